From an optimization exercise on the open Yosys and OpenROAD flow, aimed at small area, a short achievable clock period and few clock cycles; shortcuts taken in it are not production practice. RTL that was checked went through simulation tests only; none was proved equivalent to the original. Order is by start time. A run may have started before the one above it ended, and the first run may already hold edits. The series may have gaps, and a smaller design here may also do less where the tests do not look. For run 5, only the layout was checked, not whether the RTL still works. No activity file was given, so power comes from the tool's default toggle rates.

### flow/design.v
module muldiv_engine #(
    parameter int MULT_CYCLES = 5,
    parameter int DIV_CYCLES  = 10
) (
    input  logic        clk,
    input  logic        reset,
    input  logic        start,
    input  logic [2:0]  op,
    input  logic [31:0] d1,
    input  logic [31:0] d2,
    input  logic        flush,
    output logic        busy,
    output logic [31:0] hi,
    output logic [31:0] lo
);
    localparam int MAX_CYCLES = (MULT_CYCLES > DIV_CYCLES) ? MULT_CYCLES : DIV_CYCLES;
    localparam int CNT_W      = $clog2(MAX_CYCLES + 1);
    localparam logic [2:0] OP_MULT  = 3'd1;
    localparam logic [2:0] OP_MULTU = 3'd2;
    localparam logic [2:0] OP_DIV   = 3'd3;
    localparam logic [2:0] OP_DIVU  = 3'd4;
    localparam logic [2:0] OP_MTHI  = 3'd5;
    localparam logic [2:0] OP_MTLO  = 3'd6;
    typedef enum logic {IDLE, RUN} state_t;
    state_t             state_reg, state_next;
    logic [CNT_W-1:0]   cnt_reg, cnt_next;
    logic [31:0]        hi_reg, hi_next, lo_reg, lo_next;
    logic [31:0]        hi_p_reg, hi_p_next, lo_p_reg, lo_p_next;
    logic               commit_en_reg, commit_en_next;
    logic        accept;
    logic        is_signed;
    logic [63:0] mul_a, mul_b, product;
    logic        a_neg, b_neg;
    logic [31:0] a_mag, b_mag, div_b, q_mag, r_mag, quotient, remainder;
    assign busy = (state_reg == RUN);
    assign hi   = hi_reg;
    assign lo   = lo_reg;
    assign accept    = start && !flush && !busy && (op != 3'd0) && (op != 3'd7);
    assign is_signed = (op == OP_MULT) || (op == OP_DIV);
    assign mul_a   = {{32{is_signed & d1[31]}}, d1};
    assign mul_b   = {{32{is_signed & d2[31]}}, d2};
    assign product = mul_a * mul_b;
    assign a_neg     = is_signed & d1[31];
    assign b_neg     = is_signed & d2[31];
    assign a_mag     = a_neg ? (32'd0 - d1) : d1;
    assign b_mag     = b_neg ? (32'd0 - d2) : d2;
    assign div_b     = (d2 == 32'd0) ? 32'd1 : b_mag;
    assign q_mag     = a_mag / div_b;
    assign r_mag     = a_mag % div_b;
    assign quotient  = (a_neg ^ b_neg) ? (32'd0 - q_mag) : q_mag;
    assign remainder = a_neg ? (32'd0 - r_mag) : r_mag;
    always_comb begin
        state_next     = state_reg;
        cnt_next       = cnt_reg;
        hi_next        = hi_reg;
        lo_next        = lo_reg;
        hi_p_next      = hi_p_reg;
        lo_p_next      = lo_p_reg;
        commit_en_next = commit_en_reg;
        case (state_reg)
            IDLE: begin
                if (accept) begin
                    case (op)
                        OP_MULT, OP_MULTU: begin
                            hi_p_next      = product[63:32];
                            lo_p_next      = product[31:0];
                            commit_en_next = 1'b1;
                            cnt_next       = CNT_W'(MULT_CYCLES);
                            state_next     = RUN;
                        end
                        OP_DIV, OP_DIVU: begin
                            hi_p_next      = remainder;
                            lo_p_next      = quotient;
                            commit_en_next = (d2 != 32'd0);
                            cnt_next       = CNT_W'(DIV_CYCLES);
                            state_next     = RUN;
                        end
                        OP_MTHI: hi_next = d1;
                        OP_MTLO: lo_next = d1;
                        default: ;
                    endcase
                end
            end
            RUN: begin
                cnt_next = cnt_reg - 1'b1;
                if (cnt_reg == CNT_W'(1)) begin
                    state_next = IDLE;
                    if (commit_en_reg) begin
                        hi_next = hi_p_reg;
                        lo_next = lo_p_reg;
                    end
                end
            end
            default: state_next = IDLE;
        endcase
    end
    always_ff @(posedge clk) begin
        if (reset) begin
            state_reg     <= IDLE;
            cnt_reg       <= '0;
            hi_reg        <= '0;
            lo_reg        <= '0;
            hi_p_reg      <= '0;
            lo_p_reg      <= '0;
            commit_en_reg <= 1'b0;
        end else begin
            state_reg     <= state_next;
            cnt_reg       <= cnt_next;
            hi_reg        <= hi_next;
            lo_reg        <= lo_next;
            hi_p_reg      <= hi_p_next;
            lo_p_reg      <= lo_p_next;
            commit_en_reg <= commit_en_next;
        end
    end
endmodule
### flow/run.sh
#!/bin/bash
# synth_recipe.tcl (not shown) runs the flow's synth.tcl, then flattens the netlist and writes it again
# the make line also repeats each setting of config.mk as NAME=value (left out here)
make -C /OpenROAD-flow-scripts/flow DESIGN_CONFIG=/design/flow/config.mk WORK_HOME=/design/flow/orfs CLKGATE_MAP_FILE= SYNTH_SCRIPT=/design/flow/synth_recipe.tcl finish
### flow/config.mk
export PLATFORM = sky130hd
export DESIGN_NAME = muldiv_engine
export DESIGN_NICKNAME = muldiv_engine
export VERILOG_FILES = /design/flow/design.v
export SDC_FILE = /design/flow/constraint.sdc
export NUM_CORES = 4
export LEC_CHECK = 0
export CAP_MARGIN = 20
export CORE_MARGIN = 2
export CORE_UTILIZATION = 40
export SLEW_MARGIN = 20
### flow/constraint.sdc
create_clock -name core_clock -period 130.0 [get_ports {clk}]
set_input_delay 26.0000 -clock core_clock [delete_from_list [all_inputs] [get_ports {clk}]]
set_output_delay 26.0000 -clock core_clock [all_outputs]
set_load 0.01 [all_outputs]
==> metrics.csv, run 1 <==
stage,metric,value,unit
layout,area of the multi-input gates,68700,µm²
cts,maximum root-to-sink buffer count,2,
timing,Least-Margin Pin Slew,1.303,ns
worst_setup_path,Startpoint Class,input pin,
worst_setup_path,CP endpoint kind,register,
worst_setup_path,CP Max Fanout,43,
worst_setup_path,cell mode on critical path,ha_1,
floorplan,die footprint,198500,µm²
synth,simple-gate share of the synthesized area,20.43,%
worst_setup_path,"Slowest-stage cell, CP",nor4_1,
synth,most common cell in the netlist,nand2_1,
layout,Reg area,2686,µm²
synth,syn_nets,12090,
cts,CTS sink cnt,134,
synth,Syn Area/Cell,7.689,µm²
timing,Final Critical Period,126.13,ns
synth,synth unique cells,107,
run,count of max-cap constraint violations,0,
routing,via count,76710,
layout,proportion of layout cells with a drive suffix above 1,5.453,%
routing,drt initial violations,7595,
global_routing,antenna violations before repair,27,
synth,largest cells by area after synthesis,"fa_1, ha_1, nand2_1",
placed_design,Port Buf Inserts,135,
synth,multiplexer area fraction after synthesis,0.7751,%
timing,Peak Freq,7.928,MHz
floorplan,IO Pins,136,
cts,Root Driver,clkbuf_16,
routing,Vias/cell,6.115,
floorplan,Starting Density,40.11,%
global_routing,largest net degree at the start of global routing,74,
placed_design,routability-driven placement congestion ratio,1.047,
global_routing,vias in the first global route,77910,
routing,number of iterations in the first detailed-routing pass,6,
timing,Slew headroom,12.51,%
cts,H-tree levels,4,
cts,"Clk Latency, worst-skew pair",0.51,ns
global_routing,grt total ovfl,0,
synth,XOR/XNOR Fraction of Synth Area,6.210,%
routing,post-detailed-route count of antenna-violating nets,0,
floorplan,Core Rows,162,
synth,#FFs+latches synth,134,
cts,clk slew on worst S/H paths,0.07,ns
layout,nets@finish,11930,
worst_setup_path,critical path class,input pin to register,
layout,Area Growth Syn to Fin,6.047,%
synth,largest family of logic cells by synthesized area,adder cells,
placed_design,dpl hpwl,288900,µm
cts,TritonCTS clock tree,built,
floorplan,Die Ht,445.5,µm
routing,DR DRC count,0,
synth,number of synthesized flops with an enable pin,0,
global_routing,first-pass GRT wire length,534100,µm
worst_setup_path,"Data required, critical path",130.40,ns
synth,top cell type's share of synthesized area,28.91,%
synth,ys flop type,dfxtp_1,
synth,"Cell Area, Synth",77970,µm²
synth,ys async rst share,0,%
global_routing,Total GRT Usage,36.49,%
routing,"wirelength, routed",364000,µm
synth,Synth Warn #,1,
timing,final hold vios,0,
synth,largest area contributor in the netlist,fa_1,
timing,Slew Limit Fails,0,
worst_setup_path,Worst Path Arrival,126.53,ns
timing,fin crit share,97.03,%
synth,adder-cell share of the synthesized area,40.91,%
timing,Final setup viols,0,
outcome,outcome,timing/DRC/antenna clean,
worst_setup_path,CP max stage delay,1.06,ns
synth,sequential area share after synthesis,3.441,%
timing,TNS Setup,0,ns
synth,compound-cell area share of the yosys netlist,19.31,%
floorplan,Die X,445.5,µm
layout,number of fill cells,19870,
routing,DR WL/cell,29.02,µm
synth,most frequent cells after synthesis,"nand2_1, inv_1, fa_1, nor2_1, ha_1",
timing,skew final,0.02080,ns
synth,Mapped Cells,10140,
timing,RSZ-0062 raised after global routing,no,
cts,clock buffer count from CTS,17,
floorplan,Core Area,194400,µm²
hold_path,Hold Path Class,register to register,
cells in the final DEF (no fill, tap or decap), drive strengths merged, types with 73 or more instances in the layout:
cell / Yosys / final
and2: 278 / 278
ha: 748 / 748
nand4: 73 / 73
o21ai: 395 / 395
nand2: 1413 / 1413
clkdlybuf4s50: 0 / 74
nand2b: 94 / 94
xnor2: 339 / 339
fa: 1126 / 1126
nand3: 145 / 145
a31oi: 103 / 103
nor3: 186 / 186
inv: 1315 / 1322
nor2b: 83 / 83
a21oi: 665 / 665
dfxtp: 134 / 134
nor2: 760 / 760
a211oi: 163 / 163
a21o: 200 / 200
buf: 142 / 261
xor2: 213 / 213
o21a: 128 / 128
or3: 88 / 88
through the flow:
stage	std cells	area [µm²]	utilization, %	hold WS [ns]	worst slack [ns]
after floorplan	10140	77970	-	0.4323	24.97
after CTS	12540	82630	42.51	0.4537	6.192
final	12550	82680	42.54	0.4568	3.865
after detailed placement	12510	82030	42.20	0.4434	6.116
after global placement	12500	81980	42.18	0.4395	6.173
after global routing	12540	82680	42.53	0.4794	0.2768
kinds of logic after synthesis:
group / count (synthesis)
AND/OR/NAND/NOR: 3419
AO/OA/AOI/OAI: 2278
adder cells (fa/ha/maj): 1874
buffers and inverters: 1827
XOR/XNOR: 552
flip-flops: 134
multiplexers: 56
worst paths after layout:
path	start	to	slack [ns]	cells after the start
worst max-delay path	d2[9]	hi_p_reg[24]$_SDFFE_PP0P_	3.87	317
worst min-delay path	lo_p_reg[6]$_SDFFE_PP0P_	lo_p_reg[6]$_SDFFE_PP0P_	0.46	2
worst max register to register	state_reg$_SDFF_PP0_	lo_p_reg[23]$_SDFFE_PP0P_	126.01	6
worst min register to register	lo_p_reg[6]$_SDFFE_PP0P_	lo_p_reg[6]$_SDFFE_PP0P_	0.46	2
worst max-delay path, delay by kind of cell:
family / cells / cell delay (ns)
AOI/OAI and AO/OA: 155 / 49.28
buffers and inverters: 30 / 8.93
and+or+nand+nor: 94 / 28.49
xor gates and xnor gates: 2 / 0.79
adders and majority gates: 31 / 10.81
muxes: 5 / 1.70
what timing repair did:
action,CTS,global route
hold buffers,0,0
setup buffers,0,0
setup endpoints to repair,0,31
resized for setup,0,4
hold endpoints to repair,0,0
metal layers:
metal  vias up  GRT usage, %  share of wire (%)
met5         -             0              0.017
met4        10         23.91                7.9
met3       935         5.176                7.5
met2      3733         58.39                 45
met1     38450         45.97                 40
li1      33580             -                  -
layout make-up:
type	count	share of cell area (%)
Inverter	1315	5.970
Clock inverter	13	0.1634
Multi-Input combinational cell	8179	83.09
Clock buffer	19	0.5614
Timing Repair Buffer	335	3.089
Sequential cell	134	3.249
Tap cell	2542	3.847
Antenna cell	9	0.02724
Testbench counts, summed over its fixed seeds: cycles 24,023.
Power of run 1 is not shown: default switching activity piles up to over one toggle a cycle in this logic, so the estimate is an artifact.
==> run 2, diff against run 1 <==
==> flow/design.v (replaced) <==
module muldiv_engine #(
    parameter int MULT_CYCLES = 5,
    parameter int DIV_CYCLES  = 10
) (
    input  logic        clk,
    input  logic        reset,
    input  logic        start,
    input  logic [2:0]  op,
    input  logic [31:0] d1,
    input  logic [31:0] d2,
    input  logic        flush,
    output logic        busy,
    output logic [31:0] hi,
    output logic [31:0] lo
);
    localparam int KM = 8;               
    localparam int KD = 2;               
    localparam int DW = 32 + KD - 1;     
    localparam logic [2:0] OP_MULT  = 3'd1;
    localparam logic [2:0] OP_MULTU = 3'd2;
    localparam logic [2:0] OP_DIV   = 3'd3;
    localparam logic [2:0] OP_DIVU  = 3'd4;
    localparam logic [2:0] OP_MTHI  = 3'd5;
    localparam logic [2:0] OP_MTLO  = 3'd6;
    localparam logic [2:0] S_IDLE = 3'd0;
    localparam logic [2:0] S_MUL  = 3'd1;
    localparam logic [2:0] S_DPRE = 3'd2;
    localparam logic [2:0] S_DIV  = 3'd3;
    localparam logic [2:0] S_POST = 3'd4;
    logic [2:0]    state_reg;
    logic [5:0]    cnt_reg;
    logic [31:0]   hi_reg, lo_reg;
    logic [DW-1:0] x_reg;                
    logic          sgn_reg;              
    logic          negq_reg, negr_reg;   
    assign busy = (state_reg != S_IDLE);
    assign hi   = hi_reg;
    assign lo   = lo_reg;
    logic accept;
    assign accept = start && !flush && !busy && (op != 3'd0) && (op != 3'd7);
    logic [32:0] m_acc [0:KM];
    logic [KM-1:0] m_out;
    logic        m_last;
    assign m_last = (cnt_reg == 6'd1);
    assign m_acc[0] = {sgn_reg & hi_reg[31], hi_reg};
    genvar r, j;
    generate
        for (r = 0; r < KM; r++) begin : g_mrow
            logic        b, sub;
            logic [32:0] pp, s;
            logic [33:0] c;
            assign b   = lo_reg[r];
            assign sub = (r == KM - 1) ? (sgn_reg & m_last & b) : 1'b0;
            assign pp  = ({sgn_reg & x_reg[31], x_reg[31:0]} & {33{b}}) ^ {33{sub}};
            assign c[0] = sub;
            for (j = 0; j < 33; j++) begin : g_fa
                assign s[j]   = m_acc[r][j] ^ pp[j] ^ c[j];
                assign c[j+1] = (m_acc[r][j] & pp[j]) | (m_acc[r][j] & c[j]) | (pp[j] & c[j]);
            end
            assign m_acc[r+1] = {sgn_reg & s[32], s[32:1]};
            assign m_out[r]   = s[0];
        end
    endgenerate
    logic        neg_a, neg_b;
    logic [31:0] neg_hi, neg_lo, abs_a, abs_b;
    logic [5:0]  clz_a, clz_b;
    logic [6:0]  sdiff;
    logic [5:0]  steps;                
    logic [DW-1:0] b_aligned;
    assign neg_hi = 32'd0 - hi_reg;
    assign neg_lo = 32'd0 - lo_reg;
    assign neg_a  = sgn_reg & lo_reg[31];
    assign neg_b  = sgn_reg & hi_reg[31];
    assign abs_a  = neg_a ? neg_lo : lo_reg;
    assign abs_b  = neg_b ? neg_hi : hi_reg;
    function automatic logic [5:0] clz32(input logic [31:0] v);
        logic [5:0] n;
        integer i;
        n = 6'd32;
        for (i = 0; i < 32; i = i + 1)
            if (v[i]) n = 31 - i;
        clz32 = n;
    endfunction
    assign clz_a = clz32(abs_a);
    assign clz_b = clz32(abs_b);
    assign sdiff = {1'b0, clz_b} - {1'b0, clz_a};    
    assign steps = 6'((({1'b0, sdiff[5:0]} + 7'(KD)) / KD) * KD);
    assign b_aligned = DW'(abs_b) << (steps - 6'd1);
    logic [31:0]   d_rem [0:KD];
    logic [DW-1:0] d_div [0:KD];
    logic [KD-1:0] d_q;
    assign d_rem[0] = hi_reg;
    assign d_div[0] = x_reg;
    generate
        for (r = 0; r < KD; r++) begin : g_drow
            logic [32:0] diff;
            logic        ge;
            assign diff = {1'b0, d_rem[r]} - {1'b0, d_div[r][31:0]};
            if (DW > 32) begin : g_w
                assign ge = ~diff[32] & ~|d_div[r][DW-1:32];
            end else begin : g_n
                assign ge = ~diff[32];
            end
            assign d_rem[r+1] = ge ? diff[31:0] : d_rem[r];
            assign d_div[r+1] = d_div[r] >> 1;
            assign d_q[KD-1-r] = ge;
        end
    endgenerate
    always_ff @(posedge clk) begin
        if (reset) begin
            state_reg <= S_IDLE;
            hi_reg    <= '0;
            lo_reg    <= '0;
        end else begin
            case (state_reg)
                S_IDLE: if (accept) begin
                    case (op)
                        OP_MULT, OP_MULTU: begin
                            sgn_reg   <= (op == OP_MULT);
                            x_reg     <= DW'(d1);
                            lo_reg    <= d2;
                            hi_reg    <= '0;
                            cnt_reg   <= 6'(32 / KM);
                            state_reg <= S_MUL;
                        end
                        OP_DIV, OP_DIVU: if (d2 != 32'd0) begin
                            sgn_reg   <= (op == OP_DIV);
                            hi_reg    <= d2;
                            lo_reg    <= d1;
                            state_reg <= S_DPRE;
                        end
                        OP_MTHI: hi_reg <= d1;
                        OP_MTLO: lo_reg <= d1;
                        default: ;
                    endcase
                end
                S_MUL: begin
                    hi_reg  <= m_acc[KM][31:0];
                    lo_reg  <= {m_out, lo_reg[31:KM]};
                    cnt_reg <= cnt_reg - 6'd1;
                    if (m_last) state_reg <= S_IDLE;
                end
                S_DPRE: begin
                    negq_reg <= neg_a ^ neg_b;
                    negr_reg <= neg_a;
                    if (sdiff[6]) begin
                        hi_reg    <= lo_reg;
                        lo_reg    <= '0;
                        state_reg <= S_IDLE;
                    end else begin
                        hi_reg    <= abs_a;
                        lo_reg    <= '0;
                        x_reg     <= b_aligned;
                        cnt_reg   <= steps / KD;
                        state_reg <= S_DIV;
                    end
                end
                S_DIV: begin
                    hi_reg  <= d_rem[KD];
                    lo_reg  <= {lo_reg[31-KD:0], d_q};
                    x_reg   <= d_div[KD];
                    cnt_reg <= cnt_reg - 6'd1;
                    if (cnt_reg == 6'd1) state_reg <= (negq_reg | negr_reg) ? S_POST : S_IDLE;
                end
                S_POST: begin
                    if (negq_reg) lo_reg <= neg_lo;
                    if (negr_reg) hi_reg <= neg_hi;
                    state_reg <= S_IDLE;
                end
                default: state_reg <= S_IDLE;
            endcase
        end
    end
endmodule
--- a/flow/config.mk
+++ b/flow/config.mk
@@ -7,2 +7,3 @@
 export LEC_CHECK = 0
+export ABC_AREA = 1
 export CAP_MARGIN = 20
==> metrics.csv, run 2 <==
stage,metric,value,unit,change
timing,RSZ-0062 raised after global routing,no,,
synth,Synth Warn #,4,,+3
power,NetSw,0.3294,mW,
worst_setup_path,CP Max Fanout,35,,-19%
routing,"wirelength, routed",104800,µm,-71%
routing,DR DRC count,0,,unchanged
worst_setup_path,"Data required, critical path",130.31,ns,-0.09 ns
power,Clk pwr share,6.1,%,
synth,most common cell in the netlist,nand2_1,,
layout,proportion of layout cells with a drive suffix above 1,5.042,%,-0.41 points
power,Peak supply drop,0.03991,mV,
timing,fin crit share,23.49,%,-74 points
routing,Vias/cell,5.748,,-6.0%
timing,Final Critical Period,30.54,ns,-95.59 ns
floorplan,IO Pins,136,,unchanged
power,Lkg Pwr,12.54,nW,
layout,most frequent cells in the layout,"nand2_1, inv_1, o21ai_0",,
cts,Root Driver,clkbuf_16,,
timing,Peak Freq,32.74,MHz,+310%
cts,clk slew on worst S/H paths,0.09,ns,+0.02 ns
cts,total setup buffers inserted after CTS,0,,unchanged
floorplan,Starting Density,40.44,%,+0.33 points
layout,final non-filler cell total,4249,,-66%
synth,syn_nets,3878,,-68%
synth,top cell type's share of synthesized area,22.03,%,-6.9 points
layout,max FFs per register,33,,
timing,Slew Limit Fails,0,,unchanged
outcome,outcome,timing/DRC/antenna clean,,
placed_design,placed insts,4231,,-66%
worst_setup_path,Startpoint Class,input pin,,
synth,Mapped Cells,3474,,-66%
worst_setup_path,FF-to-FF setup slack,106.91,ns,-19.10 ns
synth,largest area contributor in the netlist,fa_1,,
run,count of max-cap constraint violations,0,,unchanged
synth,most frequent cells after synthesis,"nand2_1, inv_1, o21ai_0, fa_1, a21oi_1",,
global_routing,Total GRT Usage,35.30,%,-1.2 points
worst_setup_path,CP endpoint kind,register,,
worst_setup_path,critical path class,input pin to register,,
hold_path,Hold Path Class,register to register,,
cts,TritonCTS clock tree,built,,
cts,"Gates resized, CTS repair",0,,unchanged
worst_setup_path,Worst Path Arrival,30.85,ns,-95.68 ns
routing,via count,24430,,-68%
layout,"most common cell after layout, fill and taps aside",nand2_1,,
power,Gate power share,84.8,%,
routing,drt initial violations,3115,,-59%
power,sequential power share,9.1,%,
synth,sequential area share after synthesis,11.41,%,+8.0 points
timing,Slew headroom,24.39,%,+12 points
cts,"Clk Latency, worst-skew pair",0.38,ns,-0.13 ns
routing,post-detailed-route count of antenna-violating nets,0,,unchanged
power,Net Sw Frac,64.14,%,
cts,clock buffer count from CTS,9,,-8
power,Int Pwr,0.1841,mW,
timing,Least-Margin Pin Slew,1.133,ns,-0.1702 ns
layout,Area Growth Syn to Fin,9.876,%,
floorplan,Die X,242.8,µm,-46%
routing,number of iterations in the first detailed-routing pass,6,,unchanged
timing,TNS Setup,0,ns,unchanged
synth,"Cell Area, Synth",22800,µm²,-71%
synth,#FFs+latches synth,109,,-19%
global_routing,vias in the first global route,22630,,-71%
timing,Final setup viols,0,,unchanged
floorplan,Die Ht,242.8,µm,-46%
global_routing,grt total ovfl,0,,unchanged
cts,cts hold-fix bufs,0,,unchanged
layout,nets@finish,3890,,-67%
floorplan,die footprint,58940,µm²,-70%
routing,DR WL/cell,24.67,µm,-15%
synth,number of synthesized flops with an enable pin,42,,+42
synth,ys async rst share,0,%,unchanged
global_routing,first-pass GRT wire length,153400,µm,-71%
global_routing,antenna violations before repair,7,,-74%
synth,ys flop type,dfxtp_1,,
cts,CTS sink cnt,109,,-19%
synth,Syn Area/Cell,6.564,µm²,-15%
power,PD cells,20.50,nW/µm²,
timing,final hold vios,0,,unchanged
synth,synth unique cells,63,,-41%
timing,skew final,0.01454,ns,-0.006255 ns
synth,largest cells by area after synthesis,"fa_1, nand2_1, inv_1",,
placed_design,routability-driven placement congestion ratio,1.029,,-1.8%
global_routing,largest net degree at the start of global routing,57,,-23%
floorplan,Core Rows,87,,-46%
cts,maximum root-to-sink buffer count,2,,unchanged
placed_design,dpl hpwl,85760,µm,-70%
cts,H-tree levels,3,,-1
layout,number of fill cells,6111,,-69%
placed_design,Port Buf Inserts,135,,unchanged
floorplan,Core Area,56390,µm²,-71%
run 2: cell count changes after synthesis, moves of 273 or more:
| cell | change |
|---|---|
| fa_1 | -875 |
| inv_1 | -723 |
| ha_1 | -666 |
| nor2_1 | -600 |
| nand2_1 | -472 |
| a21oi_1 | -470 |
| xnor2_1 | -314 |
| and2_1 | -273 |
run 2: kinds of logic after synthesis:
family | after synthesis | synth area share [%]
mux | 5 | 0.2195
flops | 109 | 11.41
compound gates | 713 | 18.23
xor+xnor | 82 | 3.149
buf+inv | 810 | 14.02
fa+ha+maj | 333 | 26.53
simple gates | 1422 | 26.43
run 2: layout make-up:
class | count | area [µm²] | area share, %
Sequential cell | 109 | 2604 | 10.39
Inverter | 608 | 2291 | 9.143
Clock inverter | 5 | 62.56 | 0.2497
Timing Repair Buffer | 203 | 1857 | 7.410
Antenna cell | 2 | 5.005 | 0.01997
Tap cell | 756 | 945.9 | 3.775
Clock buffer | 11 | 254.0 | 1.014
Multi-Input combinational cell | 2555 | 17040 | 68.00
run 2: per-layer routing:
| layer | track usage (%) | up-vias | wire length, µm |
|---|---|---|---|
| met5 | 0 | - | 53 |
| li1 | - | 11130 | - |
| met2 | 49.97 | 1462 | 42410 |
| met4 | 23.66 | 8 | 8725 |
| met3 | 6.435 | 301 | 11220 |
| met1 | 48.82 | 11520 | 42420 |
run 2: worst paths after layout:
| path | from | endpoint | depth (start not counted) |
|---|---|---|---|
| setup / recovery | op[2] | hi_reg[0]$_SDFFE_PP0P_ | 12 |
| hold / removal | negq_reg$_DFFE_PP_ | state_reg[2]$_SDFFE_PP0P_ | 2 |
| setup reg to reg | lo_reg[0]$_SDFFE_PP0P_ | hi_reg[30]$_SDFFE_PP0P_ | 61 |
| hold reg to reg | negq_reg$_DFFE_PP_ | state_reg[2]$_SDFFE_PP0P_ | 2 |
run 2: worst max-delay path, stage by stage:
cell,delay [ns]
clkdlybuf4s50_1,0.55
inv_1,0.08
o21ai_1,0.77
clkinv_1,1.07
nand2_1,0.28
nor3_1,0.11
o21ai_0,0.21
nand3_1,0.09
buf_4,0.27
inv_1,0.87
o311ai_0,0.34
a21oi_1,0.18
run 2: metrics by stage:
stage	hold WS, ns	instance area (µm²)	power (mW)	util [%]	worst slack (ns)
2_1_floorplan	0.4918	22800	0.3477	-	99.76
3_3_place_gp	0.5421	24740	0.4702	43.87	99.37
3_5_place_dp	0.5500	24740	0.4688	43.87	99.27
4_1_cts	0.5692	25050	0.5016	44.43	99.64
5_1_grt	0.6119	25050	0.5551	44.43	99.23
6_report	0.5606	25060	0.5136	44.44	99.46
run 2: power groups by stage:
| stage | combinational [mW] | sequential, mW | clock, mW |
|---|---|---|---|
| final | 0.436 | 0.0466 | 0.0313 |
| after global routing | 0.477 | 0.0465 | 0.0318 |
| after CTS | 0.425 | 0.0460 | 0.0309 |
| after detailed placement | 0.422 | 0.0468 | 0 |
| after global placement | 0.423 | 0.0469 | 0 |
| after floorplan | 0.304 | 0.0440 | 0 |
Testbench counts for the RTL of run 2, summed over its fixed seeds: cycles 16,244.
==> run 3, diff against run 2 <==
--- a/flow/design.v
+++ b/flow/design.v
@@ -15,4 +15,4 @@
 );
-    localparam int KM = 8;               
-    localparam int KD = 2;               
+    localparam int KM = 16;              
+    localparam int KD = 4;               
     localparam int DW = 32 + KD - 1;     
@@ -26,3 +26,3 @@
     localparam logic [2:0] S_MUL  = 3'd1;
-    localparam logic [2:0] S_DPRE = 3'd2;
+    localparam logic [2:0] S_DIV1 = 3'd2;
     localparam logic [2:0] S_DIV  = 3'd3;
@@ -40,25 +40,881 @@
     assign accept = start && !flush && !busy && (op != 3'd0) && (op != 3'd7);
-    logic [32:0] m_acc [0:KM];
-    logic [KM-1:0] m_out;
+    logic        macc_s_reg;           
+    logic        bprev_reg;            
+    logic [32:0] macc, mx;
+    logic [16:0] mb;
+    logic        mcorr;
+    logic [49:0] mv;
     logic        m_last;
     assign m_last = (cnt_reg == 6'd1);
-    assign m_acc[0] = {sgn_reg & hi_reg[31], hi_reg};
-    genvar r, j;
-    generate
-        for (r = 0; r < KM; r++) begin : g_mrow
-            logic        b, sub;
-            logic [32:0] pp, s;
-            logic [33:0] c;
-            assign b   = lo_reg[r];
-            assign sub = (r == KM - 1) ? (sgn_reg & m_last & b) : 1'b0;
-            assign pp  = ({sgn_reg & x_reg[31], x_reg[31:0]} & {33{b}}) ^ {33{sub}};
-            assign c[0] = sub;
-            for (j = 0; j < 33; j++) begin : g_fa
-                assign s[j]   = m_acc[r][j] ^ pp[j] ^ c[j];
-                assign c[j+1] = (m_acc[r][j] & pp[j]) | (m_acc[r][j] & c[j]) | (pp[j] & c[j]);
-            end
-            assign m_acc[r+1] = {sgn_reg & s[32], s[32:1]};
-            assign m_out[r]   = s[0];
-        end
-    endgenerate
+    assign macc   = {macc_s_reg, hi_reg};
+    assign mx     = {sgn_reg & x_reg[31], x_reg[31:0]};
+    assign mb     = {lo_reg[15:0], bprev_reg};
+    assign mcorr  = ~sgn_reg & m_last & lo_reg[15];
+    wire bo0 = mb[1] ^ mb[0];
+    wire bt0 = (mb[2] & ~mb[1] & ~mb[0]) | (~mb[2] & mb[1] & mb[0]);
+    wire bn0 = mb[2];
+    wire [33:0] pp0;
+    assign pp0[0] = ((bo0 & mx[0]) | (bt0 & 1'b0)) ^ bn0;
+    assign pp0[1] = ((bo0 & mx[1]) | (bt0 & mx[0])) ^ bn0;
+    assign pp0[2] = ((bo0 & mx[2]) | (bt0 & mx[1])) ^ bn0;
+    assign pp0[3] = ((bo0 & mx[3]) | (bt0 & mx[2])) ^ bn0;
+    assign pp0[4] = ((bo0 & mx[4]) | (bt0 & mx[3])) ^ bn0;
+    assign pp0[5] = ((bo0 & mx[5]) | (bt0 & mx[4])) ^ bn0;
+    assign pp0[6] = ((bo0 & mx[6]) | (bt0 & mx[5])) ^ bn0;
+    assign pp0[7] = ((bo0 & mx[7]) | (bt0 & mx[6])) ^ bn0;
+    assign pp0[8] = ((bo0 & mx[8]) | (bt0 & mx[7])) ^ bn0;
+    assign pp0[9] = ((bo0 & mx[9]) | (bt0 & mx[8])) ^ bn0;
+    assign pp0[10] = ((bo0 & mx[10]) | (bt0 & mx[9])) ^ bn0;
+    assign pp0[11] = ((bo0 & mx[11]) | (bt0 & mx[10])) ^ bn0;
+    assign pp0[12] = ((bo0 & mx[12]) | (bt0 & mx[11])) ^ bn0;
+    assign pp0[13] = ((bo0 & mx[13]) | (bt0 & mx[12])) ^ bn0;
+    assign pp0[14] = ((bo0 & mx[14]) | (bt0 & mx[13])) ^ bn0;
+    assign pp0[15] = ((bo0 & mx[15]) | (bt0 & mx[14])) ^ bn0;
+    assign pp0[16] = ((bo0 & mx[16]) | (bt0 & mx[15])) ^ bn0;
+    assign pp0[17] = ((bo0 & mx[17]) | (bt0 & mx[16])) ^ bn0;
+    assign pp0[18] = ((bo0 & mx[18]) | (bt0 & mx[17])) ^ bn0;
+    assign pp0[19] = ((bo0 & mx[19]) | (bt0 & mx[18])) ^ bn0;
+    assign pp0[20] = ((bo0 & mx[20]) | (bt0 & mx[19])) ^ bn0;
+    assign pp0[21] = ((bo0 & mx[21]) | (bt0 & mx[20])) ^ bn0;
+    assign pp0[22] = ((bo0 & mx[22]) | (bt0 & mx[21])) ^ bn0;
+    assign pp0[23] = ((bo0 & mx[23]) | (bt0 & mx[22])) ^ bn0;
+    assign pp0[24] = ((bo0 & mx[24]) | (bt0 & mx[23])) ^ bn0;
+    assign pp0[25] = ((bo0 & mx[25]) | (bt0 & mx[24])) ^ bn0;
+    assign pp0[26] = ((bo0 & mx[26]) | (bt0 & mx[25])) ^ bn0;
+    assign pp0[27] = ((bo0 & mx[27]) | (bt0 & mx[26])) ^ bn0;
+    assign pp0[28] = ((bo0 & mx[28]) | (bt0 & mx[27])) ^ bn0;
+    assign pp0[29] = ((bo0 & mx[29]) | (bt0 & mx[28])) ^ bn0;
+    assign pp0[30] = ((bo0 & mx[30]) | (bt0 & mx[29])) ^ bn0;
+    assign pp0[31] = ((bo0 & mx[31]) | (bt0 & mx[30])) ^ bn0;
+    assign pp0[32] = ((bo0 & mx[32]) | (bt0 & mx[31])) ^ bn0;
+    assign pp0[33] = ((bo0 & mx[32]) | (bt0 & mx[32])) ^ bn0;
+    wire bo1 = mb[3] ^ mb[2];
+    wire bt1 = (mb[4] & ~mb[3] & ~mb[2]) | (~mb[4] & mb[3] & mb[2]);
+    wire bn1 = mb[4];
+    wire [33:0] pp1;
+    assign pp1[0] = ((bo1 & mx[0]) | (bt1 & 1'b0)) ^ bn1;
+    assign pp1[1] = ((bo1 & mx[1]) | (bt1 & mx[0])) ^ bn1;
+    assign pp1[2] = ((bo1 & mx[2]) | (bt1 & mx[1])) ^ bn1;
+    assign pp1[3] = ((bo1 & mx[3]) | (bt1 & mx[2])) ^ bn1;
+    assign pp1[4] = ((bo1 & mx[4]) | (bt1 & mx[3])) ^ bn1;
+    assign pp1[5] = ((bo1 & mx[5]) | (bt1 & mx[4])) ^ bn1;
+    assign pp1[6] = ((bo1 & mx[6]) | (bt1 & mx[5])) ^ bn1;
+    assign pp1[7] = ((bo1 & mx[7]) | (bt1 & mx[6])) ^ bn1;
+    assign pp1[8] = ((bo1 & mx[8]) | (bt1 & mx[7])) ^ bn1;
+    assign pp1[9] = ((bo1 & mx[9]) | (bt1 & mx[8])) ^ bn1;
+    assign pp1[10] = ((bo1 & mx[10]) | (bt1 & mx[9])) ^ bn1;
+    assign pp1[11] = ((bo1 & mx[11]) | (bt1 & mx[10])) ^ bn1;
+    assign pp1[12] = ((bo1 & mx[12]) | (bt1 & mx[11])) ^ bn1;
+    assign pp1[13] = ((bo1 & mx[13]) | (bt1 & mx[12])) ^ bn1;
+    assign pp1[14] = ((bo1 & mx[14]) | (bt1 & mx[13])) ^ bn1;
+    assign pp1[15] = ((bo1 & mx[15]) | (bt1 & mx[14])) ^ bn1;
+    assign pp1[16] = ((bo1 & mx[16]) | (bt1 & mx[15])) ^ bn1;
+    assign pp1[17] = ((bo1 & mx[17]) | (bt1 & mx[16])) ^ bn1;
+    assign pp1[18] = ((bo1 & mx[18]) | (bt1 & mx[17])) ^ bn1;
+    assign pp1[19] = ((bo1 & mx[19]) | (bt1 & mx[18])) ^ bn1;
+    assign pp1[20] = ((bo1 & mx[20]) | (bt1 & mx[19])) ^ bn1;
+    assign pp1[21] = ((bo1 & mx[21]) | (bt1 & mx[20])) ^ bn1;
+    assign pp1[22] = ((bo1 & mx[22]) | (bt1 & mx[21])) ^ bn1;
+    assign pp1[23] = ((bo1 & mx[23]) | (bt1 & mx[22])) ^ bn1;
+    assign pp1[24] = ((bo1 & mx[24]) | (bt1 & mx[23])) ^ bn1;
+    assign pp1[25] = ((bo1 & mx[25]) | (bt1 & mx[24])) ^ bn1;
+    assign pp1[26] = ((bo1 & mx[26]) | (bt1 & mx[25])) ^ bn1;
+    assign pp1[27] = ((bo1 & mx[27]) | (bt1 & mx[26])) ^ bn1;
+    assign pp1[28] = ((bo1 & mx[28]) | (bt1 & mx[27])) ^ bn1;
+    assign pp1[29] = ((bo1 & mx[29]) | (bt1 & mx[28])) ^ bn1;
+    assign pp1[30] = ((bo1 & mx[30]) | (bt1 & mx[29])) ^ bn1;
+    assign pp1[31] = ((bo1 & mx[31]) | (bt1 & mx[30])) ^ bn1;
+    assign pp1[32] = ((bo1 & mx[32]) | (bt1 & mx[31])) ^ bn1;
+    assign pp1[33] = ((bo1 & mx[32]) | (bt1 & mx[32])) ^ bn1;
+    wire bo2 = mb[5] ^ mb[4];
+    wire bt2 = (mb[6] & ~mb[5] & ~mb[4]) | (~mb[6] & mb[5] & mb[4]);
+    wire bn2 = mb[6];
+    wire [33:0] pp2;
+    assign pp2[0] = ((bo2 & mx[0]) | (bt2 & 1'b0)) ^ bn2;
+    assign pp2[1] = ((bo2 & mx[1]) | (bt2 & mx[0])) ^ bn2;
+    assign pp2[2] = ((bo2 & mx[2]) | (bt2 & mx[1])) ^ bn2;
+    assign pp2[3] = ((bo2 & mx[3]) | (bt2 & mx[2])) ^ bn2;
+    assign pp2[4] = ((bo2 & mx[4]) | (bt2 & mx[3])) ^ bn2;
+    assign pp2[5] = ((bo2 & mx[5]) | (bt2 & mx[4])) ^ bn2;
+    assign pp2[6] = ((bo2 & mx[6]) | (bt2 & mx[5])) ^ bn2;
+    assign pp2[7] = ((bo2 & mx[7]) | (bt2 & mx[6])) ^ bn2;
+    assign pp2[8] = ((bo2 & mx[8]) | (bt2 & mx[7])) ^ bn2;
+    assign pp2[9] = ((bo2 & mx[9]) | (bt2 & mx[8])) ^ bn2;
+    assign pp2[10] = ((bo2 & mx[10]) | (bt2 & mx[9])) ^ bn2;
+    assign pp2[11] = ((bo2 & mx[11]) | (bt2 & mx[10])) ^ bn2;
+    assign pp2[12] = ((bo2 & mx[12]) | (bt2 & mx[11])) ^ bn2;
+    assign pp2[13] = ((bo2 & mx[13]) | (bt2 & mx[12])) ^ bn2;
+    assign pp2[14] = ((bo2 & mx[14]) | (bt2 & mx[13])) ^ bn2;
+    assign pp2[15] = ((bo2 & mx[15]) | (bt2 & mx[14])) ^ bn2;
+    assign pp2[16] = ((bo2 & mx[16]) | (bt2 & mx[15])) ^ bn2;
+    assign pp2[17] = ((bo2 & mx[17]) | (bt2 & mx[16])) ^ bn2;
+    assign pp2[18] = ((bo2 & mx[18]) | (bt2 & mx[17])) ^ bn2;
+    assign pp2[19] = ((bo2 & mx[19]) | (bt2 & mx[18])) ^ bn2;
+    assign pp2[20] = ((bo2 & mx[20]) | (bt2 & mx[19])) ^ bn2;
+    assign pp2[21] = ((bo2 & mx[21]) | (bt2 & mx[20])) ^ bn2;
+    assign pp2[22] = ((bo2 & mx[22]) | (bt2 & mx[21])) ^ bn2;
+    assign pp2[23] = ((bo2 & mx[23]) | (bt2 & mx[22])) ^ bn2;
+    assign pp2[24] = ((bo2 & mx[24]) | (bt2 & mx[23])) ^ bn2;
+    assign pp2[25] = ((bo2 & mx[25]) | (bt2 & mx[24])) ^ bn2;
+    assign pp2[26] = ((bo2 & mx[26]) | (bt2 & mx[25])) ^ bn2;
+    assign pp2[27] = ((bo2 & mx[27]) | (bt2 & mx[26])) ^ bn2;
+    assign pp2[28] = ((bo2 & mx[28]) | (bt2 & mx[27])) ^ bn2;
+    assign pp2[29] = ((bo2 & mx[29]) | (bt2 & mx[28])) ^ bn2;
+    assign pp2[30] = ((bo2 & mx[30]) | (bt2 & mx[29])) ^ bn2;
+    assign pp2[31] = ((bo2 & mx[31]) | (bt2 & mx[30])) ^ bn2;
+    assign pp2[32] = ((bo2 & mx[32]) | (bt2 & mx[31])) ^ bn2;
+    assign pp2[33] = ((bo2 & mx[32]) | (bt2 & mx[32])) ^ bn2;
+    wire bo3 = mb[7] ^ mb[6];
+    wire bt3 = (mb[8] & ~mb[7] & ~mb[6]) | (~mb[8] & mb[7] & mb[6]);
+    wire bn3 = mb[8];
+    wire [33:0] pp3;
+    assign pp3[0] = ((bo3 & mx[0]) | (bt3 & 1'b0)) ^ bn3;
+    assign pp3[1] = ((bo3 & mx[1]) | (bt3 & mx[0])) ^ bn3;
+    assign pp3[2] = ((bo3 & mx[2]) | (bt3 & mx[1])) ^ bn3;
+    assign pp3[3] = ((bo3 & mx[3]) | (bt3 & mx[2])) ^ bn3;
+    assign pp3[4] = ((bo3 & mx[4]) | (bt3 & mx[3])) ^ bn3;
+    assign pp3[5] = ((bo3 & mx[5]) | (bt3 & mx[4])) ^ bn3;
+    assign pp3[6] = ((bo3 & mx[6]) | (bt3 & mx[5])) ^ bn3;
+    assign pp3[7] = ((bo3 & mx[7]) | (bt3 & mx[6])) ^ bn3;
+    assign pp3[8] = ((bo3 & mx[8]) | (bt3 & mx[7])) ^ bn3;
+    assign pp3[9] = ((bo3 & mx[9]) | (bt3 & mx[8])) ^ bn3;
+    assign pp3[10] = ((bo3 & mx[10]) | (bt3 & mx[9])) ^ bn3;
+    assign pp3[11] = ((bo3 & mx[11]) | (bt3 & mx[10])) ^ bn3;
+    assign pp3[12] = ((bo3 & mx[12]) | (bt3 & mx[11])) ^ bn3;
+    assign pp3[13] = ((bo3 & mx[13]) | (bt3 & mx[12])) ^ bn3;
+    assign pp3[14] = ((bo3 & mx[14]) | (bt3 & mx[13])) ^ bn3;
+    assign pp3[15] = ((bo3 & mx[15]) | (bt3 & mx[14])) ^ bn3;
+    assign pp3[16] = ((bo3 & mx[16]) | (bt3 & mx[15])) ^ bn3;
+    assign pp3[17] = ((bo3 & mx[17]) | (bt3 & mx[16])) ^ bn3;
+    assign pp3[18] = ((bo3 & mx[18]) | (bt3 & mx[17])) ^ bn3;
+    assign pp3[19] = ((bo3 & mx[19]) | (bt3 & mx[18])) ^ bn3;
+    assign pp3[20] = ((bo3 & mx[20]) | (bt3 & mx[19])) ^ bn3;
+    assign pp3[21] = ((bo3 & mx[21]) | (bt3 & mx[20])) ^ bn3;
+    assign pp3[22] = ((bo3 & mx[22]) | (bt3 & mx[21])) ^ bn3;
+    assign pp3[23] = ((bo3 & mx[23]) | (bt3 & mx[22])) ^ bn3;
+    assign pp3[24] = ((bo3 & mx[24]) | (bt3 & mx[23])) ^ bn3;
+    assign pp3[25] = ((bo3 & mx[25]) | (bt3 & mx[24])) ^ bn3;
+    assign pp3[26] = ((bo3 & mx[26]) | (bt3 & mx[25])) ^ bn3;
+    assign pp3[27] = ((bo3 & mx[27]) | (bt3 & mx[26])) ^ bn3;
+    assign pp3[28] = ((bo3 & mx[28]) | (bt3 & mx[27])) ^ bn3;
+    assign pp3[29] = ((bo3 & mx[29]) | (bt3 & mx[28])) ^ bn3;
+    assign pp3[30] = ((bo3 & mx[30]) | (bt3 & mx[29])) ^ bn3;
+    assign pp3[31] = ((bo3 & mx[31]) | (bt3 & mx[30])) ^ bn3;
+    assign pp3[32] = ((bo3 & mx[32]) | (bt3 & mx[31])) ^ bn3;
+    assign pp3[33] = ((bo3 & mx[32]) | (bt3 & mx[32])) ^ bn3;
+    wire bo4 = mb[9] ^ mb[8];
+    wire bt4 = (mb[10] & ~mb[9] & ~mb[8]) | (~mb[10] & mb[9] & mb[8]);
+    wire bn4 = mb[10];
+    wire [33:0] pp4;
+    assign pp4[0] = ((bo4 & mx[0]) | (bt4 & 1'b0)) ^ bn4;
+    assign pp4[1] = ((bo4 & mx[1]) | (bt4 & mx[0])) ^ bn4;
+    assign pp4[2] = ((bo4 & mx[2]) | (bt4 & mx[1])) ^ bn4;
+    assign pp4[3] = ((bo4 & mx[3]) | (bt4 & mx[2])) ^ bn4;
+    assign pp4[4] = ((bo4 & mx[4]) | (bt4 & mx[3])) ^ bn4;
+    assign pp4[5] = ((bo4 & mx[5]) | (bt4 & mx[4])) ^ bn4;
+    assign pp4[6] = ((bo4 & mx[6]) | (bt4 & mx[5])) ^ bn4;
+    assign pp4[7] = ((bo4 & mx[7]) | (bt4 & mx[6])) ^ bn4;
+    assign pp4[8] = ((bo4 & mx[8]) | (bt4 & mx[7])) ^ bn4;
+    assign pp4[9] = ((bo4 & mx[9]) | (bt4 & mx[8])) ^ bn4;
+    assign pp4[10] = ((bo4 & mx[10]) | (bt4 & mx[9])) ^ bn4;
+    assign pp4[11] = ((bo4 & mx[11]) | (bt4 & mx[10])) ^ bn4;
+    assign pp4[12] = ((bo4 & mx[12]) | (bt4 & mx[11])) ^ bn4;
+    assign pp4[13] = ((bo4 & mx[13]) | (bt4 & mx[12])) ^ bn4;
+    assign pp4[14] = ((bo4 & mx[14]) | (bt4 & mx[13])) ^ bn4;
+    assign pp4[15] = ((bo4 & mx[15]) | (bt4 & mx[14])) ^ bn4;
+    assign pp4[16] = ((bo4 & mx[16]) | (bt4 & mx[15])) ^ bn4;
+    assign pp4[17] = ((bo4 & mx[17]) | (bt4 & mx[16])) ^ bn4;
+    assign pp4[18] = ((bo4 & mx[18]) | (bt4 & mx[17])) ^ bn4;
+    assign pp4[19] = ((bo4 & mx[19]) | (bt4 & mx[18])) ^ bn4;
+    assign pp4[20] = ((bo4 & mx[20]) | (bt4 & mx[19])) ^ bn4;
+    assign pp4[21] = ((bo4 & mx[21]) | (bt4 & mx[20])) ^ bn4;
+    assign pp4[22] = ((bo4 & mx[22]) | (bt4 & mx[21])) ^ bn4;
+    assign pp4[23] = ((bo4 & mx[23]) | (bt4 & mx[22])) ^ bn4;
+    assign pp4[24] = ((bo4 & mx[24]) | (bt4 & mx[23])) ^ bn4;
+    assign pp4[25] = ((bo4 & mx[25]) | (bt4 & mx[24])) ^ bn4;
+    assign pp4[26] = ((bo4 & mx[26]) | (bt4 & mx[25])) ^ bn4;
+    assign pp4[27] = ((bo4 & mx[27]) | (bt4 & mx[26])) ^ bn4;
+    assign pp4[28] = ((bo4 & mx[28]) | (bt4 & mx[27])) ^ bn4;
+    assign pp4[29] = ((bo4 & mx[29]) | (bt4 & mx[28])) ^ bn4;
+    assign pp4[30] = ((bo4 & mx[30]) | (bt4 & mx[29])) ^ bn4;
+    assign pp4[31] = ((bo4 & mx[31]) | (bt4 & mx[30])) ^ bn4;
+    assign pp4[32] = ((bo4 & mx[32]) | (bt4 & mx[31])) ^ bn4;
+    assign pp4[33] = ((bo4 & mx[32]) | (bt4 & mx[32])) ^ bn4;
+    wire bo5 = mb[11] ^ mb[10];
+    wire bt5 = (mb[12] & ~mb[11] & ~mb[10]) | (~mb[12] & mb[11] & mb[10]);
+    wire bn5 = mb[12];
+    wire [33:0] pp5;
+    assign pp5[0] = ((bo5 & mx[0]) | (bt5 & 1'b0)) ^ bn5;
+    assign pp5[1] = ((bo5 & mx[1]) | (bt5 & mx[0])) ^ bn5;
+    assign pp5[2] = ((bo5 & mx[2]) | (bt5 & mx[1])) ^ bn5;
+    assign pp5[3] = ((bo5 & mx[3]) | (bt5 & mx[2])) ^ bn5;
+    assign pp5[4] = ((bo5 & mx[4]) | (bt5 & mx[3])) ^ bn5;
+    assign pp5[5] = ((bo5 & mx[5]) | (bt5 & mx[4])) ^ bn5;
+    assign pp5[6] = ((bo5 & mx[6]) | (bt5 & mx[5])) ^ bn5;
+    assign pp5[7] = ((bo5 & mx[7]) | (bt5 & mx[6])) ^ bn5;
+    assign pp5[8] = ((bo5 & mx[8]) | (bt5 & mx[7])) ^ bn5;
+    assign pp5[9] = ((bo5 & mx[9]) | (bt5 & mx[8])) ^ bn5;
+    assign pp5[10] = ((bo5 & mx[10]) | (bt5 & mx[9])) ^ bn5;
+    assign pp5[11] = ((bo5 & mx[11]) | (bt5 & mx[10])) ^ bn5;
+    assign pp5[12] = ((bo5 & mx[12]) | (bt5 & mx[11])) ^ bn5;
+    assign pp5[13] = ((bo5 & mx[13]) | (bt5 & mx[12])) ^ bn5;
+    assign pp5[14] = ((bo5 & mx[14]) | (bt5 & mx[13])) ^ bn5;
+    assign pp5[15] = ((bo5 & mx[15]) | (bt5 & mx[14])) ^ bn5;
+    assign pp5[16] = ((bo5 & mx[16]) | (bt5 & mx[15])) ^ bn5;
+    assign pp5[17] = ((bo5 & mx[17]) | (bt5 & mx[16])) ^ bn5;
+    assign pp5[18] = ((bo5 & mx[18]) | (bt5 & mx[17])) ^ bn5;
+    assign pp5[19] = ((bo5 & mx[19]) | (bt5 & mx[18])) ^ bn5;
+    assign pp5[20] = ((bo5 & mx[20]) | (bt5 & mx[19])) ^ bn5;
+    assign pp5[21] = ((bo5 & mx[21]) | (bt5 & mx[20])) ^ bn5;
+    assign pp5[22] = ((bo5 & mx[22]) | (bt5 & mx[21])) ^ bn5;
+    assign pp5[23] = ((bo5 & mx[23]) | (bt5 & mx[22])) ^ bn5;
+    assign pp5[24] = ((bo5 & mx[24]) | (bt5 & mx[23])) ^ bn5;
+    assign pp5[25] = ((bo5 & mx[25]) | (bt5 & mx[24])) ^ bn5;
+    assign pp5[26] = ((bo5 & mx[26]) | (bt5 & mx[25])) ^ bn5;
+    assign pp5[27] = ((bo5 & mx[27]) | (bt5 & mx[26])) ^ bn5;
+    assign pp5[28] = ((bo5 & mx[28]) | (bt5 & mx[27])) ^ bn5;
+    assign pp5[29] = ((bo5 & mx[29]) | (bt5 & mx[28])) ^ bn5;
+    assign pp5[30] = ((bo5 & mx[30]) | (bt5 & mx[29])) ^ bn5;
+    assign pp5[31] = ((bo5 & mx[31]) | (bt5 & mx[30])) ^ bn5;
+    assign pp5[32] = ((bo5 & mx[32]) | (bt5 & mx[31])) ^ bn5;
+    assign pp5[33] = ((bo5 & mx[32]) | (bt5 & mx[32])) ^ bn5;
+    wire bo6 = mb[13] ^ mb[12];
+    wire bt6 = (mb[14] & ~mb[13] & ~mb[12]) | (~mb[14] & mb[13] & mb[12]);
+    wire bn6 = mb[14];
+    wire [33:0] pp6;
+    assign pp6[0] = ((bo6 & mx[0]) | (bt6 & 1'b0)) ^ bn6;
+    assign pp6[1] = ((bo6 & mx[1]) | (bt6 & mx[0])) ^ bn6;
+    assign pp6[2] = ((bo6 & mx[2]) | (bt6 & mx[1])) ^ bn6;
+    assign pp6[3] = ((bo6 & mx[3]) | (bt6 & mx[2])) ^ bn6;
+    assign pp6[4] = ((bo6 & mx[4]) | (bt6 & mx[3])) ^ bn6;
+    assign pp6[5] = ((bo6 & mx[5]) | (bt6 & mx[4])) ^ bn6;
+    assign pp6[6] = ((bo6 & mx[6]) | (bt6 & mx[5])) ^ bn6;
+    assign pp6[7] = ((bo6 & mx[7]) | (bt6 & mx[6])) ^ bn6;
+    assign pp6[8] = ((bo6 & mx[8]) | (bt6 & mx[7])) ^ bn6;
+    assign pp6[9] = ((bo6 & mx[9]) | (bt6 & mx[8])) ^ bn6;
+    assign pp6[10] = ((bo6 & mx[10]) | (bt6 & mx[9])) ^ bn6;
+    assign pp6[11] = ((bo6 & mx[11]) | (bt6 & mx[10])) ^ bn6;
+    assign pp6[12] = ((bo6 & mx[12]) | (bt6 & mx[11])) ^ bn6;
+    assign pp6[13] = ((bo6 & mx[13]) | (bt6 & mx[12])) ^ bn6;
+    assign pp6[14] = ((bo6 & mx[14]) | (bt6 & mx[13])) ^ bn6;
+    assign pp6[15] = ((bo6 & mx[15]) | (bt6 & mx[14])) ^ bn6;
+    assign pp6[16] = ((bo6 & mx[16]) | (bt6 & mx[15])) ^ bn6;
+    assign pp6[17] = ((bo6 & mx[17]) | (bt6 & mx[16])) ^ bn6;
+    assign pp6[18] = ((bo6 & mx[18]) | (bt6 & mx[17])) ^ bn6;
+    assign pp6[19] = ((bo6 & mx[19]) | (bt6 & mx[18])) ^ bn6;
+    assign pp6[20] = ((bo6 & mx[20]) | (bt6 & mx[19])) ^ bn6;
+    assign pp6[21] = ((bo6 & mx[21]) | (bt6 & mx[20])) ^ bn6;
+    assign pp6[22] = ((bo6 & mx[22]) | (bt6 & mx[21])) ^ bn6;
+    assign pp6[23] = ((bo6 & mx[23]) | (bt6 & mx[22])) ^ bn6;
+    assign pp6[24] = ((bo6 & mx[24]) | (bt6 & mx[23])) ^ bn6;
+    assign pp6[25] = ((bo6 & mx[25]) | (bt6 & mx[24])) ^ bn6;
+    assign pp6[26] = ((bo6 & mx[26]) | (bt6 & mx[25])) ^ bn6;
+    assign pp6[27] = ((bo6 & mx[27]) | (bt6 & mx[26])) ^ bn6;
+    assign pp6[28] = ((bo6 & mx[28]) | (bt6 & mx[27])) ^ bn6;
+    assign pp6[29] = ((bo6 & mx[29]) | (bt6 & mx[28])) ^ bn6;
+    assign pp6[30] = ((bo6 & mx[30]) | (bt6 & mx[29])) ^ bn6;
+    assign pp6[31] = ((bo6 & mx[31]) | (bt6 & mx[30])) ^ bn6;
+    assign pp6[32] = ((bo6 & mx[32]) | (bt6 & mx[31])) ^ bn6;
+    assign pp6[33] = ((bo6 & mx[32]) | (bt6 & mx[32])) ^ bn6;
+    wire bo7 = mb[15] ^ mb[14];
+    wire bt7 = (mb[16] & ~mb[15] & ~mb[14]) | (~mb[16] & mb[15] & mb[14]);
+    wire bn7 = mb[16];
+    wire [33:0] pp7;
+    assign pp7[0] = ((bo7 & mx[0]) | (bt7 & 1'b0)) ^ bn7;
+    assign pp7[1] = ((bo7 & mx[1]) | (bt7 & mx[0])) ^ bn7;
+    assign pp7[2] = ((bo7 & mx[2]) | (bt7 & mx[1])) ^ bn7;
+    assign pp7[3] = ((bo7 & mx[3]) | (bt7 & mx[2])) ^ bn7;
+    assign pp7[4] = ((bo7 & mx[4]) | (bt7 & mx[3])) ^ bn7;
+    assign pp7[5] = ((bo7 & mx[5]) | (bt7 & mx[4])) ^ bn7;
+    assign pp7[6] = ((bo7 & mx[6]) | (bt7 & mx[5])) ^ bn7;
+    assign pp7[7] = ((bo7 & mx[7]) | (bt7 & mx[6])) ^ bn7;
+    assign pp7[8] = ((bo7 & mx[8]) | (bt7 & mx[7])) ^ bn7;
+    assign pp7[9] = ((bo7 & mx[9]) | (bt7 & mx[8])) ^ bn7;
+    assign pp7[10] = ((bo7 & mx[10]) | (bt7 & mx[9])) ^ bn7;
+    assign pp7[11] = ((bo7 & mx[11]) | (bt7 & mx[10])) ^ bn7;
+    assign pp7[12] = ((bo7 & mx[12]) | (bt7 & mx[11])) ^ bn7;
+    assign pp7[13] = ((bo7 & mx[13]) | (bt7 & mx[12])) ^ bn7;
+    assign pp7[14] = ((bo7 & mx[14]) | (bt7 & mx[13])) ^ bn7;
+    assign pp7[15] = ((bo7 & mx[15]) | (bt7 & mx[14])) ^ bn7;
+    assign pp7[16] = ((bo7 & mx[16]) | (bt7 & mx[15])) ^ bn7;
+    assign pp7[17] = ((bo7 & mx[17]) | (bt7 & mx[16])) ^ bn7;
+    assign pp7[18] = ((bo7 & mx[18]) | (bt7 & mx[17])) ^ bn7;
+    assign pp7[19] = ((bo7 & mx[19]) | (bt7 & mx[18])) ^ bn7;
+    assign pp7[20] = ((bo7 & mx[20]) | (bt7 & mx[19])) ^ bn7;
+    assign pp7[21] = ((bo7 & mx[21]) | (bt7 & mx[20])) ^ bn7;
+    assign pp7[22] = ((bo7 & mx[22]) | (bt7 & mx[21])) ^ bn7;
+    assign pp7[23] = ((bo7 & mx[23]) | (bt7 & mx[22])) ^ bn7;
+    assign pp7[24] = ((bo7 & mx[24]) | (bt7 & mx[23])) ^ bn7;
+    assign pp7[25] = ((bo7 & mx[25]) | (bt7 & mx[24])) ^ bn7;
+    assign pp7[26] = ((bo7 & mx[26]) | (bt7 & mx[25])) ^ bn7;
+    assign pp7[27] = ((bo7 & mx[27]) | (bt7 & mx[26])) ^ bn7;
+    assign pp7[28] = ((bo7 & mx[28]) | (bt7 & mx[27])) ^ bn7;
+    assign pp7[29] = ((bo7 & mx[29]) | (bt7 & mx[28])) ^ bn7;
+    assign pp7[30] = ((bo7 & mx[30]) | (bt7 & mx[29])) ^ bn7;
+    assign pp7[31] = ((bo7 & mx[31]) | (bt7 & mx[30])) ^ bn7;
+    assign pp7[32] = ((bo7 & mx[32]) | (bt7 & mx[31])) ^ bn7;
+    assign pp7[33] = ((bo7 & mx[32]) | (bt7 & mx[32])) ^ bn7;
+    wire ms1 = macc[0] ^ bn0 ^ pp0[0];
+    wire mc2 = (macc[0] & bn0) | (macc[0] & pp0[0]) | (bn0 & pp0[0]);
+    wire ms3 = macc[1] ^ pp0[1] ^ mc2;
+    wire mc4 = (macc[1] & pp0[1]) | (macc[1] & mc2) | (pp0[1] & mc2);
+    wire ms5 = macc[2] ^ bn1 ^ pp0[2];
+    wire mc6 = (macc[2] & bn1) | (macc[2] & pp0[2]) | (bn1 & pp0[2]);
+    wire ms7 = pp1[0] ^ ms5 ^ mc4;
+    wire mc8 = (pp1[0] & ms5) | (pp1[0] & mc4) | (ms5 & mc4);
+    wire ms9 = macc[3] ^ pp0[3] ^ pp1[1];
+    wire mc10 = (macc[3] & pp0[3]) | (macc[3] & pp1[1]) | (pp0[3] & pp1[1]);
+    wire ms11 = mc6 ^ ms9 ^ mc8;
+    wire mc12 = (mc6 & ms9) | (mc6 & mc8) | (ms9 & mc8);
+    wire ms13 = macc[4] ^ bn2 ^ pp0[4];
+    wire mc14 = (macc[4] & bn2) | (macc[4] & pp0[4]) | (bn2 & pp0[4]);
+    wire ms15 = pp1[2] ^ pp2[0] ^ mc10;
+    wire mc16 = (pp1[2] & pp2[0]) | (pp1[2] & mc10) | (pp2[0] & mc10);
+    wire ms17 = ms13 ^ ms15 ^ mc12;
+    wire mc18 = (ms13 & ms15) | (ms13 & mc12) | (ms15 & mc12);
+    wire ms19 = macc[5] ^ pp0[5] ^ pp1[3];
+    wire mc20 = (macc[5] & pp0[5]) | (macc[5] & pp1[3]) | (pp0[5] & pp1[3]);
+    wire ms21 = pp2[1] ^ mc14 ^ ms19;
+    wire mc22 = (pp2[1] & mc14) | (pp2[1] & ms19) | (mc14 & ms19);
+    wire ms23 = mc16 ^ ms21 ^ mc18;
+    wire mc24 = (mc16 & ms21) | (mc16 & mc18) | (ms21 & mc18);
+    wire ms25 = macc[6] ^ bn3 ^ pp0[6];
+    wire mc26 = (macc[6] & bn3) | (macc[6] & pp0[6]) | (bn3 & pp0[6]);
+    wire ms27 = pp1[4] ^ pp2[2] ^ pp3[0];
+    wire mc28 = (pp1[4] & pp2[2]) | (pp1[4] & pp3[0]) | (pp2[2] & pp3[0]);
+    wire ms29 = mc20 ^ ms25 ^ ms27;
+    wire mc30 = (mc20 & ms25) | (mc20 & ms27) | (ms25 & ms27);
+    wire ms31 = mc22 ^ ms29 ^ mc24;
+    wire mc32 = (mc22 & ms29) | (mc22 & mc24) | (ms29 & mc24);
+    wire ms33 = macc[7] ^ pp0[7] ^ pp1[5];
+    wire mc34 = (macc[7] & pp0[7]) | (macc[7] & pp1[5]) | (pp0[7] & pp1[5]);
+    wire ms35 = pp2[3] ^ pp3[1] ^ mc26;
+    wire mc36 = (pp2[3] & pp3[1]) | (pp2[3] & mc26) | (pp3[1] & mc26);
+    wire ms37 = mc28 ^ ms33 ^ mc30;
+    wire mc38 = (mc28 & ms33) | (mc28 & mc30) | (ms33 & mc30);
+    wire ms39 = ms35 ^ ms37 ^ mc32;
+    wire mc40 = (ms35 & ms37) | (ms35 & mc32) | (ms37 & mc32);
+    wire ms41 = macc[8] ^ bn4 ^ pp0[8];
+    wire mc42 = (macc[8] & bn4) | (macc[8] & pp0[8]) | (bn4 & pp0[8]);
+    wire ms43 = pp1[6] ^ pp2[4] ^ pp3[2];
+    wire mc44 = (pp1[6] & pp2[4]) | (pp1[6] & pp3[2]) | (pp2[4] & pp3[2]);
+    wire ms45 = pp4[0] ^ mc34 ^ ms41;
+    wire mc46 = (pp4[0] & mc34) | (pp4[0] & ms41) | (mc34 & ms41);
+    wire ms47 = ms43 ^ mc36 ^ ms45;
+    wire mc48 = (ms43 & mc36) | (ms43 & ms45) | (mc36 & ms45);
+    wire ms49 = mc38 ^ ms47 ^ mc40;
+    wire mc50 = (mc38 & ms47) | (mc38 & mc40) | (ms47 & mc40);
+    wire ms51 = macc[9] ^ pp0[9] ^ pp1[7];
+    wire mc52 = (macc[9] & pp0[9]) | (macc[9] & pp1[7]) | (pp0[9] & pp1[7]);
+    wire ms53 = pp2[5] ^ pp3[3] ^ pp4[1];
+    wire mc54 = (pp2[5] & pp3[3]) | (pp2[5] & pp4[1]) | (pp3[3] & pp4[1]);
+    wire ms55 = mc42 ^ mc44 ^ ms51;
+    wire mc56 = (mc42 & mc44) | (mc42 & ms51) | (mc44 & ms51);
+    wire ms57 = ms53 ^ mc46 ^ ms55;
+    wire mc58 = (ms53 & mc46) | (ms53 & ms55) | (mc46 & ms55);
+    wire ms59 = mc48 ^ ms57 ^ mc50;
+    wire mc60 = (mc48 & ms57) | (mc48 & mc50) | (ms57 & mc50);
+    wire ms61 = macc[10] ^ bn5 ^ pp0[10];
+    wire mc62 = (macc[10] & bn5) | (macc[10] & pp0[10]) | (bn5 & pp0[10]);
+    wire ms63 = pp1[8] ^ pp2[6] ^ pp3[4];
+    wire mc64 = (pp1[8] & pp2[6]) | (pp1[8] & pp3[4]) | (pp2[6] & pp3[4]);
+    wire ms65 = pp4[2] ^ pp5[0] ^ mc52;
+    wire mc66 = (pp4[2] & pp5[0]) | (pp4[2] & mc52) | (pp5[0] & mc52);
+    wire ms67 = mc54 ^ ms61 ^ ms63;
+    wire mc68 = (mc54 & ms61) | (mc54 & ms63) | (ms61 & ms63);
+    wire ms69 = mc56 ^ ms65 ^ ms67;
+    wire mc70 = (mc56 & ms65) | (mc56 & ms67) | (ms65 & ms67);
+    wire ms71 = mc58 ^ ms69 ^ mc60;
+    wire mc72 = (mc58 & ms69) | (mc58 & mc60) | (ms69 & mc60);
+    wire ms73 = macc[11] ^ pp0[11] ^ pp1[9];
+    wire mc74 = (macc[11] & pp0[11]) | (macc[11] & pp1[9]) | (pp0[11] & pp1[9]);
+    wire ms75 = pp2[7] ^ pp3[5] ^ pp4[3];
+    wire mc76 = (pp2[7] & pp3[5]) | (pp2[7] & pp4[3]) | (pp3[5] & pp4[3]);
+    wire ms77 = pp5[1] ^ mc62 ^ mc64;
+    wire mc78 = (pp5[1] & mc62) | (pp5[1] & mc64) | (mc62 & mc64);
+    wire ms79 = ms73 ^ ms75 ^ mc66;
+    wire mc80 = (ms73 & ms75) | (ms73 & mc66) | (ms75 & mc66);
+    wire ms81 = mc68 ^ ms77 ^ mc70;
+    wire mc82 = (mc68 & ms77) | (mc68 & mc70) | (ms77 & mc70);
+    wire ms83 = ms79 ^ ms81 ^ mc72;
+    wire mc84 = (ms79 & ms81) | (ms79 & mc72) | (ms81 & mc72);
+    wire ms85 = macc[12] ^ bn6 ^ pp0[12];
+    wire mc86 = (macc[12] & bn6) | (macc[12] & pp0[12]) | (bn6 & pp0[12]);
+    wire ms87 = pp1[10] ^ pp2[8] ^ pp3[6];
+    wire mc88 = (pp1[10] & pp2[8]) | (pp1[10] & pp3[6]) | (pp2[8] & pp3[6]);
+    wire ms89 = pp4[4] ^ pp5[2] ^ pp6[0];
+    wire mc90 = (pp4[4] & pp5[2]) | (pp4[4] & pp6[0]) | (pp5[2] & pp6[0]);
+    wire ms91 = mc74 ^ mc76 ^ ms85;
+    wire mc92 = (mc74 & mc76) | (mc74 & ms85) | (mc76 & ms85);
+    wire ms93 = ms87 ^ ms89 ^ mc78;
+    wire mc94 = (ms87 & ms89) | (ms87 & mc78) | (ms89 & mc78);
+    wire ms95 = ms91 ^ mc80 ^ ms93;
+    wire mc96 = (ms91 & mc80) | (ms91 & ms93) | (mc80 & ms93);
+    wire ms97 = mc82 ^ ms95 ^ mc84;
+    wire mc98 = (mc82 & ms95) | (mc82 & mc84) | (ms95 & mc84);
+    wire ms99 = macc[13] ^ pp0[13] ^ pp1[11];
+    wire mc100 = (macc[13] & pp0[13]) | (macc[13] & pp1[11]) | (pp0[13] & pp1[11]);
+    wire ms101 = pp2[9] ^ pp3[7] ^ pp4[5];
+    wire mc102 = (pp2[9] & pp3[7]) | (pp2[9] & pp4[5]) | (pp3[7] & pp4[5]);
+    wire ms103 = pp5[3] ^ pp6[1] ^ mc86;
+    wire mc104 = (pp5[3] & pp6[1]) | (pp5[3] & mc86) | (pp6[1] & mc86);
+    wire ms105 = mc88 ^ mc90 ^ ms101;
+    wire mc106 = (mc88 & mc90) | (mc88 & ms101) | (mc90 & ms101);
+    wire ms107 = ms99 ^ mc92 ^ ms103;
+    wire mc108 = (ms99 & mc92) | (ms99 & ms103) | (mc92 & ms103);
+    wire ms109 = ms105 ^ mc94 ^ ms107;
+    wire mc110 = (ms105 & mc94) | (ms105 & ms107) | (mc94 & ms107);
+    wire ms111 = mc96 ^ ms109 ^ mc98;
+    wire mc112 = (mc96 & ms109) | (mc96 & mc98) | (ms109 & mc98);
+    wire ms113 = macc[14] ^ bn7 ^ pp0[14];
+    wire mc114 = (macc[14] & bn7) | (macc[14] & pp0[14]) | (bn7 & pp0[14]);
+    wire ms115 = pp1[12] ^ pp2[10] ^ pp3[8];
+    wire mc116 = (pp1[12] & pp2[10]) | (pp1[12] & pp3[8]) | (pp2[10] & pp3[8]);
+    wire ms117 = pp4[6] ^ pp5[4] ^ pp6[2];
+    wire mc118 = (pp4[6] & pp5[4]) | (pp4[6] & pp6[2]) | (pp5[4] & pp6[2]);
+    wire ms119 = pp7[0] ^ mc100 ^ mc102;
+    wire mc120 = (pp7[0] & mc100) | (pp7[0] & mc102) | (mc100 & mc102);
+    wire ms121 = ms113 ^ ms115 ^ ms117;
+    wire mc122 = (ms113 & ms115) | (ms113 & ms117) | (ms115 & ms117);
+    wire ms123 = mc104 ^ mc106 ^ ms119;
+    wire mc124 = (mc104 & mc106) | (mc104 & ms119) | (mc106 & ms119);
+    wire ms125 = ms121 ^ mc108 ^ ms123;
+    wire mc126 = (ms121 & mc108) | (ms121 & ms123) | (mc108 & ms123);
+    wire ms127 = mc110 ^ ms125 ^ mc112;
+    wire mc128 = (mc110 & ms125) | (mc110 & mc112) | (ms125 & mc112);
+    wire ms129 = macc[15] ^ pp0[15] ^ pp1[13];
+    wire mc130 = (macc[15] & pp0[15]) | (macc[15] & pp1[13]) | (pp0[15] & pp1[13]);
+    wire ms131 = pp2[11] ^ pp3[9] ^ pp4[7];
+    wire mc132 = (pp2[11] & pp3[9]) | (pp2[11] & pp4[7]) | (pp3[9] & pp4[7]);
+    wire ms133 = pp5[5] ^ pp6[3] ^ pp7[1];
+    wire mc134 = (pp5[5] & pp6[3]) | (pp5[5] & pp7[1]) | (pp6[3] & pp7[1]);
+    wire ms135 = mc114 ^ mc116 ^ mc118;
+    wire mc136 = (mc114 & mc116) | (mc114 & mc118) | (mc116 & mc118);
+    wire ms137 = ms129 ^ ms131 ^ ms133;
+    wire mc138 = (ms129 & ms131) | (ms129 & ms133) | (ms131 & ms133);
+    wire ms139 = mc120 ^ mc122 ^ ms135;
+    wire mc140 = (mc120 & mc122) | (mc120 & ms135) | (mc122 & ms135);
+    wire ms141 = ms137 ^ mc124 ^ ms139;
+    wire mc142 = (ms137 & mc124) | (ms137 & ms139) | (mc124 & ms139);
+    wire ms143 = mc126 ^ ms141 ^ mc128;
+    wire mc144 = (mc126 & ms141) | (mc126 & mc128) | (ms141 & mc128);
+    wire ms145 = macc[16] ^ (mcorr & mx[0]) ^ pp0[16];
+    wire mc146 = (macc[16] & (mcorr & mx[0])) | (macc[16] & pp0[16]) | ((mcorr & mx[0]) & pp0[16]);
+    wire ms147 = pp1[14] ^ pp2[12] ^ pp3[10];
+    wire mc148 = (pp1[14] & pp2[12]) | (pp1[14] & pp3[10]) | (pp2[12] & pp3[10]);
+    wire ms149 = pp4[8] ^ pp5[6] ^ pp6[4];
+    wire mc150 = (pp4[8] & pp5[6]) | (pp4[8] & pp6[4]) | (pp5[6] & pp6[4]);
+    wire ms151 = pp7[2] ^ mc130 ^ mc132;
+    wire mc152 = (pp7[2] & mc130) | (pp7[2] & mc132) | (mc130 & mc132);
+    wire ms153 = mc134 ^ ms145 ^ ms147;
+    wire mc154 = (mc134 & ms145) | (mc134 & ms147) | (ms145 & ms147);
+    wire ms155 = ms149 ^ mc136 ^ mc138;
+    wire mc156 = (ms149 & mc136) | (ms149 & mc138) | (mc136 & mc138);
+    wire ms157 = ms151 ^ ms153 ^ mc140;
+    wire mc158 = (ms151 & ms153) | (ms151 & mc140) | (ms153 & mc140);
+    wire ms159 = ms155 ^ mc142 ^ ms157;
+    wire mc160 = (ms155 & mc142) | (ms155 & ms157) | (mc142 & ms157);
+    wire ms161 = macc[17] ^ (mcorr & mx[1]) ^ pp0[17];
+    wire mc162 = (macc[17] & (mcorr & mx[1])) | (macc[17] & pp0[17]) | ((mcorr & mx[1]) & pp0[17]);
+    wire ms163 = pp1[15] ^ pp2[13] ^ pp3[11];
+    wire mc164 = (pp1[15] & pp2[13]) | (pp1[15] & pp3[11]) | (pp2[13] & pp3[11]);
+    wire ms165 = pp4[9] ^ pp5[7] ^ pp6[5];
+    wire mc166 = (pp4[9] & pp5[7]) | (pp4[9] & pp6[5]) | (pp5[7] & pp6[5]);
+    wire ms167 = pp7[3] ^ mc146 ^ mc148;
+    wire mc168 = (pp7[3] & mc146) | (pp7[3] & mc148) | (mc146 & mc148);
+    wire ms169 = mc150 ^ ms161 ^ ms163;
+    wire mc170 = (mc150 & ms161) | (mc150 & ms163) | (ms161 & ms163);
+    wire ms171 = ms165 ^ mc152 ^ mc154;
+    wire mc172 = (ms165 & mc152) | (ms165 & mc154) | (mc152 & mc154);
+    wire ms173 = ms167 ^ ms169 ^ mc156;
+    wire mc174 = (ms167 & ms169) | (ms167 & mc156) | (ms169 & mc156);
+    wire ms175 = ms171 ^ mc158 ^ ms173;
+    wire mc176 = (ms171 & mc158) | (ms171 & ms173) | (mc158 & ms173);
+    wire ms177 = macc[18] ^ (mcorr & mx[2]) ^ pp0[18];
+    wire mc178 = (macc[18] & (mcorr & mx[2])) | (macc[18] & pp0[18]) | ((mcorr & mx[2]) & pp0[18]);
+    wire ms179 = pp1[16] ^ pp2[14] ^ pp3[12];
+    wire mc180 = (pp1[16] & pp2[14]) | (pp1[16] & pp3[12]) | (pp2[14] & pp3[12]);
+    wire ms181 = pp4[10] ^ pp5[8] ^ pp6[6];
+    wire mc182 = (pp4[10] & pp5[8]) | (pp4[10] & pp6[6]) | (pp5[8] & pp6[6]);
+    wire ms183 = pp7[4] ^ mc162 ^ mc164;
+    wire mc184 = (pp7[4] & mc162) | (pp7[4] & mc164) | (mc162 & mc164);
+    wire ms185 = mc166 ^ ms177 ^ ms179;
+    wire mc186 = (mc166 & ms177) | (mc166 & ms179) | (ms177 & ms179);
+    wire ms187 = ms181 ^ mc168 ^ mc170;
+    wire mc188 = (ms181 & mc168) | (ms181 & mc170) | (mc168 & mc170);
+    wire ms189 = ms183 ^ ms185 ^ mc172;
+    wire mc190 = (ms183 & ms185) | (ms183 & mc172) | (ms185 & mc172);
+    wire ms191 = ms187 ^ mc174 ^ ms189;
+    wire mc192 = (ms187 & mc174) | (ms187 & ms189) | (mc174 & ms189);
+    wire ms193 = macc[19] ^ (mcorr & mx[3]) ^ pp0[19];
+    wire mc194 = (macc[19] & (mcorr & mx[3])) | (macc[19] & pp0[19]) | ((mcorr & mx[3]) & pp0[19]);
+    wire ms195 = pp1[17] ^ pp2[15] ^ pp3[13];
+    wire mc196 = (pp1[17] & pp2[15]) | (pp1[17] & pp3[13]) | (pp2[15] & pp3[13]);
+    wire ms197 = pp4[11] ^ pp5[9] ^ pp6[7];
+    wire mc198 = (pp4[11] & pp5[9]) | (pp4[11] & pp6[7]) | (pp5[9] & pp6[7]);
+    wire ms199 = pp7[5] ^ mc178 ^ mc180;
+    wire mc200 = (pp7[5] & mc178) | (pp7[5] & mc180) | (mc178 & mc180);
+    wire ms201 = mc182 ^ ms193 ^ ms195;
+    wire mc202 = (mc182 & ms193) | (mc182 & ms195) | (ms193 & ms195);
+    wire ms203 = ms197 ^ mc184 ^ mc186;
+    wire mc204 = (ms197 & mc184) | (ms197 & mc186) | (mc184 & mc186);
+    wire ms205 = ms199 ^ ms201 ^ mc188;
+    wire mc206 = (ms199 & ms201) | (ms199 & mc188) | (ms201 & mc188);
+    wire ms207 = ms203 ^ mc190 ^ ms205;
+    wire mc208 = (ms203 & mc190) | (ms203 & ms205) | (mc190 & ms205);
+    wire ms209 = macc[20] ^ (mcorr & mx[4]) ^ pp0[20];
+    wire mc210 = (macc[20] & (mcorr & mx[4])) | (macc[20] & pp0[20]) | ((mcorr & mx[4]) & pp0[20]);
+    wire ms211 = pp1[18] ^ pp2[16] ^ pp3[14];
+    wire mc212 = (pp1[18] & pp2[16]) | (pp1[18] & pp3[14]) | (pp2[16] & pp3[14]);
+    wire ms213 = pp4[12] ^ pp5[10] ^ pp6[8];
+    wire mc214 = (pp4[12] & pp5[10]) | (pp4[12] & pp6[8]) | (pp5[10] & pp6[8]);
+    wire ms215 = pp7[6] ^ mc194 ^ mc196;
+    wire mc216 = (pp7[6] & mc194) | (pp7[6] & mc196) | (mc194 & mc196);
+    wire ms217 = mc198 ^ ms209 ^ ms211;
+    wire mc218 = (mc198 & ms209) | (mc198 & ms211) | (ms209 & ms211);
+    wire ms219 = ms213 ^ mc200 ^ mc202;
+    wire mc220 = (ms213 & mc200) | (ms213 & mc202) | (mc200 & mc202);
+    wire ms221 = ms215 ^ ms217 ^ mc204;
+    wire mc222 = (ms215 & ms217) | (ms215 & mc204) | (ms217 & mc204);
+    wire ms223 = ms219 ^ mc206 ^ ms221;
+    wire mc224 = (ms219 & mc206) | (ms219 & ms221) | (mc206 & ms221);
+    wire ms225 = macc[21] ^ (mcorr & mx[5]) ^ pp0[21];
+    wire mc226 = (macc[21] & (mcorr & mx[5])) | (macc[21] & pp0[21]) | ((mcorr & mx[5]) & pp0[21]);
+    wire ms227 = pp1[19] ^ pp2[17] ^ pp3[15];
+    wire mc228 = (pp1[19] & pp2[17]) | (pp1[19] & pp3[15]) | (pp2[17] & pp3[15]);
+    wire ms229 = pp4[13] ^ pp5[11] ^ pp6[9];
+    wire mc230 = (pp4[13] & pp5[11]) | (pp4[13] & pp6[9]) | (pp5[11] & pp6[9]);
+    wire ms231 = pp7[7] ^ mc210 ^ mc212;
+    wire mc232 = (pp7[7] & mc210) | (pp7[7] & mc212) | (mc210 & mc212);
+    wire ms233 = mc214 ^ ms225 ^ ms227;
+    wire mc234 = (mc214 & ms225) | (mc214 & ms227) | (ms225 & ms227);
+    wire ms235 = ms229 ^ mc216 ^ mc218;
+    wire mc236 = (ms229 & mc216) | (ms229 & mc218) | (mc216 & mc218);
+    wire ms237 = ms231 ^ ms233 ^ mc220;
+    wire mc238 = (ms231 & ms233) | (ms231 & mc220) | (ms233 & mc220);
+    wire ms239 = ms235 ^ mc222 ^ ms237;
+    wire mc240 = (ms235 & mc222) | (ms235 & ms237) | (mc222 & ms237);
+    wire ms241 = macc[22] ^ (mcorr & mx[6]) ^ pp0[22];
+    wire mc242 = (macc[22] & (mcorr & mx[6])) | (macc[22] & pp0[22]) | ((mcorr & mx[6]) & pp0[22]);
+    wire ms243 = pp1[20] ^ pp2[18] ^ pp3[16];
+    wire mc244 = (pp1[20] & pp2[18]) | (pp1[20] & pp3[16]) | (pp2[18] & pp3[16]);
+    wire ms245 = pp4[14] ^ pp5[12] ^ pp6[10];
+    wire mc246 = (pp4[14] & pp5[12]) | (pp4[14] & pp6[10]) | (pp5[12] & pp6[10]);
+    wire ms247 = pp7[8] ^ mc226 ^ mc228;
+    wire mc248 = (pp7[8] & mc226) | (pp7[8] & mc228) | (mc226 & mc228);
+    wire ms249 = mc230 ^ ms241 ^ ms243;
+    wire mc250 = (mc230 & ms241) | (mc230 & ms243) | (ms241 & ms243);
+    wire ms251 = ms245 ^ mc232 ^ mc234;
+    wire mc252 = (ms245 & mc232) | (ms245 & mc234) | (mc232 & mc234);
+    wire ms253 = ms247 ^ ms249 ^ mc236;
+    wire mc254 = (ms247 & ms249) | (ms247 & mc236) | (ms249 & mc236);
+    wire ms255 = ms251 ^ mc238 ^ ms253;
+    wire mc256 = (ms251 & mc238) | (ms251 & ms253) | (mc238 & ms253);
+    wire ms257 = macc[23] ^ (mcorr & mx[7]) ^ pp0[23];
+    wire mc258 = (macc[23] & (mcorr & mx[7])) | (macc[23] & pp0[23]) | ((mcorr & mx[7]) & pp0[23]);
+    wire ms259 = pp1[21] ^ pp2[19] ^ pp3[17];
+    wire mc260 = (pp1[21] & pp2[19]) | (pp1[21] & pp3[17]) | (pp2[19] & pp3[17]);
+    wire ms261 = pp4[15] ^ pp5[13] ^ pp6[11];
+    wire mc262 = (pp4[15] & pp5[13]) | (pp4[15] & pp6[11]) | (pp5[13] & pp6[11]);
+    wire ms263 = pp7[9] ^ mc242 ^ mc244;
+    wire mc264 = (pp7[9] & mc242) | (pp7[9] & mc244) | (mc242 & mc244);
+    wire ms265 = mc246 ^ ms257 ^ ms259;
+    wire mc266 = (mc246 & ms257) | (mc246 & ms259) | (ms257 & ms259);
+    wire ms267 = ms261 ^ mc248 ^ mc250;
+    wire mc268 = (ms261 & mc248) | (ms261 & mc250) | (mc248 & mc250);
+    wire ms269 = ms263 ^ ms265 ^ mc252;
+    wire mc270 = (ms263 & ms265) | (ms263 & mc252) | (ms265 & mc252);
+    wire ms271 = ms267 ^ mc254 ^ ms269;
+    wire mc272 = (ms267 & mc254) | (ms267 & ms269) | (mc254 & ms269);
+    wire ms273 = macc[24] ^ (mcorr & mx[8]) ^ pp0[24];
+    wire mc274 = (macc[24] & (mcorr & mx[8])) | (macc[24] & pp0[24]) | ((mcorr & mx[8]) & pp0[24]);
+    wire ms275 = pp1[22] ^ pp2[20] ^ pp3[18];
+    wire mc276 = (pp1[22] & pp2[20]) | (pp1[22] & pp3[18]) | (pp2[20] & pp3[18]);
+    wire ms277 = pp4[16] ^ pp5[14] ^ pp6[12];
+    wire mc278 = (pp4[16] & pp5[14]) | (pp4[16] & pp6[12]) | (pp5[14] & pp6[12]);
+    wire ms279 = pp7[10] ^ mc258 ^ mc260;
+    wire mc280 = (pp7[10] & mc258) | (pp7[10] & mc260) | (mc258 & mc260);
+    wire ms281 = mc262 ^ ms273 ^ ms275;
+    wire mc282 = (mc262 & ms273) | (mc262 & ms275) | (ms273 & ms275);
+    wire ms283 = ms277 ^ mc264 ^ mc266;
+    wire mc284 = (ms277 & mc264) | (ms277 & mc266) | (mc264 & mc266);
+    wire ms285 = ms279 ^ ms281 ^ mc268;
+    wire mc286 = (ms279 & ms281) | (ms279 & mc268) | (ms281 & mc268);
+    wire ms287 = ms283 ^ mc270 ^ ms285;
+    wire mc288 = (ms283 & mc270) | (ms283 & ms285) | (mc270 & ms285);
+    wire ms289 = macc[25] ^ (mcorr & mx[9]) ^ pp0[25];
+    wire mc290 = (macc[25] & (mcorr & mx[9])) | (macc[25] & pp0[25]) | ((mcorr & mx[9]) & pp0[25]);
+    wire ms291 = pp1[23] ^ pp2[21] ^ pp3[19];
+    wire mc292 = (pp1[23] & pp2[21]) | (pp1[23] & pp3[19]) | (pp2[21] & pp3[19]);
+    wire ms293 = pp4[17] ^ pp5[15] ^ pp6[13];
+    wire mc294 = (pp4[17] & pp5[15]) | (pp4[17] & pp6[13]) | (pp5[15] & pp6[13]);
+    wire ms295 = pp7[11] ^ mc274 ^ mc276;
+    wire mc296 = (pp7[11] & mc274) | (pp7[11] & mc276) | (mc274 & mc276);
+    wire ms297 = mc278 ^ ms289 ^ ms291;
+    wire mc298 = (mc278 & ms289) | (mc278 & ms291) | (ms289 & ms291);
+    wire ms299 = ms293 ^ mc280 ^ mc282;
+    wire mc300 = (ms293 & mc280) | (ms293 & mc282) | (mc280 & mc282);
+    wire ms301 = ms295 ^ ms297 ^ mc284;
+    wire mc302 = (ms295 & ms297) | (ms295 & mc284) | (ms297 & mc284);
+    wire ms303 = ms299 ^ mc286 ^ ms301;
+    wire mc304 = (ms299 & mc286) | (ms299 & ms301) | (mc286 & ms301);
+    wire ms305 = macc[26] ^ (mcorr & mx[10]) ^ pp0[26];
+    wire mc306 = (macc[26] & (mcorr & mx[10])) | (macc[26] & pp0[26]) | ((mcorr & mx[10]) & pp0[26]);
+    wire ms307 = pp1[24] ^ pp2[22] ^ pp3[20];
+    wire mc308 = (pp1[24] & pp2[22]) | (pp1[24] & pp3[20]) | (pp2[22] & pp3[20]);
+    wire ms309 = pp4[18] ^ pp5[16] ^ pp6[14];
+    wire mc310 = (pp4[18] & pp5[16]) | (pp4[18] & pp6[14]) | (pp5[16] & pp6[14]);
+    wire ms311 = pp7[12] ^ mc290 ^ mc292;
+    wire mc312 = (pp7[12] & mc290) | (pp7[12] & mc292) | (mc290 & mc292);
+    wire ms313 = mc294 ^ ms305 ^ ms307;
+    wire mc314 = (mc294 & ms305) | (mc294 & ms307) | (ms305 & ms307);
+    wire ms315 = ms309 ^ mc296 ^ mc298;
+    wire mc316 = (ms309 & mc296) | (ms309 & mc298) | (mc296 & mc298);
+    wire ms317 = ms311 ^ ms313 ^ mc300;
+    wire mc318 = (ms311 & ms313) | (ms311 & mc300) | (ms313 & mc300);
+    wire ms319 = ms315 ^ mc302 ^ ms317;
+    wire mc320 = (ms315 & mc302) | (ms315 & ms317) | (mc302 & ms317);
+    wire ms321 = macc[27] ^ (mcorr & mx[11]) ^ pp0[27];
+    wire mc322 = (macc[27] & (mcorr & mx[11])) | (macc[27] & pp0[27]) | ((mcorr & mx[11]) & pp0[27]);
+    wire ms323 = pp1[25] ^ pp2[23] ^ pp3[21];
+    wire mc324 = (pp1[25] & pp2[23]) | (pp1[25] & pp3[21]) | (pp2[23] & pp3[21]);
+    wire ms325 = pp4[19] ^ pp5[17] ^ pp6[15];
+    wire mc326 = (pp4[19] & pp5[17]) | (pp4[19] & pp6[15]) | (pp5[17] & pp6[15]);
+    wire ms327 = pp7[13] ^ mc306 ^ mc308;
+    wire mc328 = (pp7[13] & mc306) | (pp7[13] & mc308) | (mc306 & mc308);
+    wire ms329 = mc310 ^ ms321 ^ ms323;
+    wire mc330 = (mc310 & ms321) | (mc310 & ms323) | (ms321 & ms323);
+    wire ms331 = ms325 ^ mc312 ^ mc314;
+    wire mc332 = (ms325 & mc312) | (ms325 & mc314) | (mc312 & mc314);
+    wire ms333 = ms327 ^ ms329 ^ mc316;
+    wire mc334 = (ms327 & ms329) | (ms327 & mc316) | (ms329 & mc316);
+    wire ms335 = ms331 ^ mc318 ^ ms333;
+    wire mc336 = (ms331 & mc318) | (ms331 & ms333) | (mc318 & ms333);
+    wire ms337 = macc[28] ^ (mcorr & mx[12]) ^ pp0[28];
+    wire mc338 = (macc[28] & (mcorr & mx[12])) | (macc[28] & pp0[28]) | ((mcorr & mx[12]) & pp0[28]);
+    wire ms339 = pp1[26] ^ pp2[24] ^ pp3[22];
+    wire mc340 = (pp1[26] & pp2[24]) | (pp1[26] & pp3[22]) | (pp2[24] & pp3[22]);
+    wire ms341 = pp4[20] ^ pp5[18] ^ pp6[16];
+    wire mc342 = (pp4[20] & pp5[18]) | (pp4[20] & pp6[16]) | (pp5[18] & pp6[16]);
+    wire ms343 = pp7[14] ^ mc322 ^ mc324;
+    wire mc344 = (pp7[14] & mc322) | (pp7[14] & mc324) | (mc322 & mc324);
+    wire ms345 = mc326 ^ ms337 ^ ms339;
+    wire mc346 = (mc326 & ms337) | (mc326 & ms339) | (ms337 & ms339);
+    wire ms347 = ms341 ^ mc328 ^ mc330;
+    wire mc348 = (ms341 & mc328) | (ms341 & mc330) | (mc328 & mc330);
+    wire ms349 = ms343 ^ ms345 ^ mc332;
+    wire mc350 = (ms343 & ms345) | (ms343 & mc332) | (ms345 & mc332);
+    wire ms351 = ms347 ^ mc334 ^ ms349;
+    wire mc352 = (ms347 & mc334) | (ms347 & ms349) | (mc334 & ms349);
+    wire ms353 = macc[29] ^ (mcorr & mx[13]) ^ pp0[29];
+    wire mc354 = (macc[29] & (mcorr & mx[13])) | (macc[29] & pp0[29]) | ((mcorr & mx[13]) & pp0[29]);
+    wire ms355 = pp1[27] ^ pp2[25] ^ pp3[23];
+    wire mc356 = (pp1[27] & pp2[25]) | (pp1[27] & pp3[23]) | (pp2[25] & pp3[23]);
+    wire ms357 = pp4[21] ^ pp5[19] ^ pp6[17];
+    wire mc358 = (pp4[21] & pp5[19]) | (pp4[21] & pp6[17]) | (pp5[19] & pp6[17]);
+    wire ms359 = pp7[15] ^ mc338 ^ mc340;
+    wire mc360 = (pp7[15] & mc338) | (pp7[15] & mc340) | (mc338 & mc340);
+    wire ms361 = mc342 ^ ms353 ^ ms355;
+    wire mc362 = (mc342 & ms353) | (mc342 & ms355) | (ms353 & ms355);
+    wire ms363 = ms357 ^ mc344 ^ mc346;
+    wire mc364 = (ms357 & mc344) | (ms357 & mc346) | (mc344 & mc346);
+    wire ms365 = ms359 ^ ms361 ^ mc348;
+    wire mc366 = (ms359 & ms361) | (ms359 & mc348) | (ms361 & mc348);
+    wire ms367 = ms363 ^ mc350 ^ ms365;
+    wire mc368 = (ms363 & mc350) | (ms363 & ms365) | (mc350 & ms365);
+    wire ms369 = macc[30] ^ (mcorr & mx[14]) ^ pp0[30];
+    wire mc370 = (macc[30] & (mcorr & mx[14])) | (macc[30] & pp0[30]) | ((mcorr & mx[14]) & pp0[30]);
+    wire ms371 = pp1[28] ^ pp2[26] ^ pp3[24];
+    wire mc372 = (pp1[28] & pp2[26]) | (pp1[28] & pp3[24]) | (pp2[26] & pp3[24]);
+    wire ms373 = pp4[22] ^ pp5[20] ^ pp6[18];
+    wire mc374 = (pp4[22] & pp5[20]) | (pp4[22] & pp6[18]) | (pp5[20] & pp6[18]);
+    wire ms375 = pp7[16] ^ mc354 ^ mc356;
+    wire mc376 = (pp7[16] & mc354) | (pp7[16] & mc356) | (mc354 & mc356);
+    wire ms377 = mc358 ^ ms369 ^ ms371;
+    wire mc378 = (mc358 & ms369) | (mc358 & ms371) | (ms369 & ms371);
+    wire ms379 = ms373 ^ mc360 ^ mc362;
+    wire mc380 = (ms373 & mc360) | (ms373 & mc362) | (mc360 & mc362);
+    wire ms381 = ms375 ^ ms377 ^ mc364;
+    wire mc382 = (ms375 & ms377) | (ms375 & mc364) | (ms377 & mc364);
+    wire ms383 = ms379 ^ mc366 ^ ms381;
+    wire mc384 = (ms379 & mc366) | (ms379 & ms381) | (mc366 & ms381);
+    wire ms385 = macc[31] ^ (mcorr & mx[15]) ^ pp0[31];
+    wire mc386 = (macc[31] & (mcorr & mx[15])) | (macc[31] & pp0[31]) | ((mcorr & mx[15]) & pp0[31]);
+    wire ms387 = pp1[29] ^ pp2[27] ^ pp3[25];
+    wire mc388 = (pp1[29] & pp2[27]) | (pp1[29] & pp3[25]) | (pp2[27] & pp3[25]);
+    wire ms389 = pp4[23] ^ pp5[21] ^ pp6[19];
+    wire mc390 = (pp4[23] & pp5[21]) | (pp4[23] & pp6[19]) | (pp5[21] & pp6[19]);
+    wire ms391 = pp7[17] ^ mc370 ^ mc372;
+    wire mc392 = (pp7[17] & mc370) | (pp7[17] & mc372) | (mc370 & mc372);
+    wire ms393 = mc374 ^ ms385 ^ ms387;
+    wire mc394 = (mc374 & ms385) | (mc374 & ms387) | (ms385 & ms387);
+    wire ms395 = ms389 ^ mc376 ^ mc378;
+    wire mc396 = (ms389 & mc376) | (ms389 & mc378) | (mc376 & mc378);
+    wire ms397 = ms391 ^ ms393 ^ mc380;
+    wire mc398 = (ms391 & ms393) | (ms391 & mc380) | (ms393 & mc380);
+    wire ms399 = ms395 ^ mc382 ^ ms397;
+    wire mc400 = (ms395 & mc382) | (ms395 & ms397) | (mc382 & ms397);
+    wire ms401 = 1'b1 ^ ~macc[32] ^ (mcorr & mx[16]);
+    wire mc402 = (1'b1 & ~macc[32]) | (1'b1 & (mcorr & mx[16])) | (~macc[32] & (mcorr & mx[16]));
+    wire ms403 = pp0[32] ^ pp1[30] ^ pp2[28];
+    wire mc404 = (pp0[32] & pp1[30]) | (pp0[32] & pp2[28]) | (pp1[30] & pp2[28]);
+    wire ms405 = pp3[26] ^ pp4[24] ^ pp5[22];
+    wire mc406 = (pp3[26] & pp4[24]) | (pp3[26] & pp5[22]) | (pp4[24] & pp5[22]);
+    wire ms407 = pp6[20] ^ pp7[18] ^ ms401;
+    wire mc408 = (pp6[20] & pp7[18]) | (pp6[20] & ms401) | (pp7[18] & ms401);
+    wire ms409 = mc386 ^ mc388 ^ mc390;
+    wire mc410 = (mc386 & mc388) | (mc386 & mc390) | (mc388 & mc390);
+    wire ms411 = ms403 ^ ms405 ^ ms407;
+    wire mc412 = (ms403 & ms405) | (ms403 & ms407) | (ms405 & ms407);
+    wire ms413 = mc392 ^ mc394 ^ ms409;
+    wire mc414 = (mc392 & mc394) | (mc392 & ms409) | (mc394 & ms409);
+    wire ms415 = ms411 ^ mc396 ^ ms413;
+    wire mc416 = (ms411 & mc396) | (ms411 & ms413) | (mc396 & ms413);
+    wire ms417 = mc398 ^ ms415 ^ mc400;
+    wire mc418 = (mc398 & ms415) | (mc398 & mc400) | (ms415 & mc400);
+    wire ms419 = (mcorr & mx[17]) ^ pp1[31] ^ pp2[29];
+    wire mc420 = ((mcorr & mx[17]) & pp1[31]) | ((mcorr & mx[17]) & pp2[29]) | (pp1[31] & pp2[29]);
+    wire ms421 = pp3[27] ^ pp4[25] ^ pp5[23];
+    wire mc422 = (pp3[27] & pp4[25]) | (pp3[27] & pp5[23]) | (pp4[25] & pp5[23]);
+    wire ms423 = pp6[21] ^ pp7[19] ^ ~pp0[33];
+    wire mc424 = (pp6[21] & pp7[19]) | (pp6[21] & ~pp0[33]) | (pp7[19] & ~pp0[33]);
+    wire ms425 = mc402 ^ mc404 ^ mc406;
+    wire mc426 = (mc402 & mc404) | (mc402 & mc406) | (mc404 & mc406);
+    wire ms427 = ms419 ^ ms421 ^ ms423;
+    wire mc428 = (ms419 & ms421) | (ms419 & ms423) | (ms421 & ms423);
+    wire ms429 = mc408 ^ mc410 ^ ms425;
+    wire mc430 = (mc408 & mc410) | (mc408 & ms425) | (mc410 & ms425);
+    wire ms431 = ms427 ^ mc412 ^ mc414;
+    wire mc432 = (ms427 & mc412) | (ms427 & mc414) | (mc412 & mc414);
+    wire ms433 = ms429 ^ mc416 ^ ms431;
+    wire mc434 = (ms429 & mc416) | (ms429 & ms431) | (mc416 & ms431);
+    wire ms435 = 1'b1 ^ (mcorr & mx[18]) ^ pp1[32];
+    wire mc436 = (1'b1 & (mcorr & mx[18])) | (1'b1 & pp1[32]) | ((mcorr & mx[18]) & pp1[32]);
+    wire ms437 = pp2[30] ^ pp3[28] ^ pp4[26];
+    wire mc438 = (pp2[30] & pp3[28]) | (pp2[30] & pp4[26]) | (pp3[28] & pp4[26]);
+    wire ms439 = pp5[24] ^ pp6[22] ^ pp7[20];
+    wire mc440 = (pp5[24] & pp6[22]) | (pp5[24] & pp7[20]) | (pp6[22] & pp7[20]);
+    wire ms441 = mc420 ^ mc422 ^ mc424;
+    wire mc442 = (mc420 & mc422) | (mc420 & mc424) | (mc422 & mc424);
+    wire ms443 = ms435 ^ ms437 ^ ms439;
+    wire mc444 = (ms435 & ms437) | (ms435 & ms439) | (ms437 & ms439);
+    wire ms445 = mc426 ^ mc428 ^ ms441;
+    wire mc446 = (mc426 & mc428) | (mc426 & ms441) | (mc428 & ms441);
+    wire ms447 = ms443 ^ mc430 ^ ms445;
+    wire mc448 = (ms443 & mc430) | (ms443 & ms445) | (mc430 & ms445);
+    wire ms449 = mc432 ^ ms447 ^ mc434;
+    wire mc450 = (mc432 & ms447) | (mc432 & mc434) | (ms447 & mc434);
+    wire ms451 = (mcorr & mx[19]) ^ pp2[31] ^ pp3[29];
+    wire mc452 = ((mcorr & mx[19]) & pp2[31]) | ((mcorr & mx[19]) & pp3[29]) | (pp2[31] & pp3[29]);
+    wire ms453 = pp4[27] ^ pp5[25] ^ pp6[23];
+    wire mc454 = (pp4[27] & pp5[25]) | (pp4[27] & pp6[23]) | (pp5[25] & pp6[23]);
+    wire ms455 = pp7[21] ^ ~pp1[33] ^ mc436;
+    wire mc456 = (pp7[21] & ~pp1[33]) | (pp7[21] & mc436) | (~pp1[33] & mc436);
+    wire ms457 = mc438 ^ mc440 ^ ms451;
+    wire mc458 = (mc438 & mc440) | (mc438 & ms451) | (mc440 & ms451);
+    wire ms459 = ms453 ^ mc442 ^ mc444;
+    wire mc460 = (ms453 & mc442) | (ms453 & mc444) | (mc442 & mc444);
+    wire ms461 = ms455 ^ ms457 ^ mc446;
+    wire mc462 = (ms455 & ms457) | (ms455 & mc446) | (ms457 & mc446);
+    wire ms463 = ms459 ^ mc448 ^ ms461;
+    wire mc464 = (ms459 & mc448) | (ms459 & ms461) | (mc448 & ms461);
+    wire ms465 = 1'b1 ^ (mcorr & mx[20]) ^ pp2[32];
+    wire mc466 = (1'b1 & (mcorr & mx[20])) | (1'b1 & pp2[32]) | ((mcorr & mx[20]) & pp2[32]);
+    wire ms467 = pp3[30] ^ pp4[28] ^ pp5[26];
+    wire mc468 = (pp3[30] & pp4[28]) | (pp3[30] & pp5[26]) | (pp4[28] & pp5[26]);
+    wire ms469 = pp6[24] ^ pp7[22] ^ mc452;
+    wire mc470 = (pp6[24] & pp7[22]) | (pp6[24] & mc452) | (pp7[22] & mc452);
+    wire ms471 = mc454 ^ ms465 ^ ms467;
+    wire mc472 = (mc454 & ms465) | (mc454 & ms467) | (ms465 & ms467);
+    wire ms473 = mc456 ^ mc458 ^ ms469;
+    wire mc474 = (mc456 & mc458) | (mc456 & ms469) | (mc458 & ms469);
+    wire ms475 = ms471 ^ mc460 ^ ms473;
+    wire mc476 = (ms471 & mc460) | (ms471 & ms473) | (mc460 & ms473);
+    wire ms477 = mc462 ^ ms475 ^ mc464;
+    wire mc478 = (mc462 & ms475) | (mc462 & mc464) | (ms475 & mc464);
+    wire ms479 = (mcorr & mx[21]) ^ pp3[31] ^ pp4[29];
+    wire mc480 = ((mcorr & mx[21]) & pp3[31]) | ((mcorr & mx[21]) & pp4[29]) | (pp3[31] & pp4[29]);
+    wire ms481 = pp5[27] ^ pp6[25] ^ pp7[23];
+    wire mc482 = (pp5[27] & pp6[25]) | (pp5[27] & pp7[23]) | (pp6[25] & pp7[23]);
+    wire ms483 = ~pp2[33] ^ mc466 ^ mc468;
+    wire mc484 = (~pp2[33] & mc466) | (~pp2[33] & mc468) | (mc466 & mc468);
+    wire ms485 = ms479 ^ ms481 ^ mc470;
+    wire mc486 = (ms479 & ms481) | (ms479 & mc470) | (ms481 & mc470);
+    wire ms487 = mc472 ^ ms483 ^ mc474;
+    wire mc488 = (mc472 & ms483) | (mc472 & mc474) | (ms483 & mc474);
+    wire ms489 = ms485 ^ mc476 ^ ms487;
+    wire mc490 = (ms485 & mc476) | (ms485 & ms487) | (mc476 & ms487);
+    wire ms491 = 1'b1 ^ (mcorr & mx[22]) ^ pp3[32];
+    wire mc492 = (1'b1 & (mcorr & mx[22])) | (1'b1 & pp3[32]) | ((mcorr & mx[22]) & pp3[32]);
+    wire ms493 = pp4[30] ^ pp5[28] ^ pp6[26];
+    wire mc494 = (pp4[30] & pp5[28]) | (pp4[30] & pp6[26]) | (pp5[28] & pp6[26]);
+    wire ms495 = pp7[24] ^ mc480 ^ mc482;
+    wire mc496 = (pp7[24] & mc480) | (pp7[24] & mc482) | (mc480 & mc482);
+    wire ms497 = ms491 ^ ms493 ^ mc484;
+    wire mc498 = (ms491 & ms493) | (ms491 & mc484) | (ms493 & mc484);
+    wire ms499 = ms495 ^ mc486 ^ ms497;
+    wire mc500 = (ms495 & mc486) | (ms495 & ms497) | (mc486 & ms497);
+    wire ms501 = mc488 ^ ms499 ^ mc490;
+    wire mc502 = (mc488 & ms499) | (mc488 & mc490) | (ms499 & mc490);
+    wire ms503 = (mcorr & mx[23]) ^ pp4[31] ^ pp5[29];
+    wire mc504 = ((mcorr & mx[23]) & pp4[31]) | ((mcorr & mx[23]) & pp5[29]) | (pp4[31] & pp5[29]);
+    wire ms505 = pp6[27] ^ pp7[25] ^ ~pp3[33];
+    wire mc506 = (pp6[27] & pp7[25]) | (pp6[27] & ~pp3[33]) | (pp7[25] & ~pp3[33]);
+    wire ms507 = mc492 ^ mc494 ^ ms503;
+    wire mc508 = (mc492 & mc494) | (mc492 & ms503) | (mc494 & ms503);
+    wire ms509 = ms505 ^ mc496 ^ ms507;
+    wire mc510 = (ms505 & mc496) | (ms505 & ms507) | (mc496 & ms507);
+    wire ms511 = mc498 ^ ms509 ^ mc500;
+    wire mc512 = (mc498 & ms509) | (mc498 & mc500) | (ms509 & mc500);
+    wire ms513 = 1'b1 ^ (mcorr & mx[24]) ^ pp4[32];
+    wire mc514 = (1'b1 & (mcorr & mx[24])) | (1'b1 & pp4[32]) | ((mcorr & mx[24]) & pp4[32]);
+    wire ms515 = pp5[30] ^ pp6[28] ^ pp7[26];
+    wire mc516 = (pp5[30] & pp6[28]) | (pp5[30] & pp7[26]) | (pp6[28] & pp7[26]);
+    wire ms517 = mc504 ^ mc506 ^ ms513;
+    wire mc518 = (mc504 & mc506) | (mc504 & ms513) | (mc506 & ms513);
+    wire ms519 = ms515 ^ mc508 ^ ms517;
+    wire mc520 = (ms515 & mc508) | (ms515 & ms517) | (mc508 & ms517);
+    wire ms521 = mc510 ^ ms519 ^ mc512;
+    wire mc522 = (mc510 & ms519) | (mc510 & mc512) | (ms519 & mc512);
+    wire ms523 = (mcorr & mx[25]) ^ pp5[31] ^ pp6[29];
+    wire mc524 = ((mcorr & mx[25]) & pp5[31]) | ((mcorr & mx[25]) & pp6[29]) | (pp5[31] & pp6[29]);
+    wire ms525 = pp7[27] ^ ~pp4[33] ^ mc514;
+    wire mc526 = (pp7[27] & ~pp4[33]) | (pp7[27] & mc514) | (~pp4[33] & mc514);
+    wire ms527 = mc516 ^ ms523 ^ mc518;
+    wire mc528 = (mc516 & ms523) | (mc516 & mc518) | (ms523 & mc518);
+    wire ms529 = ms525 ^ mc520 ^ ms527;
+    wire mc530 = (ms525 & mc520) | (ms525 & ms527) | (mc520 & ms527);
+    wire ms531 = 1'b1 ^ (mcorr & mx[26]) ^ pp5[32];
+    wire mc532 = (1'b1 & (mcorr & mx[26])) | (1'b1 & pp5[32]) | ((mcorr & mx[26]) & pp5[32]);
+    wire ms533 = pp6[30] ^ pp7[28] ^ mc524;
+    wire mc534 = (pp6[30] & pp7[28]) | (pp6[30] & mc524) | (pp7[28] & mc524);
+    wire ms535 = ms531 ^ mc526 ^ ms533;
+    wire mc536 = (ms531 & mc526) | (ms531 & ms533) | (mc526 & ms533);
+    wire ms537 = mc528 ^ ms535 ^ mc530;
+    wire mc538 = (mc528 & ms535) | (mc528 & mc530) | (ms535 & mc530);
+    wire ms539 = (mcorr & mx[27]) ^ pp6[31] ^ pp7[29];
+    wire mc540 = ((mcorr & mx[27]) & pp6[31]) | ((mcorr & mx[27]) & pp7[29]) | (pp6[31] & pp7[29]);
+    wire ms541 = ~pp5[33] ^ mc532 ^ ms539;
+    wire mc542 = (~pp5[33] & mc532) | (~pp5[33] & ms539) | (mc532 & ms539);
+    wire ms543 = mc534 ^ ms541 ^ mc536;
+    wire mc544 = (mc534 & ms541) | (mc534 & mc536) | (ms541 & mc536);
+    wire ms545 = 1'b1 ^ (mcorr & mx[28]) ^ pp6[32];
+    wire mc546 = (1'b1 & (mcorr & mx[28])) | (1'b1 & pp6[32]) | ((mcorr & mx[28]) & pp6[32]);
+    wire ms547 = pp7[30] ^ mc540 ^ ms545;
+    wire mc548 = (pp7[30] & mc540) | (pp7[30] & ms545) | (mc540 & ms545);
+    wire ms549 = mc542 ^ ms547 ^ mc544;
+    wire mc550 = (mc542 & ms547) | (mc542 & mc544) | (ms547 & mc544);
+    wire ms551 = (mcorr & mx[29]) ^ pp7[31] ^ ~pp6[33];
+    wire mc552 = ((mcorr & mx[29]) & pp7[31]) | ((mcorr & mx[29]) & ~pp6[33]) | (pp7[31] & ~pp6[33]);
+    wire ms553 = mc546 ^ ms551 ^ mc548;
+    wire mc554 = (mc546 & ms551) | (mc546 & mc548) | (ms551 & mc548);
+    wire ms555 = 1'b1 ^ (mcorr & mx[30]) ^ pp7[32];
+    wire mc556 = (1'b1 & (mcorr & mx[30])) | (1'b1 & pp7[32]) | ((mcorr & mx[30]) & pp7[32]);
+    wire ms557 = mc552 ^ ms555 ^ mc554;
+    wire mc558 = (mc552 & ms555) | (mc552 & mc554) | (ms555 & mc554);
+    wire ms559 = (mcorr & mx[31]) ^ ~pp7[33] ^ mc556;
+    wire mc560 = ((mcorr & mx[31]) & ~pp7[33]) | ((mcorr & mx[31]) & mc556) | (~pp7[33] & mc556);
+    wire [49:0] mr1 = {1'b1, 1'b1, ms559, ms557, ms553, ms549, ms543, ms537, ms529, ms521, ms511, ms501, ms489, ms477, ms463, ms449, ms433, ms417, mc384, mc368, mc352, mc336, mc320, mc304, mc288, mc272, mc256, mc240, mc224, mc208, mc192, mc176, mc160, ms159, ms143, ms127, ms111, ms97, ms83, ms71, ms59, ms49, ms39, ms31, ms23, ms17, ms11, ms7, ms3, ms1};
+    wire [49:0] mr2 = {1'b0, mc560, mc558, 1'b0, mc550, 1'b0, mc538, 1'b0, mc522, 1'b0, mc502, 1'b0, mc478, 1'b0, mc450, 1'b0, mc418, 1'b0, ms399, ms383, ms367, ms351, ms335, ms319, ms303, ms287, ms271, ms255, ms239, ms223, ms207, ms191, ms175, mc144, 1'b0, 1'b0, 1'b0, 1'b0, 1'b0, 1'b0, 1'b0, 1'b0, 1'b0, 1'b0, 1'b0, 1'b0, 1'b0, 1'b0, 1'b0, 1'b0};
+    assign mv = mr1 + mr2;
     logic        neg_a, neg_b;
@@ -67,3 +923,3 @@
     logic [6:0]  sdiff;
-    logic [5:0]  steps;                
+    logic [6:0]  steps;                
     logic [DW-1:0] b_aligned;
@@ -86,4 +942,5 @@
     assign sdiff = {1'b0, clz_b} - {1'b0, clz_a};    
-    assign steps = 6'((({1'b0, sdiff[5:0]} + 7'(KD)) / KD) * KD);
-    assign b_aligned = DW'(abs_b) << (steps - 6'd1);
+    assign steps = ((sdiff + 7'(KD)) / KD) * KD;
+    assign b_aligned = DW'(abs_b) << (steps - 7'd1);
+    genvar r;
     logic [31:0]   d_rem [0:KD];
@@ -91,4 +948,6 @@
     logic [KD-1:0] d_q;
-    assign d_rem[0] = hi_reg;
-    assign d_div[0] = x_reg;
+    logic first;
+    assign first    = (state_reg == S_DIV1);
+    assign d_rem[0] = first ? abs_a : hi_reg;
+    assign d_div[0] = first ? b_aligned : x_reg;
     generate
@@ -115,10 +974,12 @@
             case (state_reg)
-                S_IDLE: if (accept) begin
-                    case (op)
+                S_IDLE: begin
+                    x_reg   <= DW'(d1);
+                    sgn_reg <= (op == OP_MULT) || (op == OP_DIV);
+                    cnt_reg <= 6'(32 / KM);
+                    if (accept) case (op)
                         OP_MULT, OP_MULTU: begin
-                            sgn_reg   <= (op == OP_MULT);
-                            x_reg     <= DW'(d1);
                             lo_reg    <= d2;
                             hi_reg    <= '0;
-                            cnt_reg   <= 6'(32 / KM);
+                            macc_s_reg <= 1'b0;
+                            bprev_reg <= 1'b0;
                             state_reg <= S_MUL;
@@ -126,6 +987,5 @@
                         OP_DIV, OP_DIVU: if (d2 != 32'd0) begin
-                            sgn_reg   <= (op == OP_DIV);
                             hi_reg    <= d2;
                             lo_reg    <= d1;
-                            state_reg <= S_DPRE;
+                            state_reg <= S_DIV1;
                         end
@@ -137,4 +997,5 @@
                 S_MUL: begin
-                    hi_reg  <= m_acc[KM][31:0];
-                    lo_reg  <= {m_out, lo_reg[31:KM]};
+                    {macc_s_reg, hi_reg} <= mv[48:16];
+                    lo_reg    <= {mv[15:0], lo_reg[31:16]};
+                    bprev_reg <= lo_reg[15];
                     cnt_reg <= cnt_reg - 6'd1;
@@ -142,5 +1003,6 @@
                 end
-                S_DPRE: begin
+                S_DIV1: begin
                     negq_reg <= neg_a ^ neg_b;
                     negr_reg <= neg_a;
+                    x_reg    <= d_div[KD];
                     if (sdiff[6]) begin
@@ -150,7 +1012,7 @@
                     end else begin
-                        hi_reg    <= abs_a;
-                        lo_reg    <= '0;
-                        x_reg     <= b_aligned;
-                        cnt_reg   <= steps / KD;
-                        state_reg <= S_DIV;
+                        hi_reg    <= d_rem[KD];
+                        lo_reg    <= 32'(d_q);
+                        cnt_reg   <= 6'(steps / KD) - 6'd1;
+                        if (steps == 7'(KD)) state_reg <= (neg_a | neg_b) ? S_POST : S_IDLE;
+                        else                 state_reg <= S_DIV;
                     end
==> metrics.csv, run 3 <==
stage,metric,value,unit,change
floorplan,Starting Density,40.54,%,+0.093 points
routing,via count,34450,,+41%
worst_setup_path,Crit. path cell count,14,,+2
worst_setup_path,Crit. Startpoint,op[2],,
routing,number of iterations in the first detailed-routing pass,6,,unchanged
cts,H-tree levels,3,,unchanged
layout,proportion of layout cells with a drive suffix above 1,4.893,%,-0.15 points
floorplan,IO Pins,136,,unchanged
placed_design,Place WS,100.50,ns,+1.230 ns
layout,area of the multi-input gates,24710,µm²,+45%
cts,Root Driver,clkbuf_16,,
routing,drt initial violations,4283,,+37%
worst_setup_path,"delay-heaviest family, CP",buffers and inverters,,
worst_setup_path,CP Max Fanout,63,,+80%
cts,total setup buffers inserted after CTS,0,,unchanged
global_routing,antenna violations before repair,4,,-3
placed_design,routability-driven placement congestion ratio,1.083,,+5.2%
hold_path,Hold EP,lo_reg[7]$_SDFFE_PP0P_,,
cts,CTS sink cnt,110,,+0.92%
timing,Slew Limit Fails,0,,unchanged
cts,TritonCTS clock tree,built,,
synth,adder-cell share of the synthesized area,24.85,%,-1.7 points
floorplan,die footprint,81020,µm²,+37%
worst_setup_path,Worst Path Arrival,29.38,ns,-1.47 ns
worst_setup_path,CP endpoint kind,register,,
synth,syn_nets,5207,,+34%
synth,compound-cell area share of the yosys netlist,22.33,%,+4.1 points
synth,multiplexer area fraction after synthesis,0.03177,%,-0.19 points
synth,largest area contributor in the netlist,fa_1,,
synth,most frequent cells after synthesis,"nand2_1, inv_1, xor2_1, a21oi_1, o22ai_1",,
routing,post-detailed-route count of antenna-violating nets,0,,unchanged
floorplan,Die X,284.6,µm,+17%
worst_setup_path,CP max stage delay,0.75,ns,-0.32 ns
worst_setup_path,R2R Path End,hi_reg[26]$_SDFFE_PP0P_,,
layout,"most common cell after layout, fill and taps aside",nand2_1,,
synth,ys async rst share,0,%,unchanged
placed_design,dpl hpwl,120400,µm,+40%
timing,final hold vios,0,,unchanged
global_routing,grt total ovfl,0,,unchanged
worst_setup_path,CP bufs+invs,6,,+1
routing,DR WL/cell,26.85,µm,+8.8%
worst_setup_path,FF-to-FF setup slack,101.75,ns,-5.16 ns
synth,largest family of logic cells by synthesized area,adder cells,,
floorplan,Core Area,77720,µm²,+38%
placed_design,Port Buf Inserts,135,,unchanged
worst_setup_path,worst-path cell chain,"clkdlybuf4s50_1, inv_1, nand2_1, inv_1, a21oi_4, buf_4, inv_1, nand3_1, o211ai_1, nor2_1, clkinv_2, a21oi_1, nand2_1, a21oi_1",,
timing,Least-Margin Pin Slew,1.188,ns,+0.05536 ns
timing,Slew headroom,19.95,%,-4.4 points
worst_setup_path,critical path class,input pin to register,,
hold_path,hold_sp,lo_reg[7]$_SDFFE_PP0P_,,
global_routing,vias in the first global route,32710,,+45%
layout,Reg area,2638,µm²,+1.3%
worst_setup_path,Startpoint Class,input pin,,
layout,nets@finish,5186,,+33%
synth,Mapped Cells,4676,,+35%
worst_setup_path,path depth of the worst reg2reg path,166,,+170%
timing,Peak Freq,34.44,MHz,+5.2%
routing,DR DRC count,0,,unchanged
cts,clock buffer count from CTS,9,,unchanged
synth,number of synthesized flops with an enable pin,43,,+2.4%
synth,top cell type's share of synthesized area,17.54,%,-4.5 points
synth,Syn Area/Cell,6.738,µm²,+2.6%
timing,RSZ-0062 raised after global routing,no,,
outcome,outcome,timing/DRC/antenna clean,,
layout,most frequent cells in the layout,"nand2_1, inv_1, xor2_1",,
synth,synth unique cells,72,,+14%
routing,"wirelength, routed",153100,µm,+46%
synth,largest cells by area after synthesis,"fa_1, nand2_1, xor2_1",,
timing,Final Critical Period,29.04,ns,-1.505 ns
synth,ys flop type,dfxtp_1,,
layout,fin util,43.73,%,-0.70 points
synth,Synth Warn #,3,,-1
synth,simple-gate share of the synthesized area,19.42,%,-7.0 points
layout,number of fill cells,8276,,+35%
timing,Final setup viols,0,,unchanged
synth,#FFs+latches synth,110,,+0.92%
global_routing,Total GRT Usage,36.88,%,+1.6 points
hold_path,Hold Path Class,register to register,,
layout,ANT cells,0,,-2
timing,TNS Setup,0,ns,unchanged
synth,"Cell Area, Synth",31510,µm²,+38%
hold_path,worst hold stages,2,,unchanged
global_routing,first-pass GRT wire length,222100,µm,+45%
timing,fin crit share,22.34,%,-1.2 points
routing,Vias/cell,6.044,,+5.1%
synth,sequential area share after synthesis,8.356,%,-3.1 points
cts,maximum root-to-sink buffer count,2,,unchanged
cts,"Clk Latency, worst-skew pair",0.42,ns,+0.04 ns
cts,cts hold-fix bufs,0,,unchanged
worst_setup_path,launching point of the worst reg2reg path,lo_reg[3]$_SDFFE_PP0P_,,
synth,XOR/XNOR Fraction of Synth Area,11.48,%,+8.3 points
cts,clk slew on worst S/H paths,0.10,ns,about the same
worst_setup_path,"Data required, critical path",130.35,ns,+0.04 ns
layout,Area Growth Syn to Fin,7.891,%,
global_routing,largest net degree at the start of global routing,76,,+33%
floorplan,Core Rows,102,,+17%
run,count of max-cap constraint violations,0,,unchanged
synth,most common cell in the netlist,nand2_1,,
timing,skew final,0.03238,ns,+0.01784 ns
worst_setup_path,"Slowest-stage cell, CP",clkinv_2,,
timing,PnR worst setup slack,100.96,ns,+1.505 ns
floorplan,Die Ht,284.6,µm,+17%
cts,"Gates resized, CTS repair",0,,unchanged
worst_setup_path,cell mode on critical path,inv_1,,
[run 3: cells by family (layout without fill, tap and decap cells)]
| kind of cell | count (synthesis) | in the layout |
|---|---|---|
| compound gates | 1167 | 1167 |
| xor+xnor | 413 | 413 |
| fa+ha+maj | 460 | 460 |
| buf+inv | 1074 | 1058 |
| flops | 110 | 110 |
| mux | 1 | 1 |
| simple gates | 1451 | 1451 |
[run 3: how the worst max path moves through the flow]
| stage | end | slack (ns) |
|---|---|---|
| 2_1_floorplan | x_reg[0]$_DFFE_PP_ | 101.65 |
| 3_3_place_gp | hi_reg[2]$_SDFFE_PP0P_ | 100.63 |
| 3_5_place_dp | hi_reg[3]$_SDFFE_PP0P_ | 100.50 |
| 4_1_cts | hi_reg[3]$_SDFFE_PP0P_ | 100.92 |
| 5_1_grt | hi_reg[13]$_SDFFE_PP0P_ | 98.83 |
| 6_report | hi_reg[3]$_SDFFE_PP0P_ | 100.96 |
[run 3: area by class of cell]
| class | instances | share of cell area (%) |
|---|---|---|
| multi-input combinational | 3492 | 72.69 |
| inverter | 822 | 9.081 |
| sequential | 110 | 7.759 |
| timing repair buffer | 220 | 5.838 |
| tap | 1040 | 3.828 |
| clock buffer | 9 | 0.6626 |
| clock inverter | 7 | 0.1399 |
[run 3: per-layer routing]
metal  vias to the layer above  wire, µm  track usage, %
met1                     16440     61060           49.32
met3                       456     18400           9.302
met4                         4      9996           20.17
met2                      2224     63580           54.14
met5                         -        26               0
li1                      15320         -               -
[run 3: worst reg2reg max path: cells and delay by family (launching register included)]
| family | cells | cell delay [ns] |
|---|---|---|
| adder cells (fa/ha/maj) | 10 | 3.10 |
| AND/OR/NAND/NOR | 78 | 9.64 |
| buffers and inverters | 28 | 5.62 |
| AO/OA/AOI/OAI | 50 | 9.56 |
| flip-flops | 1 | 0.31 |
[run 3: per-stage QoR]
step	cells	hold WS, ns	area (µm²)
after global placement	5684	0.5401	33710
after CTS	5700	0.5704	33980
after detailed placement	5684	0.5555	33710
final	5700	0.5749	33990
after floorplan	4676	0.5240	31510
after global routing	5700	0.5925	33990
Testbench counts for the RTL of run 3, summed over its fixed seeds: cycles 9,939.
Power of run 3 is left out: the tool's default activity adds up to more than one toggle a clock period on the data nets, which glitch-free logic cannot reach.
==> run 4, diff against run 3 <==
--- a/flow/config.mk
+++ b/flow/config.mk
@@ -8,5 +8,5 @@
 export ABC_AREA = 1
-export CAP_MARGIN = 20
+export CAP_MARGIN = 50
 export CORE_MARGIN = 2
 export CORE_UTILIZATION = 40
-export SLEW_MARGIN = 20
+export SLEW_MARGIN = 75
==> metrics.csv, run 4 <==
stage,metric,value,unit,change
cts,cts hold-fix bufs,0,,unchanged
timing,Slew headroom,71.82,%,+52 points
routing,drt initial violations,4333,,+1.2%
worst_setup_path,Crit. Startpoint,op[2],,
routing,post-detailed-route count of antenna-violating nets,0,,unchanged
synth,"Cell Area, Synth",31510,µm²,unchanged
worst_setup_path,CP endpoint kind,register,,
global_routing,vias in the first global route,32930,,+0.69%
outcome,outcome,timing/DRC/antenna clean,,
cts,TritonCTS clock tree,built,,
synth,#FFs+latches synth,110,,unchanged
worst_setup_path,Startpoint Class,input pin,,
timing,Final Critical Period,28.58,ns,-0.4610 ns
timing,Final setup viols,0,,unchanged
global_routing,largest net degree at the start of global routing,52,,-32%
cts,clk slew on worst S/H paths,0.10,ns,about the same
timing,Peak Freq,35.00,MHz,+1.6%
global_routing,Total GRT Usage,37.17,%,+0.29 points
global_routing,first-pass GRT wire length,224000,µm,+0.86%
timing,Slew Limit Fails,0,,unchanged
routing,"wirelength, routed",153900,µm,+0.52%
cts,"Clk Latency, worst-skew pair",0.43,ns,about the same
floorplan,Starting Density,40.54,%,unchanged
cts,CTS sink cnt,110,,unchanged
cts,"Gates resized, CTS repair",0,,unchanged
floorplan,Core Rows,102,,unchanged
layout,fin util,45.94,%,+2.2 points
timing,TNS Setup,0,ns,unchanged
synth,sequential area share after synthesis,8.356,%,unchanged
placed_design,dpl hpwl,121700,µm,+1.1%
worst_setup_path,launching point of the worst reg2reg path,hi_reg[0]$_SDFFE_PP0P_,,
routing,DR DRC count,0,,unchanged
synth,ys async rst share,0,%,unchanged
worst_setup_path,critical path class,input pin to register,,
placed_design,routability-driven placement congestion ratio,1.083,,unchanged
layout,"most common cell after layout, fill and taps aside",nand2_1,,
synth,Synth Warn #,3,,unchanged
timing,skew final,0.02957,ns,-0.002806 ns
hold_path,Hold Path Class,register to register,,
global_routing,grt total ovfl,0,,unchanged
layout,Area Growth Syn to Fin,13.34,%,
synth,Mapped Cells,4676,,unchanged
worst_setup_path,path depth of the worst reg2reg path,168,,+1.2%
routing,number of iterations in the first detailed-routing pass,8,,+2
layout,nets@finish,5222,,+0.69%
run,count of max-cap constraint violations,0,,unchanged
layout,number of fill cells,8099,,-2.1%
worst_setup_path,Worst Path Arrival,28.89,ns,-0.49 ns
synth,largest cells by area after synthesis,"fa_1, nand2_1, xor2_1",,
placed_design,Port Buf Inserts,135,,unchanged
global_routing,antenna violations before repair,5,,+1
synth,most common cell in the netlist,nand2_1,,
timing,fin crit share,21.98,%,-0.35 points
floorplan,Core Area,77720,µm²,unchanged
synth,Syn Area/Cell,6.738,µm²,unchanged
synth,ys flop type,dfxtp_1,,
timing,Least-Margin Pin Slew,0.4199,ns,-0.7683 ns
timing,final hold vios,0,,unchanged
synth,most frequent cells after synthesis,"nand2_1, inv_1, xor2_1, a21oi_1, o22ai_1",,
worst_setup_path,Setup crit end,lo_reg[0]$_SDFFE_PP0P_,,
synth,top cell type's share of synthesized area,17.54,%,unchanged
floorplan,die footprint,81020,µm²,unchanged
cts,H-tree levels,3,,unchanged
worst_setup_path,"Data required, critical path",130.31,ns,-0.04 ns
cts,total setup buffers inserted after CTS,0,,unchanged
routing,DR WL/cell,26.81,µm,-0.15%
layout,proportion of layout cells with a drive suffix above 1,10.46,%,+5.6 points
synth,syn_nets,5207,,unchanged
cts,Root Driver,clkbuf_16,,
floorplan,Die Ht,284.6,µm,unchanged
cts,maximum root-to-sink buffer count,2,,unchanged
layout,most frequent cells in the layout,"nand2_1, inv_1, xor2_1",,
floorplan,Die X,284.6,µm,unchanged
synth,synth unique cells,72,,unchanged
placed_design,placed insts,5716,,+0.56%
layout,final non-filler cell total,5738,,+0.67%
routing,via count,34600,,+0.45%
routing,Vias/cell,6.031,,-0.22%
synth,largest area contributor in the netlist,fa_1,,
cts,clock buffer count from CTS,9,,unchanged
worst_setup_path,FF-to-FF setup slack,104.01,ns,+2.26 ns
floorplan,IO Pins,136,,unchanged
timing,RSZ-0062 raised after global routing,no,,
worst_setup_path,R2R Path End,hi_reg[13]$_SDFFE_PP0P_,,
worst_setup_path,CP Max Fanout,51,,-19%
synth,number of synthesized flops with an enable pin,43,,unchanged
==> run 4: cell counts after synthesis <==
No cell type changed its count.
==> run 4: metal layers <==
layer | GRT usage (%) | wire [µm]
met4 | 18.22 | 8710
met3 | 9.526 | 18750
met1 | 49.45 | 61320
met2 | 55.75 | 65030
met5 | 0 | 35
==> run 4: cells by family (layout without fill, tap and decap cells) <==
kind of cell / count (synthesis) / after routing / share of synthesized area [%]
compound gates: 1167 / 1167 / 22.33
xor+xnor: 413 / 413 / 11.48
fa+ha+maj: 460 / 460 / 24.85
buf+inv: 1074 / 1094 / 13.54
flops: 110 / 110 / 8.356
mux: 1 / 1 / 0.03177
other cells: 0 / 2 / 0
simple gates: 1451 / 1451 / 19.42
==> run 4: final cells by class <==
type / instances / area, µm² / area share [%]
well taps: 1040 / 1301 / 3.644
diodes: 2 / 5.005 / 0.01402
multi-input cells: 3492 / 25650 / 71.83
clock inverters: 6 / 45.04 / 0.1261
flip-flops and latches: 110 / 2704 / 7.572
inverters: 822 / 3173 / 8.886
repair buffers: 256 / 2601 / 7.285
clock buffers: 10 / 229.0 / 0.6412
==> run 4: worst min path at each step <==
stage / cells past startpoint / from / endpoint
floorplan: 2 / hi_reg[30]$_SDFFE_PP0P_ / hi_reg[30]$_SDFFE_PP0P_
global placement: 2 / lo_reg[25]$_SDFFE_PP0P_ / lo_reg[25]$_SDFFE_PP0P_
detailed placement: 2 / lo_reg[25]$_SDFFE_PP0P_ / lo_reg[25]$_SDFFE_PP0P_
CTS: 2 / lo_reg[25]$_SDFFE_PP0P_ / lo_reg[25]$_SDFFE_PP0P_
global route: 2 / hi_reg[20]$_SDFFE_PP0P_ / hi_reg[20]$_SDFFE_PP0P_
finish: 2 / lo_reg[25]$_SDFFE_PP0P_ / lo_reg[25]$_SDFFE_PP0P_
==> run 4: worst max-delay path: stages <==
cell             delay (ns)
clkdlybuf4s50_1        0.59
inv_1                  0.11
nand2_1                0.10
nand2_1                0.07
buf_6                  0.20
clkinv_1               0.08
buf_6                  0.26
o22ai_1                0.15
nor3b_2                0.23
buf_6                  0.34
inv_2                  0.22
o41ai_1                0.42
inv_1                  0.08
==> run 4: per-stage QoR <==
stage	worst slack, ns	hold WS (ns)	instance area, µm²
after CTS	101.38	0.5585	35450
final	101.43	0.5561	35710
after global placement	100.63	0.5401	33710
after floorplan	101.65	0.5240	31510
after detailed placement	100.93	0.5476	35170
after global routing	101.27	0.5903	35700
Power of run 4 is left out for the same reason.
==> run 5, diff against run 4 <==
--- a/flow/design.v
+++ b/flow/design.v
@@ -17,3 +17,3 @@
     localparam int KD = 4;               
-    localparam int DW = 32 + KD - 1;     
+    localparam int DW = 32 + KD;         
     localparam logic [2:0] OP_MULT  = 3'd1;
@@ -29,3 +29,4 @@
     localparam logic [2:0] S_POST = 3'd4;
-    logic [2:0]    state_reg;
+    logic [2:0]    state_reg, state_next;
+    logic          busy_reg;
     logic [5:0]    cnt_reg;
@@ -35,7 +36,5 @@
     logic          negq_reg, negr_reg;   
-    assign busy = (state_reg != S_IDLE);
+    assign busy = busy_reg;
     assign hi   = hi_reg;
     assign lo   = lo_reg;
-    logic accept;
-    assign accept = start && !flush && !busy && (op != 3'd0) && (op != 3'd7);
     logic        macc_s_reg;           
@@ -923,2 +922,3 @@
     logic [6:0]  sdiff;
+    logic [4:0]  dcyc;                 
     logic [6:0]  steps;                
@@ -939,6 +939,7 @@
     endfunction
-    assign clz_a = clz32(abs_a);
-    assign clz_b = clz32(abs_b);
+    assign clz_a = clz32(lo_reg ^ {32{neg_a}}) - {5'd0, neg_a};
+    assign clz_b = clz32(hi_reg ^ {32{neg_b}});
     assign sdiff = {1'b0, clz_b} - {1'b0, clz_a};    
-    assign steps = ((sdiff + 7'(KD)) / KD) * KD;
+    assign dcyc  = 5'((sdiff + 7'd1) / KD);
+    assign steps = 7'(KD - 1) + 7'(dcyc) * KD;
     assign b_aligned = DW'(abs_b) << (steps - 7'd1);
@@ -950,4 +951,4 @@
     assign first    = (state_reg == S_DIV1);
-    assign d_rem[0] = first ? abs_a : hi_reg;
-    assign d_div[0] = first ? b_aligned : x_reg;
+    assign d_rem[0] = hi_reg;
+    assign d_div[0] = x_reg;
     generate
@@ -962,4 +963,9 @@
             end
-            assign d_rem[r+1] = ge ? diff[31:0] : d_rem[r];
-            assign d_div[r+1] = d_div[r] >> 1;
+            if (r == 0) begin : g_first
+                assign d_rem[1] = first ? abs_a : (ge ? diff[31:0] : d_rem[0]);
+                assign d_div[1] = first ? b_aligned : (d_div[0] >> 1);
+            end else begin : g_next
+                assign d_rem[r+1] = ge ? diff[31:0] : d_rem[r];
+                assign d_div[r+1] = d_div[r] >> 1;
+            end
             assign d_q[KD-1-r] = ge;
@@ -967,2 +973,67 @@
     endgenerate
+    logic op_mul, op_div, op_mthi, op_mtlo, go, d2nz;
+    logic ld_mul, ld_div, ld_hi_d1, ld_lo_d1, hold_hi, hold_lo, run;
+    logic [31:0] hi_run, lo_run, hi_next, lo_next;
+    assign op_mul   = (op == OP_MULT) || (op == OP_MULTU);
+    assign op_div   = (op == OP_DIV)  || (op == OP_DIVU);
+    assign op_mthi  = (op == OP_MTHI);
+    assign op_mtlo  = (op == OP_MTLO);
+    assign go       = start & ~flush & ~busy & ~reset;
+    assign d2nz     = |d2;
+    assign ld_mul   = go & op_mul;                        
+    assign ld_div   = go & op_div & d2nz;                 
+    assign ld_hi_d1 = go & op_mthi;
+    assign ld_lo_d1 = go & (op_mtlo | (op_div & d2nz));
+    assign hold_hi  = ~reset & ~busy & ~(go & (op_mul | op_mthi | (op_div & d2nz)));
+    assign hold_lo  = ~reset & ~busy & ~(go & (op_mul | op_mtlo | (op_div & d2nz)));
+    assign run      = ~reset & busy;
+    always_comb begin
+        hi_run = hi_reg;
+        lo_run = lo_reg;
+        case (state_reg)
+            S_MUL: begin
+                hi_run = mv[47:16];
+                lo_run = {mv[15:0], lo_reg[31:16]};
+            end
+            S_DIV1: begin
+                if (sdiff[6]) begin
+                    hi_run = lo_reg;
+                    lo_run = '0;
+                end else begin
+                    hi_run = d_rem[KD];
+                    lo_run = 32'(d_q[KD-2:0]);
+                end
+            end
+            S_DIV: begin
+                hi_run = d_rem[KD];
+                lo_run = {lo_reg[31-KD:0], d_q};
+            end
+            S_POST: begin
+                if (negr_reg) hi_run = neg_hi;
+                if (negq_reg) lo_run = neg_lo;
+            end
+            default: ;
+        endcase
+    end
+    assign hi_next = ({32{ld_div}}   & d2)     | ({32{ld_hi_d1}} & d1) |
+                     ({32{hold_hi}}  & hi_reg) | ({32{run}}      & hi_run);
+    assign lo_next = ({32{ld_mul}}   & d2)     | ({32{ld_lo_d1}} & d1) |
+                     ({32{hold_lo}}  & lo_reg) | ({32{run}}      & lo_run);
+    always_ff @(posedge clk) begin
+        hi_reg <= hi_next;
+        lo_reg <= lo_next;
+    end
+    always_comb begin
+        state_next = state_reg;
+        case (state_reg)
+            S_IDLE:  if (ld_mul) state_next = S_MUL;
+                     else if (ld_div) state_next = S_DIV1;
+            S_MUL:   if (m_last) state_next = S_IDLE;
+            S_DIV1:  if (sdiff[6])             state_next = S_IDLE;
+                     else if (dcyc == 5'd0)    state_next = (neg_a | neg_b) ? S_POST : S_IDLE;
+                     else                      state_next = S_DIV;
+            S_DIV:   if (cnt_reg == 6'd1) state_next = (negq_reg | negr_reg) ? S_POST : S_IDLE;
+            default: state_next = S_IDLE;
+        endcase
+    end
     always_ff @(posedge clk) begin
@@ -970,67 +1041,35 @@
             state_reg <= S_IDLE;
-            hi_reg    <= '0;
-            lo_reg    <= '0;
+            busy_reg  <= 1'b0;
         end else begin
-            case (state_reg)
-                S_IDLE: begin
-                    x_reg   <= DW'(d1);
-                    sgn_reg <= (op == OP_MULT) || (op == OP_DIV);
-                    cnt_reg <= 6'(32 / KM);
-                    if (accept) case (op)
-                        OP_MULT, OP_MULTU: begin
-                            lo_reg    <= d2;
-                            hi_reg    <= '0;
-                            macc_s_reg <= 1'b0;
-                            bprev_reg <= 1'b0;
-                            state_reg <= S_MUL;
-                        end
-                        OP_DIV, OP_DIVU: if (d2 != 32'd0) begin
-                            hi_reg    <= d2;
-                            lo_reg    <= d1;
-                            state_reg <= S_DIV1;
-                        end
-                        OP_MTHI: hi_reg <= d1;
-                        OP_MTLO: lo_reg <= d1;
-                        default: ;
-                    endcase
-                end
-                S_MUL: begin
-                    {macc_s_reg, hi_reg} <= mv[48:16];
-                    lo_reg    <= {mv[15:0], lo_reg[31:16]};
-                    bprev_reg <= lo_reg[15];
-                    cnt_reg <= cnt_reg - 6'd1;
-                    if (m_last) state_reg <= S_IDLE;
-                end
-                S_DIV1: begin
-                    negq_reg <= neg_a ^ neg_b;
-                    negr_reg <= neg_a;
-                    x_reg    <= d_div[KD];
-                    if (sdiff[6]) begin
-                        hi_reg    <= lo_reg;
-                        lo_reg    <= '0;
-                        state_reg <= S_IDLE;
-                    end else begin
-                        hi_reg    <= d_rem[KD];
-                        lo_reg    <= 32'(d_q);
-                        cnt_reg   <= 6'(steps / KD) - 6'd1;
-                        if (steps == 7'(KD)) state_reg <= (neg_a | neg_b) ? S_POST : S_IDLE;
-                        else                 state_reg <= S_DIV;
-                    end
-                end
-                S_DIV: begin
-                    hi_reg  <= d_rem[KD];
-                    lo_reg  <= {lo_reg[31-KD:0], d_q};
-                    x_reg   <= d_div[KD];
-                    cnt_reg <= cnt_reg - 6'd1;
-                    if (cnt_reg == 6'd1) state_reg <= (negq_reg | negr_reg) ? S_POST : S_IDLE;
-                end
-                S_POST: begin
-                    if (negq_reg) lo_reg <= neg_lo;
-                    if (negr_reg) hi_reg <= neg_hi;
-                    state_reg <= S_IDLE;
-                end
-                default: state_reg <= S_IDLE;
-            endcase
+            state_reg <= state_next;
+            busy_reg  <= (state_next != S_IDLE);
         end
     end
+    always_ff @(posedge clk) begin
+        case (state_reg)
+            S_IDLE: begin
+                x_reg      <= DW'(d1);
+                sgn_reg    <= (op == OP_MULT) || (op == OP_DIV);
+                cnt_reg    <= 6'(32 / KM);
+                macc_s_reg <= 1'b0;
+                bprev_reg  <= 1'b0;
+            end
+            S_MUL: begin
+                macc_s_reg <= mv[48];
+                bprev_reg  <= lo_reg[15];
+                cnt_reg    <= cnt_reg - 6'd1;
+            end
+            S_DIV1: begin
+                negq_reg <= neg_a ^ neg_b;
+                negr_reg <= neg_a;
+                x_reg    <= d_div[KD];
+                cnt_reg  <= 6'(dcyc);
+            end
+            S_DIV: begin
+                x_reg   <= d_div[KD];
+                cnt_reg <= cnt_reg - 6'd1;
+            end
+            default: ;
+        endcase
+    end
 endmodule
--- a/flow/config.mk
+++ b/flow/config.mk
@@ -8,5 +8,5 @@
 export ABC_AREA = 1
-export CAP_MARGIN = 50
+export CAP_MARGIN = 20
 export CORE_MARGIN = 2
 export CORE_UTILIZATION = 40
-export SLEW_MARGIN = 75
+export SLEW_MARGIN = 20
==> metrics.csv, run 5 <==
stage,metric,value,unit,change
timing,skew final,0.02102,ns,-0.008555 ns
synth,"Cell Area, Synth",33860,µm²,+7.5%
timing,Peak Freq,32.85,MHz,-6.1%
layout,"most common cell after layout, fill and taps aside",nand2_1,,
layout,area of the multi-input gates,26850,µm²,+4.7%
cts,"Gates resized, CTS repair",0,,unchanged
timing,Least-Margin Pin Slew,1.153,ns,+0.7329 ns
global_routing,antenna violations before repair,10,,+5
routing,via count,38770,,+12%
synth,Mapped Cells,5216,,+12%
routing,number of iterations in the first detailed-routing pass,9,,+1
timing,Slew headroom,23.15,%,-49 points
floorplan,Core Area,83690,µm²,+7.7%
global_routing,Total GRT Usage,41.56,%,+4.4 points
synth,sequential area share after synthesis,7.921,%,-0.43 points
outcome,outcome,timing/DRC/antenna clean,,
timing,RSZ-0062 raised after global routing,no,,
synth,ys async rst share,0,%,unchanged
floorplan,Die Ht,295.0,µm,+3.6%
worst_setup_path,R2R Path End,hi_reg[30]$_DFF_P_,,
timing,TNS Setup,0,ns,unchanged
synth,largest area contributor in the netlist,fa_1,,
layout,Reg area,2688,µm²,-0.60%
synth,ys flop type,dfxtp_1,,
worst_setup_path,Worst Path Arrival,30.73,ns,+1.84 ns
cts,H-tree levels,3,,unchanged
synth,top cell type's share of synthesized area,16.37,%,-1.2 points
synth,most frequent cells after synthesis,"nand2_1, inv_1, xor2_1, a21oi_1, o21ai_0",,
cts,total setup buffers inserted after CTS,0,,unchanged
worst_setup_path,"Data required, critical path",130.29,ns,-0.02 ns
worst_setup_path,CP Max Fanout,26,,-49%
synth,Synth Warn #,3,,unchanged
cts,clk slew on worst S/H paths,0.09,ns,about the same
layout,proportion of layout cells with a drive suffix above 1,4.903,%,-5.6 points
worst_setup_path,FF-to-FF setup slack,111.08,ns,+7.07 ns
synth,#FFs+latches synth,112,,+1.8%
routing,"wirelength, routed",184700,µm,+20%
timing,Slew Limit Fails,0,,unchanged
cts,Root Driver,clkbuf_16,,
placed_design,Port Buf Inserts,135,,unchanged
synth,syn_nets,5744,,+10%
routing,DR WL/cell,29.23,µm,+9.0%
timing,fin crit share,23.41,%,+1.4 points
routing,drt initial violations,5758,,+33%
synth,number of synthesized flops with an enable pin,44,,+2.3%
global_routing,first-pass GRT wire length,260500,µm,+16%
routing,DR DRC count,0,,unchanged
global_routing,grt total ovfl,0,,unchanged
synth,largest cells by area after synthesis,"fa_1, nand2_1, xor2_1",,
cts,"Clk Latency, worst-skew pair",0.40,ns,-0.03 ns
cts,clock buffer count from CTS,9,,unchanged
floorplan,Core Rows,106,,+3.9%
layout,most frequent cells in the layout,"nand2_1, inv_1, xor2_1",,
run,count of max-cap constraint violations,0,,unchanged
worst_setup_path,path depth of the worst reg2reg path,102,,-39%
synth,Syn Area/Cell,6.493,µm²,-3.6%
timing,Final setup viols,0,,unchanged
cts,cts hold-fix bufs,0,,unchanged
timing,final hold vios,0,,unchanged
layout,Area Growth Syn to Fin,8.535,%,
routing,Vias/cell,6.137,,+1.8%
hold_path,hold_sp,cnt_reg[5]$_DFFE_PP_,,
global_routing,largest net degree at the start of global routing,70,,+35%
synth,synth unique cells,67,,-6.9%
placed_design,dpl hpwl,145800,µm,+20%
cts,CTS sink cnt,112,,+1.8%
placed_design,routability-driven placement congestion ratio,1.076,,-0.63%
floorplan,die footprint,87010,µm²,+7.4%
worst_setup_path,launching point of the worst reg2reg path,sgn_reg$_DFFE_PP_,,
layout,number of fill cells,8913,,+10%
worst_setup_path,CP endpoint kind,register,,
floorplan,Starting Density,40.47,%,-0.070 points
floorplan,IO Pins,136,,unchanged
timing,Final Critical Period,30.44,ns,+1.864 ns
layout,nets@finish,5704,,+9.2%
worst_setup_path,Startpoint Class,input pin,,
worst_setup_path,Crit. Startpoint,d2[2],,
floorplan,Die X,295.0,µm,+3.6%
cts,maximum root-to-sink buffer count,2,,unchanged
hold_path,worst hold stages,2,,unchanged
layout,max FFs per register,33,,
worst_setup_path,critical path class,input pin to register,,
global_routing,vias in the first global route,36160,,+9.8%
routing,post-detailed-route count of antenna-violating nets,0,,unchanged
cts,TritonCTS clock tree,built,,
hold_path,Hold EP,cnt_reg[5]$_DFFE_PP_,,
synth,most common cell in the netlist,nand2_1,,
hold_path,Hold Path Class,register to register,,
## run 5: stage by stage
step	util, %	hold slack (ns)	setup slack (ns)	area, µm²	instances
5_1_grt	43.91	0.6616	99.50	36750	6315
6_report	43.92	0.6176	99.56	36760	6318
3_5_place_dp	43.52	0.6057	99.34	36420	6299
3_3_place_gp	43.52	0.5830	99.44	36420	6299
2_1_floorplan	-	0.5200	101.30	33870	5216
4_1_cts	43.90	0.6248	99.73	36740	6315
## run 5: cells by family after synthesis
group | after synthesis | synth area share, %
xor gates and xnor gates | 446 | 11.53
DFF | 112 | 7.921
adders and majority gates | 457 | 23.03
buffers and inverters | 1154 | 13.01
muxes | 1 | 0.02956
and+or+nand+nor | 1763 | 21.82
AOI/OAI and AO/OA | 1283 | 22.66
## run 5: area by class of cell
class | instances | area share, %
multi-input combinational | 3950 | 73.04
inverter | 838 | 8.558
sequential | 112 | 7.312
timing repair buffer | 265 | 6.332
tap | 1134 | 3.860
clock buffer | 12 | 0.7285
clock inverter | 4 | 0.1464
antenna | 3 | 0.02042
## run 5: how the worst max path moves through the flow
stage          depth (start not counted)  slack (ns)            endpoint
3_3_place_gp                           9       99.44  lo_reg[26]$_DFF_P_
4_1_cts                                9       99.73  lo_reg[28]$_DFF_P_
3_5_place_dp                           9       99.34  lo_reg[28]$_DFF_P_
2_1_floorplan                          9      101.30  lo_reg[20]$_DFF_P_
6_report                               9       99.56  lo_reg[19]$_DFF_P_
5_1_grt                                9       99.50  lo_reg[22]$_DFF_P_
## run 5: worst max-delay path: stages
cell and delay (ns):
clkdlybuf4s50_1 0.54, or4_1 0.63, or4_1 0.49, or4_1 0.56, nand4_1 0.19, nand3_1 0.13
a21oi_1 0.58, clkinv_1 1.04, o2111ai_1 0.55
## run 5: layer usage
| metal | up-vias | share of wire [%] | global-route usage, % |
|---|---|---|---|
| li1 | 17090 | - | - |
| met1 | 18520 | 39 | 54.40 |
| met2 | 2655 | 41 | 61.60 |
| met3 | 504 | 13 | 11.92 |
| met4 | 6 | 6.6 | 22.44 |
| met5 | - | 0.019 | 0 |
Power of run 5 is left out for the same reason.
==> run 6, diff against run 5 <==
--- a/flow/design.v
+++ b/flow/design.v
@@ -17,3 +17,3 @@
     localparam int KD = 4;               
-    localparam int DW = 32 + KD;         
+    localparam int DW = 32 + KD - 1;     
     localparam logic [2:0] OP_MULT  = 3'd1;
@@ -29,4 +29,3 @@
     localparam logic [2:0] S_POST = 3'd4;
-    logic [2:0]    state_reg, state_next;
-    logic          busy_reg;
+    logic [2:0]    state_reg;
     logic [5:0]    cnt_reg;
@@ -36,5 +35,7 @@
     logic          negq_reg, negr_reg;   
-    assign busy = busy_reg;
+    assign busy = (state_reg != S_IDLE);
     assign hi   = hi_reg;
     assign lo   = lo_reg;
+    logic accept;
+    assign accept = start && !flush && !busy && (op != 3'd0) && (op != 3'd7);
     logic        macc_s_reg;           
@@ -51,2 +52,5 @@
     assign mcorr  = ~sgn_reg & m_last & lo_reg[15];
+    logic        mshort;
+    assign mshort = (cnt_reg == 6'(32 / KM)) &
+                    ((lo_reg[31:15] == 17'd0) | (sgn_reg & (lo_reg[31:15] == 17'h1ffff)));
     wire bo0 = mb[1] ^ mb[0];
@@ -922,3 +926,2 @@
     logic [6:0]  sdiff;
-    logic [4:0]  dcyc;                 
     logic [6:0]  steps;                
@@ -939,7 +942,6 @@
     endfunction
-    assign clz_a = clz32(lo_reg ^ {32{neg_a}}) - {5'd0, neg_a};
-    assign clz_b = clz32(hi_reg ^ {32{neg_b}});
+    assign clz_a = clz32(abs_a);
+    assign clz_b = clz32(abs_b);
     assign sdiff = {1'b0, clz_b} - {1'b0, clz_a};    
-    assign dcyc  = 5'((sdiff + 7'd1) / KD);
-    assign steps = 7'(KD - 1) + 7'(dcyc) * KD;
+    assign steps = ((sdiff + 7'(KD)) / KD) * KD;
     assign b_aligned = DW'(abs_b) << (steps - 7'd1);
@@ -951,4 +953,4 @@
     assign first    = (state_reg == S_DIV1);
-    assign d_rem[0] = hi_reg;
-    assign d_div[0] = x_reg;
+    assign d_rem[0] = first ? abs_a : hi_reg;
+    assign d_div[0] = first ? b_aligned : x_reg;
     generate
@@ -963,9 +965,4 @@
             end
-            if (r == 0) begin : g_first
-                assign d_rem[1] = first ? abs_a : (ge ? diff[31:0] : d_rem[0]);
-                assign d_div[1] = first ? b_aligned : (d_div[0] >> 1);
-            end else begin : g_next
-                assign d_rem[r+1] = ge ? diff[31:0] : d_rem[r];
-                assign d_div[r+1] = d_div[r] >> 1;
-            end
+            assign d_rem[r+1] = ge ? diff[31:0] : d_rem[r];
+            assign d_div[r+1] = d_div[r] >> 1;
             assign d_q[KD-1-r] = ge;
@@ -973,67 +970,2 @@
     endgenerate
-    logic op_mul, op_div, op_mthi, op_mtlo, go, d2nz;
-    logic ld_mul, ld_div, ld_hi_d1, ld_lo_d1, hold_hi, hold_lo, run;
-    logic [31:0] hi_run, lo_run, hi_next, lo_next;
-    assign op_mul   = (op == OP_MULT) || (op == OP_MULTU);
-    assign op_div   = (op == OP_DIV)  || (op == OP_DIVU);
-    assign op_mthi  = (op == OP_MTHI);
-    assign op_mtlo  = (op == OP_MTLO);
-    assign go       = start & ~flush & ~busy & ~reset;
-    assign d2nz     = |d2;
-    assign ld_mul   = go & op_mul;                        
-    assign ld_div   = go & op_div & d2nz;                 
-    assign ld_hi_d1 = go & op_mthi;
-    assign ld_lo_d1 = go & (op_mtlo | (op_div & d2nz));
-    assign hold_hi  = ~reset & ~busy & ~(go & (op_mul | op_mthi | (op_div & d2nz)));
-    assign hold_lo  = ~reset & ~busy & ~(go & (op_mul | op_mtlo | (op_div & d2nz)));
-    assign run      = ~reset & busy;
-    always_comb begin
-        hi_run = hi_reg;
-        lo_run = lo_reg;
-        case (state_reg)
-            S_MUL: begin
-                hi_run = mv[47:16];
-                lo_run = {mv[15:0], lo_reg[31:16]};
-            end
-            S_DIV1: begin
-                if (sdiff[6]) begin
-                    hi_run = lo_reg;
-                    lo_run = '0;
-                end else begin
-                    hi_run = d_rem[KD];
-                    lo_run = 32'(d_q[KD-2:0]);
-                end
-            end
-            S_DIV: begin
-                hi_run = d_rem[KD];
-                lo_run = {lo_reg[31-KD:0], d_q};
-            end
-            S_POST: begin
-                if (negr_reg) hi_run = neg_hi;
-                if (negq_reg) lo_run = neg_lo;
-            end
-            default: ;
-        endcase
-    end
-    assign hi_next = ({32{ld_div}}   & d2)     | ({32{ld_hi_d1}} & d1) |
-                     ({32{hold_hi}}  & hi_reg) | ({32{run}}      & hi_run);
-    assign lo_next = ({32{ld_mul}}   & d2)     | ({32{ld_lo_d1}} & d1) |
-                     ({32{hold_lo}}  & lo_reg) | ({32{run}}      & lo_run);
-    always_ff @(posedge clk) begin
-        hi_reg <= hi_next;
-        lo_reg <= lo_next;
-    end
-    always_comb begin
-        state_next = state_reg;
-        case (state_reg)
-            S_IDLE:  if (ld_mul) state_next = S_MUL;
-                     else if (ld_div) state_next = S_DIV1;
-            S_MUL:   if (m_last) state_next = S_IDLE;
-            S_DIV1:  if (sdiff[6])             state_next = S_IDLE;
-                     else if (dcyc == 5'd0)    state_next = (neg_a | neg_b) ? S_POST : S_IDLE;
-                     else                      state_next = S_DIV;
-            S_DIV:   if (cnt_reg == 6'd1) state_next = (negq_reg | negr_reg) ? S_POST : S_IDLE;
-            default: state_next = S_IDLE;
-        endcase
-    end
     always_ff @(posedge clk) begin
@@ -1041,35 +973,73 @@
             state_reg <= S_IDLE;
-            busy_reg  <= 1'b0;
+            hi_reg    <= '0;
+            lo_reg    <= '0;
         end else begin
-            state_reg <= state_next;
-            busy_reg  <= (state_next != S_IDLE);
+            case (state_reg)
+                S_IDLE: begin
+                    x_reg   <= DW'(d1);
+                    sgn_reg <= (op == OP_MULT) || (op == OP_DIV);
+                    cnt_reg <= 6'(32 / KM);
+                    if (accept) case (op)
+                        OP_MULT, OP_MULTU: begin
+                            lo_reg    <= d2;
+                            hi_reg    <= '0;
+                            macc_s_reg <= 1'b0;
+                            bprev_reg <= 1'b0;
+                            state_reg <= S_MUL;
+                        end
+                        OP_DIV, OP_DIVU: if (d2 != 32'd0) begin
+                            hi_reg    <= d2;
+                            lo_reg    <= d1;
+                            state_reg <= S_DIV1;
+                        end
+                        OP_MTHI: hi_reg <= d1;
+                        OP_MTLO: lo_reg <= d1;
+                        default: ;
+                    endcase
+                end
+                S_MUL: begin
+                    if (mshort) begin
+                        hi_reg    <= {{14{mv[49]}}, mv[49:32]};
+                        lo_reg    <= mv[31:0];
+                        state_reg <= S_IDLE;
+                    end else begin
+                        {macc_s_reg, hi_reg} <= mv[48:16];
+                        lo_reg    <= {mv[15:0], lo_reg[31:16]};
+                        bprev_reg <= lo_reg[15];
+                        cnt_reg   <= cnt_reg - 6'd1;
+                        if (m_last) state_reg <= S_IDLE;
+                    end
+                end
+                S_DIV1: begin
+                    negq_reg <= neg_a ^ neg_b;
+                    negr_reg <= neg_a;
+                    x_reg    <= d_div[KD];
+                    if (sdiff[6]) begin
+                        hi_reg    <= lo_reg;
+                        lo_reg    <= '0;
+                        state_reg <= S_IDLE;
+                    end else begin
+                        hi_reg    <= d_rem[KD];
+                        lo_reg    <= 32'(d_q);
+                        cnt_reg   <= 6'(steps / KD) - 6'd1;
+                        if (steps == 7'(KD)) state_reg <= (neg_a | neg_b) ? S_POST : S_IDLE;
+                        else                 state_reg <= S_DIV;
+                    end
+                end
+                S_DIV: begin
+                    hi_reg  <= d_rem[KD];
+                    lo_reg  <= {lo_reg[31-KD:0], d_q};
+                    x_reg   <= d_div[KD];
+                    cnt_reg <= cnt_reg - 6'd1;
+                    if (cnt_reg == 6'd1) state_reg <= (negq_reg | negr_reg) ? S_POST : S_IDLE;
+                end
+                S_POST: begin
+                    if (negq_reg) lo_reg <= neg_lo;
+                    if (negr_reg) hi_reg <= neg_hi;
+                    state_reg <= S_IDLE;
+                end
+                default: state_reg <= S_IDLE;
+            endcase
         end
     end
-    always_ff @(posedge clk) begin
-        case (state_reg)
-            S_IDLE: begin
-                x_reg      <= DW'(d1);
-                sgn_reg    <= (op == OP_MULT) || (op == OP_DIV);
-                cnt_reg    <= 6'(32 / KM);
-                macc_s_reg <= 1'b0;
-                bprev_reg  <= 1'b0;
-            end
-            S_MUL: begin
-                macc_s_reg <= mv[48];
-                bprev_reg  <= lo_reg[15];
-                cnt_reg    <= cnt_reg - 6'd1;
-            end
-            S_DIV1: begin
-                negq_reg <= neg_a ^ neg_b;
-                negr_reg <= neg_a;
-                x_reg    <= d_div[KD];
-                cnt_reg  <= 6'(dcyc);
-            end
-            S_DIV: begin
-                x_reg   <= d_div[KD];
-                cnt_reg <= cnt_reg - 6'd1;
-            end
-            default: ;
-        endcase
-    end
 endmodule
==> metrics.csv, run 6 <==
stage,metric,value,unit,change
timing,Slew Limit Fails,0,,unchanged
placed_design,dpl hpwl,124500,µm,-15%
layout,final non-filler cell total,5685,,-10%
routing,number of iterations in the first detailed-routing pass,7,,-2
synth,most common cell in the netlist,nand2_1,,
synth,ys flop type,dfxtp_1,,
hold_path,worst hold stages,2,,unchanged
synth,Mapped Cells,4644,,-11%
layout,proportion of layout cells with a drive suffix above 1,5.364,%,+0.46 points
timing,skew final,0.02208,ns,+0.001064 ns
cts,"Clk Latency, worst-skew pair",0.41,ns,about the same
cts,Root Driver,clkbuf_16,,
timing,fin crit share,22.53,%,-0.89 points
timing,Final Critical Period,29.28,ns,-1.154 ns
cts,cts hold-fix bufs,0,,unchanged
floorplan,Starting Density,40.59,%,+0.13 points
synth,most frequent cells after synthesis,"nand2_1, inv_1, xor2_1, o21ai_0, a21oi_1",,
global_routing,GR peak layer,met2,,
timing,final hold vios,0,,unchanged
floorplan,Core Rows,102,,-3.8%
hold_path,Hold Path Class,register to register,,
floorplan,Die X,284.9,µm,-3.4%
worst_setup_path,Startpoint Class,input pin,,
timing,Slew headroom,19.39,%,-3.8 points
layout,nets@finish,5169,,-9.4%
placed_design,placed insts,5666,,-10%
synth,#FFs+latches synth,110,,-1.8%
global_routing,grt met3 use,8.792,%,-3.1 points
cts,CTS sink cnt,110,,-1.8%
worst_setup_path,path depth of the worst reg2reg path,177,,+74%
global_routing,largest net degree at the start of global routing,65,,-7.1%
synth,largest cells by area after synthesis,"fa_1, xor2_1, nand2_1",,
timing,TNS Setup,0,ns,unchanged
synth,"Cell Area, Synth",31550,µm²,-6.8%
cts,H-tree levels,3,,unchanged
synth,ys async rst share,0,%,unchanged
routing,via count,34520,,-11%
synth,top cell type's share of synthesized area,17.51,%,+1.1 points
layout,"most common cell after layout, fill and taps aside",nand2_1,,
run,count of max-cap constraint violations,0,,unchanged
worst_setup_path,CP Max Fanout,47,,+81%
cts,maximum root-to-sink buffer count,2,,unchanged
floorplan,IO Pins,136,,unchanged
global_routing,GR Util met1,51.30,%,-3.1 points
placed_design,Port Buf Inserts,135,,unchanged
timing,Peak Freq,34.15,MHz,+3.9%
cts,total setup buffers inserted after CTS,0,,unchanged
routing,drt initial violations,4784,,-17%
worst_setup_path,critical path class,input pin to register,,
timing,RSZ-0062 raised after global routing,no,,
synth,Synth Warn #,3,,unchanged
floorplan,die footprint,81140,µm²,-6.7%
worst_setup_path,CP endpoint kind,register,,
layout,Area Growth Syn to Fin,8.625,%,about the same
global_routing,met2 usage,55.69,%,-5.9 points
global_routing,first-pass GRT wire length,225500,µm,-13%
synth,number of synthesized flops with an enable pin,43,,-2.3%
cts,"Gates resized, CTS repair",0,,unchanged
synth,largest area contributor in the netlist,fa_1,,
layout,number of fill cells,8199,,-8.0%
synth,sequential area share after synthesis,8.344,%,+0.42 points
layout,most frequent cells in the layout,"nand2_1, inv_1, xor2_1",,
global_routing,grt total ovfl,0,,unchanged
routing,DR WL/cell,27.59,µm,-5.6%
placed_design,routability-driven placement congestion ratio,1.074,,-0.20%
outcome,outcome,timing/DRC/antenna clean,,
global_routing,antenna violations before repair,12,,+2
routing,"wirelength, routed",156800,µm,-15%
global_routing,Total GRT Usage,37.73,%,-3.8 points
worst_setup_path,FF-to-FF setup slack,102.89,ns,-8.19 ns
synth,Syn Area/Cell,6.794,µm²,+4.6%
worst_setup_path,"Data required, critical path",130.30,ns,about the same
timing,Final setup viols,0,,unchanged
synth,synth unique cells,65,,-3.0%
floorplan,Core Area,77720,µm²,-7.1%
synth,syn_nets,5176,,-9.9%
cts,TritonCTS clock tree,built,,
floorplan,Die Ht,284.9,µm,-3.4%
worst_setup_path,Worst Path Arrival,29.59,ns,-1.14 ns
routing,Vias/cell,6.072,,-1.1%
routing,DR DRC count,0,,unchanged
timing,Least-Margin Pin Slew,1.196,ns,+0.04367 ns
cts,clk slew on worst S/H paths,0.09,ns,about the same
global_routing,vias in the first global route,32640,,-9.8%
cts,clock buffer count from CTS,9,,unchanged
routing,post-detailed-route count of antenna-violating nets,0,,unchanged
-- run 6: changes by cell type in the layout (fill, tap and decap cells not counted), moves of 24 or more --
| cell | previous run | this run |
|---|---|---|
| o21ai_0 | 326 | 302 |
| a21oi_1 | 331 | 292 |
| a22oi_1 | 40 | 8 |
| a221oi_1 | 5 | 39 |
| buf_4 | 130 | 102 |
| nand2_1 | 1110 | 865 |
| nor2_1 | 271 | 186 |
| inv_1 | 776 | 729 |
| o211ai_1 | 105 | 10 |
-- run 6: stage by stage --
| step | utilization (%) | hold WS [ns] | instance area, µm² | setup WS [ns] |
|---|---|---|---|---|
| 6_report | 44.10 | 0.4688 | 34270 | 100.72 |
| 2_1_floorplan | - | 0.5140 | 31550 | 101.58 |
| 3_5_place_dp | 43.72 | 0.4578 | 33980 | 100.14 |
| 4_1_cts | 44.08 | 0.4713 | 34260 | 100.57 |
| 3_3_place_gp | 43.72 | 0.4656 | 33980 | 100.21 |
| 5_1_grt | 44.09 | 0.4997 | 34270 | 100.17 |
-- run 6: logic make-up after synthesis --
kind of cell / synth area share, %
XOR/XNOR: 12.69
flip-flops: 8.344
AO/OA/AOI/OAI: 22.03
multiplexers: 0.03173
adder cells (fa/ha/maj): 24.85
buffers and inverters: 12.70
AND/OR/NAND/NOR: 19.36
-- run 6: critical path, cell delays in order --
cell             delay (ns)
clkdlybuf4s50_1        0.54
a21oi_1                0.36
a21oi_4                0.05
buf_4                  0.28
inv_1                  0.19
or4_1                  0.23
nand2_1                0.11
nor2_4                 0.09
buf_4                  0.45
clkinv_1               0.69
o41ai_1                0.52
inv_1                  0.06
-- run 6: path summary, 6_finish.rpt --
kind | end | startpoint
setup / recovery | lo_reg[22]$_SDFFE_PP0P_ | op[2]
hold / removal | hi_reg[31]$_SDFFE_PP0P_ | hi_reg[31]$_SDFFE_PP0P_
setup reg to reg | hi_reg[13]$_SDFFE_PP0P_ | lo_reg[1]$_SDFFE_PP0P_
hold reg to reg | hi_reg[31]$_SDFFE_PP0P_ | hi_reg[31]$_SDFFE_PP0P_
-- run 6: final cells by class --
| class | instances | area [µm²] | area share [%] |
|---|---|---|---|
| Clock inverter | 5 | 32.53 | 0.09492 |
| Timing Repair Buffer | 237 | 2112 | 6.163 |
| Tap cell | 1040 | 1301 | 3.797 |
| Clock buffer | 11 | 242.7 | 0.7083 |
| Sequential cell | 110 | 2638 | 7.696 |
| Inverter | 780 | 2934 | 8.561 |
| Multi-Input combinational cell | 3499 | 25000 | 72.96 |
| Antenna cell | 3 | 7.507 | 0.02191 |
-- run 6: metal layers --
metal	share of wire, %	routed length, µm
met3	12	18990
met4	5.9	9332
met1	40	63520
met2	41	64940
met5	0.035	55
Testbench counts for the RTL of run 6, summed over its fixed seeds: cycles 9,538.
Power of run 6 is left out for the same reason.
==> run 7, diff against run 6 <==
--- a/flow/config.mk
+++ b/flow/config.mk
@@ -8,3 +8,3 @@
 export ABC_AREA = 1
-export CAP_MARGIN = 20
+export CAP_MARGIN = 50
 export CORE_MARGIN = 2
==> metrics.csv, run 7 <==
stage,metric,value,unit,change
outcome,outcome,timing/DRC/antenna clean,,
worst_setup_path,CP max stage delay,0.70,ns,about the same
worst_setup_path,CP endpoint kind,register,,
synth,largest area contributor in the netlist,fa_1,,
synth,ys async rst share,0,%,unchanged
synth,most common cell in the netlist,nand2_1,,
hold_path,Hold Path Class,register to register,,
synth,ys flop type,dfxtp_1,,
timing,Peak Freq,34.12,MHz,about the same
placed_design,dpl hpwl,124800,µm,+0.25%
worst_setup_path,Startpoint Class,input pin,,
routing,post-detailed-route count of antenna-violating nets,0,,unchanged
cts,"Clk Latency, worst-skew pair",0.42,ns,about the same
run,count of max-cap constraint violations,0,,unchanged
floorplan,Core Area,77720,µm²,unchanged
synth,Synth Warn #,3,,unchanged
synth,most frequent cells after synthesis,"nand2_1, inv_1, xor2_1, o21ai_0, a21oi_1",,
global_routing,grt total ovfl,0,,unchanged
global_routing,largest net degree at the start of global routing,65,,unchanged
synth,top cell type's share of synthesized area,17.51,%,unchanged
worst_setup_path,CP Max Fanout,47,,unchanged
timing,Slew Limit Fails,0,,unchanged
floorplan,Die X,284.9,µm,unchanged
worst_setup_path,"delay-heaviest family, CP",buffers and inverters,,
timing,final hold vios,0,,unchanged
cts,Root Driver,clkbuf_16,,
timing,Final Critical Period,29.31,ns,+0.02700 ns
synth,Syn Area/Cell,6.794,µm²,unchanged
routing,drt initial violations,4909,,+2.6%
layout,Reg area,2638,µm²,unchanged
layout,most frequent cells in the layout,"nand2_1, inv_1, xor2_1",,
placed_design,Port Buf Inserts,135,,unchanged
layout,number of fill cells,8231,,+0.39%
placed_design,Place WS,100.40,ns,+0.2610 ns
layout,"most common cell after layout, fill and taps aside",nand2_1,,
synth,synth unique cells,65,,unchanged
cts,CTS sink cnt,110,,unchanged
worst_setup_path,CP bufs+invs,6,,unchanged
synth,#FFs+latches synth,110,,unchanged
layout,area of the multi-input gates,25000,µm²,about the same
synth,"Cell Area, Synth",31550,µm²,unchanged
layout,fin util,44.40,%,+0.31 points
cts,clock buffer count from CTS,9,,unchanged
layout,Area Growth Syn to Fin,9.383,%,
floorplan,IO Pins,136,,unchanged
synth,syn_nets,5176,,unchanged
synth,number of synthesized flops with an enable pin,43,,unchanged
timing,TNS Setup,0,ns,unchanged
floorplan,Starting Density,40.59,%,unchanged
worst_setup_path,"Data required, critical path",130.30,ns,about the same
cts,"Gates resized, CTS repair",0,,unchanged
timing,Least-Margin Pin Slew,1.001,ns,-0.1955 ns
placed_design,routability-driven placement congestion ratio,1.074,,unchanged
routing,number of iterations in the first detailed-routing pass,6,,-1
layout,proportion of layout cells with a drive suffix above 1,6.051,%,+0.69 points
cts,H-tree levels,3,,unchanged
cts,TritonCTS clock tree,built,,
synth,largest cells by area after synthesis,"fa_1, xor2_1, nand2_1",,
worst_setup_path,Worst Path Arrival,29.61,ns,+0.02 ns
timing,PnR worst setup slack,100.69,ns,-0.02700 ns
cts,clk slew on worst S/H paths,0.09,ns,about the same
worst_setup_path,"Slowest-stage cell, CP",clkinv_1,,
floorplan,Die Ht,284.9,µm,unchanged
timing,worst hold margin,0.4690,ns,+0.0002200 ns
cts,cts hold-fix bufs,0,,unchanged
worst_setup_path,worst-path cell chain,"clkdlybuf4s50_1, a21oi_1, a21oi_4, buf_4, inv_1, or4_1, nand2_1, nor2_4, buf_4, clkinv_1, o41ai_1, inv_1",,
timing,Final setup viols,0,,unchanged
cts,maximum root-to-sink buffer count,2,,unchanged
global_routing,vias in the first global route,32800,,+0.51%
routing,via count,34600,,+0.25%
global_routing,Total GRT Usage,37.88,%,+0.15 points
synth,sequential area share after synthesis,8.344,%,unchanged
synth,Mapped Cells,4644,,unchanged
worst_setup_path,critical path class,input pin to register,,
timing,Slew headroom,33.27,%,+14 points
cts,total setup buffers inserted after CTS,0,,unchanged
global_routing,first-pass GRT wire length,226500,µm,+0.46%
routing,"wirelength, routed",157000,µm,+0.11%
global_routing,antenna violations before repair,11,,-1
timing,fin crit share,22.55,%,about the same
layout,nets@finish,5204,,+0.68%
floorplan,Core Rows,102,,unchanged
floorplan,die footprint,81140,µm²,unchanged
routing,Vias/cell,6.050,,-0.37%
timing,skew final,0.02912,ns,+0.007038 ns
routing,DR DRC count,0,,unchanged
timing,RSZ-0062 raised after global routing,no,,
routing,DR WL/cell,27.45,µm,-0.50%
==> run 7: cell counts after synthesis <==
Identical to the previous run, type by type.
==> run 7: worst register-to-register path, delay by kind of cell (launching register included) <==
family | cells | cell delay, ns
compound gates | 42 | 7.80
xor+xnor | 1 | 0.24
fa+ha+maj | 10 | 3.02
buf+inv | 23 | 4.14
flops | 1 | 0.33
simple gates | 100 | 11.35
==> run 7: path summary, 6_finish.rpt <==
check                               start                      end  slack, ns  cells after the start
setup / recovery                    op[2]  lo_reg[22]$_SDFFE_PP0P_     100.69                     12
hold / removal    hi_reg[31]$_SDFFE_PP0P_  hi_reg[31]$_SDFFE_PP0P_       0.47                      2
setup reg to reg   lo_reg[1]$_SDFFE_PP0P_  hi_reg[13]$_SDFFE_PP0P_     102.98                    176
hold reg to reg   hi_reg[31]$_SDFFE_PP0P_  hi_reg[31]$_SDFFE_PP0P_       0.47                      2
==> run 7: cell families (layout without fill, tap and decap cells) <==
| family | count (synthesis) | after routing | synth area share [%] |
|---|---|---|---|
| xor gates and xnor gates | 457 | 457 | 12.69 |
| other | 0 | 3 | 0 |
| and+or+nand+nor | 1415 | 1415 | 19.36 |
| AOI/OAI and AO/OA | 1165 | 1165 | 22.03 |
| adders and majority gates | 461 | 461 | 24.85 |
| muxes | 1 | 1 | 0.03173 |
| DFF | 110 | 110 | 8.344 |
| buffers and inverters | 1035 | 1068 | 12.70 |
==> run 7: layout make-up <==
cell class	count	area share, %
clock buffers	11	0.7034
repair buffers	272	6.831
diodes	3	0.02175
flip-flops and latches	110	7.643
clock inverters	5	0.09426
well taps	1040	3.771
inverters	780	8.502
multi-input cells	3499	72.43
==> run 7: per-stage QoR <==
stage,cell area [µm²],cells
4_1_cts,34480,5714
6_report,34510,5720
2_1_floorplan,31550,4644
5_1_grt,34500,5717
3_5_place_dp,34210,5698
3_3_place_gp,33980,5666
==> run 7: per-layer routing <==
metal | wire length (µm) | vias up | share of wire (%) | track usage, %
met2 | 65520 | 2308 | 42 | 56.12
li1 | - | 15390 | - | -
met3 | 19480 | 409 | 12 | 8.416
met4 | 9159 | 2 | 5.8 | 18.76
met5 | 11 | - | 0.0070 | 0
met1 | 62860 | 16500 | 40 | 51.81
Power of run 7 is left out for the same reason.
==> run 8, diff against run 7 <==
==> flow/flow/run.sh (new file) <==
#!/bin/bash
set -euo pipefail
bash standard.sh SETUP_SLACK_MARGIN=102.7 finish > standard_flow.log 2>&1
==> flow/standard.sh (new file) <==
#!/bin/bash
# synth_recipe.tcl (not shown) runs the flow's synth.tcl, then flattens the netlist and writes it again
# the make line also repeats each setting of config.mk as NAME=value (left out here)
make -C /OpenROAD-flow-scripts/flow DESIGN_CONFIG=/design/flow/config.mk WORK_HOME=/design/flow/orfs CLKGATE_MAP_FILE= SYNTH_SCRIPT=/design/flow/synth_recipe.tcl "${@:-finish}"
--- a/flow/config.mk
+++ b/flow/config.mk
@@ -8,3 +8,3 @@
 export ABC_AREA = 1
-export CAP_MARGIN = 50
+export CAP_MARGIN = 20
 export CORE_MARGIN = 2
removed: flow/run.sh
==> metrics.csv, run 8 <==
stage,metric,value,unit,change
timing,skew final,0.02976,ns,+0.0006342 ns
synth,"Cell Area, Synth",31550,µm²,unchanged
synth,synth unique cells,65,,unchanged
timing,fin crit share,21.73,%,-0.82 points
worst_setup_path,Worst Path Arrival,28.57,ns,-1.04 ns
placed_design,routability-driven placement congestion ratio,1.060,,-1.3%
layout,most frequent cells in the layout,"nand2_1, inv_1, xor2_1",,
cts,clock buffer count from CTS,9,,unchanged
floorplan,IO Pins,136,,unchanged
floorplan,Die X,284.9,µm,unchanged
worst_setup_path,CP endpoint kind,register,,
worst_setup_path,cell mode on critical path,buf_12,,
cts,cts hold-fix bufs,0,,unchanged
placed_design,Port Buf Inserts,135,,unchanged
timing,Least-Margin Pin Slew,1.198,ns,+0.1967 ns
worst_setup_path,Startpoint Class,input pin,,
layout,nets@finish,5238,,+0.65%
worst_setup_path,Setup crit end,hi_reg[13]$_SDFFE_PP0P_,,
routing,drt initial violations,4858,,-1.0%
worst_setup_path,CP Max Fanout,16,,-66%
timing,Peak Freq,35.40,MHz,+3.8%
worst_setup_path,Crit. path cell count,10,,-2
synth,Mapped Cells,4644,,unchanged
global_routing,Total GRT Usage,39.71,%,+1.8 points
worst_setup_path,R2R Path End,hi_reg[11]$_SDFFE_PP0P_,,
floorplan,Core Area,77720,µm²,unchanged
cts,clk slew on worst S/H paths,0.10,ns,about the same
synth,syn_nets,5176,,unchanged
timing,Final Critical Period,28.25,ns,-1.061 ns
cts,maximum root-to-sink buffer count,2,,unchanged
global_routing,grt met3 use,12.91,%,+4.5 points
placed_design,dpl hpwl,125600,µm,+0.60%
synth,largest cells by area after synthesis,"fa_1, xor2_1, nand2_1",,
floorplan,Core Rows,102,,unchanged
global_routing,first-pass GRT wire length,234700,µm,+3.6%
synth,Syn Area/Cell,6.794,µm²,unchanged
global_routing,grt total ovfl,0,,unchanged
floorplan,die footprint,81140,µm²,unchanged
synth,top cell type's share of synthesized area,17.51,%,unchanged
routing,via count,35510,,+2.6%
synth,number of synthesized flops with an enable pin,43,,unchanged
synth,sequential area share after synthesis,8.344,%,unchanged
global_routing,GR Util met1,51.77,%,about the same
worst_setup_path,path depth of the worst reg2reg path,173,,-1.7%
timing,Slew headroom,20.08,%,-13 points
timing,TNS Setup,0,ns,unchanged
cts,TritonCTS clock tree,built,,
worst_setup_path,CP max stage delay,0.75,ns,+0.05 ns
timing,final hold vios,0,,unchanged
worst_setup_path,critical path class,input pin to register,,
routing,Vias/cell,6.168,,+1.9%
synth,ys flop type,dfxtp_1,,
cts,H-tree levels,3,,unchanged
routing,DR DRC count,0,,unchanged
worst_setup_path,"Data required, critical path",130.32,ns,+0.02 ns
worst_setup_path,launching point of the worst reg2reg path,sgn_reg$_DFFE_PP_,,
global_routing,vias in the first global route,33110,,+0.93%
worst_setup_path,CP bufs+invs,4,,-2
cts,CTS sink cnt,110,,unchanged
global_routing,largest net degree at the start of global routing,59,,-9.2%
cts,Root Driver,clkbuf_16,,
timing,Slew Limit Fails,0,,unchanged
floorplan,Die Ht,284.9,µm,unchanged
routing,number of iterations in the first detailed-routing pass,8,,+2
worst_setup_path,"Slowest-stage cell, CP",or4_4,,
synth,#FFs+latches synth,110,,unchanged
layout,"most common cell after layout, fill and taps aside",nand2_1,,
hold_path,Hold Path Class,register to register,,
cts,"Clk Latency, worst-skew pair",0.42,ns,about the same
global_routing,met2 usage,58.08,%,+2.0 points
layout,number of fill cells,8199,,-0.39%
worst_setup_path,worst-path cell chain,"clkbuf_2, nor4_4, nand4_1, or4_4, o2111ai_4, buf_12, buf_12, buf_16, nand2_1, a21oi_1",,
global_routing,antenna violations before repair,16,,+5
layout,Area Growth Syn to Fin,14.47,%,
outcome,outcome,timing/DRC/antenna clean,,
synth,most frequent cells after synthesis,"nand2_1, inv_1, xor2_1, o21ai_0, a21oi_1",,
layout,proportion of layout cells with a drive suffix above 1,10.78,%,+4.7 points
global_routing,GR peak layer,met2,,
timing,RSZ-0062 raised after global routing,yes,,
routing,"wirelength, routed",166400,µm,+6.0%
synth,most common cell in the netlist,nand2_1,,
worst_setup_path,FF-to-FF setup slack,103.99,ns,+1.01 ns
synth,ys async rst share,0,%,unchanged
routing,post-detailed-route count of antenna-violating nets,0,,unchanged
run,count of max-cap constraint violations,0,,unchanged
synth,largest area contributor in the netlist,fa_1,,
worst_setup_path,Crit. Startpoint,d2[5],,
worst_setup_path,"delay-heaviest family, CP",simple AND/OR/NAND/NOR gates,,
routing,DR WL/cell,28.90,µm,+5.3%
layout,Reg area,2821,µm²,+7.0%
floorplan,Starting Density,40.59,%,unchanged
synth,Synth Warn #,3,,unchanged
timing,Final setup viols,0,,unchanged
layout,area of the multi-input gates,25640,µm²,+2.6%
## run 8: layout make-up
cell class,instances,share of cell area (%)
antenna,7,0.04850
clock buffer,9,0.6236
clock inverter,7,0.2252
inverter,780,8.259
multi-input combinational,3500,70.99
sequential,110,7.812
tap,1040,3.603
timing repair buffer,301,8.321
timing repair inverter,4,0.1178
## run 8: how the worst min path moves through the flow
stage	startpoint	to	slack [ns]	cells after the start
6_report	hi_reg[25]$_SDFFE_PP0P_	hi_reg[25]$_SDFFE_PP0P_	0.53	2
5_1_grt	hi_reg[13]$_SDFFE_PP0P_	hi_reg[13]$_SDFFE_PP0P_	0.55	2
4_1_cts	hi_reg[19]$_SDFFE_PP0P_	hi_reg[19]$_SDFFE_PP0P_	0.52	2
3_5_place_dp	lo_reg[7]$_SDFFE_PP0P_	lo_reg[7]$_SDFFE_PP0P_	0.55	2
3_3_place_gp	lo_reg[7]$_SDFFE_PP0P_	lo_reg[7]$_SDFFE_PP0P_	0.54	2
2_1_floorplan	hi_reg[29]$_SDFFE_PP0P_	hi_reg[29]$_SDFFE_PP0P_	0.51	2
## run 8: metal layers
layer  part of all wire (%)  wire, µm
met1                     39     64490
met5                   0.12       192
met2                     41     67670
met4                    7.0     11580
met3                     13     22450
## run 8: metrics by stage
| stage | setup WS [ns] | std cells | area, µm² | hold WS (ns) | util, % |
|---|---|---|---|---|---|
| 2_1_floorplan | 102.38 | 4644 | 31730 | 0.5121 | - |
| 3_3_place_gp | 100.54 | 5661 | 34030 | 0.5375 | 43.78 |
| 3_5_place_dp | 100.48 | 5661 | 34030 | 0.5459 | 43.78 |
| 4_1_cts | 101.95 | 5730 | 35380 | 0.5179 | 45.52 |
| 5_1_grt | 101.76 | 5751 | 36100 | 0.5474 | 46.45 |
| 6_report | 101.75 | 5758 | 36120 | 0.5293 | 46.47 |
## run 8: cells by family after synthesis
| family | after synthesis | share of synthesized area (%) |
|---|---|---|
| xor+xnor | 457 | 12.69 |
| fa+ha+maj | 461 | 24.85 |
| mux | 1 | 0.03173 |
| buf+inv | 1035 | 12.70 |
| compound gates | 1165 | 22.03 |
| simple gates | 1415 | 19.36 |
| flops | 110 | 8.344 |
## run 8: what timing repair did
action | in CTS | in global routing
setup buffers | 39 | 15
gates resized for setup | 301 | 195
pin swaps | 39 | 18
gates cloned | 14 | 6
setup endpoints to repair | 142 | 77
## run 8: tightest hold or removal path: cells and delay by family (launching register included)
family	cells	cell delay (ns)
flip-flops	1	0.38
AND/OR/NAND/NOR	1	0.07
AO/OA/AOI/OAI	1	0.04
Power of run 8 is left out for the same reason.
==> run 9, diff against run 8 <==
--- a/flow/design.v
+++ b/flow/design.v
@@ -49,8 +49,11 @@
     assign macc   = {macc_s_reg, hi_reg};
-    assign mx     = {sgn_reg & x_reg[31], x_reg[31:0]};
-    assign mb     = {lo_reg[15:0], bprev_reg};
+    logic        m_first, a_short, b_short, mswap, mshort;
+    assign m_first = (cnt_reg == 6'(32 / KM));
+    assign a_short = (x_reg[31:15] == 17'd0) | (sgn_reg & (x_reg[31:15] == 17'h1ffff));
+    assign b_short = (lo_reg[31:15] == 17'd0) | (sgn_reg & (lo_reg[31:15] == 17'h1ffff));
+    assign mswap   = m_first & a_short & ~b_short;
+    assign mshort  = m_first & (a_short | b_short);
+    assign mx     = mswap ? {sgn_reg & lo_reg[31], lo_reg} : {sgn_reg & x_reg[31], x_reg[31:0]};
+    assign mb     = mswap ? {x_reg[15:0], 1'b0} : {lo_reg[15:0], bprev_reg};
     assign mcorr  = ~sgn_reg & m_last & lo_reg[15];
-    logic        mshort;
-    assign mshort = (cnt_reg == 6'(32 / KM)) &
-                    ((lo_reg[31:15] == 17'd0) | (sgn_reg & (lo_reg[31:15] == 17'h1ffff)));
     wire bo0 = mb[1] ^ mb[0];
==> flow/run.sh (new file) <==
#!/bin/bash
# synth_recipe.tcl (not shown) runs the flow's synth.tcl, then flattens the netlist and writes it again
# the make line also repeats each setting of config.mk as NAME=value (left out here)
make -C /OpenROAD-flow-scripts/flow DESIGN_CONFIG=/design/flow/config.mk WORK_HOME=/design/flow/orfs CLKGATE_MAP_FILE= SYNTH_SCRIPT=/design/flow/synth_recipe.tcl finish
removed: flow/flow/run.sh
removed: flow/standard.sh
==> metrics.csv, run 9 <==
stage,metric,value,unit,change
routing,DR WL/cell,26.90,µm,-6.9%
layout,proportion of layout cells with a drive suffix above 1,5.796,%,-5.0 points
routing,"wirelength, routed",157400,µm,-5.4%
timing,final hold vios,0,,unchanged
floorplan,IO Pins,136,,unchanged
outcome,outcome,timing/DRC/antenna clean,,
routing,Vias/cell,6.015,,-2.5%
routing,drt initial violations,4771,,-1.8%
placed_design,cell area after placement,34510,µm²,+1.4%
synth,ys async rst share,0,%,unchanged
run,count of max-cap constraint violations,0,,unchanged
routing,via count,35200,,-0.89%
timing,RSZ-0062 raised after global routing,no,,
worst_setup_path,"delay-heaviest family, CP",simple AND/OR/NAND/NOR gates,,
routing,post-detailed-route count of antenna-violating nets,0,,unchanged
worst_setup_path,path depth of the worst reg2reg path,175,,+1.2%
layout,post-route cell area,34840,µm²,-3.5%
cts,"Gates resized, CTS repair",0,,-100%
cts,H-tree levels,3,,unchanged
timing,Slew headroom,15.52,%,-4.6 points
synth,top cell type's share of synthesized area,17.28,%,-0.23 points
synth,most common cell in the netlist,nand2_1,,
timing,skew final,0.02050,ns,-0.009255 ns
worst_setup_path,critical path class,input pin to register,,
worst_setup_path,"Slowest-stage cell, CP",nor4_1,,
global_routing,largest net degree at the start of global routing,64,,+8.5%
global_routing,grt met3 use,8.291,%,-4.6 points
layout,most frequent cells in the layout,"nand2_1, inv_1, xor2_1",,
worst_setup_path,R2R Path End,hi_reg[30]$_SDFFE_PP0P_,,
timing,fin crit share,22.93,%,+1.2 points
cts,cts hold-fix bufs,0,,unchanged
synth,ys flop type,dfxtp_1,,
global_routing,Total GRT Usage,37.55,%,-2.2 points
synth,#FFs+latches synth,110,,unchanged
synth,number of synthesized flops with an enable pin,43,,unchanged
worst_setup_path,worst-path cell chain,"clkdlybuf4s50_1, nor4_1, nand4_1, or4_1, o211ai_1, nor2_4, inv_1, nor2_1, a221oi_1",,
worst_setup_path,CP bufs+invs,2,,-2
hold_path,hold_sp,lo_reg[8]$_SDFFE_PP0P_,,
placed_design,dpl hpwl,126300,µm,+0.60%
synth,sequential area share after synthesis,8.233,%,-0.11 points
timing,Final setup viols,0,,unchanged
synth,Syn Area/Cell,6.667,µm²,-1.9%
global_routing,GR Util met1,50.46,%,-1.3 points
placed_design,Port Buf Inserts,135,,unchanged
global_routing,grt total ovfl,0,,unchanged
synth,largest area contributor in the netlist,fa_1,,
floorplan,Die X,286.7,µm,+0.66%
cts,TritonCTS clock tree,built,,
hold_path,Hold Path Class,register to register,,
worst_setup_path,launching point of the worst reg2reg path,hi_reg[0]$_SDFFE_PP0P_,,
timing,Final Critical Period,29.80,ns,+1.553 ns
placed_design,routability-driven placement congestion ratio,1.117,,+5.3%
timing,TNS Setup,0,ns,unchanged
worst_setup_path,CP Max Fanout,45,,+29
synth,most frequent cells after synthesis,"nand2_1, inv_1, xor2_1, o21ai_0, a21oi_1",,
cts,Root Driver,clkbuf_16,,
floorplan,die footprint,82210,µm²,+1.3%
floorplan,Core Area,79000,µm²,+1.6%
global_routing,GR peak layer,met2,,
synth,Synth Warn #,3,,unchanged
timing,Peak Freq,33.55,MHz,-5.2%
global_routing,vias in the first global route,32480,,-1.9%
worst_setup_path,CP endpoint kind,register,,
timing,Least-Margin Pin Slew,1.235,ns,+0.03772 ns
timing,Slew Limit Fails,0,,unchanged
routing,number of iterations in the first detailed-routing pass,7,,-1
routing,DR DRC count,0,,unchanged
synth,largest cells by area after synthesis,"fa_1, nand2_1, xor2_1",,
layout,Area Growth Syn to Fin,8.965,%,
synth,syn_nets,5319,,+2.8%
global_routing,met2 usage,56.71,%,-1.4 points
cts,"Clk Latency, worst-skew pair",0.40,ns,-0.02 ns
worst_setup_path,"Data required, critical path",130.30,ns,-0.02 ns
global_routing,first-pass GRT wire length,226200,µm,-3.6%
floorplan,Starting Density,40.47,%,-0.12 points
cts,CTS sink cnt,110,,unchanged
hold_path,worst hold stages,2,,unchanged
cts,maximum root-to-sink buffer count,2,,unchanged
cts,clk slew on worst S/H paths,0.09,ns,about the same
worst_setup_path,Worst Path Arrival,30.10,ns,+1.53 ns
synth,Mapped Cells,4796,,+3.3%
global_routing,antenna violations before repair,9,,-7
floorplan,Core Rows,103,,+0.98%
worst_setup_path,Startpoint Class,input pin,,
synth,synth unique cells,67,,+3.1%
floorplan,Die Ht,286.7,µm,+0.66%
hold_path,Hold EP,lo_reg[8]$_SDFFE_PP0P_,,
synth,"Cell Area, Synth",31970,µm²,+1.3%
cts,total setup buffers inserted after CTS,0,,-100%
layout,number of fill cells,8432,,+2.8%
layout,"most common cell after layout, fill and taps aside",nand2_1,,
layout,nets@finish,5314,,+1.5%
worst_setup_path,CP max stage delay,0.82,ns,+0.07 ns
worst_setup_path,FF-to-FF setup slack,100.93,ns,-3.06 ns
cts,clock buffer count from CTS,9,,unchanged
[run 9: how the worst max path moves through the flow]
stage / from / to / slack [ns] / cells after the start
global placement: d2[5] / lo_reg[31]$_SDFFE_PP0P_ / 100.10 / 9
CTS: d2[5] / hi_reg[9]$_SDFFE_PP0P_ / 100.42 / 10
detailed placement: d2[5] / hi_reg[7]$_SDFFE_PP0P_ / 100.02 / 10
global route: hi_reg[0]$_SDFFE_PP0P_ / hi_reg[6]$_SDFFE_PP0P_ / 98.79 / 175
floorplan: reset / x_reg[0]$_DFFE_PP_ / 101.64 / 3
finish: d2[4] / lo_reg[31]$_SDFFE_PP0P_ / 100.20 / 9
[run 9: final cells by class]
type,count,area (µm²),share of cell area [%]
diodes,6,15.01,0.04309
multi-input cells,3641,25500,73.19
inverters,793,2978,8.547
repair buffers,236,2125,6.098
clock inverters,5,33.78,0.09696
well taps,1050,1314,3.771
flip-flops and latches,110,2633,7.556
clock buffers,11,242.7,0.6967
[run 9: per-layer routing]
layer / up-vias / part of all wire (%)
li1: 15840 / -
met1: 16850 / 41
met2: 2112 / 42
met3: 392 / 11
met4: 8 / 6.2
met5: - / 0.037
[run 9: per-stage QoR]
stage                     worst slack, ns  hold slack [ns]  std cells  util, %
final                              100.20           0.5673       5852    44.10
after global routing                98.79           0.6205       5846    44.08
after CTS                          100.42           0.5587       5845    44.04
after detailed placement           100.02           0.5442       5829    43.69
after global placement             100.10           0.5412       5829    43.69
after floorplan                    101.64           0.5236       4796        -
[run 9: cell families (layout without fill, tap and decap cells)]
family | Yosys count | in the layout | share of synthesized area [%]
AND/OR/NAND/NOR | 1502 | 1502 | 19.68
XOR/XNOR | 442 | 442 | 12.11
multiplexers | 5 | 5 | 0.1565
flip-flops | 110 | 110 | 8.233
adder cells (fa/ha/maj) | 452 | 452 | 24.17
buffers and inverters | 1045 | 1045 | 12.49
other | 0 | 6 | 0
AO/OA/AOI/OAI | 1240 | 1240 | 23.16
[run 9: worst register-to-register path: cells and delay by family (launching register included)]
family | cells | cell delay [ns]
AND/OR/NAND/NOR | 102 | 12.34
flip-flops | 1 | 0.46
buffers and inverters | 23 | 4.99
AO/OA/AOI/OAI | 42 | 8.54
adder cells (fa/ha/maj) | 8 | 2.58
Testbench counts for the RTL of run 9, summed over its fixed seeds: cycles 9,316.
Power of run 9 is left out for the same reason.
==> run 10, diff against run 9 <==
--- a/flow/config.mk
+++ b/flow/config.mk
@@ -10,3 +10,3 @@
 export CORE_MARGIN = 2
-export CORE_UTILIZATION = 40
+export CORE_UTILIZATION = 50
 export SLEW_MARGIN = 20
==> metrics.csv, run 10 <==
stage,metric,value,unit,change
outcome,outcome,timing/DRC/antenna clean,,
synth,number of synthesized flops with an enable pin,43,,unchanged
layout,nets@finish,5333,,+0.36%
synth,most common cell in the netlist,nand2_1,,
timing,final hold vios,0,,unchanged
synth,top cell type's share of synthesized area,17.28,%,unchanged
synth,largest area contributor in the netlist,fa_1,,
cts,H-tree levels,3,,unchanged
timing,fin crit share,22.48,%,-0.45 points
cts,maximum root-to-sink buffer count,2,,unchanged
global_routing,vias in the first global route,32510,,+0.086%
synth,sequential area share after synthesis,8.233,%,unchanged
worst_setup_path,CP max stage delay,0.61,ns,-0.21 ns
synth,ys async rst share,0,%,unchanged
routing,number of iterations in the first detailed-routing pass,7,,unchanged
placed_design,Port Buf Inserts,135,,unchanged
hold_path,worst hold stages,2,,unchanged
floorplan,Starting Density,50.60,%,+10 points
timing,TNS Setup,0,ns,unchanged
routing,WL met2,61730,µm,-7.6%
synth,"Cell Area, Synth",31970,µm²,unchanged
routing,Vias/cell,6.248,,+3.9%
synth,simple-gate share of the synthesized area,19.68,%,unchanged
routing,met1 wire length,59050,µm,-7.5%
layout,area of the multi-input gates,25480,µm²,about the same
timing,Slew Limit Fails,0,,unchanged
routing,DR top layer,met5,,
timing,Slew headroom,18.01,%,+2.5 points
global_routing,largest net degree at the start of global routing,82,,+28%
cts,cts hold-fix bufs,0,,unchanged
synth,largest family of logic cells by synthesized area,adder cells,,
cts,total setup buffers inserted after CTS,0,,unchanged
layout,Reg area,2633,µm²,unchanged
cts,"Clk Latency, worst-skew pair",0.39,ns,about the same
run,count of max-cap constraint violations,0,,unchanged
synth,syn_nets,5319,,unchanged
global_routing,Total GRT Usage,44.81,%,+7.3 points
worst_setup_path,CP endpoint kind,register,,
cts,Root Driver,clkbuf_16,,
cts,TritonCTS clock tree,built,,
global_routing,first-pass GRT wire length,219800,µm,-2.8%
synth,Syn Area/Cell,6.667,µm²,unchanged
global_routing,grt total ovfl,0,,unchanged
synth,compound-cell area share of the yosys netlist,23.16,%,unchanged
synth,most frequent cells after synthesis,"nand2_1, inv_1, xor2_1, o21ai_0, a21oi_1",,
routing,DR WL/cell,26.50,µm,-1.5%
timing,RSZ-0062 raised after global routing,no,,
floorplan,Core Area,63200,µm²,-20%
floorplan,Core Rows,92,,-11%
placed_design,routability-driven placement congestion ratio,1.131,,+1.2%
timing,Peak Freq,34.22,MHz,+2.0%
synth,synth unique cells,67,,unchanged
synth,Synth Warn #,3,,unchanged
layout,number of fill cells,6401,,-24%
timing,Final setup viols,0,,unchanged
synth,adder-cell share of the synthesized area,24.17,%,unchanged
cts,clock buffer count from CTS,9,,unchanged
layout,proportion of layout cells with a drive suffix above 1,6.189,%,+0.39 points
worst_setup_path,path depth of the worst reg2reg path,186,,+6.3%
floorplan,die footprint,65990,µm²,-20%
layout,Area Growth Syn to Fin,8.625,%,
routing,met3 wire length,19440,µm,+15%
layout,most frequent cells in the layout,"nand2_1, inv_1, xor2_1",,
timing,Final Critical Period,29.22,ns,-0.5830 ns
worst_setup_path,"Data required, critical path",130.30,ns,about the same
cts,clk slew on worst S/H paths,0.08,ns,about the same
floorplan,Die X,256.9,µm,-10%
synth,XOR/XNOR Fraction of Synth Area,12.11,%,unchanged
floorplan,IO Pins,136,,unchanged
synth,multiplexer area fraction after synthesis,0.1565,%,unchanged
routing,via count,35430,,+0.67%
synth,Mapped Cells,4796,,unchanged
hold_path,Hold Path Class,register to register,,
worst_setup_path,Startpoint Class,input pin,,
placed_design,dpl hpwl,118600,µm,-6.1%
cts,"Gates resized, CTS repair",0,,unchanged
routing,"wirelength, routed",150300,µm,-4.5%
worst_setup_path,critical path class,input pin to register,,
cts,CTS sink cnt,110,,unchanged
synth,largest cells by area after synthesis,"fa_1, nand2_1, xor2_1",,
global_routing,antenna violations before repair,14,,+5
synth,ys flop type,dfxtp_1,,
layout,"most common cell after layout, fill and taps aside",nand2_1,,
routing,post-detailed-route count of antenna-violating nets,0,,unchanged
routing,DR DRC count,0,,unchanged
worst_setup_path,worst-path cell chain,"clkdlybuf4s50_1, nor4_1, nand4_1, or4_1, o211ai_1, nor2_4, buf_4, inv_1, a2111oi_0, a211oi_1",,
synth,#FFs+latches synth,110,,unchanged
floorplan,Die Ht,256.9,µm,-10%
timing,Least-Margin Pin Slew,1.226,ns,-0.009535 ns
worst_setup_path,CP Max Fanout,45,,unchanged
timing,skew final,0.01200,ns,-0.008504 ns
routing,drt initial violations,5177,,+8.5%
worst_setup_path,"Slowest-stage cell, CP",or4_1,,
worst_setup_path,Worst Path Arrival,29.52,ns,-0.58 ns
run 10: cell count changes in the layout (fill, tap and decap cells not counted), sizes merged:
| cell | change |
|---|---|
| buf | +19 |
| bufinv | +1 |
| clkbuf | -2 |
| clkinv | -1 |
| diode | +4 |
| inv | +2 |
run 10: layer usage:
layer  track usage, %  vias to the layer above
met3            11.60                      493
met4            23.64                       10
met5                0                        -
li1                 -                    15890
met2            65.80                     2425
met1            60.32                    16610
run 10: path summary, 6_finish.rpt:
| path | start | end | slack [ns] |
|---|---|---|---|
| worst max-delay path | d2[4] | lo_reg[10]$_SDFFE_PP0P_ | 100.78 |
| worst min-delay path | hi_reg[31]$_SDFFE_PP0P_ | hi_reg[31]$_SDFFE_PP0P_ | 0.52 |
| worst max register to register | sgn_reg$_DFFE_PP_ | hi_reg[0]$_SDFFE_PP0P_ | 102.04 |
| worst min register to register | hi_reg[31]$_SDFFE_PP0P_ | hi_reg[31]$_SDFFE_PP0P_ | 0.52 |
run 10: stage by stage:
stage / setup WS [ns] / cell area, µm² / cells / util, % / hold WS [ns]
final: 100.78 / 34730 / 5671 / 54.96 / 0.5181
after global routing: 99.58 / 34710 / 5661 / 54.92 / 0.5400
after CTS: 100.98 / 34680 / 5660 / 54.88 / 0.5145
after detailed placement: 100.60 / 34380 / 5644 / 54.41 / 0.4968
after global placement: 100.63 / 34380 / 5644 / 54.41 / 0.5012
after floorplan: 101.64 / 31970 / 4796 / - / 0.5236
run 10: worst max-delay path: cells and delay by family:
family | cells | cell delay [ns]
compound gates | 3 | 0.59
buf+inv | 3 | 1.37
simple gates | 4 | 1.53
run 10: final cells by class:
class / instances / share of cell area [%]
antenna: 10 / 0.07205
clock buffer: 9 / 0.6484
clock inverter: 7 / 0.2089
inverter: 793 / 8.570
multi-input combinational: 3641 / 73.37
sequential: 110 / 7.580
tap: 846 / 3.048
timing repair buffer: 255 / 6.506
run 10: kinds of logic (layout without fill, tap and decap cells):
kind of cell    after synthesis  in the layout
simple gates               1502           1502
other cells                   0             10
fa+ha+maj                   452            452
flops                       110            110
xor+xnor                    442            442
buf+inv                    1045           1064
mux                           5              5
compound gates             1240           1240
Power of run 10 is left out for the same reason.
==> run 11, diff against run 10 <==
--- a/flow/config.mk
+++ b/flow/config.mk
@@ -10,3 +10,4 @@
 export CORE_MARGIN = 2
-export CORE_UTILIZATION = 50
+export CORE_UTILIZATION = 55
+export PLACE_DENSITY = 0.7
 export SLEW_MARGIN = 20
==> metrics.csv, run 11 <==
stage,metric,value,unit,change
cts,H-tree levels,3,,unchanged
layout,proportion of layout cells with a drive suffix above 1,5.912,%,-0.28 points
routing,number of iterations in the first detailed-routing pass,7,,unchanged
floorplan,Die X,245.1,µm,-4.6%
hold_path,Hold Path Class,register to register,,
synth,most common cell in the netlist,nand2_1,,
routing,"wirelength, routed",157900,µm,+5.1%
worst_setup_path,CP max stage delay,0.81,ns,+0.20 ns
timing,TNS Setup,0,ns,unchanged
synth,#FFs+latches synth,110,,unchanged
timing,Slew headroom,10.85,%,-7.2 points
layout,nets@finish,5322,,-0.21%
timing,Peak Freq,33.74,MHz,-1.4%
cts,clk slew on worst S/H paths,0.09,ns,about the same
worst_setup_path,worst-path cell chain,"clkdlybuf4s50_1, nor4_1, nand4_1, or4_1, o211ai_1, nor2_4, inv_1, nor3_1, a221oi_1",,
floorplan,Starting Density,55.53,%,+4.9 points
floorplan,Core Area,57590,µm²,-8.9%
worst_setup_path,"Slowest-stage cell, CP",nor4_1,,
global_routing,largest net degree at the start of global routing,64,,-22%
worst_setup_path,CP bufs+invs,2,,-1
layout,area of the multi-input gates,25480,µm²,about the same
floorplan,Core Rows,88,,-4.3%
synth,Synth Warn #,3,,unchanged
cts,total setup buffers inserted after CTS,0,,unchanged
cts,TritonCTS clock tree,built,,
synth,ys flop type,dfxtp_1,,
layout,number of fill cells,5458,,-15%
synth,largest cells by area after synthesis,"fa_1, nand2_1, xor2_1",,
floorplan,die footprint,60080,µm²,-9.0%
timing,final hold vios,0,,unchanged
synth,syn_nets,5319,,unchanged
synth,sequential area share after synthesis,8.233,%,unchanged
timing,RSZ-0062 raised after global routing,no,,
floorplan,IO Pins,136,,unchanged
cts,"Clk Latency, worst-skew pair",0.40,ns,about the same
synth,most frequent cells after synthesis,"nand2_1, inv_1, xor2_1, o21ai_0, a21oi_1",,
routing,Vias/cell,6.622,,+6.0%
cts,CTS sink cnt,110,,unchanged
cts,Root Driver,clkbuf_16,,
worst_setup_path,Worst Path Arrival,29.93,ns,+0.41 ns
routing,via count,36900,,+4.1%
worst_setup_path,Startpoint Class,input pin,,
layout,"most common cell after layout, fill and taps aside",nand2_1,,
layout,most frequent cells in the layout,"nand2_1, inv_1, xor2_1",,
synth,top cell type's share of synthesized area,17.28,%,unchanged
layout,Reg area,2633,µm²,unchanged
timing,Slew Limit Fails,0,,unchanged
global_routing,Total GRT Usage,51.45,%,+6.6 points
cts,"Gates resized, CTS repair",0,,unchanged
worst_setup_path,"Data required, critical path",130.29,ns,about the same
synth,largest area contributor in the netlist,fa_1,,
worst_setup_path,critical path class,input pin to register,,
global_routing,first-pass GRT wire length,227200,µm,+3.3%
synth,number of synthesized flops with an enable pin,43,,unchanged
global_routing,antenna violations before repair,7,,-7
routing,DR WL/cell,28.34,µm,+6.9%
timing,Final Critical Period,29.64,ns,+0.4160 ns
timing,Final setup viols,0,,unchanged
routing,post-detailed-route count of antenna-violating nets,0,,unchanged
synth,synth unique cells,67,,unchanged
global_routing,grt total ovfl,0,,unchanged
placed_design,routability-driven placement congestion ratio,1.098,,-2.9%
routing,drt initial violations,6042,,+17%
layout,Area Growth Syn to Fin,7.991,%,
synth,ys async rst share,0,%,unchanged
synth,Mapped Cells,4796,,unchanged
timing,skew final,0.01992,ns,+0.007925 ns
run,count of max-cap constraint violations,0,,unchanged
synth,"Cell Area, Synth",31970,µm²,unchanged
worst_setup_path,"delay-heaviest family, CP",simple AND/OR/NAND/NOR gates,,
cts,cts hold-fix bufs,0,,unchanged
worst_setup_path,CP Max Fanout,45,,unchanged
floorplan,Die Ht,245.1,µm,-4.6%
placed_design,Port Buf Inserts,135,,unchanged
outcome,outcome,timing/DRC/antenna clean,,
routing,DR DRC count,0,,unchanged
cts,clock buffer count from CTS,9,,unchanged
synth,Syn Area/Cell,6.667,µm²,unchanged
timing,Least-Margin Pin Slew,1.337,ns,+0.1115 ns
cts,maximum root-to-sink buffer count,2,,unchanged
global_routing,vias in the first global route,33580,,+3.3%
timing,fin crit share,22.80,%,+0.32 points
worst_setup_path,CP endpoint kind,register,,
placed_design,dpl hpwl,124600,µm,+5.0%
[run 11: cell types whose count changed in the layout (fill, tap and decap cells not counted), sizes merged]
cell      before  now
buf          121  110
bufinv         1    0
clkbuf         9   12
clkinvlp       1    0
diode         10    3
inv          790  789
[run 11: cell families after synthesis]
family | synth area share (%)
xor+xnor | 12.11
mux | 0.1565
compound gates | 23.16
fa+ha+maj | 24.17
flops | 8.233
simple gates | 19.68
buf+inv | 12.49
[run 11: stage by stage]
stage,cell area (µm²),hold slack (ns),std cells,utilization (%),setup slack (ns)
floorplan,31970,0.5236,4796,-,101.64
global placement,34190,0.5435,5552,59.38,100.22
detailed placement,34200,0.5500,5552,59.38,100.17
CTS,34480,0.5663,5568,59.88,100.55
global route,34520,0.6195,5569,59.95,99.49
finish,34530,0.5721,5572,59.96,100.36
[run 11: final timing paths]
check                                       startpoint  slack [ns]  cells past startpoint                      end
worst min register to register  lo_reg[8]$_SDFFE_PP0P_        0.57                      2   lo_reg[8]$_SDFFE_PP0P_
worst max-delay path                             d2[5]      100.36                      9  lo_reg[21]$_SDFFE_PP0P_
worst min-delay path            lo_reg[8]$_SDFFE_PP0P_        0.57                      2   lo_reg[8]$_SDFFE_PP0P_
worst max register to register  lo_reg[0]$_SDFFE_PP0P_      101.27                    174  hi_reg[19]$_SDFFE_PP0P_
[run 11: cell type report]
cell class | instances | area share, %
Multi-Input combinational cell | 3641 | 73.80
Clock inverter | 4 | 0.07972
Sequential cell | 110 | 7.624
Tap cell | 765 | 2.772
Inverter | 793 | 8.624
Clock buffer | 12 | 0.7465
Timing Repair Buffer | 244 | 6.327
Antenna cell | 3 | 0.02174
[run 11: per-layer routing]
layer / global-route usage, % / routed length [µm] / up-vias
met2: 74.95 / 63950 / 3110
met1: 67.76 / 57690 / 17250
met4: 33.64 / 14020 / 4
li1: - / - / 15840
met5: 0 / 23 / -
met3: 12.40 / 22230 / 694
[run 11: worst min-delay path: cells and delay by family, from the launching register on]
family / cells / cell delay (ns)
AO/OA/AOI/OAI: 2 / 0.21
flip-flops: 1 / 0.32
Power of run 11 is left out for the same reason.
==> run 12, diff against run 11 <==
==> flow/flow/run.sh (new file) <==
#!/bin/bash
set -euo pipefail
bash standard.sh SETUP_SLACK_MARGIN=101.7 finish > standard_flow.log 2>&1
==> flow/standard.sh (new file) <==
#!/bin/bash
# synth_recipe.tcl (not shown) runs the flow's synth.tcl, then flattens the netlist and writes it again
# the make line also repeats each setting of config.mk as NAME=value (left out here)
make -C /OpenROAD-flow-scripts/flow DESIGN_CONFIG=/design/flow/config.mk WORK_HOME=/design/flow/orfs CLKGATE_MAP_FILE= SYNTH_SCRIPT=/design/flow/synth_recipe.tcl "${@:-finish}"
--- a/flow/config.mk
+++ b/flow/config.mk
@@ -8,6 +8,5 @@
 export ABC_AREA = 1
-export CAP_MARGIN = 20
+export CAP_MARGIN = 30
 export CORE_MARGIN = 2
-export CORE_UTILIZATION = 55
-export PLACE_DENSITY = 0.7
+export CORE_UTILIZATION = 40
 export SLEW_MARGIN = 20
removed: flow/run.sh
==> metrics.csv, run 12 <==
stage,metric,value,unit,change
timing,Final setup viols,0,,unchanged
worst_setup_path,"Slowest-stage cell, CP",or4_4,,
synth,largest cells by area after synthesis,"fa_1, nand2_1, xor2_1",,
synth,Syn Area/Cell,6.667,µm²,unchanged
global_routing,Total GRT Usage,38.26,%,-13 points
cts,clk slew on worst S/H paths,0.09,ns,about the same
layout,proportion of layout cells with a drive suffix above 1,7.462,%,+1.6 points
worst_setup_path,Crit. Startpoint,d2[3],,
floorplan,Core Area,79000,µm²,+37%
routing,number of iterations in the first detailed-routing pass,7,,unchanged
worst_setup_path,"Data required, critical path",130.22,ns,-0.07 ns
synth,ys async rst share,0,%,unchanged
synth,"Cell Area, Synth",31970,µm²,unchanged
cts,clock buffer count from CTS,9,,unchanged
global_routing,antenna violations before repair,14,,+7
cts,CTS sink cnt,110,,unchanged
routing,DR DRC count,0,,unchanged
synth,top cell type's share of synthesized area,17.28,%,unchanged
worst_setup_path,CP max stage delay,0.65,ns,-0.16 ns
routing,Vias/cell,6.085,,-8.1%
worst_setup_path,CP endpoint kind,register,,
floorplan,Starting Density,40.47,%,-15 points
worst_setup_path,worst-path cell chain,"buf_8, nor4_4, nand4_1, or4_4, o211ai_1, buf_4, buf_12, nor2_2, o21ai_0, a31oi_1",,
timing,Peak Freq,35.21,MHz,+4.3%
worst_setup_path,critical path class,input pin to register,,
hold_path,hold_sp,hi_reg[5]$_SDFFE_PP0P_,,
synth,sequential area share after synthesis,8.233,%,unchanged
cts,Root Driver,clkbuf_16,,
synth,most frequent cells after synthesis,"nand2_1, inv_1, xor2_1, o21ai_0, a21oi_1",,
worst_setup_path,launching point of the worst reg2reg path,hi_reg[0]$_SDFFE_PP0P_,,
floorplan,die footprint,82210,µm²,+37%
worst_setup_path,Startpoint Class,input pin,,
synth,number of synthesized flops with an enable pin,43,,unchanged
synth,largest area contributor in the netlist,fa_1,,
worst_setup_path,"delay-heaviest family, CP",simple AND/OR/NAND/NOR gates,,
worst_setup_path,CP Max Fanout,12,,-73%
cts,maximum root-to-sink buffer count,2,,unchanged
global_routing,grt total ovfl,0,,unchanged
cts,TritonCTS clock tree,built,,
routing,"wirelength, routed",161500,µm,+2.3%
routing,post-detailed-route count of antenna-violating nets,0,,unchanged
layout,"most common cell after layout, fill and taps aside",nand2_1,,
layout,nets@finish,5356,,+0.64%
floorplan,Core Rows,103,,+17%
synth,syn_nets,5319,,unchanged
global_routing,first-pass GRT wire length,230000,µm,+1.3%
synth,Synth Warn #,3,,unchanged
placed_design,Port Buf Inserts,135,,unchanged
timing,Slew headroom,19.19,%,+8.3 points
cts,"Clk Latency, worst-skew pair",0.40,ns,about the same
floorplan,Die Ht,286.7,µm,+17%
worst_setup_path,Worst Path Arrival,28.63,ns,-1.30 ns
placed_design,routability-driven placement congestion ratio,1.107,,+0.86%
floorplan,Die X,286.7,µm,+17%
run,count of max-cap constraint violations,0,,unchanged
routing,drt initial violations,5227,,-13%
timing,TNS Setup,0,ns,unchanged
synth,most common cell in the netlist,nand2_1,,
placed_design,dpl hpwl,126400,µm,+1.4%
layout,Area Growth Syn to Fin,11.18,%,
timing,Slew Limit Fails,0,,unchanged
timing,Final Critical Period,28.40,ns,-1.233 ns
layout,most frequent cells in the layout,"nand2_1, inv_1, xor2_1",,
timing,skew final,0.01529,ns,-0.004632 ns
global_routing,vias in the first global route,32980,,-1.8%
routing,via count,35880,,-2.8%
cts,cts hold-fix bufs,0,,unchanged
synth,ys flop type,dfxtp_1,,
outcome,outcome,timing/DRC/antenna clean,,
worst_setup_path,CP bufs+invs,3,,+1
timing,fin crit share,21.85,%,-0.95 points
routing,DR WL/cell,27.39,µm,-3.4%
floorplan,IO Pins,136,,unchanged
global_routing,largest net degree at the start of global routing,59,,-7.8%
timing,Least-Margin Pin Slew,1.212,ns,-0.1251 ns
synth,synth unique cells,67,,unchanged
hold_path,Hold Path Class,register to register,,
synth,Mapped Cells,4796,,unchanged
timing,RSZ-0062 raised after global routing,yes,,
cts,H-tree levels,3,,unchanged
synth,#FFs+latches synth,110,,unchanged
timing,final hold vios,0,,unchanged
run 12: final timing paths:
path,cells after the start,end,slack [ns]
worst max-delay path,10,lo_reg[18]$_SDFFE_PP0P_,101.60
worst min-delay path,2,hi_reg[5]$_SDFFE_PP0P_,0.61
worst max register to register,177,hi_reg[17]$_SDFFE_PP0P_,103.70
worst min register to register,2,hi_reg[5]$_SDFFE_PP0P_,0.61
run 12: cells by family (layout without fill, tap and decap cells):
logic type	after synthesis	count (layout)	share of synthesized area (%)
compound gates	1240	1240	23.16
xor+xnor	442	442	12.11
fa+ha+maj	452	452	24.17
buf+inv	1045	1085	12.49
flops	110	110	8.233
mux	5	5	0.1565
other cells	0	8	0
simple gates	1502	1504	19.68
run 12: worst min-delay path, cell delays in order (launching register included):
cell	delay (ns)
dfxtp_1	0.41
nand2_1	0.11
a21oi_1	0.06
run 12: routing by layer:
| layer | vias up | GRT usage, % | routed length, µm |
|---|---|---|---|
| met5 | - | 0.9884 | 224 |
| met4 | 16 | 19.74 | 10460 |
| met3 | 451 | 9.205 | 18790 |
| met2 | 2389 | 57.20 | 67670 |
| met1 | 17080 | 51.08 | 64350 |
| li1 | 15940 | - | - |
run 12: area by class of cell:
cell class | instances | area (µm²)
clock inverters | 7 | 70.07
fillers | 8365 | 43450
well taps | 1050 | 1314
clock buffers | 9 | 225.2
flip-flops and latches | 110 | 2633
repair inverters | 2 | 13.76
multi-input cells | 3643 | 25660
repair buffers | 274 | 2590
inverters | 793 | 3025
diodes | 8 | 20.02
run 12: timing repair:
action,4_1_cts,5_1_grt
setup buffers,9,12
cloned,6,4
gates resized for setup,50,76
endpoints found under the setup margin,67,64
pin swaps,8,12
run 12: per-stage QoR:
step	utilization, %	cell area [µm²]	hold slack, ns	instances	setup WS, ns
3_5_place_dp	43.78	34590	0.5869	5834	99.97
6_report	45.00	35550	0.6136	5896	101.60
4_1_cts	44.47	35130	0.5982	5865	101.72
2_1_floorplan	-	31980	0.5236	4796	101.98
5_1_grt	44.98	35530	0.6448	5890	101.58
3_3_place_gp	43.70	34520	0.5949	5829	100.04
Power of run 12 is left out for the same reason.
==> run 13, diff against run 12 <==
==> flow/flow/run.sh (replaced) <==
#!/bin/bash
set -euo pipefail
bash standard.sh SETUP_SLACK_MARGIN=101.5 finish > standard_flow.log 2>&1
--- a/flow/config.mk
+++ b/flow/config.mk
@@ -10,3 +10,3 @@
 export CORE_MARGIN = 2
-export CORE_UTILIZATION = 40
+export CORE_UTILIZATION = 50
 export SLEW_MARGIN = 20
==> metrics.csv, run 13 <==
stage,metric,value,unit,change
outcome,outcome,timing/DRC/antenna clean,,
cts,clk slew on worst S/H paths,0.08,ns,about the same
hold_path,hold_sp,hi_reg[31]$_SDFFE_PP0P_,,
timing,Slew headroom,6.842,%,-12 points
synth,largest cells by area after synthesis,"fa_1, nand2_1, xor2_1",,
global_routing,largest net degree at the start of global routing,82,,+39%
timing,PnR worst setup slack,101.59,ns,-0.008000 ns
global_routing,first-pass GRT wire length,219700,µm,-4.5%
synth,#FFs+latches synth,110,,unchanged
global_routing,Total GRT Usage,44.91,%,+6.6 points
worst_setup_path,critical path class,input pin to register,,
cts,clock buffer count from CTS,9,,unchanged
timing,fin crit share,21.86,%,about the same
worst_setup_path,CP endpoint kind,register,,
timing,RSZ-0062 raised after global routing,no,,
placed_design,routability-driven placement congestion ratio,1.131,,+2.1%
worst_setup_path,"Data required, critical path",130.29,ns,+0.07 ns
synth,top cell type's share of synthesized area,17.28,%,unchanged
cts,TritonCTS clock tree,built,,
synth,syn_nets,5319,,unchanged
worst_setup_path,CP bufs+invs,4,,+1
placed_design,Port Buf Inserts,135,,unchanged
worst_setup_path,"Slowest-stage cell, CP",or4_4,,
worst_setup_path,CP max stage delay,0.52,ns,-0.13 ns
placed_design,Place WS,100.63,ns,+0.6558 ns
layout,proportion of layout cells with a drive suffix above 1,6.868,%,-0.59 points
floorplan,Die Ht,256.9,µm,-10%
routing,"wirelength, routed",151500,µm,-6.2%
worst_setup_path,CP Max Fanout,47,,+35
worst_setup_path,Worst Path Arrival,28.71,ns,+0.08 ns
routing,number of iterations in the first detailed-routing pass,7,,unchanged
routing,drt initial violations,5242,,+0.29%
layout,most frequent cells in the layout,"nand2_1, inv_1, xor2_1",,
floorplan,Core Area,63200,µm²,-20%
synth,sequential area share after synthesis,8.233,%,unchanged
worst_setup_path,"delay-heaviest family, CP",simple AND/OR/NAND/NOR gates,,
synth,largest area contributor in the netlist,fa_1,,
worst_setup_path,worst-path cell chain,"clkdlybuf4s50_1, nor4_2, nand4_1, or4_4, o211ai_1, nor2_4, buf_8, clkinvlp_2, a21oi_1, o31ai_1, inv_1",,
timing,Final Critical Period,28.41,ns,+0.008000 ns
hold_path,Hold Path Class,register to register,,
timing,Peak Freq,35.20,MHz,about the same
layout,"most common cell after layout, fill and taps aside",nand2_1,,
layout,nets@finish,5352,,-0.075%
layout,Area Growth Syn to Fin,9.634,%,
cts,maximum root-to-sink buffer count,2,,unchanged
cts,H-tree levels,3,,unchanged
worst_setup_path,Crit. Startpoint,d2[9],,
timing,Final setup viols,0,,unchanged
floorplan,die footprint,65990,µm²,-20%
timing,skew final,0.01483,ns,-0.0004549 ns
synth,Synth Warn #,3,,unchanged
timing,Least-Margin Pin Slew,1.397,ns,+0.1852 ns
routing,DR WL/cell,26.64,µm,-2.7%
routing,DR DRC count,0,,unchanged
cts,"Clk Latency, worst-skew pair",0.41,ns,about the same
global_routing,antenna violations before repair,15,,+1
synth,synth unique cells,67,,unchanged
global_routing,grt total ovfl,0,,unchanged
timing,TNS Setup,0,ns,unchanged
worst_setup_path,launching point of the worst reg2reg path,lo_reg[31]$_SDFFE_PP0P_,,
cts,Root Driver,clkbuf_16,,
global_routing,vias in the first global route,32450,,-1.6%
synth,ys async rst share,0,%,unchanged
cts,CTS sink cnt,110,,unchanged
synth,"Cell Area, Synth",31970,µm²,unchanged
timing,Slew Limit Fails,0,,unchanged
routing,via count,35590,,-0.81%
placed_design,dpl hpwl,118700,µm,-6.1%
synth,Mapped Cells,4796,,unchanged
synth,most common cell in the netlist,nand2_1,,
routing,Vias/cell,6.259,,+2.9%
synth,Syn Area/Cell,6.667,µm²,unchanged
worst_setup_path,Startpoint Class,input pin,,
routing,post-detailed-route count of antenna-violating nets,0,,unchanged
synth,most frequent cells after synthesis,"nand2_1, inv_1, xor2_1, o21ai_0, a21oi_1",,
timing,final hold vios,0,,unchanged
synth,ys flop type,dfxtp_1,,
floorplan,IO Pins,136,,unchanged
cts,cts hold-fix bufs,0,,unchanged
synth,number of synthesized flops with an enable pin,43,,unchanged
floorplan,Die X,256.9,µm,-10%
floorplan,Starting Density,50.60,%,+10 points
run,count of max-cap constraint violations,0,,unchanged
floorplan,Core Rows,92,,-11%
[run 13: layer usage]
layer | track usage [%] | wire length (µm)
met4 | 26.52 | 11330
met2 | 64.15 | 60760
met5 | 0 | 97
met1 | 60.26 | 59460
met3 | 12.59 | 19810
[run 13: per-stage QoR]
stage | cells | cell area (µm²) | util [%] | hold slack (ns)
finish | 5686 | 35050 | 55.47 | 0.5126
global route | 5680 | 35040 | 55.45 | 0.5176
global placement | 5644 | 34380 | 54.41 | 0.5012
CTS | 5668 | 34860 | 55.16 | 0.5133
floorplan | 4796 | 31970 | - | 0.5236
detailed placement | 5647 | 34420 | 54.47 | 0.5035
[run 13: worst paths after layout]
path / to / slack, ns / cells past startpoint
worst min-delay path: hi_reg[31]$_SDFFE_PP0P_ / 0.51 / 2
worst min register to register: hi_reg[31]$_SDFFE_PP0P_ / 0.51 / 2
worst max-delay path: lo_reg[16]$_SDFFE_PP0P_ / 101.59 / 11
worst max register to register: hi_reg[0]$_SDFFE_PP0P_ / 103.78 / 189
[run 13: final cells by class]
class / instances / area, µm²
fillers: 6369 / 28140
multi-input cells: 3641 / 25570
inverters: 793 / 3009
flip-flops and latches: 110 / 2633
repair buffers: 272 / 2481
well taps: 846 / 1059
clock buffers: 9 / 225.2
clock inverters: 7 / 50.05
diodes: 6 / 15.01
repair inverters: 2 / 12.51
[run 13: kinds of logic after synthesis]
logic type               after synthesis  synth area share [%]
AO/OA/AOI/OAI                       1240                 23.16
AND/OR/NAND/NOR                     1502                 19.68
adder cells (fa/ha/maj)              452                 24.17
flip-flops                           110                 8.233
multiplexers                           5                0.1565
XOR/XNOR                             442                 12.11
buffers and inverters               1045                 12.49
[run 13: what timing repair did]
action                                  in CTS  in global routing
pin swaps                                    3                  6
gates resized for setup                     23                 29
endpoints found under the setup margin      35                 42
setup buffers                                2                  9
cloned                                       3                  1
[run 13: tightest hold or removal path, stage by stage, from the launching register on]
cell and delay [ns]:
dfxtp_1 0.34, nand2_1 0.07, a21oi_1 0.06
Power of run 13 is left out for the same reason.

-- port drivers added, routing unchanged --
In the flow no input, the clock included, has a driving cell. The finished layouts below were timed again as built, in two steps.
Step 1 (the two cells are an assumption about what drives the block):
set clk [get_ports {clk}]
set_driving_cell -lib_cell sky130_fd_sc_hd__clkbuf_16 $clk
set_driving_cell -lib_cell sky130_fd_sc_hd__buf_2 [delete_from_list [all_inputs] $clk]
Step 2 times the ports against the registers' clock, not the clock port: input delays grow and output delays shrink by t, the midpoint of the rising clock arrivals with the driver on.
a / b / c = no drivers / after step 1 / after step 2; a / b = the first two.
| run | t (ns) | setup slack, ns | latest minus earliest clock arrival (ns) |
|---|---|---|---|
| run 1 | 0.566 | 3.865 / 3.914 / 3.349 | 0.023 / 0.023 |
| run 2 | 0.424 | 99.459 / 99.481 / 99.057 | 0.014 / 0.014 |
| run 3 | 0.465 | 100.964 / 100.999 / 100.534 | 0.033 / 0.032 |
| run 4 | 0.472 | 101.425 / 101.463 / 100.991 | 0.029 / 0.029 |
| run 5 | 0.450 | 99.561 / 99.592 / 99.143 | 0.021 / 0.021 |
| run 6 | 0.465 | 100.715 / 100.684 / 100.219 | 0.023 / 0.022 |
| run 7 | 0.473 | 100.688 / 100.665 / 100.192 | 0.029 / 0.029 |
| run 8 | 0.463 | 101.749 / 101.779 / 101.317 | 0.030 / 0.029 |
| run 9 | 0.456 | 100.196 / 100.232 / 99.777 | 0.021 / 0.021 |
| run 10 | 0.446 | 100.779 / 100.815 / 100.369 | 0.012 / 0.012 |
| run 11 | 0.447 | 100.363 / 100.399 / 99.952 | 0.020 / 0.020 |
| run 12 | 0.461 | 101.596 / 101.621 / 101.161 | 0.015 / 0.015 |
| run 13 | 0.457 | 101.588 / 101.621 / 101.164 | 0.014 / 0.015 |
After both steps every run listed still meets setup and hold. The setup slack of run 1, which loses most, moves by +0.049 ns with the drivers and by -0.516 ns with both steps.
